Context: an optimization exercise on an open-source flow, tuned for small area, a short achievable clock period and few clock cycles per item. The choices shown serve that exercise and are no tape-out recipe.
RTL that was checked went through simulation tests only; none was proved equivalent to the original.
Runs are listed by start time; runs that overlapped did not see each other's results, and the first one shown may already differ from the original design.
The series may have gaps, and a smaller design here may also do less where the tests do not look.
Only the layout flow was run in runs 1 and 2; the RTL was not checked for function there.

==> flow/design.v <==
`default_nettype none
package iopc_pkg;
   localparam int FIELD_W = 64;
   typedef struct packed {
      logic signed [FIELD_W-1:0] base;
      logic signed [FIELD_W-1:0] exponent;
   } req_type;
   typedef struct packed {
      logic signed [FIELD_W-1:0] power;
      logic                      overflow;
   } rsp_type;
   typedef struct packed {
      logic load;
      logic start_r;
      logic start_sq;
      logic latch_r;
      logic latch_sq;
      logic shift_e;
      logic set_ovf;
      logic fin;
   } cmd_type;
   typedef struct packed {
      logic trivial;
      logic e_bit0;
      logic e_rest_zero;
      logic sq_big;
      logic mul_done;
      logic mul_big;
   } stat_type;
endpackage
`default_nettype wire
`default_nettype none
module iopc_mul #(
   parameter int W = 64
) (
   input  logic         clock,
   input  logic         reset,
   input  logic         start,
   input  logic [W-1:0] a,
   input  logic [W-1:0] b,
   output logic         done,
   output logic         big,
   output logic [W-1:0] lo
);
   localparam int NQ    = 4;
   localparam int Q     = (W + NQ - 1) / NQ;
   localparam int BP    = NQ * Q;
   localparam int PW    = W + BP;
   localparam int PPW   = W + Q;
   localparam int CNT_W = $clog2(NQ);
   logic [W-1:0]     a_ff;
   logic [BP-1:0]    b_sh_ff, b_sh_in;
   logic [PW-1:0]    acc_ff, acc_in;
   logic [CNT_W-1:0] cnt_ff, cnt_in;
   logic             busy_ff, busy_in;
   logic             done_ff, done_in;
   logic [PPW-1:0]   pp;
   logic [W-1:0]     half;
   assign pp   = PPW'(a_ff) * PPW'(b_sh_ff[BP-1 -: Q]);
   assign half = W'(1) << (W - 1);
   always_comb begin
      b_sh_in = b_sh_ff;
      acc_in  = acc_ff;
      cnt_in  = cnt_ff;
      busy_in = busy_ff;
      done_in = 1'b0;
      if (start) begin
         b_sh_in = BP'(b);
         acc_in  = '0;
         cnt_in  = '0;
         busy_in = 1'b1;
      end else if (busy_ff) begin
         acc_in  = {acc_ff[PW-Q-1:0], {Q{1'b0}}} + PW'(pp);
         b_sh_in = b_sh_ff << Q;
         cnt_in  = cnt_ff + CNT_W'(1);
         if (cnt_ff == CNT_W'(NQ - 1)) begin
            busy_in = 1'b0;
            done_in = 1'b1;
         end
      end
   end
   always_ff @(posedge clock) begin
      if (start) begin
         a_ff <= a;
      end
      b_sh_ff <= b_sh_in;
      acc_ff  <= acc_in;
      cnt_ff  <= cnt_in;
      if (reset) begin
         busy_ff <= 1'b0;
         done_ff <= 1'b0;
      end else begin
         busy_ff <= busy_in;
         done_ff <= done_in;
      end
   end
   assign done = done_ff;
   assign lo   = acc_ff[W-1:0];
   assign big  = (acc_ff[PW-1:W] != '0) || (acc_ff[W-1:0] > half);
endmodule
`default_nettype wire
`default_nettype none
module iopc_dpath #(
   parameter int W = 64
) (
   input  logic              clock,
   input  logic              reset,
   input  iopc_pkg::req_type req_data,
   input  iopc_pkg::cmd_type cmd,
   output iopc_pkg::stat_type stat,
   output iopc_pkg::rsp_type rsp_data
);
   logic [W-1:0]       base_w, exp_w, mag, half, mul_a, mul_lo, res_mag, res_w;
   logic               bneg, eneg, ezero, mag_le1;
   logic [W-1:0]       r_ff, sq_ff;
   logic [W-2:0]       e_rem_ff;
   logic               sq_big_ff, ovf_ff, odd_ff, bneg_ff, trivial_ff;
   logic [iopc_pkg::FIELD_W-1:0] power_ff;
   logic               ovf_out_ff;
   logic               mul_done, mul_big, rneg, ovf_fin;
   assign half    = W'(1) << (W - 1);
   assign base_w  = req_data.base[W-1:0];
   assign exp_w   = req_data.exponent[W-1:0];
   assign bneg    = base_w[W-1];
   assign eneg    = exp_w[W-1];
   assign ezero   = (exp_w == '0);
   assign mag     = bneg ? (W'(0) - base_w) : base_w;
   assign mag_le1 = (mag[W-1:1] == '0);
   assign mul_a = cmd.start_sq ? sq_ff : r_ff;
   iopc_mul #(.W(W)) u_mul (
      .clock (clock),
      .reset (reset),
      .start (cmd.start_r | cmd.start_sq),
      .a     (mul_a),
      .b     (sq_ff),
      .done  (mul_done),
      .big   (mul_big),
      .lo    (mul_lo)
   );
   assign rneg    = bneg_ff && odd_ff && (r_ff != '0);
   assign ovf_fin = ovf_ff || (rneg ? (r_ff > half) : (r_ff >= half));
   assign res_mag = rneg ? (W'(0) - r_ff) : r_ff;
   assign res_w   = ovf_fin ? '0 : res_mag;
   always_ff @(posedge clock) begin
      if (cmd.load) begin
         r_ff       <= (eneg || (!ezero && (mag == '0))) ? W'(0) : W'(1);
         sq_ff      <= mag;
         sq_big_ff  <= 1'b0;
         ovf_ff     <= 1'b0;
         e_rem_ff   <= exp_w[W-2:0];
         odd_ff     <= exp_w[0];
         bneg_ff    <= bneg;
         trivial_ff <= eneg || ezero || mag_le1;
      end else begin
         if (cmd.latch_r) begin
            r_ff <= mul_lo;
            if (mul_big) begin
               ovf_ff <= 1'b1;
            end
         end
         if (cmd.latch_sq) begin
            sq_ff <= mul_lo;
            if (mul_big) begin
               sq_big_ff <= 1'b1;
            end
         end
         if (cmd.shift_e) begin
            e_rem_ff <= e_rem_ff >> 1;
         end
         if (cmd.set_ovf) begin
            ovf_ff <= 1'b1;
         end
      end
      if (cmd.fin) begin
         power_ff   <= iopc_pkg::FIELD_W'(res_w);
         ovf_out_ff <= ovf_fin;
      end
   end
   assign stat.trivial     = trivial_ff;
   assign stat.e_bit0      = e_rem_ff[0];
   assign stat.e_rest_zero = (e_rem_ff[W-2:1] == '0);
   assign stat.sq_big      = sq_big_ff;
   assign stat.mul_done    = mul_done;
   assign stat.mul_big     = mul_big;
   assign rsp_data.power    = power_ff;
   assign rsp_data.overflow = ovf_out_ff;
endmodule
`default_nettype wire
`default_nettype none
module iopc_ctrl (
   input  logic                clock,
   input  logic                reset,
   input  logic                req_valid,
   output logic                req_stall,
   output logic                rsp_valid,
   input  logic                rsp_stall,
   input  iopc_pkg::stat_type  stat,
   output iopc_pkg::cmd_type   cmd
);
   typedef enum logic [5:0] {
      ST_IDLE   = 6'b000001,
      ST_CHECK  = 6'b000010,
      ST_MUL_R  = 6'b000100,
      ST_NEXT   = 6'b001000,
      ST_MUL_SQ = 6'b010000,
      ST_DONE   = 6'b100000
   } state_type;
   state_type state_ff, state_in;
   logic      rsp_valid_ff, rsp_valid_in;
   logic      out_free;
   assign req_stall = (state_ff != ST_IDLE);
   assign out_free  = !rsp_valid_ff || !rsp_stall;
   always_comb begin
      state_in = state_ff;
      cmd      = '0;
      case (state_ff)
         ST_IDLE: begin
            if (req_valid) begin
               cmd.load = 1'b1;
               state_in = ST_CHECK;
            end
         end
         ST_CHECK: begin
            if (stat.trivial) begin
               state_in = ST_DONE;
            end else if (stat.e_bit0 && stat.sq_big) begin
               cmd.set_ovf = 1'b1;
               state_in    = ST_DONE;
            end else if (stat.e_bit0) begin
               cmd.start_r = 1'b1;
               state_in    = ST_MUL_R;
            end else begin
               state_in = ST_NEXT;
            end
         end
         ST_MUL_R: begin
            if (stat.mul_done) begin
               cmd.latch_r = 1'b1;
               state_in    = stat.mul_big ? ST_DONE : ST_NEXT;
            end
         end
         ST_NEXT: begin
            cmd.shift_e = 1'b1;
            if (stat.e_rest_zero) begin
               state_in = ST_DONE;
            end else if (stat.sq_big) begin
               cmd.set_ovf = 1'b1;
               state_in    = ST_DONE;
            end else begin
               cmd.start_sq = 1'b1;
               state_in     = ST_MUL_SQ;
            end
         end
         ST_MUL_SQ: begin
            if (stat.mul_done) begin
               cmd.latch_sq = 1'b1;
               state_in     = ST_CHECK;
            end
         end
         ST_DONE: begin
            if (out_free) begin
               cmd.fin  = 1'b1;
               state_in = ST_IDLE;
            end
         end
         default: begin
            state_in = ST_IDLE;
         end
      endcase
   end
   always_comb begin
      rsp_valid_in = rsp_valid_ff;
      if (cmd.fin) begin
         rsp_valid_in = 1'b1;
      end else if (rsp_valid_ff && !rsp_stall) begin
         rsp_valid_in = 1'b0;
      end
   end
   always_ff @(posedge clock) begin
      if (reset) begin
         state_ff     <= ST_IDLE;
         rsp_valid_ff <= 1'b0;
      end else begin
         state_ff     <= state_in;
         rsp_valid_ff <= rsp_valid_in;
      end
   end
   assign rsp_valid = rsp_valid_ff;
endmodule
`default_nettype wire
`default_nettype none
module int64_power_overflow_checked (
   input  logic        clock,
   input  logic        reset,
   input  logic        req_valid,
   output logic        req_stall,
   input  logic [63:0] req_base,
   input  logic [63:0] req_exponent,
   output logic        rsp_valid,
   input  logic        rsp_stall,
   output logic [63:0] rsp_power,
   output logic        rsp_overflow
);
   localparam int DATA_WIDTH = 64;
   iopc_pkg::cmd_type  cmd;    
   iopc_pkg::stat_type stat;   
   iopc_pkg::req_type  req_data;
   iopc_pkg::rsp_type  rsp_data;
   assign req_data.base     = req_base;
   assign req_data.exponent = req_exponent;
   assign rsp_power         = rsp_data.power;
   assign rsp_overflow      = rsp_data.overflow;
   iopc_ctrl u_ctrl (
      .clock     (clock),
      .reset     (reset),
      .req_valid (req_valid),
      .req_stall (req_stall),
      .rsp_valid (rsp_valid),
      .rsp_stall (rsp_stall),
      .stat      (stat),
      .cmd       (cmd)
   );
   iopc_dpath #(.W(DATA_WIDTH)) u_dpath (
      .clock    (clock),
      .reset    (reset),
      .req_data (req_data),
      .cmd      (cmd),
      .stat     (stat),
      .rsp_data (rsp_data)
   );
endmodule
`default_nettype wire
==> flow/run.sh <==
#!/bin/bash
# synth_recipe.tcl (not shown) runs the flow's synth.tcl, then flattens the netlist and writes it again
# the make line also repeats each setting of config.mk as NAME=value (left out here)
make -C /OpenROAD-flow-scripts/flow DESIGN_CONFIG=/design/flow/config.mk WORK_HOME=/design/flow/orfs CLKGATE_MAP_FILE= SYNTH_SCRIPT=/design/flow/synth_recipe.tcl finish
==> flow/config.mk <==
export PLATFORM = sky130hd
export DESIGN_NAME = int64_power_overflow_checked
export DESIGN_NICKNAME = int64_power_overflow_checked
export VERILOG_FILES = /design/flow/design.v
export SDC_FILE = /design/flow/constraint.sdc
export NUM_CORES = 4
export LEC_CHECK = 0
export CAP_MARGIN = 20
export CORE_MARGIN = 2
export CORE_UTILIZATION = 40
export SLEW_MARGIN = 20
==> flow/constraint.sdc <==
create_clock -name core_clock -period 10.0 [get_ports {clock}]
set_input_delay 2.0000 -clock core_clock [delete_from_list [all_inputs] [get_ports {clock}]]
set_output_delay 2.0000 -clock core_clock [all_outputs]
set_load 0.01 [all_outputs]
==> run notes, run 1 <==
run status=timing/DRC/antenna clean; largest cells by area after synthesis=fa_1 31%, edfxtp_1 19%, nand2_1 7.6%, inv_1 7.4%, dfxtp_1 4.7%; Hold Vio Cnt, Final=0; synthesized area=0.0602 mm²; reg2reg path depth=21; share of layout cells above drive strength 1=4.36%; Setup crit end kind=flop; die width=392 µm; worst-path cell chain=buf_4, and2_1, fa_1, fa_1, fa_1, fa_1, fa_1, inv_1, fa_1, inv_1, ha_1, nand4_1, nor2_1, nand2_1, nor3_1, o2111ai_1, a21oi_1, o21bai_1, and2_1, or4_1, a31oi_1; fin crit period=8.69 ns; Worst Path Max Fanout=32; post-CTS sizing=0; cell count after synthesis=6663; post-synthesis mux area share=2.03%; CTS Buf Count=61; Detailed Route WL=199000 µm; antenna violations before repair=14; Simple-Gate Fraction of Synth Area=18.9%; final core utilization=44.2%; Detail Route Antenna Nets=0; CP required=10.61 ns; Layout Cells excl Fill=8698; PortBufs=198; Initial Utilization=40.2%; cell at the slowest stage of the critical path=edfxtp_1; adder-cell share of the synthesized area=34.5%; highest clock rate=0.115 GHz; first-pass GRT wire length=306000 µm; fill cell count=14.7k; Main synth FF type=edfxtp_1; CP peak stage delay=1.09 ns; hold path depth=2; WS Path Type=reg -> reg; Async S/R FF share, synth=0%; RSZ-0062 raised after global routing=false; via count=47.5k; Clock Latency Late Sink=0.71 ns; Most Frequent Cell on Critical Path=fa_1; Slew HR=19.9%; clock sinks=528; Placed Instances=8578; yosys warns=3; WL/cell=22.9 µm; Worst-Margin Slew=1.19 ns; die area=0.153 mm²; net count after synthesis=7897; Post-CTS Setup Inserts=0; Root Buffer=clkbuf_16; H-tree levels=2; post-synthesis register bit count=528; Final #Nets=7860; Worst EP arrival=9.29 ns; DRT Pass-1 Iters=6; # setup viols final=0; largest family of logic cells by synthesized area=adder cells; # hold bufs at CTS=0; Area Growth Syn to Fin=9.83%; CTS tree=done; largest net degree at the start of global routing=103; Via density=5.46; die height=392 µm; compound-gate portion of the synthesized area=7.67%; HPWL Detailed=159000 µm; clk buf depth=3; Avg Cell Area, Syn=9.03 µm²; fin crit share=86.9%; Max Slew Vio Count=0; Iter 0 DRT Violations=4369; Worst-path clk slew=0.06 ns; sequential share of the synthesized area=24.0%; XOR/XNOR Fraction of Synth Area=3.09%; Setup TNS Final=0 ns; Post-synth EDFFs=387; core box area=0.150 mm²; startpoint types=flop; max_cap viols=0; Final Skew=0.0783 ns; Top-Level Pins=199; vias in the first global route=48.8k; largest area contributor in the netlist=fa_1; GR Util All Layers=26.3%; Remaining Overflow, GRT=0; Core Rows=142; Final Wtd Congestion=0.965; share of the synthesized area in the top cell type=31.0%; synth unique cells=84; remaining routing DRC violations=0; HP Class=reg -> reg
-- state kept, by name, indices dropped and copies added, names as in the netlist, 2 cells and up --
name / cells
u_dpath.u_mul.acc_ff: 128
u_dpath.power_ff: 64
u_dpath.r_ff: 64
u_dpath.sq_ff: 64
u_dpath.u_mul.a_ff: 64
u_dpath.u_mul.b_sh_ff: 64
u_dpath.e_rem_ff: 63
u_ctrl.state_ff: 6
u_dpath.u_mul.cnt_ff: 2
-- kinds of logic (layout without fill, tap and decap cells) --
logic type,Yosys count,count (layout)
adders and majority gates,1102,1102
AOI/OAI and AO/OA,721,721
other,0,3
DFF,528,528
xor gates and xnor gates,212,212
and+or+nand+nor,2426,2426
buffers and inverters,1560,1576
muxes,114,114
-- worst max-delay path: cells and delay by family, from the launching register on --
| kind | cells | cell delay (ns) |
|---|---|---|
| AOI/OAI and AO/OA | 4 | 1.37 |
| adders and majority gates | 7 | 3.37 |
| buffers and inverters | 3 | 0.64 |
| DFF | 1 | 1.09 |
| and+or+nand+nor | 7 | 2.06 |
-- cell type report --
type / count / area, µm² / area share [%]
diodes: 3 / 7.51 / 0.0114
clock buffers: 70 / 1610 / 2.44
clock inverters: 46 / 520 / 0.788
inverters: 1185 / 4460 / 6.75
multi-input cells: 4575 / 39900 / 60.4
flip-flops and latches: 528 / 14400 / 21.9
well taps: 2016 / 2520 / 3.82
repair buffers: 275 / 2610 / 3.95
-- metrics by stage --
step	setup slack (ns)	hold WS [ns]	instance area [µm²]
after floorplan	3.17	0.436	60200
after global placement	1.39	0.468	63900
after detailed placement	1.34	0.470	63900
after CTS	1.35	0.485	66000
after global routing	0.949	0.514	66100
final	1.31	0.489	66100
-- cells in the mapped netlist (all sizes together) (71+ instances only) --
cell and number:
nand2 1210, inv 1184, fa 930, and2 397, edfxtp 387, clkbuf 362, nor2 319, a21oi 198
ha 172, o21ai 165, dfxtp 141, xnor2 115, nand4 98, xor2 97, nor4 93, nor3 71
-- per-layer routing --
metal / share of wire [%] / global-route usage, % / vias to the layer above
met5: 0.0065 / 0 / -
met4: 3.5 / 8.07 / 2
met3: 9.2 / 5.45 / 343
met2: 45 / 41.4 / 2029
met1: 42 / 36.5 / 24200
li1: - / - / 20900
-- cells in the final DEF, fill, tap and decap left out, drive strengths merged, types with 22 or more instances in the layout --
master         instances
or3                   36
nor2                 319
a21o                  64
mux2i                 52
nor4                  93
ha                   172
and2                 397
or4                   33
clkbuf                70
o31ai                 45
a211oi                27
clkinv                26
a21oi                198
a31oi                 31
dfxtp                141
nand2               1210
xnor2                115
nand3                 63
nor3                  71
mux2                  62
edfxtp               387
o21bai                58
and3                  22
clkdlybuf4s50        197
nand4                 98
inv                 1195
fa                   930
xor2                  97
o21ai                165
buf                   78
-- path summary, 6_finish.rpt --
path                                  start                   endpoint  slack, ns
setup / recovery  u_dpath.u_mul.b_sh_ff[62]  u_dpath.u_mul.acc_ff[106]       1.31
hold / removal     u_dpath.u_mul.acc_ff[43]   u_dpath.u_mul.acc_ff[43]       0.49
setup reg to reg  u_dpath.u_mul.b_sh_ff[62]  u_dpath.u_mul.acc_ff[106]       1.31
hold reg to reg    u_dpath.u_mul.acc_ff[43]   u_dpath.u_mul.acc_ff[43]       0.49
Power of run 1 is not shown: the default activity estimate is doubtful for this run.
==> run 2, diff against run 1 <==
==> flow/design.v (replaced) <==
`default_nettype none
package iopc_pkg;
   localparam int FIELD_W = 64;
   localparam int K = 8;
   localparam logic [1:0] KIND_TRIV = 2'd0;   
   localparam logic [1:0] KIND_OVF  = 2'd1;   
   localparam logic [1:0] KIND_COMP = 2'd2;   
endpackage
`default_nettype wire
`default_nettype none
module iopc_mul #(
   parameter int K = 8
) (
   input  logic [64:0]  acc,
   input  logic [31:0]  a,
   input  logic [K-1:0] chunk,
   output logic [64:0]  sum
);
   assign sum = {acc[64-K:0], {K{1'b0}}} + 65'(a) * 65'(chunk);
endmodule
`default_nettype wire
`default_nettype none
module iopc_ctrl (
   input  logic [63:0] b,
   input  logic [63:0] e,
   output logic [1:0]  kind,
   output logic [63:0] r_init,    
   output logic        neg,       
   output logic [5:0]  e_rem,     
   output logic [1:0]  idx        
);
   logic        bneg, eneg, ezero, ebig, e_one, mag_le1, mag_ge32, pc_ovf;
   logic [63:0] mag, magp;
   logic [5:0]  e6;
   logic [3:1]  ge_chunk;
   assign bneg  = b[63];
   assign mag   = bneg ? (64'd0 - b) : b;
   assign magp  = b ^ {64{bneg}};           
   assign eneg  = e[63];
   assign ezero = (e == 64'd0);
   assign ebig  = |e[62:6];
   assign e6    = e[5:0];
   assign e_one = !ebig && (e6 == 6'd1);
   assign mag_le1  = (b[63:1] == 63'd0) || (&b);
   assign mag_ge32 = bneg ? (!(&b[63:32]) || (b[31:0] == 32'd0)) : (|b[63:32]);
   always_comb begin
      pc_ovf = 1'b0;
      for (int p = 2; p < 32; p++) begin
         if ((|(magp >> p)) && (e6 >= 6'((64 + p - 1) / p))) pc_ovf = 1'b1;
      end
   end
   always_comb begin
      for (int j = 1; j < 4; j++) begin
         ge_chunk[j] = bneg ? (!(&(b >> (8 * j))) || ((b << (64 - 8 * j)) == 64'd0))
                            : (|(b >> (8 * j)));
      end
   end
   assign idx = ge_chunk[3] ? 2'd3 : ge_chunk[2] ? 2'd2 : ge_chunk[1] ? 2'd1 : 2'd0;
   always_comb begin
      if (eneg || ezero || mag_le1 || e_one) kind = iopc_pkg::KIND_TRIV;
      else if (ebig || mag_ge32 || pc_ovf)   kind = iopc_pkg::KIND_OVF;
      else                                   kind = iopc_pkg::KIND_COMP;
   end
   assign r_init = eneg ? 64'd0 : ezero ? 64'd1 : mag;
   assign neg    = bneg && e[0];
   always_comb begin
      e_rem = 6'b100000;
      for (int i = 1; i < 6; i++) begin
         if (e6[i] && (e6 >> (i + 1)) == 6'd0) e_rem = 6'((e6 << (6 - i)) | (6'd1 << (5 - i)));
      end
   end
endmodule
`default_nettype wire
`default_nettype none
module int64_power_overflow_checked (
   input  logic        clock,
   input  logic        reset,
   input  logic        req_valid,
   output logic        req_stall,
   input  logic [63:0] req_base,
   input  logic [63:0] req_exponent,
   output logic        rsp_valid,
   input  logic        rsp_stall,
   output logic [63:0] rsp_power,
   output logic        rsp_overflow
);
   localparam int K = iopc_pkg::K;
   logic [1:0]  in_kind;
   logic [63:0] in_r;
   logic        in_neg;
   logic [5:0]  in_erem;
   logic [1:0]  in_idx;
   iopc_ctrl u_cls (
      .b      (req_base),
      .e      (req_exponent),
      .kind   (in_kind),
      .r_init (in_r),
      .neg    (in_neg),
      .e_rem  (in_erem),
      .idx    (in_idx)
   );
   logic        i_valid;
   logic [1:0]  i_kind;
   logic [63:0] i_r;
   logic        i_neg;
   logic [5:0]  i_erem;
   logic [1:0]  i_idx;
   logic        c_busy;
   logic [1:0]  c_kind;
   logic [63:0] r_ff;
   logic [31:0] m_ff;
   logic [64:0] acc_ff;
   logic [5:0]  erem_ff;
   logic [2:0]  idx_ff;
   logic        mul_ff;      
   logic        neg_ff;
   logic        ovf_pend;    
   logic        o_valid;
   logic [63:0] o_mag;
   logic        o_neg, o_ovf;
   logic        o_free, accept, c_fin, c_take, direct;
   logic [31:0] mul_a;
   logic [K-1:0] chunk;
   logic [64:0] prod;
   logic        last_chunk, last_op, ovf_pre, prod_big, fin_ovf;
   logic [63:0] fin_val;
   logic [62:0] r_sfx;       
   logic [2:0]  prod_top;
   assign o_free = !o_valid || !rsp_stall;
   assign accept = req_valid && !i_valid;
   assign mul_a = mul_ff ? m_ff : r_ff[31:0];
   assign chunk = r_ff[K * idx_ff +: K];
   iopc_mul #(.K(K)) u_mul (
      .acc   (acc_ff),
      .a     (mul_a),
      .chunk (chunk),
      .sum   (prod)
   );
   always_comb begin
      r_sfx[62] = r_ff[63];
      for (int t = 61; t >= 0; t--) r_sfx[t] = r_sfx[t + 1] | r_ff[t + 1];
   end
   always_comb begin
      ovf_pre = 1'b0;
      if (mul_ff) begin
         for (int j = 1; j < 32; j++) begin
            if (m_ff[j] && r_sfx[63 - j]) ovf_pre = 1'b1;
         end
      end else begin
         ovf_pre = |r_ff[63:32];
      end
   end
   assign last_chunk = (idx_ff == 3'd0);
   assign last_op    = (erem_ff[4:0] == 5'b10000) && (mul_ff || !erem_ff[5]);
   assign prod_big   = prod[64] || (prod[63] && (!(last_op && neg_ff) || (|prod[62:0])));
   always_comb begin
      prod_top = 3'd0;
      for (int j = 1; j < 8; j++) begin
         if (|prod[K * j +: K]) prod_top = 3'(j);
      end
   end
   assign c_fin = c_busy && ((c_kind != iopc_pkg::KIND_COMP) || ovf_pend || ovf_pre ||
                             (last_chunk && last_op));
   assign fin_ovf = (c_kind == iopc_pkg::KIND_OVF) ||
                    ((c_kind == iopc_pkg::KIND_COMP) && (ovf_pend || ovf_pre || prod_big));
   assign fin_val = (c_kind == iopc_pkg::KIND_TRIV) ? r_ff : prod[63:0];
   assign c_take = !c_busy || (c_fin && o_free);
   assign direct = accept && c_take;
   always_ff @(posedge clock) begin
      if (reset) begin
         i_valid <= 1'b0;
      end else if (accept && !c_take) begin
         i_valid <= 1'b1;
      end else if (c_take) begin
         i_valid <= 1'b0;
      end
      if (accept && !c_take) begin
         i_kind <= in_kind;
         i_r    <= in_r;
         i_neg  <= in_neg;
         i_erem <= in_erem;
         i_idx  <= in_idx;
      end
      if (reset) begin
         c_busy <= 1'b0;
      end else if (c_take) begin
         c_busy <= i_valid || accept;
      end
      if (c_take) begin
         c_kind   <= i_valid ? i_kind : in_kind;
         r_ff     <= i_valid ? i_r : in_r;
         m_ff     <= i_valid ? i_r[31:0] : in_r[31:0];
         neg_ff   <= i_valid ? i_neg : in_neg;
         erem_ff  <= i_valid ? i_erem : in_erem;
         idx_ff   <= {1'b0, i_valid ? i_idx : in_idx};
         acc_ff   <= '0;
         mul_ff   <= 1'b0;
         ovf_pend <= 1'b0;
      end else if (!c_fin) begin
         if (!last_chunk) begin
            acc_ff <= prod;
            idx_ff <= idx_ff - 3'd1;
         end else begin
            acc_ff <= '0;
            r_ff   <= prod[63:0];
            idx_ff <= prod_top;
            if (prod_big) ovf_pend <= 1'b1;
            if (!mul_ff && erem_ff[5]) begin
               mul_ff <= 1'b1;
            end else begin
               mul_ff  <= 1'b0;
               erem_ff <= erem_ff << 1;
            end
         end
      end
      if (reset) begin
         o_valid <= 1'b0;
      end else if (c_fin && o_free) begin
         o_valid <= 1'b1;
      end else if (!rsp_stall) begin
         o_valid <= 1'b0;
      end
      if (c_fin && o_free) begin
         o_mag <= fin_ovf ? 64'd0 : fin_val;
         o_neg <= neg_ff;
         o_ovf <= fin_ovf;
      end
   end
   assign req_stall    = i_valid;
   assign rsp_valid    = o_valid;
   assign rsp_power    = o_neg ? (64'd0 - o_mag) : o_mag;
   assign rsp_overflow = o_ovf;
endmodule
`default_nettype wire
==> run 2 against run 1 <==
- still clean on timing, DRC and antenna
- wire length is 49% lower
- clock skew is 0.038 ns lower
- cell count is 50% lower
- global-route usage is 2.1 points higher
- maximum frequency is 8.1% lower
- synthesized cell count is 52% lower
- critical path depth is 4 higher
- flip-flop and latch count is 217 lower
- critical path type unchanged
- critical endpoint is now o_mag[52]
==> run notes, run 2 <==
synth unique cells=84; WL/cell=23.7 µm; vias in the first global route=24.0k; largest area contributor in the netlist=edfxtp_1; worst r2r src=idx_ff[0]; WS Path Type=reg -> reg; Main synth FF type=edfxtp_1; via count=25.1k; run status=timing/DRC/antenna clean; share of the synthesized area in the top cell type=26.6%; CTS tree=done; # setup viols final=0; largest cells by area after synthesis=edfxtp_1 27%, fa_1 15%, nor2_1 6.6%, nand2_1 4.6%, dfxtp_1 4.5%; Root Buffer=clkbuf_16; CTS Buf Count=39; Worst EP arrival=9.81 ns; die width=268 µm; yosys warns=2; max_cap viols=0; highest clock rate=0.106 GHz; clock sinks=311; GR Util All Layers=28.5%; Top-Level Pins=199; reg2reg path depth=25; Final Wtd Congestion=0.984; antenna violations before repair=0; Detail Route Antenna Nets=0; reg-to-reg endpoint=o_mag[52]; worst setup path end=o_mag[52]; Hold Vio Cnt, Final=0; Post-synth EDFFs=248; Avg Cell Area, Syn=8.69 µm²; Max Slew Vio Count=0; Iter 0 DRT Violations=2739; remaining routing DRC violations=0; Area Growth Syn to Fin=16.5%; PortBufs=198; Worst-Margin Slew=1.29 ns; most instantiated library cell after synthesis=nor2_1; first-pass GRT wire length=154000 µm; Post-CTS Setup Inserts=0; HPWL Detailed=79000 µm; Detailed Route WL=103000 µm; Critical Path Source=idx_ff[0]; fin crit share=94.5%; Via density=5.80; Async S/R FF share, synth=0%; DRT Pass-1 Iters=6; Setup crit end kind=flop; top flop regs=i_r x64, o_mag x64, r_ff x64; Register-to-Register Setup Slack=0.55 ns; fin crit period=9.45 ns; RSZ-0062 raised after global routing=false; min-delay src=neg_ff; net count after synthesis=3633; core box area=0.0689 mm²; Clock Latency Late Sink=0.58 ns; HP Class=reg -> reg; CP required=10.36 ns; Slew HR=13.2%; die height=268 µm; Initial Utilization=40.5%; synthesized area=0.0280 mm²; Final Skew=0.0398 ns; post-synthesis register bit count=311; Remaining Overflow, GRT=0; commonest non-fill, non-tap cell in the layout=nor2_1; commonest cells in the synthesized netlist=494 x nor2_1, 340 x nand2_1, 310 x inv_1, 248 x edfxtp_1, 211 x fa_1; clk buf depth=3; most frequent cells in the layout=491 x nor2_1, 340 x nand2_1, 310 x inv_1; Setup TNS Final=0 ns; cell count after synthesis=3215; share of layout cells above drive strength 1=7.14%; # hold bufs at CTS=0; largest net degree at the start of global routing=93; Core Rows=96; Final #Nets=3776; Worst Path Max Fanout=21; Worst-path clk slew=0.06 ns; H-tree levels=2; post-CTS sizing=0; die area=0.0720 mm²; sequential share of the synthesized area=31.2%; startpoint types=flop
## run 2: cell types whose count changed after synthesis, moves of 78 or more
cell,delta
inv_1,-872
nand2_1,-870
fa_1,-719
and2_1,-385
clkbuf_1,-202
nor2_1,+175
edfxtp_1,-139
ha_1,-97
dfxtp_1,-78
## run 2: worst max-delay path: stages, from the launching register on
cell,delay [ns]
edfxtp_1,0.74
buf_4,0.30
mux4_2,0.54
mux2i_4,0.68
buf_4,0.27
nor2_1,0.06
fa_1,0.52
fa_1,0.44
fa_1,0.55
inv_1,0.06
fa_1,0.53
inv_1,0.04
ha_1,0.36
a211oi_1,0.39
a22oi_1,0.25
and3_1,0.22
a32oi_1,0.30
buf_4,0.26
and2_1,0.40
xor2_1,0.73
nand3_1,0.18
nor3_1,0.36
and4_1,0.34
a211oi_4,0.10
buf_4,0.25
o31ai_1,0.34
## run 2: cells by family (layout without fill, tap and decap cells)
group,Yosys count,after routing,synth area share (%)
and+or+nand+nor,1262,1262,20.5
AOI/OAI and AO/OA,606,606,14.0
buffers and inverters,494,667,6.67
DFF,311,311,31.2
adders and majority gates,286,286,18.5
xor gates and xnor gates,177,177,5.55
muxes,79,79,3.58
other,0,1,0
## run 2: layout make-up
type	instances	area, µm²
fill	6773	36400
tap	931	1160
sequential	311	8710
inverter	311	1170
multi-input combinational	2410	17500
clock buffer	50	1040
clock inverter	21	302
antenna	1	2.50
timing repair buffer	285	2640
## run 2: routing by layer
metal  GRT usage (%)  vias to the layer above  wire [µm]
met5               0                        -          0
met4            11.1                        0       4640
met3            4.41                      234       9000
met2            43.4                     1282      44800
met1            40.5                    12100      44100
li1                -                    11400          -
## run 2: how the worst min path moves through the flow
stage          depth (start not counted)        to
2_1_floorplan                          2  ovf_pend
3_3_place_gp                           2  ovf_pend
3_5_place_dp                           2  ovf_pend
4_1_cts                                2  ovf_pend
5_1_grt                                0     o_neg
6_report                               0     o_neg
## run 2: metrics by stage
| step | cells | hold slack (ns) | cell area [µm²] | setup WS, ns | util [%] |
|---|---|---|---|---|---|
| final | 4320 | 0.465 | 32600 | 0.546 | 47.2 |
| after global placement | 4248 | 0.441 | 31200 | 0.836 | 45.3 |
| after floorplan | 3215 | 0.420 | 28000 | 0.883 | - |
| after detailed placement | 4248 | 0.468 | 31200 | 0.586 | 45.3 |
| after global routing | 4319 | 0.494 | 32600 | 0.0789 | 47.2 |
| after CTS | 4319 | 0.481 | 32600 | 0.557 | 47.2 |
Power of run 2 is not shown: the default activity estimate is doubtful for this run.
==> run 3, diff against run 2 <==
--- a/flow/design.v
+++ b/flow/design.v
@@ -27,7 +27,7 @@
    output logic [63:0] r_init,    
    output logic        neg,       
    output logic [5:0]  e_rem,     
-   output logic [1:0]  idx        
+   output logic [3:0]  idx        
 );
    logic        bneg, eneg, ezero, ebig, e_one, mag_le1, mag_ge32, pc_ovf;
    logic [63:0] mag, magp;
@@ -51,11 +51,11 @@
    end
    always_comb begin
       for (int j = 1; j < 4; j++) begin
-         ge_chunk[j] = bneg ? (!(&(b >> (8 * j))) || ((b << (64 - 8 * j)) == 64'd0))
+         ge_chunk[j] = bneg ? (((b >> (8 * j)) != ({64{1'b1}} >> (8 * j))) || ((b << (64 - 8 * j)) == 64'd0))
                             : (|(b >> (8 * j)));
       end
    end
-   assign idx = ge_chunk[3] ? 2'd3 : ge_chunk[2] ? 2'd2 : ge_chunk[1] ? 2'd1 : 2'd0;
+   assign idx = ge_chunk[3] ? 4'b1000 : ge_chunk[2] ? 4'b0100 : ge_chunk[1] ? 4'b0010 : 4'b0001;
    always_comb begin
       if (eneg || ezero || mag_le1 || e_one) kind = iopc_pkg::KIND_TRIV;
       else if (ebig || mag_ge32 || pc_ovf)   kind = iopc_pkg::KIND_OVF;
@@ -89,7 +89,7 @@
    logic [63:0] in_r;
    logic        in_neg;
    logic [5:0]  in_erem;
-   logic [1:0]  in_idx;
+   logic [3:0]  in_idx;
    iopc_ctrl u_cls (
       .b      (req_base),
       .e      (req_exponent),
@@ -104,17 +104,18 @@
    logic [63:0] i_r;
    logic        i_neg;
    logic [5:0]  i_erem;
-   logic [1:0]  i_idx;
+   logic [3:0]  i_idx;
    logic        c_busy;
    logic [1:0]  c_kind;
    logic [63:0] r_ff;
    logic [31:0] m_ff;
    logic [64:0] acc_ff;
    logic [5:0]  erem_ff;
-   logic [2:0]  idx_ff;
+   logic [7:0]  idx_ff;      
    logic        mul_ff;      
    logic        neg_ff;
    logic        ovf_pend;    
+   logic        last_ff;     
    logic        o_valid;
    logic [63:0] o_mag;
    logic        o_neg, o_ovf;
@@ -125,11 +126,15 @@
    logic        last_chunk, last_op, ovf_pre, prod_big, fin_ovf;
    logic [63:0] fin_val;
    logic [62:0] r_sfx;       
-   logic [2:0]  prod_top;
+   logic [7:0]  prod_top;
+   logic        last_nx;
    assign o_free = !o_valid || !rsp_stall;
    assign accept = req_valid && !i_valid;
    assign mul_a = mul_ff ? m_ff : r_ff[31:0];
-   assign chunk = r_ff[K * idx_ff +: K];
+   always_comb begin
+      chunk = '0;
+      for (int j = 0; j < 8; j++) chunk |= r_ff[K * j +: K] & {K{idx_ff[j]}};
+   end
    iopc_mul #(.K(K)) u_mul (
       .acc   (acc_ff),
       .a     (mul_a),
@@ -150,13 +155,15 @@
          ovf_pre = |r_ff[63:32];
       end
    end
-   assign last_chunk = (idx_ff == 3'd0);
-   assign last_op    = (erem_ff[4:0] == 5'b10000) && (mul_ff || !erem_ff[5]);
+   assign last_chunk = idx_ff[0];
+   assign last_op    = last_ff;
+   assign last_nx    = (!mul_ff && erem_ff[5]) ? (erem_ff[4:0] == 5'b10000)
+                                               : (erem_ff[3:0] == 4'b1000) && !erem_ff[4];
    assign prod_big   = prod[64] || (prod[63] && (!(last_op && neg_ff) || (|prod[62:0])));
    always_comb begin
-      prod_top = 3'd0;
+      prod_top = 8'd1;
       for (int j = 1; j < 8; j++) begin
-         if (|prod[K * j +: K]) prod_top = 3'(j);
+         if (|prod[K * j +: K]) prod_top = 8'd1 << j;
       end
    end
    assign c_fin = c_busy && ((c_kind != iopc_pkg::KIND_COMP) || ovf_pend || ovf_pre ||
@@ -192,19 +199,21 @@
          m_ff     <= i_valid ? i_r[31:0] : in_r[31:0];
          neg_ff   <= i_valid ? i_neg : in_neg;
          erem_ff  <= i_valid ? i_erem : in_erem;
-         idx_ff   <= {1'b0, i_valid ? i_idx : in_idx};
+         idx_ff   <= {4'd0, i_valid ? i_idx : in_idx};
+         last_ff  <= ((i_valid ? i_erem : in_erem) == 6'b010000);
          acc_ff   <= '0;
          mul_ff   <= 1'b0;
          ovf_pend <= 1'b0;
       end else if (!c_fin) begin
          if (!last_chunk) begin
             acc_ff <= prod;
-            idx_ff <= idx_ff - 3'd1;
+            idx_ff <= idx_ff >> 1;
          end else begin
             acc_ff <= '0;
             r_ff   <= prod[63:0];
             idx_ff <= prod_top;
             if (prod_big) ovf_pend <= 1'b1;
+            last_ff <= last_nx;
             if (!mul_ff && erem_ff[5]) begin
                mul_ff <= 1'b1;
             end else begin
@@ -221,14 +230,14 @@
          o_valid <= 1'b0;
       end
       if (c_fin && o_free) begin
-         o_mag <= fin_ovf ? 64'd0 : fin_val;
+         o_mag <= fin_val;
          o_neg <= neg_ff;
          o_ovf <= fin_ovf;
       end
    end
    assign req_stall    = i_valid;
    assign rsp_valid    = o_valid;
-   assign rsp_power    = o_neg ? (64'd0 - o_mag) : o_mag;
+   assign rsp_power    = o_ovf ? 64'd0 : o_neg ? (64'd0 - o_mag) : o_mag;
    assign rsp_overflow = o_ovf;
 endmodule
 `default_nettype wire
--- a/flow/config.mk
+++ b/flow/config.mk
@@ -8,4 +8,5 @@
 export CAP_MARGIN = 20
 export CORE_MARGIN = 2
 export CORE_UTILIZATION = 40
+export SETUP_SLACK_MARGIN = 3
 export SLEW_MARGIN = 20
==> run 3 against run 2 <==
- die area up 0.53%
- flip-flop and latch count up 8
- wire length up 3.8%
- first-iteration DRC count down 7.3%
- maximum frequency up 31%
- via count up 2.4%
- critical endpoint is now o_ovf
==> run notes, run 3 <==
largest net degree at the start of global routing=103; fin crit period=7.21 ns; die area=0.0724 mm²; Register-to-Register Setup Slack=2.79 ns; CP required=10.35 ns; Core Rows=97; Main synth FF type=edfxtp_1; Slew HR=12.7%; min-delay src=acc_ff[33]; Via density=5.82; Top-Level Pins=199; via count=25.6k; largest area contributor in the netlist=edfxtp_1; Clock Latency Late Sink=0.59 ns; HPWL Detailed=77400 µm; Iter 0 DRT Violations=2540; Final Wtd Congestion=1.01; Max Slew Vio Count=0; Post-synth EDFFs=253; worst r2r src=r_ff[33]; cell count after synthesis=3220; PortBufs=198; WS Path Type=reg -> reg; largest cells by area after synthesis=edfxtp_1 27%, fa_1 15%, nor2_1 6.4%, dfxtp_1 4.7%, nand2_1 4.3%; # setup viols final=0; final core utilization=49.9%; Worst-Margin Slew=1.30 ns; core box area=0.0698 mm²; synth unique cells=92; Remaining Overflow, GRT=0; clock sinks=319; Initial Utilization=40.3%; DRT Pass-1 Iters=8; Detail Route Antenna Nets=0; Setup crit end kind=flop; CTS Buf Count=37; fill cell count=6651; remaining routing DRC violations=0; Avg Cell Area, Syn=8.73 µm²; die height=269 µm; Worst Path Max Fanout=23; first-pass GRT wire length=158000 µm; commonest cells in the synthesized netlist=477 x nor2_1, 321 x nand2_1, 310 x inv_1, 253 x edfxtp_1, 211 x fa_1; share of the synthesized area in the top cell type=27.0%; antenna violations before repair=6; post-synthesis register bit count=319; HP Class=reg -> reg; die width=269 µm; max_cap viols=0; startpoint types=flop; Placed Instances=4199; Area Growth Syn to Fin=23.9%; Async S/R FF share, synth=0%; fin crit share=72.1%; Detailed Route WL=106000 µm; H-tree levels=2; vias in the first global route=24.6k; reg2reg path depth=24; GR Util All Layers=29.3%; Design Area, Final=0.0348 mm²; Final #Nets=3854; # hold bufs at CTS=0; DP Area=0.0309 mm²; reg-to-reg endpoint=o_ovf; CTS tree=done; highest clock rate=0.139 GHz; synthesized area=0.0281 mm²; Final Skew=0.0368 ns; net count after synthesis=3636; Worst-path clk slew=0.06 ns; sequential share of the synthesized area=31.7%; top flop regs=i_r x64, o_mag x64, r_ff x64; Layout Cells excl Fill=4407; Root Buffer=clkbuf_16; Setup TNS Final=0 ns; most instantiated library cell after synthesis=nor2_1; RSZ-0062 raised after global routing=true; share of layout cells above drive strength 1=14.5%; Hold Path Sink=acc_ff[33]; yosys warns=2; hold path depth=2; Worst EP arrival=7.56 ns; commonest non-fill, non-tap cell in the layout=nor2_1; WL/cell=24.2 µm; most frequent cells in the layout=473 x nor2_1, 317 x nand2_1, 303 x inv_1; clk buf depth=3; run status=timing/DRC/antenna clean; Hold Vio Cnt, Final=0
[run 3: changes by cell type after synthesis, moves of 24 or more]
cell / previous run / this run
a22oi_1: 8 / 36
o22ai_1: 6 / 30
nor3_1: 118 / 71
xnor2_1: 103 / 48
o31ai_1: 120 / 85
xor2_1: 74 / 136
[run 3: cells by family after synthesis]
family          Yosys count  share of synthesized area (%)
simple gates           1229                           20.4
compound gates          638                           15.0
buf+inv                 513                           6.90
flops                   319                           31.7
fa+ha+maj               284                           18.3
xor+xnor                184                           5.73
mux                      53                           1.92
[run 3: worst max-delay path by stage]
stage | startpoint | to | slack [ns] | cells after the start
final | r_ff[33] | o_ovf | 2.79 | 24
after detailed placement | idx_ff[0] | o_ovf | 1.33 | 22
after floorplan | idx_ff[6] | o_ovf | 3.00 | 25
after global placement | idx_ff[0] | o_ovf | 1.52 | 22
after CTS | idx_ff[0] | o_ovf | 3.00 | 22
after global routing | idx_ff[0] | idx_ff[2] | 2.68 | 25
[run 3: cell type report]
cell class | instances | area, µm² | share of cell area (%)
Multi-Input combinational cell | 2392 | 18700 | 53.7
Sequential cell | 319 | 8930 | 25.6
Timing Repair Buffer | 375 | 3680 | 10.6
Tap cell | 940 | 1180 | 3.38
Inverter | 313 | 1170 | 3.37
Clock buffer | 44 | 952 | 2.73
Clock inverter | 22 | 218 | 0.625
Antenna cell | 2 | 5.00 | 0.0144
[run 3: timing repair]
| action | CTS | global route |
|---|---|---|
| resized for setup | 248 | 50 |
| endpoints found under the setup margin | 133 | 13 |
| cloned | 7 | 0 |
| pin swaps | 95 | 38 |
| setup buffers | 118 | 15 |
[run 3: per-stage QoR]
step / hold WS (ns) / setup WS (ns)
floorplan: 0.418 / 3.00
global placement: 0.449 / 1.52
detailed placement: 0.458 / 1.33
CTS: 0.473 / 3.00
global route: 0.501 / 2.68
finish: 0.467 / 2.79
[run 3: routing by layer]
metal / GRT usage, % / part of all wire, % / routed length, µm
met5: 0 / 0.057 / 61
met4: 14.6 / 6.0 / 6360
met3: 5.73 / 8.7 / 9250
met2: 44.8 / 44 / 46600
met1: 39.7 / 41 / 44100
[run 3: critical path: stages, from the launching register on]
cell	delay, ns
edfxtp_1	0.63
a22oi_1	0.21
nand4_1	0.17
buf_6	0.29
nand2_1	0.15
fa_1	0.52
inv_1	0.05
fa_1	0.52
fa_1	0.51
inv_1	0.06
fa_1	0.53
inv_1	0.06
ha_4	0.26
a21oi_2	0.13
o211ai_1	0.09
buf_4	0.16
buf_4	0.14
a21o_4	0.23
a21o_4	0.24
a21oi_4	0.20
buf_4	0.14
xor2_1	0.46
nand4b_1	0.30
or4_1	0.61
o221a_4	0.25
Testbench counts for the RTL of run 3, summed over its fixed seeds: cycles 14,596, items 8,000.
Power of run 3 is not shown: the default activity estimate is doubtful for this run.
==> run 4, diff against run 3 <==
==> flow/design.v (replaced) <==
`default_nettype none
package iopc_pkg;
   localparam int FIELD_W = 64;
   localparam int K = 8;
   localparam logic [1:0] KIND_TRIV = 2'd0;   
   localparam logic [1:0] KIND_OVF  = 2'd1;   
   localparam logic [1:0] KIND_COMP = 2'd2;   
endpackage
`default_nettype wire
`default_nettype none
module iopc_mul #(
   parameter int K = 8    
) (
   input  logic [65:0]  s_in,
   input  logic [65:0]  c_in,
   input  logic [31:0]  a,
   input  logic [K-1:0] chunk,
   output logic [65:0]  s_out,
   output logic [65:0]  c_out
);
   logic [65:0] pp [8];
   logic [65:0] a1, b1, a2, b2, a3, b3, a4, b4, a5, b5, a6, b6, a7, b7;
   always_comb begin
      for (int i = 0; i < 8; i++) pp[i] = chunk[i] ? (66'(a) << i) : 66'd0;
   end
   iopc_csa u_l1a (.x({s_in[65-K:0], {K{1'b0}}}), .y({c_in[65-K:0], {K{1'b0}}}), .z(pp[0]),
                   .s(a1), .c(b1));
   iopc_csa u_l1b (.x(pp[1]), .y(pp[2]), .z(pp[3]), .s(a2), .c(b2));
   iopc_csa u_l1c (.x(pp[4]), .y(pp[5]), .z(pp[6]), .s(a3), .c(b3));
   iopc_csa u_l2a (.x(a1), .y(b1), .z(a2), .s(a4), .c(b4));
   iopc_csa u_l2b (.x(b2), .y(a3), .z(b3), .s(a5), .c(b5));
   iopc_csa u_l3  (.x(a4), .y(b4), .z(a5), .s(a6), .c(b6));
   iopc_csa u_l4  (.x(a6), .y(b6), .z(b5), .s(a7), .c(b7));
   iopc_csa u_l5  (.x(a7), .y(b7), .z(pp[7]), .s(s_out), .c(c_out));
endmodule
module iopc_csa (
   input  logic [65:0] x,
   input  logic [65:0] y,
   input  logic [65:0] z,
   output logic [65:0] s,
   output logic [65:0] c
);
   assign s = x ^ y ^ z;
   assign c = {(x[64:0] & y[64:0]) | (x[64:0] & z[64:0]) | (y[64:0] & z[64:0]), 1'b0};
endmodule
`default_nettype wire
`default_nettype none
module iopc_ctrl (
   input  logic [63:0] b,
   input  logic [63:0] e,
   output logic [1:0]  kind,
   output logic [63:0] r_init,    
   output logic        neg,       
   output logic [5:0]  e_rem,     
   output logic [3:0]  idx        
);
   logic        bneg, eneg, ezero, ebig, e_one, mag_le1, mag_ge32, pc_ovf, comp, bm1;
   logic [63:0] magp;
   logic [31:0] mag32;
   logic [5:0]  e6;
   logic [3:1]  ge_chunk;
   assign bneg  = b[63];
   assign mag32 = bneg ? (32'd0 - b[31:0]) : b[31:0];
   assign magp  = b ^ {64{bneg}};           
   assign eneg  = e[63];
   assign ezero = (e == 64'd0);
   assign ebig  = |e[62:6];
   assign e6    = e[5:0];
   assign e_one = !ebig && (e6 == 6'd1);
   assign bm1   = &b;
   assign mag_le1  = (b[63:1] == 63'd0) || bm1;
   assign mag_ge32 = bneg ? (!(&b[63:32]) || (b[31:0] == 32'd0)) : (|b[63:32]);
   always_comb begin
      pc_ovf = 1'b0;
      for (int p = 2; p < 32; p++) begin
         if ((|(magp >> p)) && (e6 >= 6'((64 + p - 1) / p))) pc_ovf = 1'b1;
      end
   end
   always_comb begin
      for (int j = 1; j < 4; j++) begin
         ge_chunk[j] = bneg ? (((b >> (8 * j)) != ({64{1'b1}} >> (8 * j))) ||
                               ((b << (64 - 8 * j)) == 64'd0))
                            : (|(b >> (8 * j)));
      end
   end
   assign idx = ge_chunk[3] ? 4'b1000 : ge_chunk[2] ? 4'b0100 : ge_chunk[1] ? 4'b0010 : 4'b0001;
   assign comp = !(eneg || ezero || mag_le1 || e_one || ebig || mag_ge32 || pc_ovf);
   always_comb begin
      if (eneg || ezero || mag_le1 || e_one) kind = iopc_pkg::KIND_TRIV;
      else if (!comp)                        kind = iopc_pkg::KIND_OVF;
      else                                   kind = iopc_pkg::KIND_COMP;
   end
   always_comb begin
      if (eneg)                    r_init = 64'd0;
      else if (ezero)              r_init = 64'd1;
      else if (!(mag_le1 || e_one)) r_init = {32'd0, mag32};
      else if (bm1 && !e[0])       r_init = 64'd1;
      else                         r_init = b;
   end
   assign neg = bneg && e[0];
   always_comb begin
      e_rem = 6'b100000;
      for (int i = 1; i < 6; i++) begin
         if (e6[i] && (e6 >> (i + 1)) == 6'd0) e_rem = 6'((e6 << (6 - i)) | (6'd1 << (5 - i)));
      end
   end
endmodule
`default_nettype wire
`default_nettype none
module int64_power_overflow_checked (
   input  logic        clock,
   input  logic        reset,
   input  logic        req_valid,
   output logic        req_stall,
   input  logic [63:0] req_base,
   input  logic [63:0] req_exponent,
   output logic        rsp_valid,
   input  logic        rsp_stall,
   output logic [63:0] rsp_power,
   output logic        rsp_overflow
);
   localparam int K = iopc_pkg::K;
   logic [1:0]  in_kind;
   logic [63:0] in_r;
   logic        in_neg;
   logic [5:0]  in_erem;
   logic [3:0]  in_idx;
   iopc_ctrl u_cls (
      .b      (req_base),
      .e      (req_exponent),
      .kind   (in_kind),
      .r_init (in_r),
      .neg    (in_neg),
      .e_rem  (in_erem),
      .idx    (in_idx)
   );
   logic        i_valid;
   logic [1:0]  i_kind;
   logic [63:0] i_r;
   logic        i_neg;
   logic [5:0]  i_erem;
   logic [3:0]  i_idx;
   logic        c_busy;
   logic [1:0]  c_kind;
   logic [63:0] r_ff;        
   logic [31:0] m_ff;        
   logic        neg_ff;
   logic [5:0]  erem_ff;
   logic        mul_ff;      
   logic        last_ff;     
   logic [7:0]  idx_ff;      
   logic        res_ff;      
   logic        first_ff;    
   logic        ovf_pend;    
   logic [65:0] s_ff, cv_ff;
   logic        rp;          
   logic        rp_ovf, rp_chk;
   logic        neg_sel;     
   logic        o_valid;
   logic [63:0] o_val;
   logic        o_ovf;
   logic        o_free, r_done, step_en, accept, c_fin, c_take, fin_norm, fin_ovf;
   logic [31:0] mul_a;
   logic [K-1:0] chunk;
   logic [65:0] s_new, cv_new, s_acc, cv_acc, add_x, add_y, sum;
   logic        big, ovf_pre, last_nx;
   logic [62:0] r_sfx;       
   logic [7:0]  sum_top;
   assign o_free  = !o_valid || !rsp_stall;
   assign r_done  = rp && o_free;
   assign step_en = !rp || o_free;
   assign accept  = req_valid && !i_valid;
   assign mul_a = mul_ff ? m_ff : r_ff[31:0];
   always_comb begin
      chunk = '0;
      for (int j = 0; j < 8; j++) chunk |= r_ff[K * j +: K] & {K{idx_ff[j]}};
   end
   assign s_acc  = first_ff ? 66'd0 : s_ff;
   assign cv_acc = first_ff ? 66'd0 : cv_ff;
   iopc_mul #(.K(K)) u_mul (
      .s_in  (s_acc),
      .c_in  (cv_acc),
      .a     (mul_a),
      .chunk (chunk),
      .s_out (s_new),
      .c_out (cv_new)
   );
   assign add_x   = s_ff ^ {66{neg_sel}};
   assign add_y   = cv_ff ^ {66{neg_sel}};
   assign sum     = add_x + add_y + {64'd0, neg_sel, 1'b0};
   assign big     = neg_sel ? !(&sum[65:63]) : (|sum[65:63]);
   always_comb begin
      sum_top = 8'd1;
      for (int j = 1; j < 8; j++) begin
         if (|sum[K * j +: K]) sum_top = 8'd1 << j;
      end
   end
   always_comb begin
      r_sfx[62] = r_ff[63];
      for (int t = 61; t >= 0; t--) r_sfx[t] = r_sfx[t + 1] | r_ff[t + 1];
   end
   always_comb begin
      ovf_pre = 1'b0;
      if (mul_ff) begin
         for (int j = 1; j < 32; j++) begin
            if (m_ff[j] && r_sfx[63 - j]) ovf_pre = 1'b1;
         end
      end else begin
         ovf_pre = |r_ff[63:32];
      end
   end
   assign last_nx = (!mul_ff && erem_ff[5]) ? (erem_ff[4:0] == 5'b10000)
                                            : (erem_ff[3:0] == 4'b1000) && !erem_ff[4];
   assign fin_norm = (c_kind == iopc_pkg::KIND_COMP) && !ovf_pend && !res_ff && !ovf_pre &&
                     idx_ff[0] && last_ff;
   assign fin_ovf  = (c_kind == iopc_pkg::KIND_OVF) ||
                     ((c_kind == iopc_pkg::KIND_COMP) && (ovf_pend || (!res_ff && ovf_pre)));
   assign c_fin    = c_busy && step_en &&
                     ((c_kind == iopc_pkg::KIND_TRIV) || fin_ovf || fin_norm);
   assign c_take   = !c_busy || c_fin;
   always_ff @(posedge clock) begin
      if (reset) begin
         i_valid <= 1'b0;
      end else if (accept && !c_take) begin
         i_valid <= 1'b1;
      end else if (c_take) begin
         i_valid <= 1'b0;
      end
      if (accept && !c_take) begin
         i_kind <= in_kind;
         i_r    <= in_r;
         i_neg  <= in_neg;
         i_erem <= in_erem;
         i_idx  <= in_idx;
      end
      if (reset) begin
         c_busy <= 1'b0;
      end else if (c_take) begin
         c_busy <= i_valid || accept;
      end
      if (c_take) begin
         c_kind   <= i_valid ? i_kind : in_kind;
         r_ff     <= i_valid ? i_r : in_r;
         m_ff     <= i_valid ? i_r[31:0] : in_r[31:0];
         neg_ff   <= i_valid ? i_neg : in_neg;
         erem_ff  <= i_valid ? i_erem : in_erem;
         last_ff  <= (i_valid ? i_erem : in_erem) == 6'b010000;
         idx_ff   <= {4'd0, i_valid ? i_idx : in_idx};
         mul_ff   <= 1'b0;
         res_ff   <= 1'b0;
         first_ff <= 1'b1;
         ovf_pend <= 1'b0;
      end else if (c_busy && step_en) begin
         if (res_ff) begin
            r_ff     <= sum[63:0];
            ovf_pend <= big;
            idx_ff   <= sum_top;
            res_ff   <= 1'b0;
            first_ff <= 1'b1;
            last_ff  <= last_nx;
            if (!mul_ff && erem_ff[5]) begin
               mul_ff <= 1'b1;
            end else begin
               mul_ff  <= 1'b0;
               erem_ff <= erem_ff << 1;
            end
         end else begin
            first_ff <= 1'b0;
            if (idx_ff[0]) begin
               res_ff <= 1'b1;
            end else begin
               idx_ff <= idx_ff >> 1;
            end
         end
      end
      if (c_busy && step_en && !res_ff) begin
         if (c_kind == iopc_pkg::KIND_TRIV) begin
            s_ff  <= {{2{r_ff[63]}}, r_ff};
            cv_ff <= '0;
         end else begin
            s_ff  <= s_new;
            cv_ff <= cv_new;
         end
      end
      if (reset) begin
         rp <= 1'b0;
      end else if (c_fin) begin
         rp <= 1'b1;
      end else if (r_done) begin
         rp <= 1'b0;
      end
      if (reset) begin
         neg_sel <= 1'b0;
      end else if (c_fin) begin
         neg_sel <= fin_norm && neg_ff;
      end else if (r_done) begin
         neg_sel <= 1'b0;
      end
      if (c_fin) begin
         rp_ovf <= fin_ovf;
         rp_chk <= fin_norm;
      end
      if (reset) begin
         o_valid <= 1'b0;
      end else if (r_done) begin
         o_valid <= 1'b1;
      end else if (!rsp_stall) begin
         o_valid <= 1'b0;
      end
      if (r_done) begin
         o_val <= sum[63:0];
         o_ovf <= rp_ovf || (rp_chk && big);
      end
   end
   assign req_stall    = i_valid;
   assign rsp_valid    = o_valid;
   assign rsp_power    = o_ovf ? 64'd0 : o_val;
   assign rsp_overflow = o_ovf;
endmodule
`default_nettype wire
--- a/flow/config.mk
+++ b/flow/config.mk
@@ -8,5 +8,5 @@
 export CAP_MARGIN = 20
 export CORE_MARGIN = 2
 export CORE_UTILIZATION = 40
-export SETUP_SLACK_MARGIN = 3
+export SETUP_SLACK_MARGIN = 5
 export SLEW_MARGIN = 20
==> run 4 against run 3 <==
- still clean on timing, DRC and antenna
- via count rose by 11%
- global-route usage fell by 2.4 points
- synthesized cell count is 13% higher
- non-clock buffer count shrank 103
- synthesized area up 26%
- clock skew shrank 0.00076 ns
- maximum frequency is 44% higher
- critical endpoint is now idx_ff[1]
- largest cell class unchanged
==> run notes, run 4 <==
Area Growth Syn to Fin=16.7%; die width=302 µm; Critical Path Source=neg_sel; commonest non-fill, non-tap cell in the layout=nand2_1; Detail Route Antenna Nets=0; share of the synthesized area in the top cell type=32.2%; Worst-path clk slew=0.06 ns; Worst Path Max Fanout=15; WS Path Type=reg -> reg; via count=28.5k; DRT Pass-1 Iters=6; remaining routing DRC violations=0; highest clock rate=0.200 GHz; die height=302 µm; max_cap viols=0; Setup TNS Final=0 ns; Slew HR=23.0%; min-delay src=rp_ovf; Final Wtd Congestion=0.991; largest area contributor in the netlist=edfxtp_1; Top reg by flops=s_ff; Post-synth EDFFs=381; startpoint types=flop; yosys warns=5; H-tree levels=2; synthesized area=0.0355 mm²; WP buf/inv=4; Final Skew=0.0360 ns; die area=0.0912 mm²; Max Slew Vio Count=0; # hold bufs at CTS=0; CP peak stage delay=0.55 ns; Worst-Margin Slew=1.15 ns; CP required=10.44 ns; core box area=0.0882 mm²; HP Class=reg -> reg; largest net degree at the start of global routing=107; synth unique cells=96; largest cells by area after synthesis=edfxtp_1 32%, fa_1 13%, ha_1 10%, nand2_1 4.6%, nor2_1 3.6%; most frequent cells in the layout=431 x nand2_1, 381 x edfxtp_1, 331 x nor2_1; delay-heaviest family, CP=simple AND/OR/NAND/NOR gates; post-synthesis register bit count=394; Clock Latency Late Sink=0.63 ns; # setup viols final=0; Setup crit end kind=flop; RSZ-0062 raised after global routing=true; HPWL Detailed=95400 µm; most instantiated library cell after synthesis=nand2_1; Detailed Route WL=125000 µm; commonest cells in the synthesized netlist=433 x nand2_1, 381 x edfxtp_1, 339 x nor2_1, 295 x ha_1, 244 x inv_1; GR Util All Layers=26.9%; Main synth FF type=edfxtp_1; clk buf depth=3; worst-path cell chain=buf_4, buf_12, buf_4, buf_6, ha_1, ha_1, ha_2, nand4bb_1, mux2i_1, and3_2, o211ai_1, nand4_1, a41oi_2, xnor2_2, or4_4, nor3_4, nand4b_4, o41ai_2; Hold Vio Cnt, Final=0; Initial Utilization=40.3%; CTS Buf Count=47; Core Rows=109; share of layout cells above drive strength 1=11.1%; vias in the first global route=27.7k; fin crit period=5.01 ns; Via density=5.73; Worst EP arrival=5.46 ns; WL/cell=25.2 µm; Final #Nets=4434; Async S/R FF share, synth=0%; cell count after synthesis=3651; fill cell count=8343; Remaining Overflow, GRT=0; first-pass GRT wire length=182000 µm; sequential share of the synthesized area=32.9%; PortBufs=198; fin crit share=50.1%; CTS tree=done; Avg Cell Area, Syn=9.73 µm²; Top-Level Pins=199; Iter 0 DRT Violations=2790; run status=timing/DRC/antenna clean; antenna violations before repair=8; worst r2r src=neg_sel; net count after synthesis=4313; max reg flops=66; clock sinks=394; Root Buffer=clkbuf_16; cell at the slowest stage of the critical path=or4_4
==> run 4: changes by cell type in the layout (fill, tap and decap cells not counted), moves of 87 or more <==
| cell | change |
|---|---|
| nor2b_1 | +178 |
| buf_4 | -87 |
| edfxtp_1 | +128 |
| nand2_1 | +114 |
| mux2_2 | +90 |
| nor2_1 | -142 |
| ha_1 | +226 |
==> run 4: area by class of cell <==
cell class	instances	area [µm²]	share of cell area, %
Sequential cell	394	11700	28.2
Tap cell	1165	1460	3.51
Antenna cell	2	5.00	0.0121
Multi-Input combinational cell	2811	23000	55.5
Inverter	246	923	2.23
Timing Repair Buffer	272	2820	6.80
Clock buffer	56	1210	2.92
Clock inverter	31	314	0.757
==> run 4: logic make-up (layout without fill, tap and decap cells) <==
group                      Yosys count  count (layout)  share of synthesized area [%]
and+or+nand+nor                   1395            1398                           19.1
AOI/OAI and AO/OA                  531             532                           9.63
adders and majority gates          530             530                           23.6
buffers and inverters              450             605                           5.06
DFF                                394             394                           32.9
xor gates and xnor gates           186             186                           4.63
muxes                              165             165                           5.01
other                                0               2                              0
==> run 4: worst register-to-register path: stages, from the launching register on <==
cell and delay, ns:
dfxtp_4 0.38, buf_4 0.15, buf_12 0.15, buf_4 0.15, buf_6 0.15, ha_1 0.21
ha_1 0.24, ha_2 0.23, nand4bb_1 0.10, mux2i_1 0.15, and3_2 0.28, o211ai_1 0.46
nand4_1 0.32, a41oi_2 0.34, xnor2_2 0.14, or4_4 0.55, nor3_4 0.29, nand4b_4 0.20
o41ai_2 0.35
==> run 4: worst paths after layout <==
path / slack [ns] / end / depth (start not counted)
setup reg to reg: 4.99 / idx_ff[1] / 18
hold / removal: 0.52 / o_ovf / 1
setup / recovery: 4.99 / idx_ff[1] / 18
hold reg to reg: 0.52 / o_ovf / 1
==> run 4: metrics by stage <==
| step | cell area (µm²) | setup slack, ns | hold WS, ns | cells | util, % |
|---|---|---|---|---|---|
| after global routing | 41500 | 4.89 | 0.522 | 4975 | 47.0 |
| after floorplan | 35600 | 4.94 | 0.463 | 3651 | - |
| final | 41500 | 4.99 | 0.518 | 4977 | 47.0 |
| after global placement | 38400 | 2.98 | 0.489 | 4838 | 43.5 |
| after detailed placement | 38400 | 2.94 | 0.485 | 4839 | 43.6 |
| after CTS | 40600 | 5.01 | 0.502 | 4947 | 46.0 |
==> run 4: repair_timing <==
| action | 4_1_cts | 5_1_grt |
|---|---|---|
| pin swaps | 11 | 26 |
| hold endpoints to repair | 0 | 0 |
| cloned | 3 | 7 |
| gates resized for setup | 94 | 125 |
| endpoints found under the setup margin | 330 | 117 |
| setup buffers | 18 | 21 |
==> run 4: per-layer routing <==
| layer | up-vias | global-route usage (%) | share of wire [%] |
|---|---|---|---|
| met5 | - | 0 | 0.0088 |
| met4 | 2 | 9.31 | 3.9 |
| met3 | 245 | 4.15 | 8.9 |
| met2 | 1274 | 41.8 | 45 |
| met1 | 14100 | 38.2 | 43 |
| li1 | 12900 | - | - |
Testbench counts for the RTL of run 4, summed over its fixed seeds: cycles 16,478, items 8,000.
Power of run 4 is not shown: the default activity estimate is doubtful for this run.
==> run 5, diff against run 4 <==
--- a/flow/config.mk
+++ b/flow/config.mk
@@ -8,5 +8,5 @@
 export CAP_MARGIN = 20
 export CORE_MARGIN = 2
 export CORE_UTILIZATION = 40
-export SETUP_SLACK_MARGIN = 5
+export SETUP_SLACK_MARGIN = 3
 export SLEW_MARGIN = 20
==> run 5 against run 4 <==
- still clean on timing, DRC and antenna
- core utilization decreased by 1.7 points
- critical path depth decreased by 7
- maximum frequency decreased by 23%
- die area unchanged
- global-route usage decreased by 0.65 points
- register-to-register slack got worse by 1.2 ns
- via count decreased by 0.88%
- final area decreased by 3.6%
- non-clock buffer count decreased by 44
- sequential share of layout area increased by 1.1 points
- largest cell class unchanged
==> run notes, run 5 <==
Slew HR=25.8%; H-tree levels=2; HPWL Detailed=95200 µm; Post-synth EDFFs=381; die height=302 µm; Crit path depth=11; largest cells by area after synthesis=edfxtp_1 32%, fa_1 13%, ha_1 10%, nand2_1 4.6%, nor2_1 3.6%; CTS Buf Count=49; most frequent cells in the layout=433 x nand2_1, 381 x edfxtp_1, 337 x nor2_1; Worst-path clk slew=0.06 ns; share of the synthesized area in the top cell type=32.2%; Worst EP arrival=6.86 ns; Via density=5.74; Main synth FF type=edfxtp_1; Area Growth Syn to Fin=12.5%; Setup TNS Final=0 ns; Hold Vio Cnt, Final=0; cell at the slowest stage of the critical path=nor4_1; Final #Nets=4388; WP buf/inv=1; Max Slew Vio Count=0; cell count after synthesis=3651; CTS tree=done; Root Buffer=clkbuf_16; Final Wtd Congestion=0.984; antenna violations before repair=9; # hold bufs at CTS=0; Iter 0 DRT Violations=2787; startpoint types=input port; clock sinks=394; Setup crit end kind=flop; remaining routing DRC violations=0; die area=0.0912 mm²; HP Class=reg -> reg; most instantiated library cell after synthesis=nand2_1; Final Skew=0.0316 ns; largest area contributor in the netlist=edfxtp_1; via count=28.3k; post-synthesis register bit count=394; sequential share of the synthesized area=32.9%; Post-CTS Setup Inserts=0; Detail Route Antenna Nets=0; GR Util All Layers=26.2%; PortBufs=198; reg-to-reg endpoint=idx_ff[2]; Worst Path Max Fanout=34; max reg flops=66; largest net degree at the start of global routing=106; Clock Latency Late Sink=0.64 ns; fin crit period=6.49 ns; Avg Cell Area, Syn=9.73 µm²; synthesized area=0.0355 mm²; RSZ-0062 raised after global routing=false; Top-Level Pins=199; Remaining Overflow, GRT=0; run status=timing/DRC/antenna clean; commonest non-fill, non-tap cell in the layout=nand2_1; Register-to-Register Setup Slack=3.78 ns; delay-heaviest family, CP=simple AND/OR/NAND/NOR gates; worst-path cell chain=clkdlybuf4s50_1, nand4_1, nor4_1, nand4_1, or3_1, nand2b_1, and3_1, o21ai_0, o41ai_1, mux2_2, mux2_2; Initial Utilization=40.3%; WS Path Type=in -> reg; Async S/R FF share, synth=0%; worst setup path end=r_ff[2]; post-CTS sizing=0; CP peak stage delay=0.89 ns; first-pass GRT wire length=178000 µm; die width=302 µm; Worst-Margin Slew=1.11 ns; highest clock rate=0.154 GHz; worst r2r src=neg_sel; Critical Path Source=req_base[47]; synth unique cells=96; yosys warns=5; CP required=10.37 ns; clk buf depth=3; fill cell count=8477; share of layout cells above drive strength 1=6.88%; fin crit share=64.9%; reg2reg path depth=13; DRT Pass-1 Iters=5; Core Rows=109; vias in the first global route=27.4k; hold path depth=1; core box area=0.0882 mm²; # setup viols final=0; net count after synthesis=4313; max_cap viols=0; commonest cells in the synthesized netlist=433 x nand2_1, 381 x edfxtp_1, 339 x nor2_1, 295 x ha_1, 244 x inv_1; Detailed Route WL=120000 µm; Top reg by flops=s_ff; WL/cell=24.4 µm
[run 5: layer usage]
metal  GRT usage (%)  share of wire [%]  vias to the layer above
li1                -                  -                    12800
met1            38.3                 45                    14100
met2            40.9                 45                     1180
met3            3.36                7.3                      190
met4            7.31                2.9                        2
met5               0              0.011                        -
[run 5: worst min-delay path by stage]
stage / start / endpoint / slack (ns)
floorplan: neg_ff / neg_sel / 0.46
global placement: rp_ovf / o_ovf / 0.49
detailed placement: rp_ovf / o_ovf / 0.49
CTS: rp_ovf / o_ovf / 0.50
global route: rp_ovf / o_ovf / 0.54
finish: rp_ovf / o_ovf / 0.50
[run 5: layout make-up]
type,instances,area (µm²),area share (%)
antenna,1,2.50,0.00626
clock buffer,53,1240,3.10
clock inverter,34,310,0.776
inverter,246,923,2.31
multi-input combinational,2807,22100,55.3
sequential,394,11700,29.3
tap,1165,1460,3.65
timing repair buffer,228,2230,5.58
[run 5: through the flow]
step / cell area [µm²] / std cells / hold WS, ns / setup slack (ns) / utilization, %
detailed placement: 38400 / 4840 / 0.490 / 2.93 / 43.5
global route: 40000 / 4928 / 0.537 / 3.28 / 45.3
finish: 40000 / 4928 / 0.503 / 3.51 / 45.3
global placement: 38400 / 4840 / 0.488 / 3.04 / 43.5
floorplan: 35500 / 3651 / 0.463 / 3.66 / -
CTS: 40000 / 4927 / 0.500 / 3.60 / 45.3
[run 5: cells by family (layout without fill, tap and decap cells)]
logic type / Yosys count / count (layout) / share of synthesized area (%)
AO/OA/AOI/OAI: 531 / 531 / 9.63
XOR/XNOR: 186 / 186 / 4.63
adder cells (fa/ha/maj): 530 / 530 / 23.6
buffers and inverters: 450 / 561 / 5.06
flip-flops: 394 / 394 / 32.9
multiplexers: 165 / 165 / 5.01
other: 0 / 1 / 0
AND/OR/NAND/NOR: 1395 / 1395 / 19.1
Power of run 5 is not shown: the default activity estimate is doubtful for this run.
==> run 6, diff against run 5 <==
--- a/flow/design.v
+++ b/flow/design.v
@@ -2,9 +2,11 @@
 package iopc_pkg;
    localparam int FIELD_W = 64;
    localparam int K = 8;
-   localparam logic [1:0] KIND_TRIV = 2'd0;   
-   localparam logic [1:0] KIND_OVF  = 2'd1;   
-   localparam logic [1:0] KIND_COMP = 2'd2;   
+   localparam logic [1:0] RES_ZERO = 2'd0;
+   localparam logic [1:0] RES_ONE  = 2'd1;
+   localparam logic [1:0] RES_M1   = 2'd2;    
+   localparam logic [1:0] RES_OVF  = 2'd3;    
+   localparam int QD = 8;
 endpackage
 `default_nettype wire
 `default_nettype none
@@ -48,13 +50,15 @@
 module iopc_ctrl (
    input  logic [63:0] b,
    input  logic [63:0] e,
-   output logic [1:0]  kind,
+   output logic        full,      
+   output logic [1:0]  code,      
+   output logic        comp,      
    output logic [63:0] r_init,    
    output logic        neg,       
    output logic [5:0]  e_rem,     
    output logic [3:0]  idx        
 );
-   logic        bneg, eneg, ezero, ebig, e_one, mag_le1, mag_ge32, pc_ovf, comp, bm1;
+   logic        bneg, eneg, ezero, ebig, e_one, mag_le1, mag_ge32, pc_ovf, bm1, bz;
    logic [63:0] magp;
    logic [31:0] mag32;
    logic [5:0]  e6;
@@ -66,8 +70,9 @@
    assign ezero = (e == 64'd0);
    assign ebig  = |e[62:6];
    assign e6    = e[5:0];
-   assign e_one = !ebig && (e6 == 6'd1);
+   assign e_one = !eneg && !ebig && (e6 == 6'd1);
    assign bm1   = &b;
+   assign bz    = (b[63:1] == 63'd0) && !b[0];
    assign mag_le1  = (b[63:1] == 63'd0) || bm1;
    assign mag_ge32 = bneg ? (!(&b[63:32]) || (b[31:0] == 32'd0)) : (|b[63:32]);
    always_comb begin
@@ -84,20 +89,19 @@
       end
    end
    assign idx = ge_chunk[3] ? 4'b1000 : ge_chunk[2] ? 4'b0100 : ge_chunk[1] ? 4'b0010 : 4'b0001;
-   assign comp = !(eneg || ezero || mag_le1 || e_one || ebig || mag_ge32 || pc_ovf);
    always_comb begin
-      if (eneg || ezero || mag_le1 || e_one) kind = iopc_pkg::KIND_TRIV;
-      else if (!comp)                        kind = iopc_pkg::KIND_OVF;
-      else                                   kind = iopc_pkg::KIND_COMP;
+      full = 1'b0;
+      comp = 1'b0;
+      if (eneg)                           code = iopc_pkg::RES_ZERO;
+      else if (ezero)                     code = iopc_pkg::RES_ONE;
+      else if (mag_le1)                   code = bz ? iopc_pkg::RES_ZERO :
+                                                 (bm1 && e[0]) ? iopc_pkg::RES_M1 : iopc_pkg::RES_ONE;
+      else if (e_one)                     begin code = iopc_pkg::RES_ZERO; full = 1'b1; end
+      else if (ebig || mag_ge32 || pc_ovf) code = iopc_pkg::RES_OVF;
+      else                                begin code = iopc_pkg::RES_ZERO; full = 1'b1; comp = 1'b1; end
    end
-   always_comb begin
-      if (eneg)                    r_init = 64'd0;
-      else if (ezero)              r_init = 64'd1;
-      else if (!(mag_le1 || e_one)) r_init = {32'd0, mag32};
-      else if (bm1 && !e[0])       r_init = 64'd1;
-      else                         r_init = b;
-   end
-   assign neg = bneg && e[0];
+   assign r_init = e_one ? b : {32'd0, mag32};
+   assign neg    = bneg && e[0];
    always_comb begin
       e_rem = 6'b100000;
       for (int i = 1; i < 6; i++) begin
@@ -119,29 +123,37 @@
    output logic [63:0] rsp_power,
    output logic        rsp_overflow
 );
-   localparam int K = iopc_pkg::K;
-   logic [1:0]  in_kind;
+   localparam int K  = iopc_pkg::K;
+   localparam int QD = iopc_pkg::QD;
+   localparam int QW = $clog2(QD);
+   logic        in_full, in_comp, in_neg;
+   logic [1:0]  in_code;
    logic [63:0] in_r;
-   logic        in_neg;
    logic [5:0]  in_erem;
    logic [3:0]  in_idx;
    iopc_ctrl u_cls (
       .b      (req_base),
       .e      (req_exponent),
-      .kind   (in_kind),
+      .full   (in_full),
+      .code   (in_code),
+      .comp   (in_comp),
       .r_init (in_r),
       .neg    (in_neg),
       .e_rem  (in_erem),
       .idx    (in_idx)
    );
+   logic [2:0]  q_mem [QD];   
+   logic [QW-1:0] q_wr, q_rd;
+   logic [QW:0] q_cnt;
+   logic [2:0]  q_head;
    logic        i_valid;
-   logic [1:0]  i_kind;
+   logic        i_comp;
    logic [63:0] i_r;
    logic        i_neg;
    logic [5:0]  i_erem;
    logic [3:0]  i_idx;
    logic        c_busy;
-   logic [1:0]  c_kind;
+   logic        c_comp;      
    logic [63:0] r_ff;        
    logic [31:0] m_ff;        
    logic        neg_ff;
@@ -159,17 +171,35 @@
    logic        o_valid;
    logic [63:0] o_val;
    logic        o_ovf;
-   logic        o_free, r_done, step_en, accept, c_fin, c_take, fin_norm, fin_ovf;
+   logic        q_push, q_pop, o_take, o_free, r_done, step_en, accept, in_take;
+   logic        c_fin, c_take, fin_norm, fin_ovf;
    logic [31:0] mul_a;
    logic [K-1:0] chunk;
    logic [65:0] s_new, cv_new, s_acc, cv_acc, add_x, add_y, sum;
    logic        big, ovf_pre, last_nx;
    logic [62:0] r_sfx;       
    logic [7:0]  sum_top;
-   assign o_free  = !o_valid || !rsp_stall;
+   assign req_stall = i_valid || (q_cnt == (QW + 1)'(QD));
+   assign accept    = req_valid && !req_stall;
+   assign q_push    = accept;
+   assign q_head    = q_mem[q_rd];
+   assign rsp_valid = (q_cnt != '0) && (!q_head[2] || o_valid);
+   assign q_pop     = rsp_valid && !rsp_stall;
+   assign o_take    = q_pop && q_head[2];
+   always_comb begin
+      if (q_head[2]) begin
+         rsp_power    = o_ovf ? 64'd0 : o_val;
+         rsp_overflow = o_ovf;
+      end else begin
+         rsp_power    = {{63{q_head[1:0] == iopc_pkg::RES_M1}},
+                         (q_head[1:0] == iopc_pkg::RES_ONE) || (q_head[1:0] == iopc_pkg::RES_M1)};
+         rsp_overflow = (q_head[1:0] == iopc_pkg::RES_OVF);
+      end
+   end
+   assign o_free  = !o_valid || o_take;
    assign r_done  = rp && o_free;
    assign step_en = !rp || o_free;
-   assign accept  = req_valid && !i_valid;
+   assign in_take = accept && in_full;
    assign mul_a = mul_ff ? m_ff : r_ff[31:0];
    always_comb begin
       chunk = '0;
@@ -185,10 +215,10 @@
       .s_out (s_new),
       .c_out (cv_new)
    );
-   assign add_x   = s_ff ^ {66{neg_sel}};
-   assign add_y   = cv_ff ^ {66{neg_sel}};
-   assign sum     = add_x + add_y + {64'd0, neg_sel, 1'b0};
-   assign big     = neg_sel ? !(&sum[65:63]) : (|sum[65:63]);
+   assign add_x = s_ff ^ {66{neg_sel}};
+   assign add_y = cv_ff ^ {66{neg_sel}};
+   assign sum   = add_x + add_y + {64'd0, neg_sel, 1'b0};
+   assign big   = neg_sel ? !(&sum[65:63]) : (|sum[65:63]);
    always_comb begin
       sum_top = 8'd1;
       for (int j = 1; j < 8; j++) begin
@@ -211,23 +241,30 @@
    end
    assign last_nx = (!mul_ff && erem_ff[5]) ? (erem_ff[4:0] == 5'b10000)
                                             : (erem_ff[3:0] == 4'b1000) && !erem_ff[4];
-   assign fin_norm = (c_kind == iopc_pkg::KIND_COMP) && !ovf_pend && !res_ff && !ovf_pre &&
-                     idx_ff[0] && last_ff;
-   assign fin_ovf  = (c_kind == iopc_pkg::KIND_OVF) ||
-                     ((c_kind == iopc_pkg::KIND_COMP) && (ovf_pend || (!res_ff && ovf_pre)));
-   assign c_fin    = c_busy && step_en &&
-                     ((c_kind == iopc_pkg::KIND_TRIV) || fin_ovf || fin_norm);
+   assign fin_norm = c_comp && !ovf_pend && !res_ff && !ovf_pre && idx_ff[0] && last_ff;
+   assign fin_ovf  = c_comp && (ovf_pend || (!res_ff && ovf_pre));
+   assign c_fin    = c_busy && step_en && (!c_comp || fin_ovf || fin_norm);
    assign c_take   = !c_busy || c_fin;
    always_ff @(posedge clock) begin
       if (reset) begin
+         q_wr  <= '0;
+         q_rd  <= '0;
+         q_cnt <= '0;
+      end else begin
+         if (q_push) q_wr <= q_wr + 1'b1;
+         if (q_pop)  q_rd <= q_rd + 1'b1;
+         q_cnt <= q_cnt + (QW + 1)'(q_push) - (QW + 1)'(q_pop);
+      end
+      if (q_push) q_mem[q_wr] <= {in_full, in_code};
+      if (reset) begin
          i_valid <= 1'b0;
       end else if (accept && !c_take) begin
-         i_valid <= 1'b1;
+         i_valid <= in_full;
       end else if (c_take) begin
          i_valid <= 1'b0;
       end
       if (accept && !c_take) begin
-         i_kind <= in_kind;
+         i_comp <= in_comp;
          i_r    <= in_r;
          i_neg  <= in_neg;
          i_erem <= in_erem;
@@ -236,10 +273,10 @@
       if (reset) begin
          c_busy <= 1'b0;
       end else if (c_take) begin
-         c_busy <= i_valid || accept;
+         c_busy <= i_valid || in_take;
       end
       if (c_take) begin
-         c_kind   <= i_valid ? i_kind : in_kind;
+         c_comp   <= i_valid ? i_comp : in_comp;
          r_ff     <= i_valid ? i_r : in_r;
          m_ff     <= i_valid ? i_r[31:0] : in_r[31:0];
          neg_ff   <= i_valid ? i_neg : in_neg;
@@ -274,7 +311,7 @@
          end
       end
       if (c_busy && step_en && !res_ff) begin
-         if (c_kind == iopc_pkg::KIND_TRIV) begin
+         if (!c_comp) begin
             s_ff  <= {{2{r_ff[63]}}, r_ff};
             cv_ff <= '0;
          end else begin
@@ -283,17 +320,13 @@
          end
       end
       if (reset) begin
-         rp <= 1'b0;
-      end else if (c_fin) begin
-         rp <= 1'b1;
-      end else if (r_done) begin
-         rp <= 1'b0;
-      end
-      if (reset) begin
+         rp      <= 1'b0;
          neg_sel <= 1'b0;
       end else if (c_fin) begin
+         rp      <= 1'b1;
          neg_sel <= fin_norm && neg_ff;
       end else if (r_done) begin
+         rp      <= 1'b0;
          neg_sel <= 1'b0;
       end
       if (c_fin) begin
@@ -304,7 +337,7 @@
          o_valid <= 1'b0;
       end else if (r_done) begin
          o_valid <= 1'b1;
-      end else if (!rsp_stall) begin
+      end else if (o_take) begin
          o_valid <= 1'b0;
       end
       if (r_done) begin
@@ -312,9 +345,5 @@
          o_ovf <= rp_ovf || (rp_chk && big);
       end
    end
-   assign req_stall    = i_valid;
-   assign rsp_valid    = o_valid;
-   assign rsp_power    = o_ovf ? 64'd0 : o_val;
-   assign rsp_overflow = o_ovf;
 endmodule
 `default_nettype wire
--- a/flow/config.mk
+++ b/flow/config.mk
@@ -8,5 +8,5 @@
 export CAP_MARGIN = 20
 export CORE_MARGIN = 2
 export CORE_UTILIZATION = 40
-export SETUP_SLACK_MARGIN = 3
+export SETUP_SLACK_MARGIN = 5
 export SLEW_MARGIN = 20
==> run 6 against run 5 <==
- maximum frequency is 29% higher
- setup slack better by 1.5 ns
- cell count rose by 1.3%
- still clean on timing, DRC and antenna
- hold slack gained 0.0043 ns
- first-iteration DRC count up 5.7%
- sequential share of layout area grew 0.081 points
- register-to-register slack better by 1.3 ns
- core utilization grew 1.7 points
- via count is 2.6% higher
- synthesized area increased by 3.8%
==> run notes, run 6 <==
Core Rows=111; highest clock rate=0.199 GHz; reg-to-reg endpoint=s_ff[30]; largest cells by area after synthesis=edfxtp_1 33%, fa_1 13%, ha_1 10%, xor2_1 3.7%, mux2_2 3.4%; CP required=8.00 ns; sequential share of the synthesized area=34.2%; Avg Cell Area, Syn=10.2 µm²; die height=308 µm; via count=29.0k; adder-cell share of the synthesized area=23.1%; Top-Level Pins=199; CTS Buf Count=49; yosys warns=5; Setup TNS Final=0 ns; commonest cells in the synthesized netlist=403 x edfxtp_1, 323 x nor2_1, 318 x nand2_1, 305 x ha_1, 236 x fa_1; RSZ-0062 raised after global routing=true; run status=timing/DRC/antenna clean; Worst Path Max Fanout=21; Final #Nets=4441; hold path depth=2; clock sinks=429; cell count after synthesis=3625; Worst-path clk slew=0.06 ns; clk buf depth=3; Setup crit end kind=primary output; area of the multi-input gates=0.0234 mm²; max reg flops=66; cell at the slowest stage of the critical path=mux4_2; Hold Vio Cnt, Final=0; Worst-Margin Slew=1.12 ns; antenna violations before repair=2; vias in the first global route=28.4k; Max Slew Vio Count=0; H-tree levels=2; die width=308 µm; met3 GRT Util=3.80%; compound-gate portion of the synthesized area=10.5%; Worst EP arrival=3.02 ns; worst-path cell chain=mux4_2, mux2_4, ha_4, and2_4, buf_12, a21o_1, clkdlybuf4s50_1; largest net degree at the start of global routing=99; min-delay src=rp; worst r2r src=r_ff[60]; Post-synth EDFFs=403; Register-to-Register Setup Slack=5.06 ns; Async S/R FF share, synth=0%; fin crit share=50.2%; share of the synthesized area in the top cell type=32.8%; Initial Utilization=40.3%; Detailed Route WL=127000 µm; max_cap viols=0; largest area contributor in the netlist=edfxtp_1; HPWL Detailed=98100 µm; Top reg by flops=s_ff; Final Skew=0.0442 ns; startpoint types=flop; synthesized area=0.0369 mm²; Hold Path Sink=o_valid; post-synthesis mux area share=5.81%; CTS tree=done; reg2reg path depth=10; core box area=0.0915 mm²; post-synthesis register bit count=429; Root Buffer=clkbuf_16; most instantiated library cell after synthesis=edfxtp_1; GR Util All Layers=26.2%; remaining routing DRC violations=0; Clock Latency Late Sink=0.63 ns; CP peak stage delay=0.52 ns; XOR/XNOR Fraction of Synth Area=5.35%; # hold bufs at CTS=0; met2 global-route usage=41.4%; share of layout cells above drive strength 1=11.8%; WS Path Type=reg -> out; met1 Usage GRT=37.0%; Final Wtd Congestion=0.987; Via density=5.81; largest family of logic cells by synthesized area=adder cells; net count after synthesis=4298; DRT Pass-1 Iters=6; Area Growth Syn to Fin=16.6%; most frequent cells in the layout=403 x edfxtp_1, 318 x nor2_1, 318 x nand2_1; first-pass GRT wire length=185000 µm; HP Class=reg -> reg; Main synth FF type=edfxtp_1; Top Usage Layer GRT=met2; Iter 0 DRT Violations=2947; fin crit period=5.02 ns; Simple-Gate Fraction of Synth Area=16.4%; Detail Route Antenna Nets=0; commonest non-fill, non-tap cell in the layout=edfxtp_1; Remaining Overflow, GRT=0; Reg area=0.0126 mm²; synth unique cells=104; fill cell count=8470; die area=0.0947 mm²; Slew HR=25.4%; # setup viols final=0; WL/cell=25.5 µm; PortBufs=198
## run 6: cell families (layout without fill, tap and decap cells)
group,after synthesis,after routing
buffers and inverters,443,620
multiplexers,192,192
AND/OR/NAND/NOR,1209,1214
flip-flops,429,429
other,0,1
adder cells (fa/ha/maj),541,541
XOR/XNOR,223,223
AO/OA/AOI/OAI,588,588
## run 6: cell type report
type / count / share of cell area (%)
clock inverter: 33 / 0.829
antenna: 1 / 0.00582
timing repair buffer: 294 / 7.04
clock buffer: 57 / 2.92
sequential: 429 / 29.4
tap: 1186 / 3.45
multi-input combinational: 2758 / 54.3
inverter: 236 / 2.07
## run 6: layer usage
layer / vias up / share of wire (%)
met4: 2 / 3.6
met3: 229 / 7.8
met2: 1287 / 45
met1: 14400 / 44
met5: - / 0.0055
li1: 13100 / -
## run 6: critical path: cells and delay by family (launching register included)
kind / cells / cell delay (ns)
mux: 2 / 0.82
buf+inv: 2 / 0.63
flops: 1 / 0.40
fa+ha+maj: 1 / 0.18
simple gates: 1 / 0.17
compound gates: 1 / 0.17
## run 6: metrics by stage
stage | area (µm²) | instances | hold slack [ns] | util (%) | setup slack (ns)
after floorplan | 37000 | 3625 | 0.446 | - | 4.95
after global placement | 40000 | 4850 | 0.484 | 43.7 | 3.73
after detailed placement | 40000 | 4850 | 0.499 | 43.7 | 3.73
after CTS | 42200 | 4965 | 0.513 | 46.1 | 4.88
after global routing | 43000 | 4993 | 0.521 | 47.0 | 4.89
final | 43000 | 4994 | 0.507 | 47.0 | 4.98
## run 6: worst max-delay path by stage
stage                            from             to  slack (ns)  cells past startpoint
after global placement        neg_sel      idx_ff[0]        3.73                     16
final                            flop  rsp_power[27]        4.98                      7
after detailed placement      neg_sel      idx_ff[0]        3.73                     16
after global routing             flop  rsp_power[45]        4.89                      8
after CTS                        flop  rsp_power[27]        4.88                      7
after floorplan           req_base[4]       r_ff[31]        4.95                     12
## run 6: repair_timing
action | 4_1_cts | 5_1_grt
resized for setup | 118 | 136
cloned | 5 | 7
pin swaps | 10 | 20
setup buffers | 20 | 21
hold endpoints to repair | 0 | 0
endpoints found under the setup margin | 303 | 179
Testbench counts for the RTL of run 6, summed over its fixed seeds: cycles 14,767, items 8,000.
Power of run 6 is not shown: the default activity estimate is doubtful for this run.
==> run 7, diff against run 6 <==
--- a/flow/design.v
+++ b/flow/design.v
@@ -1,7 +1,7 @@
 `default_nettype none
 package iopc_pkg;
    localparam int FIELD_W = 64;
-   localparam int K = 8;
+   localparam int K = 11;
    localparam logic [1:0] RES_ZERO = 2'd0;
    localparam logic [1:0] RES_ONE  = 2'd1;
    localparam logic [1:0] RES_M1   = 2'd2;    
@@ -11,7 +11,7 @@
 `default_nettype wire
 `default_nettype none
 module iopc_mul #(
-   parameter int K = 8    
+   parameter int K = 11
 ) (
    input  logic [65:0]  s_in,
    input  logic [65:0]  c_in,
@@ -20,20 +20,24 @@
    output logic [65:0]  s_out,
    output logic [65:0]  c_out
 );
-   logic [65:0] pp [8];
-   logic [65:0] a1, b1, a2, b2, a3, b3, a4, b4, a5, b5, a6, b6, a7, b7;
+   logic [65:0] pp [K];
+   logic [65:0] s0, c0, s1, c1, s2, c2, s3, c3, s4, c4, s5, c5, s6, c6, s7, c7, s8, c8, s9, c9, s10, c10;
    always_comb begin
-      for (int i = 0; i < 8; i++) pp[i] = chunk[i] ? (66'(a) << i) : 66'd0;
+      for (int i = 0; i < K; i++) pp[i] = chunk[i] ? (66'(a) << i) : 66'd0;
    end
-   iopc_csa u_l1a (.x({s_in[65-K:0], {K{1'b0}}}), .y({c_in[65-K:0], {K{1'b0}}}), .z(pp[0]),
-                   .s(a1), .c(b1));
-   iopc_csa u_l1b (.x(pp[1]), .y(pp[2]), .z(pp[3]), .s(a2), .c(b2));
-   iopc_csa u_l1c (.x(pp[4]), .y(pp[5]), .z(pp[6]), .s(a3), .c(b3));
-   iopc_csa u_l2a (.x(a1), .y(b1), .z(a2), .s(a4), .c(b4));
-   iopc_csa u_l2b (.x(b2), .y(a3), .z(b3), .s(a5), .c(b5));
-   iopc_csa u_l3  (.x(a4), .y(b4), .z(a5), .s(a6), .c(b6));
-   iopc_csa u_l4  (.x(a6), .y(b6), .z(b5), .s(a7), .c(b7));
-   iopc_csa u_l5  (.x(a7), .y(b7), .z(pp[7]), .s(s_out), .c(c_out));
+   iopc_csa u_csa0 (.x({s_in[65-K:0], {K{1'b0}}}), .y({c_in[65-K:0], {K{1'b0}}}), .z(pp[0]), .s(s0), .c(c0));
+   iopc_csa u_csa1 (.x(pp[1]), .y(pp[2]), .z(pp[3]), .s(s1), .c(c1));
+   iopc_csa u_csa2 (.x(pp[4]), .y(pp[5]), .z(pp[6]), .s(s2), .c(c2));
+   iopc_csa u_csa3 (.x(pp[7]), .y(pp[8]), .z(pp[9]), .s(s3), .c(c3));
+   iopc_csa u_csa4 (.x(s0), .y(c0), .z(s1), .s(s4), .c(c4));
+   iopc_csa u_csa5 (.x(c1), .y(s2), .z(c2), .s(s5), .c(c5));
+   iopc_csa u_csa6 (.x(s3), .y(c3), .z(pp[10]), .s(s6), .c(c6));
+   iopc_csa u_csa7 (.x(s4), .y(c4), .z(s5), .s(s7), .c(c7));
+   iopc_csa u_csa8 (.x(c5), .y(s6), .z(c6), .s(s8), .c(c8));
+   iopc_csa u_csa9 (.x(s7), .y(c7), .z(s8), .s(s9), .c(c9));
+   iopc_csa u_csa10 (.x(s9), .y(c9), .z(c8), .s(s10), .c(c10));
+   assign s_out = s10;
+   assign c_out = c10;
 endmodule
 module iopc_csa (
    input  logic [65:0] x,
@@ -56,13 +60,15 @@
    output logic [63:0] r_init,    
    output logic        neg,       
    output logic [5:0]  e_rem,     
-   output logic [3:0]  idx        
+   output logic [(32+iopc_pkg::K-1)/iopc_pkg::K-1:0] idx   
 );
    logic        bneg, eneg, ezero, ebig, e_one, mag_le1, mag_ge32, pc_ovf, bm1, bz;
    logic [63:0] magp;
    logic [31:0] mag32;
    logic [5:0]  e6;
-   logic [3:1]  ge_chunk;
+   localparam int K  = iopc_pkg::K;
+   localparam int NB = (32 + K - 1) / K;
+   logic [NB-1:0] ge_chunk;    
    assign bneg  = b[63];
    assign mag32 = bneg ? (32'd0 - b[31:0]) : b[31:0];
    assign magp  = b ^ {64{bneg}};           
@@ -82,13 +88,19 @@
       end
    end
    always_comb begin
-      for (int j = 1; j < 4; j++) begin
-         ge_chunk[j] = bneg ? (((b >> (8 * j)) != ({64{1'b1}} >> (8 * j))) ||
-                               ((b << (64 - 8 * j)) == 64'd0))
-                            : (|(b >> (8 * j)));
+      ge_chunk[0] = 1'b1;
+      for (int j = 1; j < NB; j++) begin
+         ge_chunk[j] = bneg ? (((b >> (K * j)) != ({64{1'b1}} >> (K * j))) ||
+                               ((b << (64 - K * j)) == 64'd0))
+                            : (|(b >> (K * j)));
+      end
+   end
+   always_comb begin
+      idx = '0;
+      for (int j = 0; j < NB; j++) begin
+         if (ge_chunk[j] && (j == NB - 1 || !ge_chunk[j + 1])) idx[j] = 1'b1;
       end
    end
-   assign idx = ge_chunk[3] ? 4'b1000 : ge_chunk[2] ? 4'b0100 : ge_chunk[1] ? 4'b0010 : 4'b0001;
    always_comb begin
       full = 1'b0;
       comp = 1'b0;
@@ -126,11 +138,13 @@
    localparam int K  = iopc_pkg::K;
    localparam int QD = iopc_pkg::QD;
    localparam int QW = $clog2(QD);
+   localparam int NC = (64 + K - 1) / K;    
+   localparam int NB = (32 + K - 1) / K;    
    logic        in_full, in_comp, in_neg;
    logic [1:0]  in_code;
    logic [63:0] in_r;
    logic [5:0]  in_erem;
-   logic [3:0]  in_idx;
+   logic [NB-1:0] in_idx;
    iopc_ctrl u_cls (
       .b      (req_base),
       .e      (req_exponent),
@@ -143,7 +157,6 @@
       .idx    (in_idx)
    );
    logic [2:0]  q_mem [QD];   
-   logic [QW-1:0] q_wr, q_rd;
    logic [QW:0] q_cnt;
    logic [2:0]  q_head;
    logic        i_valid;
@@ -151,7 +164,7 @@
    logic [63:0] i_r;
    logic        i_neg;
    logic [5:0]  i_erem;
-   logic [3:0]  i_idx;
+   logic [NB-1:0] i_idx;
    logic        c_busy;
    logic        c_comp;      
    logic [63:0] r_ff;        
@@ -160,7 +173,7 @@
    logic [5:0]  erem_ff;
    logic        mul_ff;      
    logic        last_ff;     
-   logic [7:0]  idx_ff;      
+   logic [NC-1:0] idx_ff;    
    logic        res_ff;      
    logic        first_ff;    
    logic        ovf_pend;    
@@ -178,11 +191,12 @@
    logic [65:0] s_new, cv_new, s_acc, cv_acc, add_x, add_y, sum;
    logic        big, ovf_pre, last_nx;
    logic [62:0] r_sfx;       
-   logic [7:0]  sum_top;
+   logic [NC-1:0] sum_top;
+   logic [NC*K-1:0] r_pad, sum_pad;
    assign req_stall = i_valid || (q_cnt == (QW + 1)'(QD));
    assign accept    = req_valid && !req_stall;
    assign q_push    = accept;
-   assign q_head    = q_mem[q_rd];
+   assign q_head    = q_mem[0];
    assign rsp_valid = (q_cnt != '0) && (!q_head[2] || o_valid);
    assign q_pop     = rsp_valid && !rsp_stall;
    assign o_take    = q_pop && q_head[2];
@@ -201,9 +215,10 @@
    assign step_en = !rp || o_free;
    assign in_take = accept && in_full;
    assign mul_a = mul_ff ? m_ff : r_ff[31:0];
+   assign r_pad = (NC * K)'(r_ff);
    always_comb begin
       chunk = '0;
-      for (int j = 0; j < 8; j++) chunk |= r_ff[K * j +: K] & {K{idx_ff[j]}};
+      for (int j = 0; j < NC; j++) chunk |= r_pad[K * j +: K] & {K{idx_ff[j]}};
    end
    assign s_acc  = first_ff ? 66'd0 : s_ff;
    assign cv_acc = first_ff ? 66'd0 : cv_ff;
@@ -219,10 +234,11 @@
    assign add_y = cv_ff ^ {66{neg_sel}};
    assign sum   = add_x + add_y + {64'd0, neg_sel, 1'b0};
    assign big   = neg_sel ? !(&sum[65:63]) : (|sum[65:63]);
+   assign sum_pad = (NC * K)'(sum[63:0]);
    always_comb begin
-      sum_top = 8'd1;
-      for (int j = 1; j < 8; j++) begin
-         if (|sum[K * j +: K]) sum_top = 8'd1 << j;
+      sum_top = NC'(1);
+      for (int j = 1; j < NC; j++) begin
+         if (|sum_pad[K * j +: K]) sum_top = NC'(1) << j;
       end
    end
    always_comb begin
@@ -247,15 +263,17 @@
    assign c_take   = !c_busy || c_fin;
    always_ff @(posedge clock) begin
       if (reset) begin
-         q_wr  <= '0;
-         q_rd  <= '0;
          q_cnt <= '0;
       end else begin
-         if (q_push) q_wr <= q_wr + 1'b1;
-         if (q_pop)  q_rd <= q_rd + 1'b1;
          q_cnt <= q_cnt + (QW + 1)'(q_push) - (QW + 1)'(q_pop);
       end
-      if (q_push) q_mem[q_wr] <= {in_full, in_code};
+      for (int j = 0; j < QD; j++) begin
+         if (q_push && (q_pop ? (QW + 1)'(j + 1) == q_cnt : (QW + 1)'(j) == q_cnt)) begin
+            q_mem[j] <= {in_full, in_code};
+         end else if (q_pop) begin
+            q_mem[j] <= (j + 1 < QD) ? q_mem[(j + 1) % QD] : 3'd0;
+         end
+      end
       if (reset) begin
          i_valid <= 1'b0;
       end else if (accept && !c_take) begin
@@ -282,7 +300,7 @@
          neg_ff   <= i_valid ? i_neg : in_neg;
          erem_ff  <= i_valid ? i_erem : in_erem;
          last_ff  <= (i_valid ? i_erem : in_erem) == 6'b010000;
-         idx_ff   <= {4'd0, i_valid ? i_idx : in_idx};
+         idx_ff   <= NC'(i_valid ? i_idx : in_idx);
          mul_ff   <= 1'b0;
          res_ff   <= 1'b0;
          first_ff <= 1'b1;
==> run 7 against run 6 <==
- still clean on timing, DRC and antenna
- first-iteration DRC count down 9.9%
- clock skew up 0.017 ns
- cell count up 6.3%
- synthesized area up 5.7%
==> run notes, run 7 <==
largest net degree at the start of global routing=87; Worst-Margin Slew=1.04 ns; largest area contributor in the netlist=edfxtp_1; synthesized area=0.0390 mm²; Top reg by flops=s_ff; Detailed Route WL=130000 µm; die area=0.100 mm²; sequential share of the synthesized area=31.7%; Hold Path Sink=mul_ff; largest cells by area after synthesis=edfxtp_1 31%, fa_1 17%, ha_1 9.9%, mux2_2 5.1%, nor2_1 3.8%; DRT Pass-1 Iters=6; Hold Vio Cnt, Final=0; clk buf depth=3; Avg Cell Area, Syn=10.2 µm²; delay-heaviest family, CP=adder cells; max reg flops=66; net count after synthesis=4608; Worst-path clk slew=0.06 ns; Top-Level Pins=199; yosys warns=7; Slew HR=31.0%; share of the synthesized area in the top cell type=30.9%; commonest non-fill, non-tap cell in the layout=edfxtp_1; CP peak stage delay=0.59 ns; CTS tree=done; clock sinks=417; Final Skew=0.0613 ns; first-pass GRT wire length=192000 µm; reg2reg path depth=14; max_cap viols=0; core box area=0.0967 mm²; die width=316 µm; RSZ-0062 raised after global routing=true; die height=316 µm; Most Frequent Cell on Critical Path=fa_1; remaining routing DRC violations=0; Setup crit end kind=flop; Root Buffer=clkbuf_16; Core Rows=114; worst-path cell chain=a222oi_1, inv_1, a221oi_4, buf_12, buf_12, nor2_1, fa_2, fa_1, inv_1, fa_1, fa_1, inv_1, fa_1, mux2_2; cell at the slowest stage of the critical path=fa_2; Register-to-Register Setup Slack=5.06 ns; run status=timing/DRC/antenna clean; PortBufs=198; min-delay src=mul_ff; Worst EP arrival=5.27 ns; synth unique cells=83; Async S/R FF share, synth=0%; Remaining Overflow, GRT=0; Met1 Wirelength=56300 µm; Post-synth EDFFs=401; Via density=5.64; most frequent cells in the layout=401 x edfxtp_1, 388 x nor2_1, 361 x inv_1; hold path depth=2; Setup TNS Final=0 ns; Max Slew Vio Count=0; most instantiated library cell after synthesis=edfxtp_1; DR top layer=met4; met2 wire len=59800 µm; CP required=10.33 ns; share of layout cells above drive strength 1=12.1%; WL/cell=24.4 µm; Clock Latency Late Sink=0.64 ns; fin crit share=49.4%; Area Growth Syn to Fin=16.6%; Final Wtd Congestion=0.936; post-synthesis register bit count=417; Iter 0 DRT Violations=2654; CTS Buf Count=48; commonest cells in the synthesized netlist=401 x edfxtp_1, 393 x nor2_1, 362 x inv_1, 326 x fa_1, 310 x ha_1; WP buf/inv=5; vias in the first global route=29.6k; WS Path Type=reg -> reg; reg-to-reg endpoint=s_ff[23]; fin crit period=4.94 ns; Detail Route Antenna Nets=0; cell count after synthesis=3840; via count=29.9k; GR Util All Layers=25.7%; HP Class=reg -> reg; antenna violations before repair=14; met3 wire length=9700 µm; Main synth FF type=edfxtp_1; HPWL Detailed=101000 µm; Critical Path Source=idx_ff[0]; startpoint types=flop; final core utilization=47.0%; Final #Nets=4756; Worst Path Max Fanout=16; H-tree levels=2; Initial Utilization=40.3%; # setup viols final=0; worst r2r src=idx_ff[0]; highest clock rate=0.203 GHz
run 7: changes by cell type after synthesis, moves of 34 or more:
cell,previous run,this run
o21ai_0,90,124
nand2_1,318,273
nor2_1,323,393
inv_1,235,362
and2_1,53,106
fa_1,236,326
mux2_2,110,176
a21oi_1,157,123
run 7: cells by family after synthesis:
logic type | count (synthesis) | synth area share, %
AND/OR/NAND/NOR | 1232 | 15.4
adder cells (fa/ha/maj) | 636 | 26.7
buffers and inverters | 560 | 5.43
AO/OA/AOI/OAI | 529 | 8.87
flip-flops | 417 | 31.7
multiplexers | 249 | 6.97
XOR/XNOR | 217 | 4.91
run 7: worst min-delay path, cell delays in order, from the launching register on:
cell,delay (ns)
dfxtp_2,0.34
nand2_1,0.06
a21oi_1,0.06
run 7: worst max-delay path by stage:
stage | end | slack (ns) | cells after the start
finish | s_ff[23] | 5.06 | 14
global placement | i_r[3] | 3.95 | 10
detailed placement | i_r[8] | 3.91 | 10
global route | idx_ff[0] | 4.93 | 12
CTS | s_ff[17] | 4.98 | 11
floorplan | idx_ff[0] | 5.03 | 19
run 7: through the flow:
| stage | hold slack, ns | cells | cell area [µm²] | setup slack, ns |
|---|---|---|---|---|
| after floorplan | 0.469 | 3840 | 39000 | 5.03 |
| after global placement | 0.467 | 5157 | 42300 | 3.95 |
| after detailed placement | 0.471 | 5157 | 42300 | 3.91 |
| after CTS | 0.493 | 5274 | 44700 | 4.98 |
| after global routing | 0.522 | 5304 | 45500 | 4.93 |
| final | 0.499 | 5307 | 45500 | 5.06 |
run 7: area by class of cell:
cell class / count / area, µm²
Timing Repair Buffer: 292 / 3010
Inverter: 363 / 1370
Clock inverter: 39 / 512
Antenna cell: 3 / 7.51
Clock buffer: 51 / 1210
Multi-Input combinational cell: 2866 / 25400
Tap cell: 1276 / 1600
Fill cell: 9155 / 51200
Sequential cell: 417 / 12400
run 7: timing repair:
action	in CTS	in global routing
cloned	4	5
pin swaps	4	29
resized for setup	68	97
endpoints found under the setup margin	283	174
hold buffers	0	0
setup buffers	23	25
run 7: per-layer routing:
metal	up-vias	global-route usage, %
li1	13600	-
met1	14900	36.8
met2	1216	41.0
met3	185	3.47
met4	0	7.18
met5	-	0
Testbench counts for the RTL of run 7, summed over its fixed seeds: cycles 13,192, items 8,000.
Power of run 7 is not shown: the default activity estimate is doubtful for this run.
==> run 8, diff against run 7 <==
--- a/flow/design.v
+++ b/flow/design.v
@@ -20,34 +20,741 @@
    output logic [65:0]  s_out,
    output logic [65:0]  c_out
 );
-   logic [65:0] pp [K];
-   logic [65:0] s0, c0, s1, c1, s2, c2, s3, c3, s4, c4, s5, c5, s6, c6, s7, c7, s8, c8, s9, c9, s10, c10;
+   logic [31:0] pp [K];
+   logic        t0, t1, t2, t3, t4, t5, t6, t7, t8, t9, t10, t11, t12, t13, t14, t15, t16, t17, t18, t19, t20, t21, t22, t23, t24, t25, t26, t27, t28, t29, t30, t31, t32, t33, t34, t35, t36, t37, t38, t39, t40, t41, t42, t43, t44, t45, t46, t47, t48, t49, t50, t51, t52, t53, t54, t55, t56, t57, t58, t59, t60, t61, t62, t63, t64, t65, t66, t67, t68, t69, t70, t71, t72, t73, t74, t75, t76, t77, t78, t79, t80, t81, t82, t83, t84, t85, t86, t87, t88, t89, t90, t91, t92, t93, t94, t95, t96, t97, t98, t99, t100, t101, t102, t103, t104, t105, t106, t107, t108, t109, t110, t111, t112, t113, t114, t115, t116, t117, t118, t119, t120, t121, t122, t123, t124, t125, t126, t127, t128, t129, t130, t131, t132, t133, t134, t135, t136, t137, t138, t139, t140, t141, t142, t143, t144, t145, t146, t147, t148, t149, t150, t151, t152, t153, t154, t155, t156, t157, t158, t159, t160, t161, t162, t163, t164, t165, t166, t167, t168, t169, t170, t171, t172, t173, t174, t175, t176, t177, t178, t179, t180, t181, t182, t183, t184, t185, t186, t187, t188, t189, t190, t191, t192, t193, t194, t195, t196, t197, t198, t199, t200, t201, t202, t203, t204, t205, t206, t207, t208, t209, t210, t211, t212, t213, t214, t215, t216, t217, t218, t219, t220, t221, t222, t223, t224, t225, t226, t227, t228, t229, t230, t231, t232, t233, t234, t235, t236, t237, t238, t239, t240, t241, t242, t243, t244, t245, t246, t247, t248, t249, t250, t251, t252, t253, t254, t255, t256, t257, t258, t259, t260, t261, t262, t263, t264, t265, t266, t267, t268, t269, t270, t271, t272, t273, t274, t275, t276, t277, t278, t279, t280, t281, t282, t283, t284, t285, t286, t287, t288, t289, t290, t291, t292, t293, t294, t295, t296, t297, t298, t299, t300, t301, t302, t303, t304, t305, t306, t307, t308, t309, t310, t311, t312, t313, t314, t315, t316, t317, t318, t319, t320, t321, t322, t323, t324, t325, t326, t327, t328, t329, t330, t331, t332, t333, t334, t335, t336, t337, t338, t339, t340, t341, t342, t343, t344, t345, t346, t347, t348, t349, t350, t351, t352, t353, t354, t355, t356, t357, t358, t359, t360, t361, t362, t363, t364, t365, t366, t367, t368, t369, t370, t371, t372, t373, t374, t375, t376, t377, t378, t379, t380, t381, t382, t383, t384, t385, t386, t387, t388, t389, t390, t391, t392, t393, t394, t395, t396, t397, t398, t399, t400, t401, t402, t403, t404, t405, t406, t407, t408, t409, t410, t411, t412, t413, t414, t415, t416, t417, t418, t419, t420, t421, t422, t423, t424, t425, t426, t427, t428, t429, t430, t431, t432, t433, t434, t435, t436, t437, t438, t439, t440, t441, t442, t443, t444, t445, t446, t447, t448, t449, t450, t451, t452, t453, t454, t455, t456, t457, t458, t459, t460, t461, t462, t463, t464, t465, t466, t467, t468, t469, t470, t471, t472, t473, t474, t475, t476, t477, t478, t479, t480, t481, t482, t483, t484, t485, t486, t487, t488, t489, t490, t491, t492, t493, t494, t495, t496, t497, t498, t499, t500, t501, t502, t503, t504, t505, t506, t507, t508, t509, t510, t511, t512, t513, t514, t515, t516, t517, t518, t519, t520, t521, t522, t523, t524, t525, t526, t527, t528, t529, t530, t531, t532, t533, t534, t535, t536, t537, t538, t539, t540, t541, t542, t543, t544, t545, t546, t547, t548, t549, t550, t551, t552, t553, t554, t555, t556, t557, t558, t559, t560, t561, t562, t563, t564, t565, t566, t567, t568, t569, t570, t571, t572, t573, t574, t575, t576, t577, t578, t579, t580, t581, t582, t583, t584, t585, t586, t587, t588, t589, t590, t591, t592, t593, t594, t595, t596, t597, t598, t599, t600, t601, t602, t603, t604, t605, t606, t607, t608, t609, t610, t611, t612, t613, t614, t615, t616, t617, t618, t619, t620, t621, t622, t623, t624, t625, t626, t627, t628, t629, t630, t631, t632, t633, t634, t635, t636, t637, t638, t639, t640, t641, t642, t643, t644, t645, t646, t647, t648, t649, t650, t651, t652, t653, t654, t655, t656, t657, t658, t659, t660, t661, t662, t663, t664, t665, t666, t667, t668, t669, t670, t671, t672, t673, t674, t675, t676, t677, t678, t679, t680, t681, t682, t683, t684, t685, t686, t687, t688, t689, t690, t691, t692, t693, t694, t695, t696, t697, t698, t699, t700, t701, t702, t703, t704, t705, t706, t707, t708, t709, t710, t711, t712, t713, t714, t715, t716, t717, t718, t719, t720, t721, t722, t723, t724, t725, t726, t727;
    always_comb begin
-      for (int i = 0; i < K; i++) pp[i] = chunk[i] ? (66'(a) << i) : 66'd0;
+      for (int i = 0; i < K; i++) pp[i] = a & {32{chunk[i]}};
    end
-   iopc_csa u_csa0 (.x({s_in[65-K:0], {K{1'b0}}}), .y({c_in[65-K:0], {K{1'b0}}}), .z(pp[0]), .s(s0), .c(c0));
-   iopc_csa u_csa1 (.x(pp[1]), .y(pp[2]), .z(pp[3]), .s(s1), .c(c1));
-   iopc_csa u_csa2 (.x(pp[4]), .y(pp[5]), .z(pp[6]), .s(s2), .c(c2));
-   iopc_csa u_csa3 (.x(pp[7]), .y(pp[8]), .z(pp[9]), .s(s3), .c(c3));
-   iopc_csa u_csa4 (.x(s0), .y(c0), .z(s1), .s(s4), .c(c4));
-   iopc_csa u_csa5 (.x(c1), .y(s2), .z(c2), .s(s5), .c(c5));
-   iopc_csa u_csa6 (.x(s3), .y(c3), .z(pp[10]), .s(s6), .c(c6));
-   iopc_csa u_csa7 (.x(s4), .y(c4), .z(s5), .s(s7), .c(c7));
-   iopc_csa u_csa8 (.x(c5), .y(s6), .z(c6), .s(s8), .c(c8));
-   iopc_csa u_csa9 (.x(s7), .y(c7), .z(s8), .s(s9), .c(c9));
-   iopc_csa u_csa10 (.x(s9), .y(c9), .z(c8), .s(s10), .c(c10));
-   assign s_out = s10;
-   assign c_out = c10;
-endmodule
-module iopc_csa (
-   input  logic [65:0] x,
-   input  logic [65:0] y,
-   input  logic [65:0] z,
-   output logic [65:0] s,
-   output logic [65:0] c
-);
-   assign s = x ^ y ^ z;
-   assign c = {(x[64:0] & y[64:0]) | (x[64:0] & z[64:0]) | (y[64:0] & z[64:0]), 1'b0};
+   assign t0 = pp[0][9] ^ pp[1][8];
+   assign t1 = pp[0][9] & pp[1][8];
+   assign t2 = pp[0][10] ^ pp[1][9] ^ pp[2][8];
+   assign t3 = (pp[0][10] & pp[1][9]) | (pp[0][10] & pp[2][8]) | (pp[1][9] & pp[2][8]);
+   assign t4 = pp[3][7] ^ pp[4][6];
+   assign t5 = pp[3][7] & pp[4][6];
+   assign t6 = s_in[0] ^ c_in[0] ^ pp[0][11];
+   assign t7 = (s_in[0] & c_in[0]) | (s_in[0] & pp[0][11]) | (c_in[0] & pp[0][11]);
+   assign t8 = pp[1][10] ^ pp[2][9] ^ pp[3][8];
+   assign t9 = (pp[1][10] & pp[2][9]) | (pp[1][10] & pp[3][8]) | (pp[2][9] & pp[3][8]);
+   assign t10 = pp[4][7] ^ pp[5][6] ^ pp[6][5];
+   assign t11 = (pp[4][7] & pp[5][6]) | (pp[4][7] & pp[6][5]) | (pp[5][6] & pp[6][5]);
+   assign t12 = s_in[1] ^ c_in[1] ^ pp[0][12];
+   assign t13 = (s_in[1] & c_in[1]) | (s_in[1] & pp[0][12]) | (c_in[1] & pp[0][12]);
+   assign t14 = pp[1][11] ^ pp[2][10] ^ pp[3][9];
+   assign t15 = (pp[1][11] & pp[2][10]) | (pp[1][11] & pp[3][9]) | (pp[2][10] & pp[3][9]);
+   assign t16 = pp[4][8] ^ pp[5][7] ^ pp[6][6];
+   assign t17 = (pp[4][8] & pp[5][7]) | (pp[4][8] & pp[6][6]) | (pp[5][7] & pp[6][6]);
+   assign t18 = pp[7][5] ^ pp[8][4];
+   assign t19 = pp[7][5] & pp[8][4];
+   assign t20 = s_in[2] ^ c_in[2] ^ pp[0][13];
+   assign t21 = (s_in[2] & c_in[2]) | (s_in[2] & pp[0][13]) | (c_in[2] & pp[0][13]);
+   assign t22 = pp[1][12] ^ pp[2][11] ^ pp[3][10];
+   assign t23 = (pp[1][12] & pp[2][11]) | (pp[1][12] & pp[3][10]) | (pp[2][11] & pp[3][10]);
+   assign t24 = pp[4][9] ^ pp[5][8] ^ pp[6][7];
+   assign t25 = (pp[4][9] & pp[5][8]) | (pp[4][9] & pp[6][7]) | (pp[5][8] & pp[6][7]);
+   assign t26 = pp[7][6] ^ pp[8][5] ^ pp[9][4];
+   assign t27 = (pp[7][6] & pp[8][5]) | (pp[7][6] & pp[9][4]) | (pp[8][5] & pp[9][4]);
+   assign t28 = s_in[3] ^ c_in[3] ^ pp[0][14];
+   assign t29 = (s_in[3] & c_in[3]) | (s_in[3] & pp[0][14]) | (c_in[3] & pp[0][14]);
+   assign t30 = pp[1][13] ^ pp[2][12] ^ pp[3][11];
+   assign t31 = (pp[1][13] & pp[2][12]) | (pp[1][13] & pp[3][11]) | (pp[2][12] & pp[3][11]);
+   assign t32 = pp[4][10] ^ pp[5][9] ^ pp[6][8];
+   assign t33 = (pp[4][10] & pp[5][9]) | (pp[4][10] & pp[6][8]) | (pp[5][9] & pp[6][8]);
+   assign t34 = pp[7][7] ^ pp[8][6] ^ pp[9][5];
+   assign t35 = (pp[7][7] & pp[8][6]) | (pp[7][7] & pp[9][5]) | (pp[8][6] & pp[9][5]);
+   assign t36 = s_in[4] ^ c_in[4] ^ pp[0][15];
+   assign t37 = (s_in[4] & c_in[4]) | (s_in[4] & pp[0][15]) | (c_in[4] & pp[0][15]);
+   assign t38 = pp[1][14] ^ pp[2][13] ^ pp[3][12];
+   assign t39 = (pp[1][14] & pp[2][13]) | (pp[1][14] & pp[3][12]) | (pp[2][13] & pp[3][12]);
+   assign t40 = pp[4][11] ^ pp[5][10] ^ pp[6][9];
+   assign t41 = (pp[4][11] & pp[5][10]) | (pp[4][11] & pp[6][9]) | (pp[5][10] & pp[6][9]);
+   assign t42 = pp[7][8] ^ pp[8][7] ^ pp[9][6];
+   assign t43 = (pp[7][8] & pp[8][7]) | (pp[7][8] & pp[9][6]) | (pp[8][7] & pp[9][6]);
+   assign t44 = s_in[5] ^ c_in[5] ^ pp[0][16];
+   assign t45 = (s_in[5] & c_in[5]) | (s_in[5] & pp[0][16]) | (c_in[5] & pp[0][16]);
+   assign t46 = pp[1][15] ^ pp[2][14] ^ pp[3][13];
+   assign t47 = (pp[1][15] & pp[2][14]) | (pp[1][15] & pp[3][13]) | (pp[2][14] & pp[3][13]);
+   assign t48 = pp[4][12] ^ pp[5][11] ^ pp[6][10];
+   assign t49 = (pp[4][12] & pp[5][11]) | (pp[4][12] & pp[6][10]) | (pp[5][11] & pp[6][10]);
+   assign t50 = pp[7][9] ^ pp[8][8] ^ pp[9][7];
+   assign t51 = (pp[7][9] & pp[8][8]) | (pp[7][9] & pp[9][7]) | (pp[8][8] & pp[9][7]);
+   assign t52 = s_in[6] ^ c_in[6] ^ pp[0][17];
+   assign t53 = (s_in[6] & c_in[6]) | (s_in[6] & pp[0][17]) | (c_in[6] & pp[0][17]);
+   assign t54 = pp[1][16] ^ pp[2][15] ^ pp[3][14];
+   assign t55 = (pp[1][16] & pp[2][15]) | (pp[1][16] & pp[3][14]) | (pp[2][15] & pp[3][14]);
+   assign t56 = pp[4][13] ^ pp[5][12] ^ pp[6][11];
+   assign t57 = (pp[4][13] & pp[5][12]) | (pp[4][13] & pp[6][11]) | (pp[5][12] & pp[6][11]);
+   assign t58 = pp[7][10] ^ pp[8][9] ^ pp[9][8];
+   assign t59 = (pp[7][10] & pp[8][9]) | (pp[7][10] & pp[9][8]) | (pp[8][9] & pp[9][8]);
+   assign t60 = s_in[7] ^ c_in[7] ^ pp[0][18];
+   assign t61 = (s_in[7] & c_in[7]) | (s_in[7] & pp[0][18]) | (c_in[7] & pp[0][18]);
+   assign t62 = pp[1][17] ^ pp[2][16] ^ pp[3][15];
+   assign t63 = (pp[1][17] & pp[2][16]) | (pp[1][17] & pp[3][15]) | (pp[2][16] & pp[3][15]);
+   assign t64 = pp[4][14] ^ pp[5][13] ^ pp[6][12];
+   assign t65 = (pp[4][14] & pp[5][13]) | (pp[4][14] & pp[6][12]) | (pp[5][13] & pp[6][12]);
+   assign t66 = pp[7][11] ^ pp[8][10] ^ pp[9][9];
+   assign t67 = (pp[7][11] & pp[8][10]) | (pp[7][11] & pp[9][9]) | (pp[8][10] & pp[9][9]);
+   assign t68 = s_in[8] ^ c_in[8] ^ pp[0][19];
+   assign t69 = (s_in[8] & c_in[8]) | (s_in[8] & pp[0][19]) | (c_in[8] & pp[0][19]);
+   assign t70 = pp[1][18] ^ pp[2][17] ^ pp[3][16];
+   assign t71 = (pp[1][18] & pp[2][17]) | (pp[1][18] & pp[3][16]) | (pp[2][17] & pp[3][16]);
+   assign t72 = pp[4][15] ^ pp[5][14] ^ pp[6][13];
+   assign t73 = (pp[4][15] & pp[5][14]) | (pp[4][15] & pp[6][13]) | (pp[5][14] & pp[6][13]);
+   assign t74 = pp[7][12] ^ pp[8][11] ^ pp[9][10];
+   assign t75 = (pp[7][12] & pp[8][11]) | (pp[7][12] & pp[9][10]) | (pp[8][11] & pp[9][10]);
+   assign t76 = s_in[9] ^ c_in[9] ^ pp[0][20];
+   assign t77 = (s_in[9] & c_in[9]) | (s_in[9] & pp[0][20]) | (c_in[9] & pp[0][20]);
+   assign t78 = pp[1][19] ^ pp[2][18] ^ pp[3][17];
+   assign t79 = (pp[1][19] & pp[2][18]) | (pp[1][19] & pp[3][17]) | (pp[2][18] & pp[3][17]);
+   assign t80 = pp[4][16] ^ pp[5][15] ^ pp[6][14];
+   assign t81 = (pp[4][16] & pp[5][15]) | (pp[4][16] & pp[6][14]) | (pp[5][15] & pp[6][14]);
+   assign t82 = pp[7][13] ^ pp[8][12] ^ pp[9][11];
+   assign t83 = (pp[7][13] & pp[8][12]) | (pp[7][13] & pp[9][11]) | (pp[8][12] & pp[9][11]);
+   assign t84 = s_in[10] ^ c_in[10] ^ pp[0][21];
+   assign t85 = (s_in[10] & c_in[10]) | (s_in[10] & pp[0][21]) | (c_in[10] & pp[0][21]);
+   assign t86 = pp[1][20] ^ pp[2][19] ^ pp[3][18];
+   assign t87 = (pp[1][20] & pp[2][19]) | (pp[1][20] & pp[3][18]) | (pp[2][19] & pp[3][18]);
+   assign t88 = pp[4][17] ^ pp[5][16] ^ pp[6][15];
+   assign t89 = (pp[4][17] & pp[5][16]) | (pp[4][17] & pp[6][15]) | (pp[5][16] & pp[6][15]);
+   assign t90 = pp[7][14] ^ pp[8][13] ^ pp[9][12];
+   assign t91 = (pp[7][14] & pp[8][13]) | (pp[7][14] & pp[9][12]) | (pp[8][13] & pp[9][12]);
+   assign t92 = s_in[11] ^ c_in[11] ^ pp[0][22];
+   assign t93 = (s_in[11] & c_in[11]) | (s_in[11] & pp[0][22]) | (c_in[11] & pp[0][22]);
+   assign t94 = pp[1][21] ^ pp[2][20] ^ pp[3][19];
+   assign t95 = (pp[1][21] & pp[2][20]) | (pp[1][21] & pp[3][19]) | (pp[2][20] & pp[3][19]);
+   assign t96 = pp[4][18] ^ pp[5][17] ^ pp[6][16];
+   assign t97 = (pp[4][18] & pp[5][17]) | (pp[4][18] & pp[6][16]) | (pp[5][17] & pp[6][16]);
+   assign t98 = pp[7][15] ^ pp[8][14] ^ pp[9][13];
+   assign t99 = (pp[7][15] & pp[8][14]) | (pp[7][15] & pp[9][13]) | (pp[8][14] & pp[9][13]);
+   assign t100 = s_in[12] ^ c_in[12] ^ pp[0][23];
+   assign t101 = (s_in[12] & c_in[12]) | (s_in[12] & pp[0][23]) | (c_in[12] & pp[0][23]);
+   assign t102 = pp[1][22] ^ pp[2][21] ^ pp[3][20];
+   assign t103 = (pp[1][22] & pp[2][21]) | (pp[1][22] & pp[3][20]) | (pp[2][21] & pp[3][20]);
+   assign t104 = pp[4][19] ^ pp[5][18] ^ pp[6][17];
+   assign t105 = (pp[4][19] & pp[5][18]) | (pp[4][19] & pp[6][17]) | (pp[5][18] & pp[6][17]);
+   assign t106 = pp[7][16] ^ pp[8][15] ^ pp[9][14];
+   assign t107 = (pp[7][16] & pp[8][15]) | (pp[7][16] & pp[9][14]) | (pp[8][15] & pp[9][14]);
+   assign t108 = s_in[13] ^ c_in[13] ^ pp[0][24];
+   assign t109 = (s_in[13] & c_in[13]) | (s_in[13] & pp[0][24]) | (c_in[13] & pp[0][24]);
+   assign t110 = pp[1][23] ^ pp[2][22] ^ pp[3][21];
+   assign t111 = (pp[1][23] & pp[2][22]) | (pp[1][23] & pp[3][21]) | (pp[2][22] & pp[3][21]);
+   assign t112 = pp[4][20] ^ pp[5][19] ^ pp[6][18];
+   assign t113 = (pp[4][20] & pp[5][19]) | (pp[4][20] & pp[6][18]) | (pp[5][19] & pp[6][18]);
+   assign t114 = pp[7][17] ^ pp[8][16] ^ pp[9][15];
+   assign t115 = (pp[7][17] & pp[8][16]) | (pp[7][17] & pp[9][15]) | (pp[8][16] & pp[9][15]);
+   assign t116 = s_in[14] ^ c_in[14] ^ pp[0][25];
+   assign t117 = (s_in[14] & c_in[14]) | (s_in[14] & pp[0][25]) | (c_in[14] & pp[0][25]);
+   assign t118 = pp[1][24] ^ pp[2][23] ^ pp[3][22];
+   assign t119 = (pp[1][24] & pp[2][23]) | (pp[1][24] & pp[3][22]) | (pp[2][23] & pp[3][22]);
+   assign t120 = pp[4][21] ^ pp[5][20] ^ pp[6][19];
+   assign t121 = (pp[4][21] & pp[5][20]) | (pp[4][21] & pp[6][19]) | (pp[5][20] & pp[6][19]);
+   assign t122 = pp[7][18] ^ pp[8][17] ^ pp[9][16];
+   assign t123 = (pp[7][18] & pp[8][17]) | (pp[7][18] & pp[9][16]) | (pp[8][17] & pp[9][16]);
+   assign t124 = s_in[15] ^ c_in[15] ^ pp[0][26];
+   assign t125 = (s_in[15] & c_in[15]) | (s_in[15] & pp[0][26]) | (c_in[15] & pp[0][26]);
+   assign t126 = pp[1][25] ^ pp[2][24] ^ pp[3][23];
+   assign t127 = (pp[1][25] & pp[2][24]) | (pp[1][25] & pp[3][23]) | (pp[2][24] & pp[3][23]);
+   assign t128 = pp[4][22] ^ pp[5][21] ^ pp[6][20];
+   assign t129 = (pp[4][22] & pp[5][21]) | (pp[4][22] & pp[6][20]) | (pp[5][21] & pp[6][20]);
+   assign t130 = pp[7][19] ^ pp[8][18] ^ pp[9][17];
+   assign t131 = (pp[7][19] & pp[8][18]) | (pp[7][19] & pp[9][17]) | (pp[8][18] & pp[9][17]);
+   assign t132 = s_in[16] ^ c_in[16] ^ pp[0][27];
+   assign t133 = (s_in[16] & c_in[16]) | (s_in[16] & pp[0][27]) | (c_in[16] & pp[0][27]);
+   assign t134 = pp[1][26] ^ pp[2][25] ^ pp[3][24];
+   assign t135 = (pp[1][26] & pp[2][25]) | (pp[1][26] & pp[3][24]) | (pp[2][25] & pp[3][24]);
+   assign t136 = pp[4][23] ^ pp[5][22] ^ pp[6][21];
+   assign t137 = (pp[4][23] & pp[5][22]) | (pp[4][23] & pp[6][21]) | (pp[5][22] & pp[6][21]);
+   assign t138 = pp[7][20] ^ pp[8][19] ^ pp[9][18];
+   assign t139 = (pp[7][20] & pp[8][19]) | (pp[7][20] & pp[9][18]) | (pp[8][19] & pp[9][18]);
+   assign t140 = s_in[17] ^ c_in[17] ^ pp[0][28];
+   assign t141 = (s_in[17] & c_in[17]) | (s_in[17] & pp[0][28]) | (c_in[17] & pp[0][28]);
+   assign t142 = pp[1][27] ^ pp[2][26] ^ pp[3][25];
+   assign t143 = (pp[1][27] & pp[2][26]) | (pp[1][27] & pp[3][25]) | (pp[2][26] & pp[3][25]);
+   assign t144 = pp[4][24] ^ pp[5][23] ^ pp[6][22];
+   assign t145 = (pp[4][24] & pp[5][23]) | (pp[4][24] & pp[6][22]) | (pp[5][23] & pp[6][22]);
+   assign t146 = pp[7][21] ^ pp[8][20] ^ pp[9][19];
+   assign t147 = (pp[7][21] & pp[8][20]) | (pp[7][21] & pp[9][19]) | (pp[8][20] & pp[9][19]);
+   assign t148 = s_in[18] ^ c_in[18] ^ pp[0][29];
+   assign t149 = (s_in[18] & c_in[18]) | (s_in[18] & pp[0][29]) | (c_in[18] & pp[0][29]);
+   assign t150 = pp[1][28] ^ pp[2][27] ^ pp[3][26];
+   assign t151 = (pp[1][28] & pp[2][27]) | (pp[1][28] & pp[3][26]) | (pp[2][27] & pp[3][26]);
+   assign t152 = pp[4][25] ^ pp[5][24] ^ pp[6][23];
+   assign t153 = (pp[4][25] & pp[5][24]) | (pp[4][25] & pp[6][23]) | (pp[5][24] & pp[6][23]);
+   assign t154 = pp[7][22] ^ pp[8][21] ^ pp[9][20];
+   assign t155 = (pp[7][22] & pp[8][21]) | (pp[7][22] & pp[9][20]) | (pp[8][21] & pp[9][20]);
+   assign t156 = s_in[19] ^ c_in[19] ^ pp[0][30];
+   assign t157 = (s_in[19] & c_in[19]) | (s_in[19] & pp[0][30]) | (c_in[19] & pp[0][30]);
+   assign t158 = pp[1][29] ^ pp[2][28] ^ pp[3][27];
+   assign t159 = (pp[1][29] & pp[2][28]) | (pp[1][29] & pp[3][27]) | (pp[2][28] & pp[3][27]);
+   assign t160 = pp[4][26] ^ pp[5][25] ^ pp[6][24];
+   assign t161 = (pp[4][26] & pp[5][25]) | (pp[4][26] & pp[6][24]) | (pp[5][25] & pp[6][24]);
+   assign t162 = pp[7][23] ^ pp[8][22] ^ pp[9][21];
+   assign t163 = (pp[7][23] & pp[8][22]) | (pp[7][23] & pp[9][21]) | (pp[8][22] & pp[9][21]);
+   assign t164 = s_in[20] ^ c_in[20] ^ pp[0][31];
+   assign t165 = (s_in[20] & c_in[20]) | (s_in[20] & pp[0][31]) | (c_in[20] & pp[0][31]);
+   assign t166 = pp[1][30] ^ pp[2][29] ^ pp[3][28];
+   assign t167 = (pp[1][30] & pp[2][29]) | (pp[1][30] & pp[3][28]) | (pp[2][29] & pp[3][28]);
+   assign t168 = pp[4][27] ^ pp[5][26] ^ pp[6][25];
+   assign t169 = (pp[4][27] & pp[5][26]) | (pp[4][27] & pp[6][25]) | (pp[5][26] & pp[6][25]);
+   assign t170 = pp[7][24] ^ pp[8][23] ^ pp[9][22];
+   assign t171 = (pp[7][24] & pp[8][23]) | (pp[7][24] & pp[9][22]) | (pp[8][23] & pp[9][22]);
+   assign t172 = s_in[21] ^ c_in[21] ^ pp[1][31];
+   assign t173 = (s_in[21] & c_in[21]) | (s_in[21] & pp[1][31]) | (c_in[21] & pp[1][31]);
+   assign t174 = pp[2][30] ^ pp[3][29] ^ pp[4][28];
+   assign t175 = (pp[2][30] & pp[3][29]) | (pp[2][30] & pp[4][28]) | (pp[3][29] & pp[4][28]);
+   assign t176 = pp[5][27] ^ pp[6][26] ^ pp[7][25];
+   assign t177 = (pp[5][27] & pp[6][26]) | (pp[5][27] & pp[7][25]) | (pp[6][26] & pp[7][25]);
+   assign t178 = pp[8][24] ^ pp[9][23];
+   assign t179 = pp[8][24] & pp[9][23];
+   assign t180 = s_in[22] ^ c_in[22] ^ pp[2][31];
+   assign t181 = (s_in[22] & c_in[22]) | (s_in[22] & pp[2][31]) | (c_in[22] & pp[2][31]);
+   assign t182 = pp[3][30] ^ pp[4][29] ^ pp[5][28];
+   assign t183 = (pp[3][30] & pp[4][29]) | (pp[3][30] & pp[5][28]) | (pp[4][29] & pp[5][28]);
+   assign t184 = pp[6][27] ^ pp[7][26] ^ pp[8][25];
+   assign t185 = (pp[6][27] & pp[7][26]) | (pp[6][27] & pp[8][25]) | (pp[7][26] & pp[8][25]);
+   assign t186 = s_in[23] ^ c_in[23] ^ pp[3][31];
+   assign t187 = (s_in[23] & c_in[23]) | (s_in[23] & pp[3][31]) | (c_in[23] & pp[3][31]);
+   assign t188 = pp[4][30] ^ pp[5][29] ^ pp[6][28];
+   assign t189 = (pp[4][30] & pp[5][29]) | (pp[4][30] & pp[6][28]) | (pp[5][29] & pp[6][28]);
+   assign t190 = s_in[24] ^ c_in[24] ^ pp[4][31];
+   assign t191 = (s_in[24] & c_in[24]) | (s_in[24] & pp[4][31]) | (c_in[24] & pp[4][31]);
+   assign t192 = pp[0][6] ^ pp[1][5];
+   assign t193 = pp[0][6] & pp[1][5];
+   assign t194 = pp[0][7] ^ pp[1][6] ^ pp[2][5];
+   assign t195 = (pp[0][7] & pp[1][6]) | (pp[0][7] & pp[2][5]) | (pp[1][6] & pp[2][5]);
+   assign t196 = pp[3][4] ^ pp[4][3];
+   assign t197 = pp[3][4] & pp[4][3];
+   assign t198 = pp[0][8] ^ pp[1][7] ^ pp[2][6];
+   assign t199 = (pp[0][8] & pp[1][7]) | (pp[0][8] & pp[2][6]) | (pp[1][7] & pp[2][6]);
+   assign t200 = pp[3][5] ^ pp[4][4] ^ pp[5][3];
+   assign t201 = (pp[3][5] & pp[4][4]) | (pp[3][5] & pp[5][3]) | (pp[4][4] & pp[5][3]);
+   assign t202 = pp[6][2] ^ pp[7][1];
+   assign t203 = pp[6][2] & pp[7][1];
+   assign t204 = t0 ^ pp[2][7] ^ pp[3][6];
+   assign t205 = (t0 & pp[2][7]) | (t0 & pp[3][6]) | (pp[2][7] & pp[3][6]);
+   assign t206 = pp[4][5] ^ pp[5][4] ^ pp[6][3];
+   assign t207 = (pp[4][5] & pp[5][4]) | (pp[4][5] & pp[6][3]) | (pp[5][4] & pp[6][3]);
+   assign t208 = pp[7][2] ^ pp[8][1] ^ pp[9][0];
+   assign t209 = (pp[7][2] & pp[8][1]) | (pp[7][2] & pp[9][0]) | (pp[8][1] & pp[9][0]);
+   assign t210 = t2 ^ t4 ^ pp[5][5];
+   assign t211 = (t2 & t4) | (t2 & pp[5][5]) | (t4 & pp[5][5]);
+   assign t212 = pp[6][4] ^ pp[7][3] ^ pp[8][2];
+   assign t213 = (pp[6][4] & pp[7][3]) | (pp[6][4] & pp[8][2]) | (pp[7][3] & pp[8][2]);
+   assign t214 = pp[9][1] ^ pp[10][0] ^ t1;
+   assign t215 = (pp[9][1] & pp[10][0]) | (pp[9][1] & t1) | (pp[10][0] & t1);
+   assign t216 = t6 ^ t8 ^ t10;
+   assign t217 = (t6 & t8) | (t6 & t10) | (t8 & t10);
+   assign t218 = pp[7][4] ^ pp[8][3] ^ pp[9][2];
+   assign t219 = (pp[7][4] & pp[8][3]) | (pp[7][4] & pp[9][2]) | (pp[8][3] & pp[9][2]);
+   assign t220 = pp[10][1] ^ t3 ^ t5;
+   assign t221 = (pp[10][1] & t3) | (pp[10][1] & t5) | (t3 & t5);
+   assign t222 = t12 ^ t14 ^ t16;
+   assign t223 = (t12 & t14) | (t12 & t16) | (t14 & t16);
+   assign t224 = t18 ^ pp[9][3] ^ pp[10][2];
+   assign t225 = (t18 & pp[9][3]) | (t18 & pp[10][2]) | (pp[9][3] & pp[10][2]);
+   assign t226 = t7 ^ t9 ^ t11;
+   assign t227 = (t7 & t9) | (t7 & t11) | (t9 & t11);
+   assign t228 = t20 ^ t22 ^ t24;
+   assign t229 = (t20 & t22) | (t20 & t24) | (t22 & t24);
+   assign t230 = t26 ^ pp[10][3] ^ t13;
+   assign t231 = (t26 & pp[10][3]) | (t26 & t13) | (pp[10][3] & t13);
+   assign t232 = t15 ^ t17 ^ t19;
+   assign t233 = (t15 & t17) | (t15 & t19) | (t17 & t19);
+   assign t234 = t28 ^ t30 ^ t32;
+   assign t235 = (t28 & t30) | (t28 & t32) | (t30 & t32);
+   assign t236 = t34 ^ pp[10][4] ^ t21;
+   assign t237 = (t34 & pp[10][4]) | (t34 & t21) | (pp[10][4] & t21);
+   assign t238 = t23 ^ t25 ^ t27;
+   assign t239 = (t23 & t25) | (t23 & t27) | (t25 & t27);
+   assign t240 = t36 ^ t38 ^ t40;
+   assign t241 = (t36 & t38) | (t36 & t40) | (t38 & t40);
+   assign t242 = t42 ^ pp[10][5] ^ t29;
+   assign t243 = (t42 & pp[10][5]) | (t42 & t29) | (pp[10][5] & t29);
+   assign t244 = t31 ^ t33 ^ t35;
+   assign t245 = (t31 & t33) | (t31 & t35) | (t33 & t35);
+   assign t246 = t44 ^ t46 ^ t48;
+   assign t247 = (t44 & t46) | (t44 & t48) | (t46 & t48);
+   assign t248 = t50 ^ pp[10][6] ^ t37;
+   assign t249 = (t50 & pp[10][6]) | (t50 & t37) | (pp[10][6] & t37);
+   assign t250 = t39 ^ t41 ^ t43;
+   assign t251 = (t39 & t41) | (t39 & t43) | (t41 & t43);
+   assign t252 = t52 ^ t54 ^ t56;
+   assign t253 = (t52 & t54) | (t52 & t56) | (t54 & t56);
+   assign t254 = t58 ^ pp[10][7] ^ t45;
+   assign t255 = (t58 & pp[10][7]) | (t58 & t45) | (pp[10][7] & t45);
+   assign t256 = t47 ^ t49 ^ t51;
+   assign t257 = (t47 & t49) | (t47 & t51) | (t49 & t51);
+   assign t258 = t60 ^ t62 ^ t64;
+   assign t259 = (t60 & t62) | (t60 & t64) | (t62 & t64);
+   assign t260 = t66 ^ pp[10][8] ^ t53;
+   assign t261 = (t66 & pp[10][8]) | (t66 & t53) | (pp[10][8] & t53);
+   assign t262 = t55 ^ t57 ^ t59;
+   assign t263 = (t55 & t57) | (t55 & t59) | (t57 & t59);
+   assign t264 = t68 ^ t70 ^ t72;
+   assign t265 = (t68 & t70) | (t68 & t72) | (t70 & t72);
+   assign t266 = t74 ^ pp[10][9] ^ t61;
+   assign t267 = (t74 & pp[10][9]) | (t74 & t61) | (pp[10][9] & t61);
+   assign t268 = t63 ^ t65 ^ t67;
+   assign t269 = (t63 & t65) | (t63 & t67) | (t65 & t67);
+   assign t270 = t76 ^ t78 ^ t80;
+   assign t271 = (t76 & t78) | (t76 & t80) | (t78 & t80);
+   assign t272 = t82 ^ pp[10][10] ^ t69;
+   assign t273 = (t82 & pp[10][10]) | (t82 & t69) | (pp[10][10] & t69);
+   assign t274 = t71 ^ t73 ^ t75;
+   assign t275 = (t71 & t73) | (t71 & t75) | (t73 & t75);
+   assign t276 = t84 ^ t86 ^ t88;
+   assign t277 = (t84 & t86) | (t84 & t88) | (t86 & t88);
+   assign t278 = t90 ^ pp[10][11] ^ t77;
+   assign t279 = (t90 & pp[10][11]) | (t90 & t77) | (pp[10][11] & t77);
+   assign t280 = t79 ^ t81 ^ t83;
+   assign t281 = (t79 & t81) | (t79 & t83) | (t81 & t83);
+   assign t282 = t92 ^ t94 ^ t96;
+   assign t283 = (t92 & t94) | (t92 & t96) | (t94 & t96);
+   assign t284 = t98 ^ pp[10][12] ^ t85;
+   assign t285 = (t98 & pp[10][12]) | (t98 & t85) | (pp[10][12] & t85);
+   assign t286 = t87 ^ t89 ^ t91;
+   assign t287 = (t87 & t89) | (t87 & t91) | (t89 & t91);
+   assign t288 = t100 ^ t102 ^ t104;
+   assign t289 = (t100 & t102) | (t100 & t104) | (t102 & t104);
+   assign t290 = t106 ^ pp[10][13] ^ t93;
+   assign t291 = (t106 & pp[10][13]) | (t106 & t93) | (pp[10][13] & t93);
+   assign t292 = t95 ^ t97 ^ t99;
+   assign t293 = (t95 & t97) | (t95 & t99) | (t97 & t99);
+   assign t294 = t108 ^ t110 ^ t112;
+   assign t295 = (t108 & t110) | (t108 & t112) | (t110 & t112);
+   assign t296 = t114 ^ pp[10][14] ^ t101;
+   assign t297 = (t114 & pp[10][14]) | (t114 & t101) | (pp[10][14] & t101);
+   assign t298 = t103 ^ t105 ^ t107;
+   assign t299 = (t103 & t105) | (t103 & t107) | (t105 & t107);
+   assign t300 = t116 ^ t118 ^ t120;
+   assign t301 = (t116 & t118) | (t116 & t120) | (t118 & t120);
+   assign t302 = t122 ^ pp[10][15] ^ t109;
+   assign t303 = (t122 & pp[10][15]) | (t122 & t109) | (pp[10][15] & t109);
+   assign t304 = t111 ^ t113 ^ t115;
+   assign t305 = (t111 & t113) | (t111 & t115) | (t113 & t115);
+   assign t306 = t124 ^ t126 ^ t128;
+   assign t307 = (t124 & t126) | (t124 & t128) | (t126 & t128);
+   assign t308 = t130 ^ pp[10][16] ^ t117;
+   assign t309 = (t130 & pp[10][16]) | (t130 & t117) | (pp[10][16] & t117);
+   assign t310 = t119 ^ t121 ^ t123;
+   assign t311 = (t119 & t121) | (t119 & t123) | (t121 & t123);
+   assign t312 = t132 ^ t134 ^ t136;
+   assign t313 = (t132 & t134) | (t132 & t136) | (t134 & t136);
+   assign t314 = t138 ^ pp[10][17] ^ t125;
+   assign t315 = (t138 & pp[10][17]) | (t138 & t125) | (pp[10][17] & t125);
+   assign t316 = t127 ^ t129 ^ t131;
+   assign t317 = (t127 & t129) | (t127 & t131) | (t129 & t131);
+   assign t318 = t140 ^ t142 ^ t144;
+   assign t319 = (t140 & t142) | (t140 & t144) | (t142 & t144);
+   assign t320 = t146 ^ pp[10][18] ^ t133;
+   assign t321 = (t146 & pp[10][18]) | (t146 & t133) | (pp[10][18] & t133);
+   assign t322 = t135 ^ t137 ^ t139;
+   assign t323 = (t135 & t137) | (t135 & t139) | (t137 & t139);
+   assign t324 = t148 ^ t150 ^ t152;
+   assign t325 = (t148 & t150) | (t148 & t152) | (t150 & t152);
+   assign t326 = t154 ^ pp[10][19] ^ t141;
+   assign t327 = (t154 & pp[10][19]) | (t154 & t141) | (pp[10][19] & t141);
+   assign t328 = t143 ^ t145 ^ t147;
+   assign t329 = (t143 & t145) | (t143 & t147) | (t145 & t147);
+   assign t330 = t156 ^ t158 ^ t160;
+   assign t331 = (t156 & t158) | (t156 & t160) | (t158 & t160);
+   assign t332 = t162 ^ pp[10][20] ^ t149;
+   assign t333 = (t162 & pp[10][20]) | (t162 & t149) | (pp[10][20] & t149);
+   assign t334 = t151 ^ t153 ^ t155;
+   assign t335 = (t151 & t153) | (t151 & t155) | (t153 & t155);
+   assign t336 = t164 ^ t166 ^ t168;
+   assign t337 = (t164 & t166) | (t164 & t168) | (t166 & t168);
+   assign t338 = t170 ^ pp[10][21] ^ t157;
+   assign t339 = (t170 & pp[10][21]) | (t170 & t157) | (pp[10][21] & t157);
+   assign t340 = t159 ^ t161 ^ t163;
+   assign t341 = (t159 & t161) | (t159 & t163) | (t161 & t163);
+   assign t342 = t172 ^ t174 ^ t176;
+   assign t343 = (t172 & t174) | (t172 & t176) | (t174 & t176);
+   assign t344 = t178 ^ pp[10][22] ^ t165;
+   assign t345 = (t178 & pp[10][22]) | (t178 & t165) | (pp[10][22] & t165);
+   assign t346 = t167 ^ t169 ^ t171;
+   assign t347 = (t167 & t169) | (t167 & t171) | (t169 & t171);
+   assign t348 = t180 ^ t182 ^ t184;
+   assign t349 = (t180 & t182) | (t180 & t184) | (t182 & t184);
+   assign t350 = pp[9][24] ^ pp[10][23] ^ t173;
+   assign t351 = (pp[9][24] & pp[10][23]) | (pp[9][24] & t173) | (pp[10][23] & t173);
+   assign t352 = t175 ^ t177 ^ t179;
+   assign t353 = (t175 & t177) | (t175 & t179) | (t177 & t179);
+   assign t354 = t186 ^ t188 ^ pp[7][27];
+   assign t355 = (t186 & t188) | (t186 & pp[7][27]) | (t188 & pp[7][27]);
+   assign t356 = pp[8][26] ^ pp[9][25] ^ pp[10][24];
+   assign t357 = (pp[8][26] & pp[9][25]) | (pp[8][26] & pp[10][24]) | (pp[9][25] & pp[10][24]);
+   assign t358 = t181 ^ t183 ^ t185;
+   assign t359 = (t181 & t183) | (t181 & t185) | (t183 & t185);
+   assign t360 = t190 ^ pp[5][30] ^ pp[6][29];
+   assign t361 = (t190 & pp[5][30]) | (t190 & pp[6][29]) | (pp[5][30] & pp[6][29]);
+   assign t362 = pp[7][28] ^ pp[8][27] ^ pp[9][26];
+   assign t363 = (pp[7][28] & pp[8][27]) | (pp[7][28] & pp[9][26]) | (pp[8][27] & pp[9][26]);
+   assign t364 = pp[10][25] ^ t187 ^ t189;
+   assign t365 = (pp[10][25] & t187) | (pp[10][25] & t189) | (t187 & t189);
+   assign t366 = s_in[25] ^ c_in[25] ^ pp[5][31];
+   assign t367 = (s_in[25] & c_in[25]) | (s_in[25] & pp[5][31]) | (c_in[25] & pp[5][31]);
+   assign t368 = pp[6][30] ^ pp[7][29] ^ pp[8][28];
+   assign t369 = (pp[6][30] & pp[7][29]) | (pp[6][30] & pp[8][28]) | (pp[7][29] & pp[8][28]);
+   assign t370 = pp[9][27] ^ pp[10][26] ^ t191;
+   assign t371 = (pp[9][27] & pp[10][26]) | (pp[9][27] & t191) | (pp[10][26] & t191);
+   assign t372 = s_in[26] ^ c_in[26] ^ pp[6][31];
+   assign t373 = (s_in[26] & c_in[26]) | (s_in[26] & pp[6][31]) | (c_in[26] & pp[6][31]);
+   assign t374 = pp[7][30] ^ pp[8][29] ^ pp[9][28];
+   assign t375 = (pp[7][30] & pp[8][29]) | (pp[7][30] & pp[9][28]) | (pp[8][29] & pp[9][28]);
+   assign t376 = s_in[27] ^ c_in[27] ^ pp[7][31];
+   assign t377 = (s_in[27] & c_in[27]) | (s_in[27] & pp[7][31]) | (c_in[27] & pp[7][31]);
+   assign t378 = pp[0][4] ^ pp[1][3];
+   assign t379 = pp[0][4] & pp[1][3];
+   assign t380 = pp[0][5] ^ pp[1][4] ^ pp[2][3];
+   assign t381 = (pp[0][5] & pp[1][4]) | (pp[0][5] & pp[2][3]) | (pp[1][4] & pp[2][3]);
+   assign t382 = pp[3][2] ^ pp[4][1];
+   assign t383 = pp[3][2] & pp[4][1];
+   assign t384 = t192 ^ pp[2][4] ^ pp[3][3];
+   assign t385 = (t192 & pp[2][4]) | (t192 & pp[3][3]) | (pp[2][4] & pp[3][3]);
+   assign t386 = pp[4][2] ^ pp[5][1] ^ pp[6][0];
+   assign t387 = (pp[4][2] & pp[5][1]) | (pp[4][2] & pp[6][0]) | (pp[5][1] & pp[6][0]);
+   assign t388 = t194 ^ t196 ^ pp[5][2];
+   assign t389 = (t194 & t196) | (t194 & pp[5][2]) | (t196 & pp[5][2]);
+   assign t390 = pp[6][1] ^ pp[7][0] ^ t193;
+   assign t391 = (pp[6][1] & pp[7][0]) | (pp[6][1] & t193) | (pp[7][0] & t193);
+   assign t392 = t198 ^ t200 ^ t202;
+   assign t393 = (t198 & t200) | (t198 & t202) | (t200 & t202);
+   assign t394 = pp[8][0] ^ t195 ^ t197;
+   assign t395 = (pp[8][0] & t195) | (pp[8][0] & t197) | (t195 & t197);
+   assign t396 = t204 ^ t206 ^ t208;
+   assign t397 = (t204 & t206) | (t204 & t208) | (t206 & t208);
+   assign t398 = t199 ^ t201 ^ t203;
+   assign t399 = (t199 & t201) | (t199 & t203) | (t201 & t203);
+   assign t400 = t210 ^ t212 ^ t214;
+   assign t401 = (t210 & t212) | (t210 & t214) | (t212 & t214);
+   assign t402 = t205 ^ t207 ^ t209;
+   assign t403 = (t205 & t207) | (t205 & t209) | (t207 & t209);
+   assign t404 = t216 ^ t218 ^ t220;
+   assign t405 = (t216 & t218) | (t216 & t220) | (t218 & t220);
+   assign t406 = t211 ^ t213 ^ t215;
+   assign t407 = (t211 & t213) | (t211 & t215) | (t213 & t215);
+   assign t408 = t222 ^ t224 ^ t226;
+   assign t409 = (t222 & t224) | (t222 & t226) | (t224 & t226);
+   assign t410 = t217 ^ t219 ^ t221;
+   assign t411 = (t217 & t219) | (t217 & t221) | (t219 & t221);
+   assign t412 = t228 ^ t230 ^ t232;
+   assign t413 = (t228 & t230) | (t228 & t232) | (t230 & t232);
+   assign t414 = t223 ^ t225 ^ t227;
+   assign t415 = (t223 & t225) | (t223 & t227) | (t225 & t227);
+   assign t416 = t234 ^ t236 ^ t238;
+   assign t417 = (t234 & t236) | (t234 & t238) | (t236 & t238);
+   assign t418 = t229 ^ t231 ^ t233;
+   assign t419 = (t229 & t231) | (t229 & t233) | (t231 & t233);
+   assign t420 = t240 ^ t242 ^ t244;
+   assign t421 = (t240 & t242) | (t240 & t244) | (t242 & t244);
+   assign t422 = t235 ^ t237 ^ t239;
+   assign t423 = (t235 & t237) | (t235 & t239) | (t237 & t239);
+   assign t424 = t246 ^ t248 ^ t250;
+   assign t425 = (t246 & t248) | (t246 & t250) | (t248 & t250);
+   assign t426 = t241 ^ t243 ^ t245;
+   assign t427 = (t241 & t243) | (t241 & t245) | (t243 & t245);
+   assign t428 = t252 ^ t254 ^ t256;
+   assign t429 = (t252 & t254) | (t252 & t256) | (t254 & t256);
+   assign t430 = t247 ^ t249 ^ t251;
+   assign t431 = (t247 & t249) | (t247 & t251) | (t249 & t251);
+   assign t432 = t258 ^ t260 ^ t262;
+   assign t433 = (t258 & t260) | (t258 & t262) | (t260 & t262);
+   assign t434 = t253 ^ t255 ^ t257;
+   assign t435 = (t253 & t255) | (t253 & t257) | (t255 & t257);
+   assign t436 = t264 ^ t266 ^ t268;
+   assign t437 = (t264 & t266) | (t264 & t268) | (t266 & t268);
+   assign t438 = t259 ^ t261 ^ t263;
+   assign t439 = (t259 & t261) | (t259 & t263) | (t261 & t263);
+   assign t440 = t270 ^ t272 ^ t274;
+   assign t441 = (t270 & t272) | (t270 & t274) | (t272 & t274);
+   assign t442 = t265 ^ t267 ^ t269;
+   assign t443 = (t265 & t267) | (t265 & t269) | (t267 & t269);
+   assign t444 = t276 ^ t278 ^ t280;
+   assign t445 = (t276 & t278) | (t276 & t280) | (t278 & t280);
+   assign t446 = t271 ^ t273 ^ t275;
+   assign t447 = (t271 & t273) | (t271 & t275) | (t273 & t275);
+   assign t448 = t282 ^ t284 ^ t286;
+   assign t449 = (t282 & t284) | (t282 & t286) | (t284 & t286);
+   assign t450 = t277 ^ t279 ^ t281;
+   assign t451 = (t277 & t279) | (t277 & t281) | (t279 & t281);
+   assign t452 = t288 ^ t290 ^ t292;
+   assign t453 = (t288 & t290) | (t288 & t292) | (t290 & t292);
+   assign t454 = t283 ^ t285 ^ t287;
+   assign t455 = (t283 & t285) | (t283 & t287) | (t285 & t287);
+   assign t456 = t294 ^ t296 ^ t298;
+   assign t457 = (t294 & t296) | (t294 & t298) | (t296 & t298);
+   assign t458 = t289 ^ t291 ^ t293;
+   assign t459 = (t289 & t291) | (t289 & t293) | (t291 & t293);
+   assign t460 = t300 ^ t302 ^ t304;
+   assign t461 = (t300 & t302) | (t300 & t304) | (t302 & t304);
+   assign t462 = t295 ^ t297 ^ t299;
+   assign t463 = (t295 & t297) | (t295 & t299) | (t297 & t299);
+   assign t464 = t306 ^ t308 ^ t310;
+   assign t465 = (t306 & t308) | (t306 & t310) | (t308 & t310);
+   assign t466 = t301 ^ t303 ^ t305;
+   assign t467 = (t301 & t303) | (t301 & t305) | (t303 & t305);
+   assign t468 = t312 ^ t314 ^ t316;
+   assign t469 = (t312 & t314) | (t312 & t316) | (t314 & t316);
+   assign t470 = t307 ^ t309 ^ t311;
+   assign t471 = (t307 & t309) | (t307 & t311) | (t309 & t311);
+   assign t472 = t318 ^ t320 ^ t322;
+   assign t473 = (t318 & t320) | (t318 & t322) | (t320 & t322);
+   assign t474 = t313 ^ t315 ^ t317;
+   assign t475 = (t313 & t315) | (t313 & t317) | (t315 & t317);
+   assign t476 = t324 ^ t326 ^ t328;
+   assign t477 = (t324 & t326) | (t324 & t328) | (t326 & t328);
+   assign t478 = t319 ^ t321 ^ t323;
+   assign t479 = (t319 & t321) | (t319 & t323) | (t321 & t323);
+   assign t480 = t330 ^ t332 ^ t334;
+   assign t481 = (t330 & t332) | (t330 & t334) | (t332 & t334);
+   assign t482 = t325 ^ t327 ^ t329;
+   assign t483 = (t325 & t327) | (t325 & t329) | (t327 & t329);
+   assign t484 = t336 ^ t338 ^ t340;
+   assign t485 = (t336 & t338) | (t336 & t340) | (t338 & t340);
+   assign t486 = t331 ^ t333 ^ t335;
+   assign t487 = (t331 & t333) | (t331 & t335) | (t333 & t335);
+   assign t488 = t342 ^ t344 ^ t346;
+   assign t489 = (t342 & t344) | (t342 & t346) | (t344 & t346);
+   assign t490 = t337 ^ t339 ^ t341;
+   assign t491 = (t337 & t339) | (t337 & t341) | (t339 & t341);
+   assign t492 = t348 ^ t350 ^ t352;
+   assign t493 = (t348 & t350) | (t348 & t352) | (t350 & t352);
+   assign t494 = t343 ^ t345 ^ t347;
+   assign t495 = (t343 & t345) | (t343 & t347) | (t345 & t347);
+   assign t496 = t354 ^ t356 ^ t358;
+   assign t497 = (t354 & t356) | (t354 & t358) | (t356 & t358);
+   assign t498 = t349 ^ t351 ^ t353;
+   assign t499 = (t349 & t351) | (t349 & t353) | (t351 & t353);
+   assign t500 = t360 ^ t362 ^ t364;
+   assign t501 = (t360 & t362) | (t360 & t364) | (t362 & t364);
+   assign t502 = t355 ^ t357 ^ t359;
+   assign t503 = (t355 & t357) | (t355 & t359) | (t357 & t359);
+   assign t504 = t366 ^ t368 ^ t370;
+   assign t505 = (t366 & t368) | (t366 & t370) | (t368 & t370);
+   assign t506 = t361 ^ t363 ^ t365;
+   assign t507 = (t361 & t363) | (t361 & t365) | (t363 & t365);
+   assign t508 = t372 ^ t374 ^ pp[10][27];
+   assign t509 = (t372 & t374) | (t372 & pp[10][27]) | (t374 & pp[10][27]);
+   assign t510 = t367 ^ t369 ^ t371;
+   assign t511 = (t367 & t369) | (t367 & t371) | (t369 & t371);
+   assign t512 = t376 ^ pp[8][30] ^ pp[9][29];
+   assign t513 = (t376 & pp[8][30]) | (t376 & pp[9][29]) | (pp[8][30] & pp[9][29]);
+   assign t514 = pp[10][28] ^ t373 ^ t375;
+   assign t515 = (pp[10][28] & t373) | (pp[10][28] & t375) | (t373 & t375);
+   assign t516 = s_in[28] ^ c_in[28] ^ pp[8][31];
+   assign t517 = (s_in[28] & c_in[28]) | (s_in[28] & pp[8][31]) | (c_in[28] & pp[8][31]);
+   assign t518 = pp[9][30] ^ pp[10][29] ^ t377;
+   assign t519 = (pp[9][30] & pp[10][29]) | (pp[9][30] & t377) | (pp[10][29] & t377);
+   assign t520 = s_in[29] ^ c_in[29] ^ pp[9][31];
+   assign t521 = (s_in[29] & c_in[29]) | (s_in[29] & pp[9][31]) | (c_in[29] & pp[9][31]);
+   assign t522 = pp[0][3] ^ pp[1][2];
+   assign t523 = pp[0][3] & pp[1][2];
+   assign t524 = t378 ^ pp[2][2] ^ pp[3][1];
+   assign t525 = (t378 & pp[2][2]) | (t378 & pp[3][1]) | (pp[2][2] & pp[3][1]);
+   assign t526 = t380 ^ t382 ^ pp[5][0];
+   assign t527 = (t380 & t382) | (t380 & pp[5][0]) | (t382 & pp[5][0]);
+   assign t528 = t384 ^ t386 ^ t381;
+   assign t529 = (t384 & t386) | (t384 & t381) | (t386 & t381);
+   assign t530 = t388 ^ t390 ^ t385;
+   assign t531 = (t388 & t390) | (t388 & t385) | (t390 & t385);
+   assign t532 = t392 ^ t394 ^ t389;
+   assign t533 = (t392 & t394) | (t392 & t389) | (t394 & t389);
+   assign t534 = t396 ^ t398 ^ t393;
+   assign t535 = (t396 & t398) | (t396 & t393) | (t398 & t393);
+   assign t536 = t400 ^ t402 ^ t397;
+   assign t537 = (t400 & t402) | (t400 & t397) | (t402 & t397);
+   assign t538 = t404 ^ t406 ^ t401;
+   assign t539 = (t404 & t406) | (t404 & t401) | (t406 & t401);
+   assign t540 = t408 ^ t410 ^ t405;
+   assign t541 = (t408 & t410) | (t408 & t405) | (t410 & t405);
+   assign t542 = t412 ^ t414 ^ t409;
+   assign t543 = (t412 & t414) | (t412 & t409) | (t414 & t409);
+   assign t544 = t416 ^ t418 ^ t413;
+   assign t545 = (t416 & t418) | (t416 & t413) | (t418 & t413);
+   assign t546 = t420 ^ t422 ^ t417;
+   assign t547 = (t420 & t422) | (t420 & t417) | (t422 & t417);
+   assign t548 = t424 ^ t426 ^ t421;
+   assign t549 = (t424 & t426) | (t424 & t421) | (t426 & t421);
+   assign t550 = t428 ^ t430 ^ t425;
+   assign t551 = (t428 & t430) | (t428 & t425) | (t430 & t425);
+   assign t552 = t432 ^ t434 ^ t429;
+   assign t553 = (t432 & t434) | (t432 & t429) | (t434 & t429);
+   assign t554 = t436 ^ t438 ^ t433;
+   assign t555 = (t436 & t438) | (t436 & t433) | (t438 & t433);
+   assign t556 = t440 ^ t442 ^ t437;
+   assign t557 = (t440 & t442) | (t440 & t437) | (t442 & t437);
+   assign t558 = t444 ^ t446 ^ t441;
+   assign t559 = (t444 & t446) | (t444 & t441) | (t446 & t441);
+   assign t560 = t448 ^ t450 ^ t445;
+   assign t561 = (t448 & t450) | (t448 & t445) | (t450 & t445);
+   assign t562 = t452 ^ t454 ^ t449;
+   assign t563 = (t452 & t454) | (t452 & t449) | (t454 & t449);
+   assign t564 = t456 ^ t458 ^ t453;
+   assign t565 = (t456 & t458) | (t456 & t453) | (t458 & t453);
+   assign t566 = t460 ^ t462 ^ t457;
+   assign t567 = (t460 & t462) | (t460 & t457) | (t462 & t457);
+   assign t568 = t464 ^ t466 ^ t461;
+   assign t569 = (t464 & t466) | (t464 & t461) | (t466 & t461);
+   assign t570 = t468 ^ t470 ^ t465;
+   assign t571 = (t468 & t470) | (t468 & t465) | (t470 & t465);
+   assign t572 = t472 ^ t474 ^ t469;
+   assign t573 = (t472 & t474) | (t472 & t469) | (t474 & t469);
+   assign t574 = t476 ^ t478 ^ t473;
+   assign t575 = (t476 & t478) | (t476 & t473) | (t478 & t473);
+   assign t576 = t480 ^ t482 ^ t477;
+   assign t577 = (t480 & t482) | (t480 & t477) | (t482 & t477);
+   assign t578 = t484 ^ t486 ^ t481;
+   assign t579 = (t484 & t486) | (t484 & t481) | (t486 & t481);
+   assign t580 = t488 ^ t490 ^ t485;
+   assign t581 = (t488 & t490) | (t488 & t485) | (t490 & t485);
+   assign t582 = t492 ^ t494 ^ t489;
+   assign t583 = (t492 & t494) | (t492 & t489) | (t494 & t489);
+   assign t584 = t496 ^ t498 ^ t493;
+   assign t585 = (t496 & t498) | (t496 & t493) | (t498 & t493);
+   assign t586 = t500 ^ t502 ^ t497;
+   assign t587 = (t500 & t502) | (t500 & t497) | (t502 & t497);
+   assign t588 = t504 ^ t506 ^ t501;
+   assign t589 = (t504 & t506) | (t504 & t501) | (t506 & t501);
+   assign t590 = t508 ^ t510 ^ t505;
+   assign t591 = (t508 & t510) | (t508 & t505) | (t510 & t505);
+   assign t592 = t512 ^ t514 ^ t509;
+   assign t593 = (t512 & t514) | (t512 & t509) | (t514 & t509);
+   assign t594 = t516 ^ t518 ^ t513;
+   assign t595 = (t516 & t518) | (t516 & t513) | (t518 & t513);
+   assign t596 = t520 ^ pp[10][30] ^ t517;
+   assign t597 = (t520 & pp[10][30]) | (t520 & t517) | (pp[10][30] & t517);
+   assign t598 = s_in[30] ^ c_in[30] ^ pp[10][31];
+   assign t599 = (s_in[30] & c_in[30]) | (s_in[30] & pp[10][31]) | (c_in[30] & pp[10][31]);
+   assign t600 = pp[0][2] ^ pp[1][1];
+   assign t601 = pp[0][2] & pp[1][1];
+   assign t602 = t522 ^ pp[2][1] ^ pp[3][0];
+   assign t603 = (t522 & pp[2][1]) | (t522 & pp[3][0]) | (pp[2][1] & pp[3][0]);
+   assign t604 = t524 ^ pp[4][0] ^ t523;
+   assign t605 = (t524 & pp[4][0]) | (t524 & t523) | (pp[4][0] & t523);
+   assign t606 = t526 ^ t379 ^ t525;
+   assign t607 = (t526 & t379) | (t526 & t525) | (t379 & t525);
+   assign t608 = t528 ^ t383 ^ t527;
+   assign t609 = (t528 & t383) | (t528 & t527) | (t383 & t527);
+   assign t610 = t530 ^ t387 ^ t529;
+   assign t611 = (t530 & t387) | (t530 & t529) | (t387 & t529);
+   assign t612 = t532 ^ t391 ^ t531;
+   assign t613 = (t532 & t391) | (t532 & t531) | (t391 & t531);
+   assign t614 = t534 ^ t395 ^ t533;
+   assign t615 = (t534 & t395) | (t534 & t533) | (t395 & t533);
+   assign t616 = t536 ^ t399 ^ t535;
+   assign t617 = (t536 & t399) | (t536 & t535) | (t399 & t535);
+   assign t618 = t538 ^ t403 ^ t537;
+   assign t619 = (t538 & t403) | (t538 & t537) | (t403 & t537);
+   assign t620 = t540 ^ t407 ^ t539;
+   assign t621 = (t540 & t407) | (t540 & t539) | (t407 & t539);
+   assign t622 = t542 ^ t411 ^ t541;
+   assign t623 = (t542 & t411) | (t542 & t541) | (t411 & t541);
+   assign t624 = t544 ^ t415 ^ t543;
+   assign t625 = (t544 & t415) | (t544 & t543) | (t415 & t543);
+   assign t626 = t546 ^ t419 ^ t545;
+   assign t627 = (t546 & t419) | (t546 & t545) | (t419 & t545);
+   assign t628 = t548 ^ t423 ^ t547;
+   assign t629 = (t548 & t423) | (t548 & t547) | (t423 & t547);
+   assign t630 = t550 ^ t427 ^ t549;
+   assign t631 = (t550 & t427) | (t550 & t549) | (t427 & t549);
+   assign t632 = t552 ^ t431 ^ t551;
+   assign t633 = (t552 & t431) | (t552 & t551) | (t431 & t551);
+   assign t634 = t554 ^ t435 ^ t553;
+   assign t635 = (t554 & t435) | (t554 & t553) | (t435 & t553);
+   assign t636 = t556 ^ t439 ^ t555;
+   assign t637 = (t556 & t439) | (t556 & t555) | (t439 & t555);
+   assign t638 = t558 ^ t443 ^ t557;
+   assign t639 = (t558 & t443) | (t558 & t557) | (t443 & t557);
+   assign t640 = t560 ^ t447 ^ t559;
+   assign t641 = (t560 & t447) | (t560 & t559) | (t447 & t559);
+   assign t642 = t562 ^ t451 ^ t561;
+   assign t643 = (t562 & t451) | (t562 & t561) | (t451 & t561);
+   assign t644 = t564 ^ t455 ^ t563;
+   assign t645 = (t564 & t455) | (t564 & t563) | (t455 & t563);
+   assign t646 = t566 ^ t459 ^ t565;
+   assign t647 = (t566 & t459) | (t566 & t565) | (t459 & t565);
+   assign t648 = t568 ^ t463 ^ t567;
+   assign t649 = (t568 & t463) | (t568 & t567) | (t463 & t567);
+   assign t650 = t570 ^ t467 ^ t569;
+   assign t651 = (t570 & t467) | (t570 & t569) | (t467 & t569);
+   assign t652 = t572 ^ t471 ^ t571;
+   assign t653 = (t572 & t471) | (t572 & t571) | (t471 & t571);
+   assign t654 = t574 ^ t475 ^ t573;
+   assign t655 = (t574 & t475) | (t574 & t573) | (t475 & t573);
+   assign t656 = t576 ^ t479 ^ t575;
+   assign t657 = (t576 & t479) | (t576 & t575) | (t479 & t575);
+   assign t658 = t578 ^ t483 ^ t577;
+   assign t659 = (t578 & t483) | (t578 & t577) | (t483 & t577);
+   assign t660 = t580 ^ t487 ^ t579;
+   assign t661 = (t580 & t487) | (t580 & t579) | (t487 & t579);
+   assign t662 = t582 ^ t491 ^ t581;
+   assign t663 = (t582 & t491) | (t582 & t581) | (t491 & t581);
+   assign t664 = t584 ^ t495 ^ t583;
+   assign t665 = (t584 & t495) | (t584 & t583) | (t495 & t583);
+   assign t666 = t586 ^ t499 ^ t585;
+   assign t667 = (t586 & t499) | (t586 & t585) | (t499 & t585);
+   assign t668 = t588 ^ t503 ^ t587;
+   assign t669 = (t588 & t503) | (t588 & t587) | (t503 & t587);
+   assign t670 = t590 ^ t507 ^ t589;
+   assign t671 = (t590 & t507) | (t590 & t589) | (t507 & t589);
+   assign t672 = t592 ^ t511 ^ t591;
+   assign t673 = (t592 & t511) | (t592 & t591) | (t511 & t591);
+   assign t674 = t594 ^ t515 ^ t593;
+   assign t675 = (t594 & t515) | (t594 & t593) | (t515 & t593);
+   assign t676 = t596 ^ t519 ^ t595;
+   assign t677 = (t596 & t519) | (t596 & t595) | (t519 & t595);
+   assign t678 = t598 ^ t521 ^ t597;
+   assign t679 = (t598 & t521) | (t598 & t597) | (t521 & t597);
+   assign t680 = s_in[31] ^ c_in[31] ^ t599;
+   assign t681 = (s_in[31] & c_in[31]) | (s_in[31] & t599) | (c_in[31] & t599);
+   assign t682 = s_in[32] ^ c_in[32];
+   assign t683 = s_in[32] & c_in[32];
+   assign t684 = s_in[33] ^ c_in[33];
+   assign t685 = s_in[33] & c_in[33];
+   assign t686 = s_in[34] ^ c_in[34];
+   assign t687 = s_in[34] & c_in[34];
+   assign t688 = s_in[35] ^ c_in[35];
+   assign t689 = s_in[35] & c_in[35];
+   assign t690 = s_in[36] ^ c_in[36];
+   assign t691 = s_in[36] & c_in[36];
+   assign t692 = s_in[37] ^ c_in[37];
+   assign t693 = s_in[37] & c_in[37];
+   assign t694 = s_in[38] ^ c_in[38];
+   assign t695 = s_in[38] & c_in[38];
+   assign t696 = s_in[39] ^ c_in[39];
+   assign t697 = s_in[39] & c_in[39];
+   assign t698 = s_in[40] ^ c_in[40];
+   assign t699 = s_in[40] & c_in[40];
+   assign t700 = s_in[41] ^ c_in[41];
+   assign t701 = s_in[41] & c_in[41];
+   assign t702 = s_in[42] ^ c_in[42];
+   assign t703 = s_in[42] & c_in[42];
+   assign t704 = s_in[43] ^ c_in[43];
+   assign t705 = s_in[43] & c_in[43];
+   assign t706 = s_in[44] ^ c_in[44];
+   assign t707 = s_in[44] & c_in[44];
+   assign t708 = s_in[45] ^ c_in[45];
+   assign t709 = s_in[45] & c_in[45];
+   assign t710 = s_in[46] ^ c_in[46];
+   assign t711 = s_in[46] & c_in[46];
+   assign t712 = s_in[47] ^ c_in[47];
+   assign t713 = s_in[47] & c_in[47];
+   assign t714 = s_in[48] ^ c_in[48];
+   assign t715 = s_in[48] & c_in[48];
+   assign t716 = s_in[49] ^ c_in[49];
+   assign t717 = s_in[49] & c_in[49];
+   assign t718 = s_in[50] ^ c_in[50];
+   assign t719 = s_in[50] & c_in[50];
+   assign t720 = s_in[51] ^ c_in[51];
+   assign t721 = s_in[51] & c_in[51];
+   assign t722 = s_in[52] ^ c_in[52];
+   assign t723 = s_in[52] & c_in[52];
+   assign t724 = s_in[53] ^ c_in[53];
+   assign t725 = s_in[53] & c_in[53];
+   assign t726 = s_in[54] ^ c_in[54];
+   assign t727 = s_in[54] & c_in[54];
+   assign s_out = {t726, t724, t722, t720, t718, t716, t714, t712, t710, t708, t706, t704, t702, t700, t698, t696, t694, t692, t690, t688, t686, t684, t682, t680, t678, t676, t674, t672, t670, t668, t666, t664, t662, t660, t658, t656, t654, t652, t650, t648, t646, t644, t642, t640, t638, t636, t634, t632, t630, t628, t626, t624, t622, t620, t618, t616, t614, t612, t610, t608, t606, t604, t602, t600, pp[0][1], pp[0][0]};
+   assign c_out = {t725, t723, t721, t719, t717, t715, t713, t711, t709, t707, t705, t703, t701, t699, t697, t695, t693, t691, t689, t687, t685, t683, t681, t679, t677, t675, t673, t671, t669, t667, t665, t663, t661, t659, t657, t655, t653, t651, t649, t647, t645, t643, t641, t639, t637, t635, t633, t631, t629, t627, t625, t623, t621, t619, t617, t615, t613, t611, t609, t607, t605, t603, t601, pp[2][0], pp[1][0], 1'b0};
 endmodule
 `default_nettype wire
 `default_nettype none
--- a/flow/config.mk
+++ b/flow/config.mk
@@ -7,6 +7,7 @@
 export LEC_CHECK = 0
 export CAP_MARGIN = 20
 export CORE_MARGIN = 2
-export CORE_UTILIZATION = 40
+export CORE_UTILIZATION = 65
+export CTS_BUF_LIST = sky130_fd_sc_hd__clkbuf_4
 export SETUP_SLACK_MARGIN = 5
 export SLEW_MARGIN = 20
==> run 8 against run 7 <==
- sequential share of layout area is 1.2 points higher
- flip-flop and latch count is 4 higher
- synthesized cell count shrank 2.0%
- critical path type unchanged
- still clean on timing, DRC and antenna
- global-route usage up 21 points
- register-to-register slack worse by 0.12 ns
- via count up 13%
- critical endpoint is now idx_ff[1]
- wire length rose by 14%
- setup slack got worse by 0.12 ns
- critical path depth increased by 2
- cell count decreased by 8.4%
- first-iteration DRC count grew 88%
==> run notes, run 8 <==
DRT Pass-1 Iters=6; Worst-path clk slew=0.07 ns; CP peak stage delay=0.57 ns; largest net degree at the start of global routing=109; worst r2r src=neg_sel; Slew HR=24.2%; # hold bufs at CTS=0; final worst setup slack=4.94 ns; WP buf/inv=2; CP required=10.73 ns; max_cap viols=0; fill cell count=3508; cell at the slowest stage of the critical path=or4_1; DP Area=0.0403 mm²; Detailed Route WL=147000 µm; Iter 0 DRT Violations=4986; die height=245 µm; highest clock rate=0.198 GHz; top flop regs=s_ff x66, cv_ff x65; Initial Utilization=65.5%; synth unique cells=83; Critical Path Source=neg_sel; largest cells by area after synthesis=edfxtp_1 32%, fa_1 18%, ha_1 5.8%, nor2_1 4.0%, mux2_2 3.9%; HPWL Detailed=102000 µm; antenna violations before repair=10; Clock Latency Late Sink=0.95 ns; via count=33.8k; Setup crit end kind=flop; Post-synth EDFFs=405; Top-Level Pins=199; Crit path depth=16; share of the synthesized area in the top cell type=32.3%; fin crit period=5.06 ns; run status=timing/DRC/antenna clean; Main synth FF type=edfxtp_1; largest area contributor in the netlist=edfxtp_1; Register-to-Register Setup Slack=4.94 ns; net count after synthesis=4401; Final #Nets=4647; Root Buffer=clkbuf_4; yosys warns=6; core box area=0.0575 mm²; Avg Cell Area, Syn=10.0 µm²; synthesized area=0.0376 mm²; Final Skew=0.0949 ns; worst setup path end=idx_ff[1]; remaining routing DRC violations=0; most frequent cells in the layout=405 x edfxtp_1, 398 x nor2_1, 320 x fa_1; WL/cell=30.3 µm; WS Path Type=reg -> reg; Hold Vio Cnt, Final=0; Remaining Overflow, GRT=0; Async S/R FF share, synth=0%; RSZ-0062 raised after global routing=true; commonest non-fill, non-tap cell in the layout=edfxtp_1; commonest cells in the synthesized netlist=405 x edfxtp_1, 402 x nor2_1, 331 x fa_1, 308 x nand2_1, 303 x inv_1; fin crit share=50.6%; reg2reg path depth=16; startpoint types=flop; delay-heaviest family, CP=simple AND/OR/NAND/NOR gates; Detail Route Antenna Nets=0; Design Area, Final=0.0440 mm²; Final Wtd Congestion=1.04; clk buf depth=3; max reg flops=66; # setup viols final=0; CTS Buf Count=107; post-synthesis register bit count=421; Most Frequent Cell on Critical Path=nand4_1; Setup TNS Final=0 ns; Worst EP arrival=5.79 ns; Core Rows=88; sequential share of the synthesized area=33.2%; CTS tree=done; vias in the first global route=33.2k; die width=245 µm; Worst-Margin Slew=1.14 ns; first-pass GRT wire length=207000 µm; cell count after synthesis=3763; die area=0.0598 mm²; most instantiated library cell after synthesis=edfxtp_1; PortBufs=198; Setup Slack @ Placement=3.56 ns; Max Slew Vio Count=0; GR Util All Layers=46.9%; Top reg by flops=s_ff; worst-path cell chain=buf_16, xor2_1, ha_1, ha_4, nand4_1, or4_1, or2_1, a211oi_4, nor3_1, xnor2_1, nand4b_1, nor4_2, and4_1, nand4_1, buf_4, o31ai_2; Via density=6.95; HP Class=reg -> reg; H-tree levels=3; clock sinks=421; Worst Path Max Fanout=17; share of layout cells above drive strength 1=16.0%; final core utilization=76.5%; Area Growth Syn to Fin=16.9%; reg-to-reg endpoint=idx_ff[1]
[run 8: cell count changes after synthesis, moves of 35 or more]
cell	before	now
mux2_2	176	130
ha_1	310	175
o21ai_1	0	46
inv_1	362	303
nand2_1	273	308
o21ai_0	124	83
[run 8: layout make-up]
type | count | area [µm²] | share of cell area, %
tap | 765 | 957 | 2.18
clock inverter | 43 | 229 | 0.521
antenna | 4 | 10.0 | 0.0228
timing repair buffer | 349 | 3700 | 8.41
sequential | 421 | 12500 | 28.4
inverter | 306 | 1150 | 2.61
multi-input combinational | 2824 | 24300 | 55.3
clock buffer | 150 | 1130 | 2.56
[run 8: worst min-delay path by stage]
stage	cells past startpoint	start	slack [ns]	to
finish	2	first_ff	0.49	first_ff
detailed placement	2	first_ff	0.50	first_ff
CTS	2	q_mem[4][0]	0.52	q_mem[3][0]
global route	2	first_ff	0.52	first_ff
global placement	2	first_ff	0.47	first_ff
floorplan	2	neg_ff	0.46	neg_sel
[run 8: per-stage QoR]
step	hold WS, ns	std cells
floorplan	0.463	3763
global placement	0.474	4555
detailed placement	0.503	4556
CTS	0.519	4785
global route	0.522	4861
finish	0.492	4862
[run 8: logic make-up (layout without fill, tap and decap cells)]
group / Yosys count / in the layout / synth area share [%]
AOI/OAI and AO/OA: 590 / 590 / 10.4
xor gates and xnor gates: 220 / 220 / 5.12
adders and majority gates: 506 / 506 / 23.4
buffers and inverters: 521 / 848 / 5.24
DFF: 421 / 421 / 33.2
muxes: 192 / 192 / 5.54
other: 0 / 4 / 0
and+or+nand+nor: 1313 / 1316 / 17.1
[run 8: worst register-to-register path: cells and delay by family, from the launching register on]
kind                       cells  cell delay, ns
and+or+nand+nor                8            2.16
adders and majority gates      2            0.66
AOI/OAI and AO/OA              2            0.59
xor gates and xnor gates       2            0.56
DFF                            1            0.51
buffers and inverters          2            0.46
[run 8: what timing repair did]
| item | CTS | global route |
|---|---|---|
| pin swaps | 12 | 48 |
| setup endpoints to repair | 145 | 204 |
| resized for setup | 121 | 107 |
| gates cloned | 8 | 10 |
| setup buffers | 28 | 63 |
[run 8: routing by layer]
metal / vias to the layer above / share of wire (%) / track usage [%]
li1: 13500 / - / -
met1: 16000 / 33 / 59.7
met2: 3328 / 44 / 71.6
met3: 844 / 15 / 14.7
met4: 8 / 7.8 / 26.2
met5: - / 0.035 / 0
Testbench counts for the RTL of run 8, summed over its fixed seeds: cycles 13,192, items 8,000.
Power of run 8 is not shown: the default activity estimate is doubtful for this run.
==> run 9, diff against run 8 <==
--- a/flow/design.v
+++ b/flow/design.v
@@ -881,6 +881,8 @@
    logic        mul_ff;      
    logic        last_ff;     
    logic [NC-1:0] idx_ff;    
+   logic        cm_ff;       
+   logic [NB-1:0] midx_ff;   
    logic        res_ff;      
    logic        first_ff;    
    logic        ovf_pend;    
@@ -899,7 +901,8 @@
    logic        big, ovf_pre, last_nx;
    logic [62:0] r_sfx;       
    logic [NC-1:0] sum_top;
-   logic [NC*K-1:0] r_pad, sum_pad;
+   logic [NC*K-1:0] r_pad, sum_pad, src_pad;
+   logic        next_cm;
    assign req_stall = i_valid || (q_cnt == (QW + 1)'(QD));
    assign accept    = req_valid && !req_stall;
    assign q_push    = accept;
@@ -921,11 +924,12 @@
    assign r_done  = rp && o_free;
    assign step_en = !rp || o_free;
    assign in_take = accept && in_full;
-   assign mul_a = mul_ff ? m_ff : r_ff[31:0];
+   assign mul_a = (mul_ff && !cm_ff) ? m_ff : r_ff[31:0];
    assign r_pad = (NC * K)'(r_ff);
+   assign src_pad = cm_ff ? (NC * K)'(m_ff) : r_pad;
    always_comb begin
       chunk = '0;
-      for (int j = 0; j < NC; j++) chunk |= r_pad[K * j +: K] & {K{idx_ff[j]}};
+      for (int j = 0; j < NC; j++) chunk |= src_pad[K * j +: K] & {K{idx_ff[j]}};
    end
    assign s_acc  = first_ff ? 66'd0 : s_ff;
    assign cv_acc = first_ff ? 66'd0 : cv_ff;
@@ -962,6 +966,7 @@
          ovf_pre = |r_ff[63:32];
       end
    end
+   assign next_cm = !mul_ff && erem_ff[5] && (sum[63:32] == 32'd0);
    assign last_nx = (!mul_ff && erem_ff[5]) ? (erem_ff[4:0] == 5'b10000)
                                             : (erem_ff[3:0] == 4'b1000) && !erem_ff[4];
    assign fin_norm = c_comp && !ovf_pend && !res_ff && !ovf_pre && idx_ff[0] && last_ff;
@@ -1008,6 +1013,8 @@
          erem_ff  <= i_valid ? i_erem : in_erem;
          last_ff  <= (i_valid ? i_erem : in_erem) == 6'b010000;
          idx_ff   <= NC'(i_valid ? i_idx : in_idx);
+         midx_ff  <= i_valid ? i_idx : in_idx;
+         cm_ff    <= 1'b0;
          mul_ff   <= 1'b0;
          res_ff   <= 1'b0;
          first_ff <= 1'b1;
@@ -1016,7 +1023,8 @@
          if (res_ff) begin
             r_ff     <= sum[63:0];
             ovf_pend <= big;
-            idx_ff   <= sum_top;
+            idx_ff   <= next_cm ? NC'(midx_ff) : sum_top;
+            cm_ff    <= next_cm;
             res_ff   <= 1'b0;
             first_ff <= 1'b1;
             last_ff  <= last_nx;
==> run 9 against run 8 <==
- still clean
- wire length fell by 4.3%
- global-route usage is 1.7 points lower
- register-to-register slack worse by 0.11 ns
- highest routed layer unchanged
==> run notes, run 9 <==
die area=0.0603 mm²; largest area contributor in the netlist=edfxtp_1; Met1 Wirelength=49700 µm; core box area=0.0577 mm²; Critical Path Source=idx_ff[2]; CTS tree=done; commonest non-fill, non-tap cell in the layout=nor2_1; most instantiated library cell after synthesis=nor2_1; clk buf depth=3; GR Util All Layers=45.2%; max_cap viols=0; Register-to-Register Setup Slack=4.83 ns; net count after synthesis=4433; cell count after synthesis=3795; max reg flops=66; startpoint types=flop; fill cell count=3595; CTS Buf Count=107; reg-to-reg endpoint=s_ff[34]; Reg area=0.0126 mm²; vias in the first global route=33.1k; CP required=10.64 ns; Slew HR=19.4%; Initial Utilization=65.7%; H-tree levels=3; Post-synth EDFFs=408; Final Wtd Congestion=1.02; first-pass GRT wire length=201000 µm; die width=246 µm; Setup TNS Final=0 ns; WL/cell=28.5 µm; Worst Path Max Fanout=11; Detailed Route WL=141000 µm; # setup viols final=0; PortBufs=198; yosys warns=6; Root Buffer=clkbuf_4; area of the multi-input gates=0.0247 mm²; commonest cells in the synthesized netlist=419 x nor2_1, 408 x edfxtp_1, 331 x fa_1, 307 x inv_1, 303 x nand2_1; Final #Nets=4722; Worst EP arrival=5.82 ns; Remaining Overflow, GRT=0; fin crit period=5.17 ns; via count=33.6k; Max Slew Vio Count=0; Iter 0 DRT Violations=4955; share of the synthesized area in the top cell type=32.3%; HPWL Detailed=98500 µm; run status=timing/DRC/antenna clean; clock sinks=425; sequential share of the synthesized area=33.2%; Top-Level Pins=199; post-synthesis register bit count=425; largest net degree at the start of global routing=103; reg2reg path depth=15; met2 wire len=61300 µm; most frequent cells in the layout=413 x nor2_1, 408 x edfxtp_1, 318 x fa_1; Top reg by flops=s_ff; Final Skew=0.105 ns; Clock Latency Late Sink=0.97 ns; HP Class=reg -> reg; Main synth FF type=edfxtp_1; highest clock rate=0.193 GHz; met3 wire length=20800 µm; Avg Cell Area, Syn=10.0 µm²; synth unique cells=84; RSZ-0062 raised after global routing=true; Async S/R FF share, synth=0%; largest cells by area after synthesis=edfxtp_1 32%, fa_1 17%, ha_1 5.8%, mux2_2 4.7%, nor2_1 4.1%; top flop regs=s_ff x66, cv_ff x65; fin crit share=51.7%; Via density=6.79; die height=246 µm; synthesized area=0.0379 mm²; Worst-path clk slew=0.08 ns; worst setup path end=s_ff[34]; Worst-Margin Slew=1.18 ns; WS Path Type=reg -> reg; Core Rows=88; antenna violations before repair=15; remaining routing DRC violations=0; Detail Route Antenna Nets=0; Hold Vio Cnt, Final=0; worst r2r src=idx_ff[2]; share of layout cells above drive strength 1=17.7%; DR top layer=met5; DRT Pass-1 Iters=9; Setup crit end kind=flop; Area Growth Syn to Fin=19.0%
run 9: cell types whose count changed after synthesis, sizes merged, moves of 10 or more:
cell	before	now
a21o	97	87
and2	106	78
and3	19	51
and4	15	3
buf	46	29
clkbuf	169	187
mux2	130	157
nand2b	32	44
nor2	402	419
run 9: how the worst min path moves through the flow:
stage,startpoint,end,cells past startpoint
2_1_floorplan,rp_ovf,o_ovf,1
3_3_place_gp,q_mem[2][1],q_mem[1][1],2
3_5_place_dp,rp_ovf,o_ovf,1
4_1_cts,rp_ovf,o_ovf,1
5_1_grt,rp_ovf,o_ovf,1
6_report,rp_ovf,o_ovf,1
run 9: worst max-delay path: stages, from the launching register on:
cell and delay, ns:
edfxtp_1 0.39, buf_6 0.17, a222oi_1 0.53, nand3_1 0.23
nand2_2 0.18, buf_12 0.14, buf_12 0.12, nor2_1 0.05
fa_1 0.53, fa_1 0.58, inv_1 0.06, fa_1 0.54
inv_1 0.06, fa_1 0.55, fa_1 0.46, mux2_2 0.29
run 9: repair_timing:
action                                  in CTS  in global routing
endpoints found under the setup margin     277                260
gates resized for setup                    158                141
pin swaps                                   36                 63
hold buffers                                 0                  0
cloned                                      15                  8
setup buffers                               69                 69
run 9: kinds of logic after synthesis:
group | count (synthesis) | synth area share [%]
adder cells (fa/ha/maj) | 506 | 23.2
AND/OR/NAND/NOR | 1315 | 16.7
buffers and inverters | 523 | 5.24
AO/OA/AOI/OAI | 582 | 10.1
XOR/XNOR | 219 | 5.06
flip-flops | 425 | 33.2
multiplexers | 225 | 6.46
run 9: routing by layer:
| layer | vias to the layer above | GRT usage (%) |
|---|---|---|
| li1 | 13800 | - |
| met1 | 16200 | 59.7 |
| met2 | 2868 | 67.9 |
| met3 | 713 | 14.2 |
| met4 | 12 | 22.0 |
| met5 | - | 0 |
run 9: stage by stage:
| step | hold slack (ns) | std cells | setup WS (ns) | area [µm²] | utilization (%) |
|---|---|---|---|---|---|
| floorplan | 0.474 | 3795 | 5.00 | 38000 | - |
| global placement | 0.502 | 4578 | 3.62 | 40500 | 70.2 |
| detailed placement | 0.487 | 4579 | 3.43 | 40500 | 70.2 |
| CTS | 0.515 | 4860 | 4.95 | 43700 | 75.8 |
| global route | 0.533 | 4942 | 4.84 | 45100 | 78.2 |
| finish | 0.508 | 4951 | 4.83 | 45100 | 78.3 |
run 9: area by class of cell:
cell class | count | area share, %
Multi-Input combinational cell | 2854 | 54.7
Sequential cell | 425 | 27.9
Timing Repair Buffer | 389 | 9.56
Inverter | 307 | 2.56
Clock buffer | 151 | 2.51
Tap cell | 765 | 2.12
Clock inverter | 46 | 0.588
Antenna cell | 14 | 0.0776
Testbench counts for the RTL of run 9, summed over its fixed seeds: cycles 12,752, items 8,000.
Power of run 9 is not shown: the default activity estimate is doubtful for this run.
==> run 10, diff against run 9 <==
--- a/flow/config.mk
+++ b/flow/config.mk
@@ -7,7 +7,6 @@
 export LEC_CHECK = 0
 export CAP_MARGIN = 20
 export CORE_MARGIN = 2
-export CORE_UTILIZATION = 65
-export CTS_BUF_LIST = sky130_fd_sc_hd__clkbuf_4
+export CORE_UTILIZATION = 40
 export SETUP_SLACK_MARGIN = 5
 export SLEW_MARGIN = 20
==> run 10 against run 9 <==
- die area increased by 61%
- register-to-register slack better by 0.11 ns
- flip-flop and latch count unchanged
- via count decreased by 7.8%
- global-route usage fell by 17 points
- maximum frequency up 2.3%
- critical endpoint is now s_ff[14]
==> run notes, run 10 <==
run status=timing/DRC/antenna clean; DRT Pass-1 Iters=6; via count=31.0k; Core Rows=112; cell at the slowest stage of the critical path=fa_1; fin crit share=50.6%; net count after synthesis=4433; max reg flops=66; die height=312 µm; clock sinks=425; H-tree levels=2; die width=312 µm; CP peak stage delay=0.57 ns; Root Buffer=clkbuf_16; CP required=10.36 ns; largest family of logic cells by synthesized area=adder cells; min-delay src=rp_ovf; RSZ-0062 raised after global routing=true; CTS Buf Count=49; Reg area=0.0126 mm²; Initial Utilization=40.5%; HP Class=reg -> reg; Crit path depth=13; # setup viols final=0; Simple-Gate Fraction of Synth Area=16.7%; commonest cells in the synthesized netlist=419 x nor2_1, 408 x edfxtp_1, 331 x fa_1, 307 x inv_1, 303 x nand2_1; Worst-path clk slew=0.06 ns; post-synthesis mux area share=6.46%; most frequent cells in the layout=410 x nor2_1, 408 x edfxtp_1, 323 x fa_1; delay-heaviest family, CP=adder cells; Register-to-Register Setup Slack=4.94 ns; post-synthesis register bit count=425; Iter 0 DRT Violations=3510; highest clock rate=0.198 GHz; Remaining Overflow, GRT=0; largest area contributor in the netlist=edfxtp_1; Avg Cell Area, Syn=10.0 µm²; Final Wtd Congestion=0.970; Main synth FF type=edfxtp_1; worst r2r src=r_ff[16]; Async S/R FF share, synth=0%; HPWL Detailed=102000 µm; most instantiated library cell after synthesis=nor2_1; largest cells by area after synthesis=edfxtp_1 32%, fa_1 17%, ha_1 5.8%, mux2_2 4.7%, nor2_1 4.1%; CTS tree=done; GR Util All Layers=28.0%; Setup TNS Final=0 ns; Critical Path Source=r_ff[16]; die area=0.0973 mm²; worst setup path end=s_ff[14]; reg2reg path depth=13; Detailed Route WL=141000 µm; top flop regs=s_ff x66, cv_ff x65; Top reg by flops=s_ff; WS Path Type=reg -> reg; Setup crit end kind=flop; Worst Path Max Fanout=8; Worst EP arrival=5.42 ns; cell count after synthesis=3795; first-pass GRT wire length=203000 µm; Final #Nets=4658; Worst-Margin Slew=0.995 ns; commonest non-fill, non-tap cell in the layout=nor2_1; Max Slew Vio Count=0; Post-synth EDFFs=408; Layout Cells excl Fill=5317; largest net degree at the start of global routing=85; Clock Latency Late Sink=0.65 ns; Top-Level Pins=199; Slew HR=33.7%; yosys warns=6; PortBufs=198; worst-path cell chain=a222oi_1, and3_1, a31oi_4, clkbuf_16, buf_8, nand2_1, fa_1, fa_1, fa_1, inv_1, fa_1, fa_1, mux2_2; sequential share of the synthesized area=33.2%; max_cap viols=0; clk buf depth=3; XOR/XNOR Fraction of Synth Area=5.06%; Placed Instances=5082; area of the multi-input gates=0.0248 mm²; fill cell count=8727; vias in the first global route=30.6k; fin crit period=5.06 ns; # hold bufs at CTS=0; share of the synthesized area in the top cell type=32.3%; Hold Vio Cnt, Final=0; synth unique cells=84; WP buf/inv=3; core box area=0.0936 mm²; reg-to-reg endpoint=s_ff[14]; Area Growth Syn to Fin=21.1%; Via density=5.82; synthesized area=0.0379 mm²; startpoint types=flop; antenna violations before repair=5; Most Frequent Cell on Critical Path=fa_1; Detail Route Antenna Nets=0; compound-gate portion of the synthesized area=10.1%; Final Skew=0.0481 ns; remaining routing DRC violations=0; WL/cell=26.6 µm; adder-cell share of the synthesized area=23.2%; share of layout cells above drive strength 1=16.0%
## run 10: how the worst min path moves through the flow
stage | endpoint | slack, ns | cells past startpoint
after floorplan | o_ovf | 0.47 | 1
after global placement | o_ovf | 0.49 | 1
after detailed placement | o_ovf | 0.50 | 1
after CTS | o_ovf | 0.51 | 1
after global routing | o_ovf | 0.53 | 1
final | o_ovf | 0.50 | 1
## run 10: what timing repair did
| action | in CTS | in global routing |
|---|---|---|
| endpoints found under the setup margin | 242 | 207 |
| cloned | 17 | 10 |
| gates resized for setup | 181 | 133 |
| setup buffers | 66 | 48 |
| pin swaps | 61 | 87 |
| hold endpoints to repair | 0 | 0 |
## run 10: metrics by stage
step	hold slack [ns]	util [%]	setup WS [ns]	cell area, µm²
2_1_floorplan	0.474	-	5.00	38000
3_3_place_gp	0.490	44.0	3.74	41200
3_5_place_dp	0.503	44.0	3.75	41200
4_1_cts	0.508	47.8	4.87	44800
5_1_grt	0.529	49.1	4.84	45900
6_report	0.502	49.1	4.94	45900
## run 10: metal layers
metal	global-route usage [%]	vias to the layer above	part of all wire, %
met3	5.65	317	9.7
met2	43.5	1594	45
li1	-	13600	-
met4	10.7	2	4.5
met1	38.7	15500	41
met5	0	-	0.0092
## run 10: layout make-up
cell class / count / area share (%)
diodes: 3 / 0.0163
clock buffers: 65 / 2.97
clock inverters: 26 / 0.817
inverters: 307 / 2.52
multi-input cells: 2860 / 54.0
flip-flops and latches: 425 / 27.5
well taps: 1254 / 3.42
repair buffers: 377 / 8.77
## run 10: cells by family (layout without fill, tap and decap cells)
family	count (synthesis)	after routing
multiplexers	225	225
buffers and inverters	523	775
other	0	3
flip-flops	425	425
AND/OR/NAND/NOR	1315	1326
XOR/XNOR	219	219
AO/OA/AOI/OAI	582	584
adder cells (fa/ha/maj)	506	506
## run 10: worst reg2reg max path, stage by stage (launching register included)
cell and delay (ns):
edfxtp_1 0.56, a222oi_1 0.54, and3_1 0.29, a31oi_4 0.06, clkbuf_16 0.20, buf_8 0.17, nand2_1 0.10, fa_1 0.45
fa_1 0.47, fa_1 0.54, inv_1 0.07, fa_1 0.57, fa_1 0.48, mux2_2 0.30
Power of run 10 is not shown: the default activity estimate is doubtful for this run.
==> run 11, diff against run 10 <==
--- a/flow/design.v
+++ b/flow/design.v
@@ -924,14 +924,14 @@
    assign r_done  = rp && o_free;
    assign step_en = !rp || o_free;
    assign in_take = accept && in_full;
-   assign mul_a = (mul_ff && !cm_ff) ? m_ff : r_ff[31:0];
+   assign mul_a = !c_comp ? 32'd1 : (mul_ff && !cm_ff) ? m_ff : r_ff[31:0];
    assign r_pad = (NC * K)'(r_ff);
    assign src_pad = cm_ff ? (NC * K)'(m_ff) : r_pad;
    always_comb begin
       chunk = '0;
       for (int j = 0; j < NC; j++) chunk |= src_pad[K * j +: K] & {K{idx_ff[j]}};
    end
-   assign s_acc  = first_ff ? 66'd0 : s_ff;
+   assign s_acc  = first_ff ? (c_comp ? 66'd0 : ({{2{r_ff[63]}}, r_ff} >> K)) : s_ff;
    assign cv_acc = first_ff ? 66'd0 : cv_ff;
    iopc_mul #(.K(K)) u_mul (
       .s_in  (s_acc),
@@ -1012,7 +1012,7 @@
          neg_ff   <= i_valid ? i_neg : in_neg;
          erem_ff  <= i_valid ? i_erem : in_erem;
          last_ff  <= (i_valid ? i_erem : in_erem) == 6'b010000;
-         idx_ff   <= NC'(i_valid ? i_idx : in_idx);
+         idx_ff   <= (i_valid ? i_comp : in_comp) ? NC'(i_valid ? i_idx : in_idx) : NC'(1);
          midx_ff  <= i_valid ? i_idx : in_idx;
          cm_ff    <= 1'b0;
          mul_ff   <= 1'b0;
@@ -1043,14 +1043,9 @@
             end
          end
       end
-      if (c_busy && step_en && !res_ff) begin
-         if (!c_comp) begin
-            s_ff  <= {{2{r_ff[63]}}, r_ff};
-            cv_ff <= '0;
-         end else begin
-            s_ff  <= s_new;
-            cv_ff <= cv_new;
-         end
+      if (step_en) begin
+         s_ff  <= s_new;
+         cv_ff <= cv_new;
       end
       if (reset) begin
          rp      <= 1'b0;
==> run 11 against run 10 <==
- hold slack gained 0.017 ns
- flip-flop and latch count is the same
- synthesized cell count shrank 3.1%
- highest routed layer unchanged
==> run notes, run 11 <==
run status=timing/DRC/antenna clean; Setup crit end kind=flop; largest net degree at the start of global routing=131; Worst EP arrival=5.48 ns; Final Wtd Congestion=0.980; Detail Route Antenna Nets=0; max reg flops=66; # setup viols final=0; final core utilization=47.7%; synthesized area=0.0369 mm²; Post-synth EDFFs=411; share of the synthesized area in the top cell type=33.4%; WS Path Type=reg -> reg; antenna violations before repair=9; Top-Level Pins=199; PortBufs=198; Initial Utilization=40.3%; Worst-Margin Slew=1.22 ns; die area=0.0948 mm²; Setup TNS Final=0 ns; Design Area, Final=0.0437 mm²; startpoint types=flop; clk buf depth=3; Root Buffer=clkbuf_16; net count after synthesis=4316; Async S/R FF share, synth=0%; Top reg by flops=s_ff; Via density=5.81; Slew HR=18.1%; commonest cells in the synthesized netlist=467 x nor2_1, 411 x edfxtp_1, 348 x inv_1, 331 x fa_1, 264 x nand2_1; die height=308 µm; yosys warns=6; DRT Pass-1 Iters=10; CTS Buf Count=48; commonest non-fill, non-tap cell in the layout=nor2_1; Remaining Overflow, GRT=0; Final #Nets=4472; Core Rows=111; largest cells by area after synthesis=edfxtp_1 33%, fa_1 18%, ha_1 5.9%, nor2_1 4.7%, xor2_1 3.8%; sequential share of the synthesized area=34.2%; via count=29.4k; cell count after synthesis=3678; Worst-path clk slew=0.06 ns; max_cap viols=0; die width=308 µm; first-pass GRT wire length=187000 µm; GR Util All Layers=26.6%; HP Class=reg -> reg; fin crit period=5.01 ns; Detailed Route WL=130000 µm; Main synth FF type=edfxtp_1; Hold Vio Cnt, Final=0; HPWL Detailed=95200 µm; remaining routing DRC violations=0; Final Skew=0.0487 ns; Clock Latency Late Sink=0.63 ns; synth unique cells=97; WL/cell=25.8 µm; Worst Path Max Fanout=14; post-synthesis register bit count=425; Register-to-Register Setup Slack=4.99 ns; RSZ-0062 raised after global routing=true; top flop regs=s_ff x66, cv_ff x65; fin crit share=50.1%; Avg Cell Area, Syn=10.0 µm²; Min Hold Slack=0.520 ns; Max Slew Vio Count=0; core box area=0.0915 mm²; Iter 0 DRT Violations=3122; H-tree levels=2; CP required=10.48 ns; clock sinks=425; # hold bufs at CTS=0; DP Area=0.0399 mm²; largest area contributor in the netlist=edfxtp_1; fill cell count=8491; Area Growth Syn to Fin=18.3%; CTS tree=done; share of layout cells above drive strength 1=14.3%; most frequent cells in the layout=458 x nor2_1, 411 x edfxtp_1, 345 x inv_1; vias in the first global route=28.6k; highest clock rate=0.200 GHz; most instantiated library cell after synthesis=nor2_1
-- run 11: changes by cell type after synthesis, moves of 27 or more --
cell | previous run | this run
clkbuf_1 | 187 | 157
inv_1 | 307 | 348
mux2i_1 | 68 | 37
and2_1 | 77 | 50
and3_1 | 51 | 11
mux2_2 | 157 | 119
nand2_1 | 303 | 264
nor2b_1 | 127 | 73
nor2_1 | 419 | 467
o21ai_0 | 127 | 158
-- run 11: logic make-up (layout without fill, tap and decap cells) --
| group | count (synthesis) | in the layout | synth area share, % |
|---|---|---|---|
| and+or+nand+nor | 1183 | 1189 | 15.0 |
| DFF | 425 | 425 | 34.2 |
| xor gates and xnor gates | 214 | 214 | 5.08 |
| AOI/OAI and AO/OA | 635 | 636 | 11.4 |
| adders and majority gates | 506 | 506 | 23.9 |
| muxes | 156 | 156 | 4.63 |
| buffers and inverters | 559 | 744 | 5.75 |
| other | 0 | 2 | 0 |
-- run 11: cell type report --
type	instances	area [µm²]	share of cell area, %
Inverter	349	1320	3.03
Sequential cell	425	12600	28.9
Antenna cell	2	5.00	0.0115
Clock inverter	33	332	0.759
Tap cell	1186	1480	3.40
Timing Repair Buffer	309	3190	7.30
Multi-Input combinational cell	2701	23500	53.8
Clock buffer	53	1220	2.79
-- run 11: repair_timing --
| item | in CTS | in global routing |
|---|---|---|
| setup buffers | 29 | 46 |
| resized for setup | 103 | 211 |
| pin swaps | 20 | 69 |
| cloned | 4 | 12 |
| endpoints found under the setup margin | 313 | 258 |
-- run 11: worst max-delay path, cell delays in order (launching register included) --
cell	delay, ns
dfxtp_4	0.39
buf_4	0.18
clkbuf_16	0.19
xor2_1	0.17
ha_1	0.20
ha_1	0.40
nand2_1	0.17
a32oi_2	0.37
nand4_1	0.15
buf_4	0.19
buf_4	0.14
a211oi_4	0.33
nor3_4	0.08
o41ai_4	0.48
a21oi_2	0.13
xnor2_2	0.24
nor4b_4	0.38
or4b_4	0.51
a21oi_2	0.13
-- run 11: per-stage QoR --
stage / setup slack (ns) / cells
2_1_floorplan: 3.20 / 3678
3_3_place_gp: 3.30 / 4879
3_5_place_dp: 3.30 / 4879
4_1_cts: 4.92 / 4998
5_1_grt: 4.92 / 5056
6_report: 4.99 / 5058
-- run 11: path summary, 6_finish.rpt --
kind | depth (start not counted) | endpoint | startpoint
setup / recovery | 18 | idx_ff[4] | neg_sel
hold / removal | 2 | o_valid | rp
setup reg to reg | 18 | idx_ff[4] | neg_sel
hold reg to reg | 2 | o_valid | rp
-- run 11: per-layer routing --
metal | vias up | wire (µm) | global-route usage [%]
li1 | 13000 | - | -
met1 | 14700 | 53300 | 36.5
met2 | 1418 | 59300 | 42.2
met3 | 297 | 12000 | 4.76
met4 | 6 | 5710 | 9.38
met5 | - | 36 | 0.465
Testbench counts for the RTL of run 11, summed over its fixed seeds: cycles 12,752, items 8,000.
Power of run 11 is not shown: the default activity estimate is doubtful for this run.
==> run 12, diff against run 11 <==
--- a/flow/design.v
+++ b/flow/design.v
@@ -881,6 +881,7 @@
    logic        mul_ff;      
    logic        last_ff;     
    logic [NC-1:0] idx_ff;    
+   logic [NB-1:0] idm_ff;    
    logic        cm_ff;       
    logic [NB-1:0] midx_ff;   
    logic        res_ff;      
@@ -901,7 +902,8 @@
    logic        big, ovf_pre, last_nx;
    logic [62:0] r_sfx;       
    logic [NC-1:0] sum_top;
-   logic [NC*K-1:0] r_pad, sum_pad, src_pad;
+   logic [NC*K-1:0] r_pad, sum_pad, m_pad;
+   logic        last_chunk;
    logic        next_cm;
    assign req_stall = i_valid || (q_cnt == (QW + 1)'(QD));
    assign accept    = req_valid && !req_stall;
@@ -926,10 +928,12 @@
    assign in_take = accept && in_full;
    assign mul_a = !c_comp ? 32'd1 : (mul_ff && !cm_ff) ? m_ff : r_ff[31:0];
    assign r_pad = (NC * K)'(r_ff);
-   assign src_pad = cm_ff ? (NC * K)'(m_ff) : r_pad;
+   assign m_pad = (NC * K)'(m_ff);
+   assign last_chunk = idx_ff[0] || idm_ff[0];
    always_comb begin
       chunk = '0;
-      for (int j = 0; j < NC; j++) chunk |= src_pad[K * j +: K] & {K{idx_ff[j]}};
+      for (int j = 0; j < NC; j++) chunk |= r_pad[K * j +: K] & {K{idx_ff[j]}};
+      for (int j = 0; j < NB; j++) chunk |= m_pad[K * j +: K] & {K{idm_ff[j]}};
    end
    assign s_acc  = first_ff ? (c_comp ? 66'd0 : ({{2{r_ff[63]}}, r_ff} >> K)) : s_ff;
    assign cv_acc = first_ff ? 66'd0 : cv_ff;
@@ -969,7 +973,7 @@
    assign next_cm = !mul_ff && erem_ff[5] && (sum[63:32] == 32'd0);
    assign last_nx = (!mul_ff && erem_ff[5]) ? (erem_ff[4:0] == 5'b10000)
                                             : (erem_ff[3:0] == 4'b1000) && !erem_ff[4];
-   assign fin_norm = c_comp && !ovf_pend && !res_ff && !ovf_pre && idx_ff[0] && last_ff;
+   assign fin_norm = c_comp && !ovf_pend && !res_ff && !ovf_pre && last_chunk && last_ff;
    assign fin_ovf  = c_comp && (ovf_pend || (!res_ff && ovf_pre));
    assign c_fin    = c_busy && step_en && (!c_comp || fin_ovf || fin_norm);
    assign c_take   = !c_busy || c_fin;
@@ -1015,6 +1019,7 @@
          idx_ff   <= (i_valid ? i_comp : in_comp) ? NC'(i_valid ? i_idx : in_idx) : NC'(1);
          midx_ff  <= i_valid ? i_idx : in_idx;
          cm_ff    <= 1'b0;
+         idm_ff   <= '0;
          mul_ff   <= 1'b0;
          res_ff   <= 1'b0;
          first_ff <= 1'b1;
@@ -1023,7 +1028,8 @@
          if (res_ff) begin
             r_ff     <= sum[63:0];
             ovf_pend <= big;
-            idx_ff   <= next_cm ? NC'(midx_ff) : sum_top;
+            idx_ff   <= next_cm ? '0 : sum_top;
+            idm_ff   <= next_cm ? midx_ff : '0;
             cm_ff    <= next_cm;
             res_ff   <= 1'b0;
             first_ff <= 1'b1;
@@ -1036,10 +1042,11 @@
             end
          end else begin
             first_ff <= 1'b0;
-            if (idx_ff[0]) begin
+            if (last_chunk) begin
                res_ff <= 1'b1;
             end else begin
                idx_ff <= idx_ff >> 1;
+               idm_ff <= idm_ff >> 1;
             end
          end
       end
==> run 12 against run 11 <==
- synthesized cell count up 0.68%
- sequential share of layout area up 0.37 points
- final area down 0.80%
- critical path depth down 13
- synthesized area up 0.28%
- global-route usage up 0.39 points
- core utilization down 0.45 points
- non-clock buffer count down 14
- maximum frequency down 1.3%
- via count about the same
- cell count about the same
==> run notes, run 12 <==
Initial Utilization=40.4%; run status=timing/DRC/antenna clean; fin crit period=5.07 ns; clk buf depth=3; most frequent cells in the layout=450 x nor2_1, 411 x edfxtp_1, 344 x inv_1; Hold Vio Cnt, Final=0; H-tree levels=2; Slew HR=20.9%; Root Buffer=clkbuf_16; Top reg by flops=s_ff; via count=29.4k; Worst-Margin Slew=1.18 ns; HP Class=reg -> reg; Via density=5.81; largest area contributor in the netlist=edfxtp_1; WP buf/inv=2; die height=308 µm; Worst Path Max Fanout=13; CP required=8.00 ns; antenna violations before repair=11; min-delay src=midx_ff[0]; Final #Nets=4469; # hold bufs at CTS=0; CTS Buf Count=49; Worst EP arrival=3.07 ns; Detail Route Antenna Nets=0; share of layout cells above drive strength 1=12.7%; Async S/R FF share, synth=0%; post-synthesis register bit count=428; remaining routing DRC violations=0; GR Util All Layers=27.0%; max reg flops=66; largest cells by area after synthesis=edfxtp_1 33%, fa_1 18%, ha_1 5.9%, nor2_1 4.6%, xor2_1 3.8%; net count after synthesis=4341; Iter 0 DRT Violations=3239; Max Slew Vio Count=0; Core Rows=111; synthesized area=0.0370 mm²; worst r2r src=r_ff[48]; delay-heaviest family, CP=simple AND/OR/NAND/NOR gates; Worst-path clk slew=0.06 ns; commonest cells in the synthesized netlist=453 x nor2_1, 411 x edfxtp_1, 346 x inv_1, 331 x fa_1, 283 x nand2_1; clock sinks=428; synth unique cells=87; Setup crit end kind=primary output; Antenna Cells=0; Area Growth Syn to Fin=17.0%; core box area=0.0917 mm²; HPWL Detailed=96800 µm; Main synth FF type=edfxtp_1; Post-synth EDFFs=411; Detailed Route WL=131000 µm; fin crit share=50.7%; Clock Latency Late Sink=0.65 ns; die width=308 µm; Avg Cell Area, Syn=10.0 µm²; most instantiated library cell after synthesis=nor2_1; worst-path cell chain=inv_1, ha_2, nor2b_2, a21o_1, clkdlybuf4s50_1; largest net degree at the start of global routing=77; Top-Level Pins=199; vias in the first global route=28.9k; top flop regs=s_ff x66, cv_ff x65; share of the synthesized area in the top cell type=33.3%; Final Skew=0.0639 ns; WS Path Type=reg -> out; startpoint types=flop; RSZ-0062 raised after global routing=true; die area=0.0950 mm²; DRT Pass-1 Iters=7; yosys warns=6; max_cap viols=0; Register-to-Register Setup Slack=5.07 ns; highest clock rate=0.197 GHz; Critical Path Source=q_mem[0][0]; WL/cell=25.9 µm; PortBufs=198; sequential share of the synthesized area=34.3%; Final Wtd Congestion=0.996; first-pass GRT wire length=190000 µm; Remaining Overflow, GRT=0; commonest non-fill, non-tap cell in the layout=nor2_1; Setup TNS Final=0 ns; # setup viols final=0; CP peak stage delay=0.88 ns; CTS tree=done; cell count after synthesis=3703; cell at the slowest stage of the critical path=nor2b_2
run 12: cell count changes in the layout (fill, tap and decap cells not counted), moves of 14 or more:
cell             before  now
nand2_1             223  260
ha_4                 16    2
o21ai_0             147  162
dlymetal6s2s_1       28    1
clkdlybuf4s50_1     158  197
run 12: area by class of cell:
| cell class | count | area, µm² |
|---|---|---|
| Sequential cell | 428 | 12700 |
| Inverter | 348 | 1310 |
| Multi-Input combinational cell | 2709 | 23100 |
| Clock inverter | 31 | 332 |
| Timing Repair Buffer | 295 | 3100 |
| Tap cell | 1186 | 1480 |
| Clock buffer | 60 | 1270 |
| Fill cell | 8613 | 48300 |
run 12: kinds of logic after synthesis:
family,share of synthesized area (%)
adders and majority gates,23.8
AOI/OAI and AO/OA,10.9
DFF,34.3
buffers and inverters,5.79
and+or+nand+nor,15.4
xor gates and xnor gates,5.09
muxes,4.71
run 12: path summary, 6_finish.rpt:
check,cells past startpoint,endpoint
setup reg to reg,13,cv_ff[31]
hold reg to reg,1,idm_ff[0]
setup / recovery,5,rsp_power[10]
hold / removal,1,idm_ff[0]
run 12: metal layers:
layer	GRT usage [%]	part of all wire, %
met5	0	0.0069
met4	9.19	4.0
met3	4.55	9.0
met2	42.6	45
met1	37.6	42
run 12: timing repair:
action / in CTS / in global routing
gates cloned: 1 / 8
pin swaps: 5 / 67
resized for setup: 73 / 131
setup buffers: 27 / 33
endpoints found under the setup margin: 280 / 245
run 12: through the flow:
stage          instance area (µm²)  util [%]  cells  setup WS (ns)  hold slack, ns
6_report                     43300      47.3   5057           4.93           0.452
5_1_grt                      43300      47.3   5057           4.88           0.462
4_1_cts                      42300      46.1   5016           4.73           0.456
3_5_place_dp                 40100      43.8   4897           3.94           0.442
3_3_place_gp                 40100      43.8   4896           3.47           0.436
2_1_floorplan                37100         -   3703           4.71           0.426
run 12: worst register-to-register path: cells and delay by family (launching register included):
kind	cells	cell delay [ns]
fa+ha+maj	5	2.54
simple gates	2	0.31
flops	1	0.53
buf+inv	4	0.47
compound gates	2	0.82
Testbench counts for the RTL of run 12, summed over its fixed seeds: cycles 12,752, items 8,000.
Power of run 12 is not shown: the default activity estimate is doubtful for this run.
==> run 13, diff against run 12 <==
--- a/flow/design.v
+++ b/flow/design.v
@@ -769,7 +769,7 @@
    output logic [5:0]  e_rem,     
    output logic [(32+iopc_pkg::K-1)/iopc_pkg::K-1:0] idx   
 );
-   logic        bneg, eneg, ezero, ebig, e_one, mag_le1, mag_ge32, pc_ovf, bm1, bz;
+   logic        bneg, eneg, ezero, ebig, e_one, e_low1, mag_le1, mag_ge32, pc_ovf, bm1, bz;
    logic [63:0] magp;
    logic [31:0] mag32;
    logic [5:0]  e6;
@@ -784,6 +784,7 @@
    assign ebig  = |e[62:6];
    assign e6    = e[5:0];
    assign e_one = !eneg && !ebig && (e6 == 6'd1);
+   assign e_low1 = (e6 == 6'd1);
    assign bm1   = &b;
    assign bz    = (b[63:1] == 63'd0) && !b[0];
    assign mag_le1  = (b[63:1] == 63'd0) || bm1;
@@ -807,19 +808,20 @@
       for (int j = 0; j < NB; j++) begin
          if (ge_chunk[j] && (j == NB - 1 || !ge_chunk[j + 1])) idx[j] = 1'b1;
       end
+      if (e_low1) idx = NB'(1);
    end
    always_comb begin
       full = 1'b0;
-      comp = 1'b0;
       if (eneg)                           code = iopc_pkg::RES_ZERO;
       else if (ezero)                     code = iopc_pkg::RES_ONE;
       else if (mag_le1)                   code = bz ? iopc_pkg::RES_ZERO :
                                                  (bm1 && e[0]) ? iopc_pkg::RES_M1 : iopc_pkg::RES_ONE;
       else if (e_one)                     begin code = iopc_pkg::RES_ZERO; full = 1'b1; end
       else if (ebig || mag_ge32 || pc_ovf) code = iopc_pkg::RES_OVF;
-      else                                begin code = iopc_pkg::RES_ZERO; full = 1'b1; comp = 1'b1; end
+      else                                begin code = iopc_pkg::RES_ZERO; full = 1'b1; end
    end
-   assign r_init = e_one ? b : {32'd0, mag32};
+   assign comp   = !e_low1;    
+   assign r_init = e_low1 ? b : {32'd0, mag32};
    assign neg    = bneg && e[0];
    always_comb begin
       e_rem = 6'b100000;
@@ -902,7 +904,8 @@
    logic        big, ovf_pre, last_nx;
    logic [62:0] r_sfx;       
    logic [NC-1:0] sum_top;
-   logic [NC*K-1:0] r_pad, sum_pad, m_pad;
+   logic [NC*K-1:0] r_pad, ub_pad, m_pad;
+   logic [65:0] sc_or;
    logic        last_chunk;
    logic        next_cm;
    assign req_stall = i_valid || (q_cnt == (QW + 1)'(QD));
@@ -949,11 +952,12 @@
    assign add_y = cv_ff ^ {66{neg_sel}};
    assign sum   = add_x + add_y + {64'd0, neg_sel, 1'b0};
    assign big   = neg_sel ? !(&sum[65:63]) : (|sum[65:63]);
-   assign sum_pad = (NC * K)'(sum[63:0]);
+   assign sc_or  = s_ff | cv_ff;
+   assign ub_pad = (NC * K)'({sc_or[62:0], 1'b0});
    always_comb begin
       sum_top = NC'(1);
       for (int j = 1; j < NC; j++) begin
-         if (|sum_pad[K * j +: K]) sum_top = NC'(1) << j;
+         if (|ub_pad[K * j +: K]) sum_top = NC'(1) << j;
       end
    end
    always_comb begin
@@ -970,7 +974,7 @@
          ovf_pre = |r_ff[63:32];
       end
    end
-   assign next_cm = !mul_ff && erem_ff[5] && (sum[63:32] == 32'd0);
+   assign next_cm = !mul_ff && erem_ff[5] && (sc_or[65:31] == 35'd0);
    assign last_nx = (!mul_ff && erem_ff[5]) ? (erem_ff[4:0] == 5'b10000)
                                             : (erem_ff[3:0] == 4'b1000) && !erem_ff[4];
    assign fin_norm = c_comp && !ovf_pend && !res_ff && !ovf_pre && last_chunk && last_ff;
@@ -1016,7 +1020,7 @@
          neg_ff   <= i_valid ? i_neg : in_neg;
          erem_ff  <= i_valid ? i_erem : in_erem;
          last_ff  <= (i_valid ? i_erem : in_erem) == 6'b010000;
-         idx_ff   <= (i_valid ? i_comp : in_comp) ? NC'(i_valid ? i_idx : in_idx) : NC'(1);
+         idx_ff   <= NC'(i_valid ? i_idx : in_idx);
          midx_ff  <= i_valid ? i_idx : in_idx;
          cm_ff    <= 1'b0;
          idm_ff   <= '0;
==> run 13 against run 12 <==
- still clean on timing, DRC and antenna
- maximum frequency up 1.3%
- cell count decreased by 2.6%
- hold slack improved by 0.013 ns
- non-clock buffer count down 14
- critical path type is now reg -> reg
- clock skew decreased by 0.035 ns
- first-iteration DRC count fell by 11%
==> run notes, run 13 <==
CP required=10.38 ns; PortBufs=198; Worst-path clk slew=0.07 ns; CP peak stage delay=0.50 ns; CTS Buf Count=49; Max Slew Vio Count=0; synth unique cells=88; net count after synthesis=4220; Final #Nets=4345; Clock Latency Late Sink=0.62 ns; die height=306 µm; Via density=5.73; Detail Route Antenna Nets=0; max reg flops=66; Initial Utilization=40.5%; remaining routing DRC violations=0; share of layout cells above drive strength 1=12.3%; Antenna Cells=0; synthesized area=0.0365 mm²; first-pass GRT wire length=182000 µm; antenna violations before repair=4; max_cap viols=0; Worst-Margin Slew=1.03 ns; commonest non-fill, non-tap cell in the layout=nor2_1; WP buf/inv=3; top flop regs=s_ff x66, cv_ff x65; delay-heaviest family, CP=simple AND/OR/NAND/NOR gates; CTS tree=done; most frequent cells in the layout=454 x nor2_1, 408 x edfxtp_1, 346 x inv_1; cell count after synthesis=3582; Setup crit end kind=flop; die width=306 µm; Core Rows=110; largest cells by area after synthesis=edfxtp_1 34%, fa_1 18%, ha_1 6.0%, nor2_1 4.7%, xor2_1 4.1%; Avg Cell Area, Syn=10.2 µm²; core box area=0.0903 mm²; most instantiated library cell after synthesis=nor2_1; post-synthesis register bit count=428; Root Buffer=clkbuf_16; Worst Path Max Fanout=14; largest net degree at the start of global routing=79; Worst EP arrival=5.39 ns; Detailed Route WL=123000 µm; share of the synthesized area in the top cell type=33.5%; die area=0.0937 mm²; Setup TNS Final=0 ns; run status=timing/DRC/antenna clean; Iter 0 DRT Violations=2872; startpoint types=flop; WS Path Type=reg -> reg; vias in the first global route=28.3k; Slew HR=29.2%; via count=28.2k; GR Util All Layers=25.9%; Hold Vio Cnt, Final=0; Top reg by flops=s_ff; sequential share of the synthesized area=34.6%; Top-Level Pins=199; fin crit period=5.01 ns; Remaining Overflow, GRT=0; RSZ-0062 raised after global routing=true; highest clock rate=0.200 GHz; Final Wtd Congestion=0.963; Area Growth Syn to Fin=16.7%; Async S/R FF share, synth=0%; fin crit share=50.1%; yosys warns=6; # hold bufs at CTS=0; H-tree levels=2; # setup viols final=0; clock sinks=428; WL/cell=25.0 µm; worst-path cell chain=buf_4, buf_16, xor2_1, ha_1, ha_1, nand2_1, nor3_1, nand3_1, a31oi_1, buf_4, o211ai_1, nand2_1, o21ai_0, xor2_1, or2_2, or3_1, a31o_1; commonest cells in the synthesized netlist=458 x nor2_1, 408 x edfxtp_1, 349 x inv_1, 331 x fa_1, 232 x nand2_1; fill cell count=8452; DRT Pass-1 Iters=7; Final Skew=0.0294 ns; cell at the slowest stage of the critical path=nor3_1; HPWL Detailed=91300 µm; Main synth FF type=edfxtp_1; HP Class=reg -> reg; Post-synth EDFFs=408; clk buf depth=3; largest area contributor in the netlist=edfxtp_1
run 13: cell count changes in the layout (fill, tap and decap cells not counted), moves of 18 or more:
cell	previous run	this run
dlymetal6s2s_1	1	19
o21ai_0	162	138
clkdlybuf4s50_1	197	166
a21o_1	82	102
nand3_1	51	69
nand2_1	260	206
run 13: worst paths after layout:
| path | cells past startpoint | endpoint | slack (ns) | startpoint |
|---|---|---|---|---|
| min | 2 | cm_ff | 0.47 | cm_ff |
| max reg2reg | 17 | o_ovf | 4.99 | neg_sel |
| max | 17 | o_ovf | 4.99 | neg_sel |
| min reg2reg | 2 | cm_ff | 0.47 | cm_ff |
run 13: cells by family (layout without fill, tap and decap cells):
kind of cell    Yosys count  in the layout  share of synthesized area [%]
flops                   428            428                           34.6
fa+ha+maj               506            506                           24.1
buf+inv                 557            722                           5.88
mux                     161            161                           4.86
compound gates          561            561                           10.1
xor+xnor                227            227                           5.44
simple gates           1142           1142                           14.9
run 13: stage by stage:
step	instance area, µm²	setup WS [ns]	hold WS, ns	instances	utilization, %
global route	42600	4.94	0.490	4923	47.2
global placement	39700	3.82	0.439	4785	43.9
floorplan	36600	4.48	0.431	3582	-
CTS	41800	5.00	0.463	4892	46.3
detailed placement	39700	3.76	0.453	4785	43.9
finish	42600	4.99	0.465	4923	47.2
run 13: what timing repair did:
action / CTS / global route
hold endpoints to repair: 0 / 0
gates resized for setup: 56 / 141
cloned: 1 / 6
pin swaps: 10 / 50
setup endpoints to repair: 233 / 202
setup buffers: 15 / 25
run 13: worst register-to-register path, stage by stage, from the launching register on:
cell      delay (ns)
dfxtp_4         0.43
buf_4           0.28
buf_16          0.21
xor2_1          0.17
ha_1            0.25
ha_1            0.45
nand2_1         0.18
nor3_1          0.50
nand3_1         0.21
a31oi_1         0.45
buf_4           0.24
o211ai_1        0.15
nand2_1         0.11
o21ai_0         0.13
xor2_1          0.19
or2_2           0.30
or3_1           0.30
a31o_1          0.22
run 13: area by class of cell:
class	count	area (µm²)	share of cell area [%]
multi-input cells	2597	22400	52.6
flip-flops and latches	428	12700	29.7
repair buffers	281	2960	6.94
well taps	1176	1470	3.45
inverters	350	1320	3.11
clock buffers	54	1240	2.92
clock inverters	37	536	1.26
run 13: per-layer routing:
| metal | track usage [%] | part of all wire (%) | vias to the layer above |
|---|---|---|---|
| li1 | - | - | 12600 |
| met1 | 36.0 | 43 | 14200 |
| met2 | 41.2 | 46 | 1247 |
| met3 | 4.38 | 7.8 | 209 |
| met4 | 8.52 | 3.6 | 0 |
| met5 | 0 | 0 | - |
Testbench counts for the RTL of run 13, summed over its fixed seeds: cycles 12,850, items 8,000.
Power of run 13 is not shown: the default activity estimate is doubtful for this run.
==> run 14, diff against run 13 <==
--- a/flow/design.v
+++ b/flow/design.v
@@ -878,6 +878,7 @@
    logic        c_comp;      
    logic [63:0] r_ff;        
    logic [31:0] m_ff;        
+   logic        op1_ff;      
    logic        neg_ff;
    logic [5:0]  erem_ff;
    logic        mul_ff;      
@@ -1016,7 +1017,7 @@
       if (c_take) begin
          c_comp   <= i_valid ? i_comp : in_comp;
          r_ff     <= i_valid ? i_r : in_r;
-         m_ff     <= i_valid ? i_r[31:0] : in_r[31:0];
+         op1_ff   <= 1'b1;
          neg_ff   <= i_valid ? i_neg : in_neg;
          erem_ff  <= i_valid ? i_erem : in_erem;
          last_ff  <= (i_valid ? i_erem : in_erem) == 6'b010000;
@@ -1034,6 +1035,7 @@
             ovf_pend <= big;
             idx_ff   <= next_cm ? '0 : sum_top;
             idm_ff   <= next_cm ? midx_ff : '0;
+            op1_ff   <= 1'b0;
             cm_ff    <= next_cm;
             res_ff   <= 1'b0;
             first_ff <= 1'b1;
@@ -1054,6 +1056,7 @@
             end
          end
       end
+      if (op1_ff) m_ff <= r_ff[31:0];
       if (step_en) begin
          s_ff  <= s_new;
          cv_ff <= cv_new;
==> run 14 against run 13 <==
- wire length up 1.8%
- clock-buffer cell count up 7
- register-to-register slack better by 0.05 ns
- setup slack better by 0.049 ns
- synthesized cell count about the same
- maximum frequency up 0.98%
- cell count up 0.18%
- critical path depth down 3
- global-route usage up 0.54 points
- critical endpoint is now s_ff[24]
- synthesized area down 1.2%
==> run notes, run 14 <==
first-pass GRT wire length=183000 µm; GR Util All Layers=26.4%; Final #Nets=4348; remaining routing DRC violations=0; share of layout cells above drive strength 1=9.83%; WS Path Type=reg -> reg; PortBufs=198; Via density=5.75; top flop regs=s_ff x66, cv_ff x65; final worst setup slack=5.04 ns; DRT Pass-1 Iters=8; Setup crit end kind=flop; Initial Utilization=40.2%; Root Buffer=clkbuf_16; core box area=0.0897 mm²; # setup viols final=0; startpoint types=flop; largest net degree at the start of global routing=87; Area Growth Syn to Fin=16.4%; RSZ-0062 raised after global routing=false; Worst EP arrival=5.30 ns; Top reg by flops=s_ff; run status=timing/DRC/antenna clean; via count=28.4k; Worst-path clk slew=0.06 ns; antenna violations before repair=7; largest area contributor in the netlist=edfxtp_1; cell count after synthesis=3585; Max Slew Vio Count=0; Slew HR=25.8%; clk buf depth=3; CTS tree=done; HP Class=reg -> reg; yosys warns=6; final core utilization=46.8%; H-tree levels=2; highest clock rate=0.202 GHz; die area=0.0927 mm²; Worst Path Max Fanout=16; most instantiated library cell after synthesis=nor2_1; delay-heaviest family, CP=adder cells; largest cells by area after synthesis=edfxtp_1 34%, fa_1 18%, ha_1 6.1%, nor2_1 5.1%, xor2_1 4.0%; CP peak stage delay=0.54 ns; fin crit share=49.6%; sequential share of the synthesized area=35.1%; Worst-Margin Slew=1.10 ns; Core Rows=110; Async S/R FF share, synth=0%; net count after synthesis=4223; HPWL Detailed=92300 µm; share of the synthesized area in the top cell type=33.9%; die width=304 µm; Final Skew=0.0394 ns; Detailed Route WL=125000 µm; cell at the slowest stage of the critical path=fa_1; commonest cells in the synthesized netlist=490 x nor2_1, 408 x edfxtp_1, 346 x inv_1, 331 x fa_1, 235 x nand2_1; Main synth FF type=edfxtp_1; CP required=10.34 ns; worst-path cell chain=buf_4, a222oi_1, nand3_1, a221oi_4, buf_4, buf_12, nor2_1, fa_1, fa_1, inv_1, fa_1, inv_1, fa_1, fa_1; Remaining Overflow, GRT=0; vias in the first global route=27.7k; Clock Latency Late Sink=0.64 ns; commonest non-fill, non-tap cell in the layout=nor2_1; Hold Vio Cnt, Final=0; most frequent cells in the layout=484 x nor2_1, 408 x edfxtp_1, 343 x inv_1; WL/cell=25.4 µm; Iter 0 DRT Violations=2862; fin crit period=4.96 ns; Setup TNS Final=0 ns; synthesized area=0.0361 mm²; Setup Slack @ Placement=3.93 ns; clock sinks=429; post-synthesis register bit count=429; max_cap viols=0; max reg flops=66; die height=304 µm; Most Frequent Cell on Critical Path=fa_1; CTS Buf Count=50; WP buf/inv=5; synth unique cells=85; Top-Level Pins=199; Detail Route Antenna Nets=0; # hold bufs at CTS=0; Avg Cell Area, Syn=10.1 µm²; Post-synth EDFFs=408; Final Wtd Congestion=0.975; fill cell count=8468
==> run 14: timing repair <==
action	4_1_cts	5_1_grt
gates resized for setup	69	114
pin swaps	15	28
endpoints found under the setup margin	209	199
setup buffers	17	28
gates cloned	3	4
==> run 14: cell type report <==
| type | count | area (µm²) | share of cell area [%] |
|---|---|---|---|
| Antenna cell | 4 | 10.0 | 0.0238 |
| Clock buffer | 61 | 1310 | 3.12 |
| Clock inverter | 33 | 437 | 1.04 |
| Inverter | 348 | 1310 | 3.12 |
| Multi-Input combinational cell | 2603 | 21900 | 52.0 |
| Sequential cell | 429 | 12700 | 30.2 |
| Tap cell | 1176 | 1470 | 3.50 |
| Timing Repair Buffer | 278 | 2930 | 6.97 |
==> run 14: kinds of logic (layout without fill, tap and decap cells) <==
kind of cell	after synthesis	count (layout)	share of synthesized area, %
buffers and inverters	556	720	5.85
adders and majority gates	506	506	24.4
and+or+nand+nor	1150	1153	14.8
muxes	120	120	3.53
xor gates and xnor gates	226	226	5.48
DFF	429	429	35.1
AOI/OAI and AO/OA	598	598	10.8
other	0	4	0
==> run 14: stage by stage <==
stage / std cells / hold WS, ns / area [µm²]
2_1_floorplan: 3585 / 0.444 / 36200
3_3_place_gp: 4782 / 0.480 / 39200
3_5_place_dp: 4782 / 0.481 / 39200
4_1_cts: 4896 / 0.495 / 41400
5_1_grt: 4928 / 0.517 / 42000
6_report: 4932 / 0.499 / 42000
==> run 14: routing by layer <==
layer	share of wire [%]	GRT usage, %
met4	3.5	8.82
met5	0.021	0
met2	46	41.8
met3	8.5	4.21
met1	42	37.0
==> run 14: path summary, 6_finish.rpt <==
check	startpoint	end	slack, ns	depth (start not counted)
worst max-delay path	idx_ff[1]	s_ff[24]	5.04	14
worst min-delay path	r_ff[0]	m_ff[0]	0.50	0
worst max register to register	idx_ff[1]	s_ff[24]	5.04	14
worst min register to register	r_ff[0]	m_ff[0]	0.50	0
Testbench counts for the RTL of run 14, summed over its fixed seeds: cycles 12,850, items 8,000.
Power of run 14 is not shown: the default activity estimate is doubtful for this run.
==> run 15, diff against run 14 <==
--- a/flow/config.mk
+++ b/flow/config.mk
@@ -7,6 +7,6 @@
 export LEC_CHECK = 0
 export CAP_MARGIN = 20
 export CORE_MARGIN = 2
-export CORE_UTILIZATION = 40
+export CORE_UTILIZATION = 50
 export SETUP_SLACK_MARGIN = 5
 export SLEW_MARGIN = 20
==> run 15 against run 14 <==
- maximum frequency is 3.4% lower
- flip-flop and latch count stayed put
- final area is 0.20% lower
- setup slack worse by 0.17 ns
- register-to-register slack worse by 0.17 ns
- cell count is 4.3% lower
- critical path depth is 1 higher
- wire length is 2.7% higher
- sequential share of layout area is 0.065 points higher
==> run notes, run 15 <==
run status=timing/DRC/antenna clean; largest net degree at the start of global routing=90; Final Skew=0.0267 ns; die height=273 µm; Worst-Margin Slew=1.06 ns; Setup crit end kind=flop; Slew HR=28.9%; Max Slew Vio Count=0; PortBufs=198; most instantiated library cell after synthesis=nor2_1; Setup TNS Final=0 ns; first-pass GRT wire length=185000 µm; largest cells by area after synthesis=edfxtp_1 34%, fa_1 18%, ha_1 6.1%, nor2_1 5.1%, xor2_1 4.0%; delay-heaviest family, CP=adder cells; # setup viols final=0; Post-synth EDFFs=408; via count=28.9k; cell count after synthesis=3585; clock sinks=429; HP Class=reg -> reg; Placed Instances=4557; cell at the slowest stage of the critical path=fa_1; GR Util All Layers=33.6%; max reg flops=66; Worst-path clk slew=0.06 ns; fin crit period=5.13 ns; net count after synthesis=4223; Clock Latency Late Sink=0.63 ns; final worst setup slack=4.87 ns; Avg Cell Area, Syn=10.1 µm²; CP required=10.35 ns; Initial Utilization=50.5%; commonest non-fill, non-tap cell in the layout=nor2_1; Async S/R FF share, synth=0%; clk buf depth=3; worst-path cell chain=buf_6, a222oi_1, nand3_1, a221oi_4, buf_6, buf_12, buf_4, nor2_1, fa_1, fa_1, inv_1, fa_1, inv_1, fa_2, fa_1; Worst EP arrival=5.48 ns; # hold bufs at CTS=0; synth unique cells=85; fill cell count=6150; sequential share of the synthesized area=35.1%; fin crit share=51.3%; Detailed Route WL=129000 µm; most frequent cells in the layout=481 x nor2_1, 408 x edfxtp_1, 343 x inv_1; max_cap viols=0; Detail Route Antenna Nets=0; Register-to-Register Setup Slack=4.87 ns; HPWL Detailed=93900 µm; DRT Pass-1 Iters=8; Top reg by flops=s_ff; synthesized area=0.0361 mm²; Main synth FF type=edfxtp_1; antenna violations before repair=4; post-synthesis register bit count=429; commonest cells in the synthesized netlist=490 x nor2_1, 408 x edfxtp_1, 346 x inv_1, 331 x fa_1, 235 x nand2_1; Remaining Overflow, GRT=0; H-tree levels=2; core box area=0.0715 mm²; Setup Slack @ Placement=3.73 ns; share of layout cells above drive strength 1=10.8%; die width=273 µm; RSZ-0062 raised after global routing=true; Layout Cells excl Fill=4720; WS Path Type=reg -> reg; Via density=6.12; CTS tree=done; Iter 0 DRT Violations=3137; highest clock rate=0.195 GHz; Hold Vio Cnt, Final=0; DP Area=0.0390 mm²; Most Frequent Cell on Critical Path=fa_1; yosys warns=6; remaining routing DRC violations=0; Final Wtd Congestion=0.970; Root Buffer=clkbuf_16; vias in the first global route=29.1k; Design Area, Final=0.0419 mm²; CP peak stage delay=0.55 ns; top flop regs=s_ff x66, cv_ff x65; largest area contributor in the netlist=edfxtp_1; startpoint types=flop; Worst Path Max Fanout=8; Final #Nets=4366; Area Growth Syn to Fin=16.2%; die area=0.0744 mm²; WL/cell=27.3 µm; WP buf/inv=6; Core Rows=98; CTS Buf Count=49; share of the synthesized area in the top cell type=33.9%; Top-Level Pins=199
[run 15: changes by cell type in the layout (fill, tap and decap cells not counted), moves of 3 or more]
cell / delta
fa_2: +7
clkinv_2: +5
a21oi_1: -3
buf_6: +12
diode_2: -3
clkbuf_16: +4
fa_1: -7
bufinv_16: -4
buf_4: +3
clkinv_1: -3
dlymetal6s2s_1: -15
nor2_2: +4
nor2_1: -3
dlygate4sd2_1: +18
[run 15: area by class of cell]
type                    instances  area, µm²  area share (%)
well taps                     950       1190            2.83
multi-input cells            2602      22000            52.4
diodes                          1       2.50         0.00597
clock inverters                30        317           0.755
clock buffers                  62       1290            3.09
inverters                     348       1310            3.13
repair buffers                298       3170            7.56
flip-flops and latches        429      12700            30.3
[run 15: path summary, 6_finish.rpt]
check / depth (start not counted) / start / end
worst max-delay path: 15 / idx_ff[1] / s_ff[31]
worst min-delay path: 2 / cm_ff / cm_ff
worst max register to register: 15 / idx_ff[1] / s_ff[31]
worst min register to register: 2 / cm_ff / cm_ff
[run 15: cells by family after synthesis]
| logic type | synth area share, % |
|---|---|
| simple gates | 14.8 |
| compound gates | 10.8 |
| buf+inv | 5.85 |
| fa+ha+maj | 24.4 |
| mux | 3.53 |
| xor+xnor | 5.48 |
| flops | 35.1 |
[run 15: timing repair]
action                     4_1_cts  5_1_grt
setup buffers                   19       37
setup endpoints to repair      187      139
pin swaps                       24       92
gates cloned                     4       10
gates resized for setup         90      113
[run 15: worst min-delay path, stage by stage, from the launching register on]
cell,delay [ns]
dfxtp_1,0.33
mux2i_1,0.07
nor2_1,0.08
[run 15: stage by stage]
stage          hold slack [ns]  utilization (%)
2_1_floorplan            0.444                -
3_3_place_gp             0.471             54.5
3_5_place_dp             0.486             54.5
4_1_cts                  0.503             57.4
5_1_grt                  0.530             58.7
6_report                 0.505             58.7
[run 15: layer usage]
layer / global-route usage [%] / wire (µm) / vias to the layer above
li1: - / - / 12600
met1: 45.8 / 52500 / 14500
met2: 54.5 / 59900 / 1525
met3: 5.50 / 11500 / 294
met4: 11.8 / 4950 / 2
met5: 0 / 13 / -
Power of run 15 is not shown: the default activity estimate is doubtful for this run.

separate check: timing with driven ports:
No port has a modelled driver above. Below, the same layouts with a new extraction and two added sets of constraints.
Step 1 sets driving cells, clkbuf_16 on the clock port and buf_2 on the other inputs (assumed; they add their load-dependent delay and slew).
Step 2, shift: input delay + t, output delay - t, t = (earliest + latest rising clock arrival at the registers) / 2. This alone moves slack from input paths to output paths.
a / b / c = ideal / step 1 / step 2; a / b = the first two.
run | shift t [ns] | setup slack, ns | worst setup path at the end | latest minus earliest clock arrival (ns) | worst register clock-pin slew, ns
run 1 | 0.742 | 1.314 / 1.314 / 1.314 | register to register | 0.079 / 0.079 | 0.08 / 0.08
run 2 | 0.625 | 0.546 / 0.546 / 0.546 | register to register | 0.040 / 0.039 | 0.07 / 0.07
run 3 | 0.635 | 2.795 / 2.795 / 2.795 | register to register | 0.037 / 0.037 | 0.07 / 0.07
run 4 | 0.682 | 4.989 / 4.989 / 4.452 | input to register | 0.036 / 0.036 | 0.07 / 0.07
run 5 | 0.683 | 3.511 / 3.547 / 2.864 | input to register | 0.032 / 0.032 | 0.07 / 0.07
run 6 | 0.673 | 4.978 / 4.911 / 4.502 | input to register | 0.044 / 0.044 | 0.07 / 0.07
run 7 | 0.680 | 5.062 / 5.062 / 4.451 | input to register | 0.061 / 0.061 | 0.07 / 0.07
run 8 | 0.956 | 4.939 / 4.939 / 4.176 | input to register | 0.102 / 0.102 | 0.09 / 0.09
run 9 | 0.979 | 4.825 / 4.825 / 4.106 | input to register | 0.118 / 0.119 | 0.08 / 0.08
run 10 | 0.698 | 4.940 / 4.940 / 4.466 | input to register | 0.049 / 0.049 | 0.07 / 0.07
run 11 | 0.666 | 4.991 / 4.991 / 4.428 | input to register | 0.048 / 0.049 | 0.07 / 0.07
run 12 | 0.687 | 4.927 / 4.855 / 4.434 | input to register | 0.064 / 0.064 | 0.08 / 0.08
run 13 | 0.677 | 4.994 / 4.994 / 4.466 | input to register | 0.030 / 0.029 | 0.07 / 0.07
run 14 | 0.681 | 5.043 / 5.043 / 4.445 | input to register | 0.040 / 0.040 | 0.07 / 0.07
run 15 | 0.684 | 4.869 / 4.869 / 4.392 | input to register | 0.027 / 0.026 | 0.07 / 0.07
After both steps setup and hold are still met in every run listed. The setup slack of run 8, which loses most, moves by 0.000 ns with the drivers and by -0.763 ns with both steps.
